Source: an optimization exercise on an open RTL-to-GDS flow (aim: small area, a short achievable clock period and few clock cycles per item). Production flows keep margins and buffers that such runs may drop. Function was checked by simulation only, so behaviour that the tests miss may differ from the original. Runs are listed by start time; runs that overlapped did not see each other's results, and the first one shown may already differ from the original design. The series may have gaps, and a smaller design here may also do less where the tests do not look. No activity file was given, so power comes from the tool's default toggle rates.

[flow/design.v]
package dlsh_pkg;
    localparam int NUM_LETTERS_DEF = 36;
    localparam int COUNT_WIDTH_DEF = 16;
    localparam logic [15:0] CH_NUL   = 16'h0000;
    localparam logic [15:0] CH_LF    = 16'h000A;
    localparam logic [15:0] CH_FF    = 16'h000C;
    localparam logic [15:0] CH_CR    = 16'h000D;
    localparam logic [15:0] CH_SPACE = 16'h0020;
    localparam logic [15:0] CH_DOT   = 16'h002E;
    localparam logic [15:0] CH_QMARK = 16'h003F;
    typedef enum logic [2:0] {
        ST_IDLE,
        ST_EVAL,
        ST_CLASS,
        ST_PEND_WR,
        ST_BUMP_WR,
        ST_EMIT_RD,
        ST_EMIT_LD
    } dlsh_state_t;
    typedef enum logic [2:0] {
        RS_PEND,
        RS_SINGLE,
        RS_LETTER,
        RS_EMIT,
        RS_EMIT_NEXT
    } dlsh_rd_sel_t;
    typedef struct packed {
        logic         load_item;
        logic         rd_en;
        dlsh_rd_sel_t rd_sel;
        logic         bump_wr;
        logic         grow;
        logic         clr_pending;
        logic         set_pending;
        logic         set_prev;
        logic         emit_load;
        logic         clr_len;
    } dlsh_cmd_t;
    typedef struct packed {
        logic func;
        logic pend_valid;
        logic pend_match;
        logic is_end;
        logic is_skip;
        logic is_null;
        logic is_letter;
        logic is_lead;
        logic len_zero;
        logic out_free;
        logic emit_last;
    } dlsh_status_t;
    typedef struct packed {
        logic       hit;
        logic       lead;
        logic [5:0] pos;
    } dlsh_letter_t;
    function automatic dlsh_letter_t letter_lookup(input logic [15:0] c);
        dlsh_letter_t r;
        r = '0;
        r.hit = 1'b1;
        case (c)
            16'h0041, 16'h0061: r.pos = 6'd0;
            16'h0042, 16'h0062: r.pos = 6'd1;
            16'h0043, 16'h0063: r.pos = 6'd2;
            16'h00C7, 16'h00E7: r.pos = 6'd3;
            16'h0044, 16'h0064: begin r.pos = 6'd5;  r.lead = 1'b1; end
            16'h0045, 16'h0065: r.pos = 6'd6;
            16'h00CB, 16'h00EB: r.pos = 6'd7;
            16'h0046, 16'h0066: r.pos = 6'd8;
            16'h0047, 16'h0067: begin r.pos = 6'd10; r.lead = 1'b1; end
            16'h0048, 16'h0068: r.pos = 6'd11;
            16'h0049, 16'h0069: r.pos = 6'd12;
            16'h004A, 16'h006A: r.pos = 6'd13;
            16'h004B, 16'h006B: r.pos = 6'd14;
            16'h004C, 16'h006C: begin r.pos = 6'd16; r.lead = 1'b1; end
            16'h004D, 16'h006D: r.pos = 6'd17;
            16'h004E, 16'h006E: begin r.pos = 6'd19; r.lead = 1'b1; end
            16'h004F, 16'h006F: r.pos = 6'd20;
            16'h0050, 16'h0070: r.pos = 6'd21;
            16'h0051, 16'h0071: r.pos = 6'd22;
            16'h0052, 16'h0072: begin r.pos = 6'd24; r.lead = 1'b1; end
            16'h0053, 16'h0073: begin r.pos = 6'd26; r.lead = 1'b1; end
            16'h0054, 16'h0074: begin r.pos = 6'd28; r.lead = 1'b1; end
            16'h0055, 16'h0075: r.pos = 6'd29;
            16'h0056, 16'h0076: r.pos = 6'd30;
            16'h0058, 16'h0078: begin r.pos = 6'd32; r.lead = 1'b1; end
            16'h0059, 16'h0079: r.pos = 6'd33;
            16'h005A, 16'h007A: begin r.pos = 6'd35; r.lead = 1'b1; end
            default:            r.hit = 1'b0;
        endcase
        letter_lookup = r;
    endfunction
    function automatic logic digraph_second(input logic [5:0] pos, input logic [15:0] c);
        logic r;
        r = 1'b0;
        case (pos)
            6'd5, 6'd26, 6'd28, 6'd32, 6'd35: r = (c == 16'h0048) || (c == 16'h0068);
            6'd10, 6'd19:                      r = (c == 16'h004A) || (c == 16'h006A);
            6'd16:                             r = (c == 16'h004C) || (c == 16'h006C);
            6'd24:                             r = (c == 16'h0052) || (c == 16'h0072);
            default:                           r = 1'b0;
        endcase
        digraph_second = r;
    endfunction
endpackage
module dlsh_dp #(
    parameter int NUM_LETTERS = dlsh_pkg::NUM_LETTERS_DEF,
    parameter int COUNT_WIDTH = dlsh_pkg::COUNT_WIDTH_DEF
) (
    input  logic                   aclk,
    input  logic                   aresetn,
    input  logic                   s_func,
    input  logic [15:0]            s_char_code,
    input  dlsh_pkg::dlsh_cmd_t    cmd,
    output dlsh_pkg::dlsh_status_t status,
    input  logic                   m_ready,
    output logic                   m_valid,
    output logic [5:0]             m_letter_index,
    output logic [15:0]            m_letter_count,
    output logic [15:0]            m_sentence_length,
    output logic                   m_last
);
    localparam int AW = $clog2(NUM_LETTERS);
    localparam logic [AW-1:0] LAST_IDX = AW'(NUM_LETTERS - 1);
    localparam logic [COUNT_WIDTH-1:0] CMAX = '1;
    logic                   func_reg;
    logic [15:0]            char_reg;
    logic [15:0]            len_reg;
    logic [15:0]            prev_reg;
    logic                   pend_valid_reg;
    logic [5:0]             pend_idx_reg;
    logic [AW-1:0]          emit_idx_reg;
    logic [COUNT_WIDTH-1:0] count_mem [NUM_LETTERS];
    logic [NUM_LETTERS-1:0] valid_reg;
    logic [COUNT_WIDTH-1:0] rd_data_reg;
    logic [AW-1:0]          rd_addr_reg;
    logic                   m_valid_reg;
    logic [5:0]             m_index_reg;
    logic [15:0]            m_count_reg;
    logic [15:0]            m_len_reg;
    logic                   m_last_reg;
    dlsh_pkg::dlsh_letter_t           letter;
    logic [AW-1:0]          rd_addr;
    logic [COUNT_WIDTH-1:0] bump_val;
    logic                   emit_last;
    assign letter    = dlsh_pkg::letter_lookup(char_reg);
    assign emit_last = (emit_idx_reg == LAST_IDX);
    assign bump_val  = (rd_data_reg == CMAX) ? rd_data_reg
                                             : rd_data_reg + COUNT_WIDTH'(1);
    always_comb begin
        status            = '0;
        status.func       = func_reg;
        status.pend_valid = pend_valid_reg;
        status.pend_match = pend_valid_reg && !func_reg
                            && dlsh_pkg::digraph_second(pend_idx_reg, char_reg);
        status.is_end     = ((char_reg == dlsh_pkg::CH_DOT) && (prev_reg != dlsh_pkg::CH_DOT))
                            || ((char_reg == dlsh_pkg::CH_QMARK) && (prev_reg != dlsh_pkg::CH_QMARK));
        status.is_skip    = (char_reg == dlsh_pkg::CH_LF) || (char_reg == dlsh_pkg::CH_FF)
                            || (char_reg == dlsh_pkg::CH_CR)
                            || ((char_reg == dlsh_pkg::CH_SPACE) && (len_reg == 16'd0))
                            || ((prev_reg == dlsh_pkg::CH_DOT) && (char_reg == dlsh_pkg::CH_DOT));
        status.is_null    = (char_reg == dlsh_pkg::CH_NUL);
        status.is_letter  = letter.hit;
        status.is_lead    = letter.lead;
        status.len_zero   = (len_reg == 16'd0);
        status.out_free   = !m_valid_reg || m_ready;
        status.emit_last  = emit_last;
    end
    always_comb begin
        case (cmd.rd_sel)
            dlsh_pkg::RS_PEND:      rd_addr = AW'(pend_idx_reg);
            dlsh_pkg::RS_SINGLE:    rd_addr = AW'(pend_idx_reg - 6'd1);
            dlsh_pkg::RS_LETTER:    rd_addr = AW'(letter.pos);
            dlsh_pkg::RS_EMIT:      rd_addr = emit_idx_reg;
            dlsh_pkg::RS_EMIT_NEXT: rd_addr = emit_idx_reg + AW'(1);
            default:      rd_addr = '0;
        endcase
    end
    always_ff @(posedge aclk) begin
        if (cmd.load_item) begin
            func_reg <= s_func;
            char_reg <= s_char_code;
        end
    end
    always_ff @(posedge aclk) begin
        if (cmd.rd_en) begin
            rd_data_reg <= valid_reg[rd_addr] ? count_mem[rd_addr] : '0;
            rd_addr_reg <= rd_addr;
        end
        if (cmd.bump_wr) begin
            count_mem[rd_addr_reg] <= bump_val;
        end
    end
    always_ff @(posedge aclk) begin
        if (!aresetn) begin
            valid_reg <= '0;
        end else begin
            if (cmd.bump_wr) begin
                valid_reg[rd_addr_reg] <= 1'b1;
            end
            if (cmd.emit_load) begin
                valid_reg[emit_idx_reg] <= 1'b0;
            end
        end
    end
    always_ff @(posedge aclk) begin
        if (!aresetn) begin
            len_reg        <= '0;
            prev_reg       <= '0;
            pend_valid_reg <= 1'b0;
            pend_idx_reg   <= '0;
            emit_idx_reg   <= '0;
        end else begin
            if (cmd.clr_len) begin
                len_reg <= '0;
            end else if (cmd.grow && (len_reg != 16'hFFFF)) begin
                len_reg <= len_reg + 16'd1;
            end
            if (cmd.set_prev) begin
                prev_reg <= char_reg;
            end
            if (cmd.set_pending) begin
                pend_valid_reg <= 1'b1;
                pend_idx_reg   <= letter.pos;
            end else if (cmd.clr_pending) begin
                pend_valid_reg <= 1'b0;
            end
            if (cmd.emit_load) begin
                emit_idx_reg <= emit_last ? '0 : emit_idx_reg + AW'(1);
            end
        end
    end
    always_ff @(posedge aclk) begin
        if (!aresetn) begin
            m_valid_reg <= 1'b0;
        end else if (cmd.emit_load) begin
            m_valid_reg <= 1'b1;
        end else if (m_ready) begin
            m_valid_reg <= 1'b0;
        end
    end
    always_ff @(posedge aclk) begin
        if (cmd.emit_load) begin
            m_index_reg <= 6'(emit_idx_reg);
            m_count_reg <= 16'(rd_data_reg);
            m_len_reg   <= len_reg;
            m_last_reg  <= emit_last;
        end
    end
    assign m_valid           = m_valid_reg;
    assign m_letter_index    = m_index_reg;
    assign m_letter_count    = m_count_reg;
    assign m_sentence_length = m_len_reg;
    assign m_last            = m_last_reg;
endmodule
module dlsh_ctrl (
    input  logic                   aclk,
    input  logic                   aresetn,
    input  logic                   s_valid,
    output logic                   s_ready,
    input  dlsh_pkg::dlsh_status_t status,
    output dlsh_pkg::dlsh_cmd_t    cmd
);
    dlsh_pkg::dlsh_state_t state_reg;
    dlsh_pkg::dlsh_state_t state_next;
    always_ff @(posedge aclk) begin
        if (!aresetn) begin
            state_reg <= dlsh_pkg::ST_IDLE;
        end else begin
            state_reg <= state_next;
        end
    end
    always_comb begin
        cmd        = '0;
        s_ready    = 1'b0;
        state_next = state_reg;
        case (state_reg)
            dlsh_pkg::ST_IDLE: begin
                s_ready = 1'b1;
                if (s_valid) begin
                    cmd.load_item = 1'b1;
                    state_next    = dlsh_pkg::ST_EVAL;
                end
            end
            dlsh_pkg::ST_EVAL, dlsh_pkg::ST_CLASS: begin
                if ((state_reg == dlsh_pkg::ST_EVAL) && status.pend_valid) begin
                    cmd.clr_pending = 1'b1;
                    cmd.rd_en       = 1'b1;
                    if (status.pend_match) begin
                        cmd.rd_sel = dlsh_pkg::RS_PEND;
                        cmd.grow   = 1'b1;
                        state_next = dlsh_pkg::ST_BUMP_WR;
                    end else begin
                        cmd.rd_sel = dlsh_pkg::RS_SINGLE;
                        state_next = dlsh_pkg::ST_PEND_WR;
                    end
                end else if (status.func) begin
                    state_next = status.len_zero ? dlsh_pkg::ST_IDLE : dlsh_pkg::ST_EMIT_RD;
                end else if (status.is_end) begin
                    cmd.grow     = 1'b1;
                    cmd.set_prev = 1'b1;
                    state_next   = dlsh_pkg::ST_EMIT_RD;
                end else if (status.is_skip) begin
                    cmd.set_prev = 1'b1;
                    state_next   = dlsh_pkg::ST_IDLE;
                end else if (status.is_null) begin
                    state_next = dlsh_pkg::ST_IDLE;
                end else begin
                    cmd.grow   = 1'b1;
                    state_next = dlsh_pkg::ST_IDLE;
                    if (status.is_letter) begin
                        cmd.set_prev = 1'b1;
                        if (status.is_lead) begin
                            cmd.set_pending = 1'b1;
                        end else begin
                            cmd.rd_en  = 1'b1;
                            cmd.rd_sel = dlsh_pkg::RS_LETTER;
                            state_next = dlsh_pkg::ST_BUMP_WR;
                        end
                    end
                end
            end
            dlsh_pkg::ST_PEND_WR: begin
                cmd.bump_wr = 1'b1;
                state_next  = dlsh_pkg::ST_CLASS;
            end
            dlsh_pkg::ST_BUMP_WR: begin
                cmd.bump_wr = 1'b1;
                state_next  = dlsh_pkg::ST_IDLE;
            end
            dlsh_pkg::ST_EMIT_RD: begin
                cmd.rd_en  = 1'b1;
                cmd.rd_sel = dlsh_pkg::RS_EMIT;
                state_next = dlsh_pkg::ST_EMIT_LD;
            end
            dlsh_pkg::ST_EMIT_LD: begin
                if (status.out_free) begin
                    cmd.emit_load = 1'b1;
                    if (status.emit_last) begin
                        cmd.clr_len = 1'b1;
                        state_next  = dlsh_pkg::ST_IDLE;
                    end else begin
                        cmd.rd_en  = 1'b1;
                        cmd.rd_sel = dlsh_pkg::RS_EMIT_NEXT;
                    end
                end
            end
            default: begin
                state_next = dlsh_pkg::ST_IDLE;
            end
        endcase
    end
endmodule
module digraph_letter_sentence_histogram #(
    parameter int NUM_LETTERS = dlsh_pkg::NUM_LETTERS_DEF,
    parameter int COUNT_WIDTH = dlsh_pkg::COUNT_WIDTH_DEF
) (
    input  logic        aclk,
    input  logic        aresetn,
    input  logic        s_valid,
    output logic        s_ready,
    input  logic        s_func,
    input  logic [15:0] s_char_code,
    output logic        m_valid,
    input  logic        m_ready,
    output logic [5:0]  m_letter_index,
    output logic [15:0] m_letter_count,
    output logic [15:0] m_sentence_length,
    output logic        m_last
);
    dlsh_pkg::dlsh_cmd_t    cmd;
    dlsh_pkg::dlsh_status_t status;
    dlsh_ctrl u_ctrl (
        .aclk    (aclk),
        .aresetn (aresetn),
        .s_valid (s_valid),
        .s_ready (s_ready),
        .status  (status),
        .cmd     (cmd)
    );
    dlsh_dp #(
        .NUM_LETTERS (NUM_LETTERS),
        .COUNT_WIDTH (COUNT_WIDTH)
    ) u_dp (
        .aclk              (aclk),
        .aresetn           (aresetn),
        .s_func            (s_func),
        .s_char_code       (s_char_code),
        .cmd               (cmd),
        .status            (status),
        .m_ready           (m_ready),
        .m_valid           (m_valid),
        .m_letter_index    (m_letter_index),
        .m_letter_count    (m_letter_count),
        .m_sentence_length (m_sentence_length),
        .m_last            (m_last)
    );
endmodule
[flow/run.sh]
#!/bin/bash
# synth_recipe.tcl (not shown) runs the flow's synth.tcl, then flattens the netlist and writes it again
# the make line also repeats each setting of config.mk as NAME=value (left out here)
make -C /OpenROAD-flow-scripts/flow DESIGN_CONFIG=/design/flow/config.mk WORK_HOME=/design/flow/orfs CLKGATE_MAP_FILE= SYNTH_SCRIPT=/design/flow/synth_recipe.tcl finish
[flow/config.mk]
export PLATFORM = sky130hd
export DESIGN_NAME = digraph_letter_sentence_histogram
export DESIGN_NICKNAME = digraph_letter_sentence_histogram
export VERILOG_FILES = /design/flow/design.v
export SDC_FILE = /design/flow/constraint.sdc
export NUM_CORES = 4
export LEC_CHECK = 0
export CAP_MARGIN = 20
export CORE_MARGIN = 2
export CORE_UTILIZATION = 40
export SLEW_MARGIN = 20
[flow/constraint.sdc]
create_clock -name core_clock -period 6.0 [get_ports {aclk}]
set_input_delay 1.2000 -clock core_clock [delete_from_list [all_inputs] [get_ports {aclk}]]
set_output_delay 1.2000 -clock core_clock [all_outputs]
set_load 0.01 [all_outputs]
==> impl_metrics.py, run 1 <==
metrics = {
    "floorplan": {
        "fp.dieH_um": 285,
        "ioPinCount": 62,
        "die_x_um": 285,
        "floorplan.die_area_sq_um": 81000,
        "start_util_pct": 40.5,
        "core_area_sq_um": 77700,
        "num_rows": 102,
    },
    "detailed_routing": {
        "drc": 0,
        "drt-total-wl_mm": 82.9,
        "drt_iter0_drc": 1914,
        "viasPerCell": 5.65,
        "wl_per_cell_um": 22.8,
        "first_pass_iters": 6,
        "ant_nets": 0,
        "dr_total_vias": 20562,
    },
    "clocking": {
        "htree_num_levels": 3,
        "clkTransAtPathRegs_ns": 0.06,
        "cts_resized": 0,
        "cts_tree": "built",
        "cts-root-buf": "clkbuf_16",
        "cts_buffers": 82,
        "clock_path_buffers": 3,
        "cts.hold.buffers_added": 0,
        "cts_sinks": 747,
        "cts_setup_buffers": 0,
        "clock_latency_ns": 0.64,
    },
    "timing": {
        "setup_viol": 0,
        "finalHoldViolations": 0,
        "slew_headroom_pct": 28.7,
        "fin_crit_ns": 5.31,
        "min_period_over_period_pct": 88.5,
        "fin_ws_ns": 0.692,
        "setup_tns_ns": 0,
        "tightest_slew_ns": 1.06,
        "finClkSkew_ns": 0.0311,
        "slew_viol_final": 0,
        "max_freq_ghz": 0.188,
        "rsz0062_at_grt": "false",
    },
    "synthesis": {
        "synth.ff_latch_count": 747,
        "yosys_warnings": 2,
        "synth_top_area_share_pct": 62.4,
        "synthFlopType": "edfxtp_1",
        "avgSynthCellArea_sq_um": 12.8,
        "syn_nets": 2507,
        "syn_area_sq_um": 31500,
        "yosysTopAreaCell": "edfxtp_1",
        "synth_cells": 2464,
        "ys_types": 78,
        "synth_edf_count": 654,
        "synth_area_leaders": "edfxtp_1, dfxtp_1, nand2_1",
        "synthArstFlopShare_pct": 0,
        "ys_seq_area_share_pct": 68.3,
    },
    "power_and_ir_drop": {
        "powerDensity_nw_per_um2": 299,
        "clkPwrFrac_pct": 46.8,
        "cellLeakagePower_nw": 12.2,
        "vdd_drop_max_v": 0.000298,
        "p_seq_share_pct": 51.5,
        "combPwrFrac_pct": 1.7,
        "p_total_mw": 10.9,
        "p_int_mw": 8.75,
        "p_switching_mw": 2.18,
        "swShare_pct": 19.9,
    },
    "placement": {
        "place_hpwl_mm": 51.1,
        "pre_cts_ws_ns": 0.552,
        "placed_area_sq_um": 33700,
        "numPortBuffers": 61,
        "place_congestion": 0.896,
    },
    "grt": {
        "met3_usage_pct": 4.31,
        "grt_use_met1_pct": 27.0,
        "met2_usage_pct": 32.6,
        "antenna_found_initial": 1,
        "first_global_vias": 20227,
        "busiest_layer": "met2",
        "grt_use_total_pct": 20.2,
        "grt_pass1_wl_mm": 125,
        "grt_overflow": 0,
        "grt_max_degree": 121,
    },
    "setup_path": {
        "critPathCaptureType": "register",
        "critPathSlowestCell": "a2111oi_0",
        "critical_path_peak_fanout": 22,
        "crit_type": "register to register",
        "cp_common_cell": "buf_4",
        "arrival_ns": 5.75,
        "critPathRequiredTime_ns": 6.45,
        "cp-start-kind": "register",
        "critPathMaxStageDelay_ns": 0.81,
        "crit_chain": "or4_1, nor4_2, o211ai_1, a31o_1, a211oi_2, buf_4, a211oi_4, inv_6, mux2i_1, a2111oi_0, a211o_1, o211ai_2, buf_4, nor4_1",
    },
    "finish": {
        "drive_gt1_share_pct": 13.4,
        "syn_to_final_growth_pct": 16.0,
        "largest_reg_flops": 576,
        "final_area_sq_um": 36500,
        "n_antenna_cell": 0,
        "final_util_pct": 47.0,
        "num-nets-final": 2583,
    },
    "run_status": {
        "status": "no timing/DRC/antenna violations",
    },
    "flow_run": {
        "cap_violations": 0,
    },
    "worst_hold_path": {
        "hp-class": "register to register",
    },
}
## kinds of logic after synthesis
logic type	Yosys count	share of synthesized area (%)
flip-flops	747	68.3
XOR/XNOR	43	1.20
buffers and inverters	180	2.55
AO/OA/AOI/OAI	428	9.01
multiplexers	121	4.13
AND/OR/NAND/NOR	923	14.0
adder cells (fa/ha/maj)	22	0.874
## routing by layer
metal / up-vias / part of all wire [%]
met2: 799 / 48
met5: - / 0.11
met3: 134 / 7.6
met1: 10220 / 42
li1: 9407 / -
met4: 2 / 2.8
## path summary, 6_finish.rpt
path / startpoint / end / slack [ns] / depth (start not counted)
setup / recovery: u_dp.char_reg[15]$_DFFE_PP_ / u_dp.rd_data_reg[8]$_SDFFCE_PN0P_ / 0.69 / 14
hold / removal: u_dp.prev_reg[12]$_SDFFE_PN0P_ / u_dp.prev_reg[12]$_SDFFE_PN0P_ / 0.46 / 1
setup reg to reg: u_dp.char_reg[15]$_DFFE_PP_ / u_dp.rd_data_reg[8]$_SDFFCE_PN0P_ / 0.69 / 14
hold reg to reg: u_dp.prev_reg[12]$_SDFFE_PN0P_ / u_dp.prev_reg[12]$_SDFFE_PN0P_ / 0.46 / 1
## placed cells by master, fill, tap and decap left out, types with 11 or more instances in the layout
cell               n
clkinv_2          11
clkbuf_16         83
dfxtp_1           93
clkdlybuf4s50_1   61
a311oi_1          14
nor4_2            12
nand3_1           81
nand2_1          455
a21oi_1          117
a2111oi_0         11
and3_1            69
nor3b_1           11
nand2b_1          13
nand3b_1          11
a22oi_1           25
clkbuf_1          18
a31oi_1           46
xor2_1            19
o21ai_0           51
bufinv_16         12
nand4_1           13
a211oi_1          31
inv_1             30
buf_4             65
nor3_2            15
o221a_2           12
nor2_1            93
mux2_2            62
nor4_1            19
xnor2_1           14
edfxtp_1         654
nor3_1            37
o22ai_1           50
and2_1            24
mux2i_1           58
ha_1              22
a221oi_1          14
nor2b_1           19
## Yosys cell counts (6+ instances only)
master     count
edfxtp_1     654
nand2_1      457
a21oi_1      120
nor2_1       100
dfxtp_1       93
nand3_1       81
clkbuf_1      72
and3_1        69
mux2_2        62
mux2i_1       58
buf_2         56
nor3_1        54
o21ai_0       52
o22ai_1       50
a31oi_1       46
a211oi_1      32
inv_1         30
a22oi_1       25
and2_1        24
ha_1          22
xnor2_1       22
xor2_1        21
nor4_1        20
nor2b_1       19
a221oi_1      14
a311oi_1      14
nand2b_1      13
nand4_1       13
nor3b_1       12
o221a_2       12
a2111oi_0     11
nand3b_1      11
nor4_2        11
or3_1          9
a21boi_0       7
buf_1          7
buf_4          7
a32o_1         6
o211ai_1       6
## layout make-up
cell class              count  area [sq um]
repair buffers            138          1360
flip-flops and latches    747         21500
well taps                1040          1300
multi-input cells        1537          9500
clock inverters            44           572
inverters                  34           135
clock buffers             102          2160
fillers                  6815         41200
## power groups by stage
stage / clock [mW] / sequential, mW / combinational, mW
6_report: 5.12 / 5.63 / 0.183
5_1_grt: 5.42 / 5.63 / 0.201
4_1_cts: 5.20 / 5.63 / 0.181
3_5_place_dp: 0 / 5.74 / 0.180
3_3_place_gp: 0 / 5.74 / 0.175
2_1_floorplan: 0 / 5.73 / 0.119
## critical path: cells and delay by family (launching register included)
kind            cells  cell delay, ns
simple gates        3            1.44
buf+inv             3            0.77
compound gates      7            2.38
mux                 1            0.11
flops               1            0.38
## through the flow
step	instances	hold slack [ns]
2_1_floorplan	2464	0.406
4_1_cts	3637	0.459
3_5_place_dp	3491	0.442
6_report	3642	0.459
5_1_grt	3642	0.492
3_3_place_gp	3490	0.445
Testbench counts, summed over its fixed seeds: cycles 116,826, items 32,123.
==> run 2: changes to the inputs <==
==> flow/design.v (replaced) <==
package dlsh_pkg;
    localparam int NUM_LETTERS_DEF = 36;
    localparam int COUNT_WIDTH_DEF = 16;
endpackage
module digraph_letter_sentence_histogram (
    input  logic        aclk,
    input  logic        aresetn,
    input  logic        s_valid,
    output logic        s_ready,
    input  logic        s_func,
    input  logic [15:0] s_char_code,
    output logic        m_valid,
    input  logic        m_ready,
    output logic [5:0]  m_letter_index,
    output logic [15:0] m_letter_count,
    output logic [15:0] m_sentence_length,
    output logic        m_last
);
    localparam int DW = 2;
    localparam logic [DW-1:0] DFULL = '1;
    function automatic logic [5:0] glob_a(input int j);
        logic [5:0] r;
        case (j / 2)
            0:       r = 6'd4;
            1:       r = 6'd9;
            2:       r = 6'd15;
            3:       r = 6'd18;
            4:       r = 6'd23;
            5:       r = 6'd25;
            6:       r = 6'd27;
            7:       r = 6'd31;
            default: r = 6'd34;
        endcase
        glob_a = r + 6'(j % 2);
    endfunction
    function automatic logic [5:0] glob_b(input int j);
        case (j)
            0:  glob_b = 6'd0;
            1:  glob_b = 6'd1;
            2:  glob_b = 6'd2;
            3:  glob_b = 6'd3;
            4:  glob_b = 6'd6;
            5:  glob_b = 6'd7;
            6:  glob_b = 6'd8;
            7:  glob_b = 6'd11;
            8:  glob_b = 6'd12;
            9:  glob_b = 6'd13;
            10: glob_b = 6'd14;
            11: glob_b = 6'd17;
            12: glob_b = 6'd20;
            13: glob_b = 6'd21;
            14: glob_b = 6'd22;
            15: glob_b = 6'd29;
            16: glob_b = 6'd30;
            default: glob_b = 6'd33;
        endcase
    endfunction
    function automatic logic [5:0] gmap(input logic [5:0] g);
        logic [5:0] r;
        r = {1'b1, 5'd17};
        for (int j = 0; j < 18; j++) begin
            if (g == glob_a(j)) r = {1'b1, 5'(j)};
            if (g == glob_b(j)) r = {1'b0, 5'(j)};
        end
        gmap = r;
    endfunction
    function automatic logic [15:0] sat_inc(input logic [15:0] x);
        sat_inc = (x == 16'hFFFF) ? x : x + 16'd1;
    endfunction
    typedef struct packed {
        logic       f;       
        logic       cd;      
        logic       cq;      
        logic       cs;      
        logic       cctl;    
        logic       cnul;    
        logic       isb;     
        logic [4:0] bl;
        logic       isl;     
        logic [3:0] ll;
        logic [3:0] tl;      
    } req_t;
    function automatic req_t decode(input logic f, input logic [15:0] c);
        req_t       r;
        logic       hz, asc, ext;
        logic [4:0] n;
        r    = '0;
        hz   = (c[15:8] == 8'h00);
        asc  = hz && (c[7:6] == 2'b01) && !f;
        ext  = hz && (c[7:6] == 2'b11) && !f;
        n    = c[4:0];
        r.f    = f;
        r.cd   = !f && (c == 16'h002E);
        r.cq   = !f && (c == 16'h003F);
        r.cs   = !f && (c == 16'h0020);
        r.cctl = !f && ((c == 16'h000A) || (c == 16'h000C) || (c == 16'h000D));
        r.cnul = !f && (c == 16'h0000);
        if (asc) begin
            case (n)
                5'd1:  begin r.isb = 1'b1; r.bl = 5'd0;  end
                5'd2:  begin r.isb = 1'b1; r.bl = 5'd1;  end
                5'd3:  begin r.isb = 1'b1; r.bl = 5'd2;  end
                5'd4:  begin r.isl = 1'b1; r.ll = 4'd0;  end
                5'd5:  begin r.isb = 1'b1; r.bl = 5'd4;  end
                5'd6:  begin r.isb = 1'b1; r.bl = 5'd6;  end
                5'd7:  begin r.isl = 1'b1; r.ll = 4'd1;  end
                5'd8:  begin r.isb = 1'b1; r.bl = 5'd7;  end
                5'd9:  begin r.isb = 1'b1; r.bl = 5'd8;  end
                5'd10: begin r.isb = 1'b1; r.bl = 5'd9;  end
                5'd11: begin r.isb = 1'b1; r.bl = 5'd10; end
                5'd12: begin r.isl = 1'b1; r.ll = 4'd2;  end
                5'd13: begin r.isb = 1'b1; r.bl = 5'd11; end
                5'd14: begin r.isl = 1'b1; r.ll = 4'd3;  end
                5'd15: begin r.isb = 1'b1; r.bl = 5'd12; end
                5'd16: begin r.isb = 1'b1; r.bl = 5'd13; end
                5'd17: begin r.isb = 1'b1; r.bl = 5'd14; end
                5'd18: begin r.isl = 1'b1; r.ll = 4'd4;  end
                5'd19: begin r.isl = 1'b1; r.ll = 4'd5;  end
                5'd20: begin r.isl = 1'b1; r.ll = 4'd6;  end
                5'd21: begin r.isb = 1'b1; r.bl = 5'd15; end
                5'd22: begin r.isb = 1'b1; r.bl = 5'd16; end
                5'd24: begin r.isl = 1'b1; r.ll = 4'd7;  end
                5'd25: begin r.isb = 1'b1; r.bl = 5'd17; end
                5'd26: begin r.isl = 1'b1; r.ll = 4'd8;  end
                default: ;
            endcase
            r.tl[0] = (n == 5'd8);    
            r.tl[1] = (n == 5'd10);   
            r.tl[2] = (n == 5'd12);   
            r.tl[3] = (n == 5'd18);   
        end
        if (ext) begin
            case (n)
                5'd7:  begin r.isb = 1'b1; r.bl = 5'd3; end   
                5'd11: begin r.isb = 1'b1; r.bl = 5'd5; end   
                default: ;
            endcase
        end
        decode = r;
    endfunction
    function automatic logic [3:0] tail_of(input logic [3:0] l);
        case (l)
            4'd1, 4'd3: tail_of = 4'b0010;   
            4'd2:       tail_of = 4'b0100;   
            4'd4:       tail_of = 4'b1000;   
            default:    tail_of = 4'b0001;   
        endcase
    endfunction
    logic        r0_v, sk_v, s_rdy;
    req_t        r0, sk;
    logic        pend_v;
    logic [3:0]  pend_l;
    logic [3:0]  pend_t;
    logic        prev_dot, prev_q;
    logic        lenz;
    logic [15:0] len;
    logic        win, win2, silent;
    logic [35:0] opv;         
    logic [5:0]  e;
    logic        eA;
    logic [4:0]  eloc;
    logic [15:0] emit_len, emit_len2;
    logic [DW-1:0] dA [18];
    logic [DW-1:0] dB [18];
    logic        opA_v, opB_v;
    logic [4:0]  opA_i, opB_i;
    logic        wbA_v, wbB_v, wbA_inc, wbB_inc;
    logic [4:0]  wbA_i, wbB_i;
    logic [15:0] rdA, rdB;
    logic [DW-1:0] dv;
    logic [15:0] cA [18];
    logic [15:0] cB [18];
    logic        m_v, q_v, m_lst;
    logic [15:0] m_cnt, q_cnt;
    logic [5:0]  m_idx;
    logic emit_now, push, pop, drained;
    assign emit_now = opv[35] && (eA ? !opA_v : !opB_v) && (silent || !q_v);
    assign push     = emit_now && !silent;
    assign pop      = m_v && m_ready;
    assign drained  = win && !opv[35] && !m_v && !q_v;
    logic [17:0] oldA_v, oldB_v, blkA_v, blkB_v, fullA_v, fullB_v;
    always_comb begin
        for (int j = 0; j < 18; j++) begin
            oldA_v[j]  = win2 || (emit_now ? opv[glob_a(j) - 6'd1] : opv[glob_a(j)]);
            blkA_v[j]  = win2 && opv[glob_a(j)];
            fullA_v[j] = (dA[j] == DFULL);
            if (glob_b(j) == 6'd0)
                oldB_v[j] = win2 || (!emit_now && opv[0]);
            else
                oldB_v[j] = win2 || (emit_now ? opv[glob_b(j) - 6'd1] : opv[glob_b(j)]);
            blkB_v[j]  = win2 && opv[glob_b(j)];
            fullB_v[j] = (dB[j] == DFULL);
        end
    end
    logic       pm, cont, chr, is_end, is_skip, grow, close, doB, setp;
    logic [4:0] aloc;
    logic       oldA, oldB, stall, fire1;
    assign pm      = pend_v && ((pend_t & r0.tl) != 4'b0000);
    assign cont    = !pm;
    assign chr     = cont && !r0.f;
    assign is_end  = cont && ((r0.cd && !prev_dot) || (r0.cq && !prev_q));
    assign is_skip = cont && (r0.cctl || (r0.cs && lenz) || (r0.cd && prev_dot));
    assign grow    = pm || (chr && !is_skip && !r0.cnul);
    assign close   = cont && (r0.f ? !lenz : is_end);
    assign doB     = cont && r0.isb;
    assign setp    = cont && r0.isl;
    assign aloc    = {pend_l, pm};
    assign oldA    = oldA_v[aloc];
    assign oldB    = oldB_v[r0.bl];
    assign stall = (close && win2)
                || (pend_v && (blkA_v[aloc] || (oldA && fullA_v[aloc])))
                || (doB && (blkB_v[r0.bl] || (oldB && fullB_v[r0.bl])));
    assign fire1 = r0_v && !stall;
    req_t din;
    assign din     = decode(s_func, s_char_code);
    assign s_ready = s_rdy;
    always_ff @(posedge aclk) begin
        if (!aresetn) begin
            r0_v  <= 1'b0;
            sk_v  <= 1'b0;
            s_rdy <= 1'b1;
        end else if (!r0_v || fire1) begin
            r0_v  <= sk_v || s_valid;
            sk_v  <= 1'b0;
            s_rdy <= 1'b1;
        end else if (s_valid && !sk_v) begin
            sk_v  <= 1'b1;
            s_rdy <= 1'b0;
        end
    end
    always_ff @(posedge aclk) begin
        if (!r0_v || fire1) r0 <= sk_v ? sk : din;
        if (!sk_v) sk <= din;
    end
    logic [15:0] len_inc, len_fin;
    assign len_inc = sat_inc(len);
    assign len_fin = grow ? len_inc : len;
    always_ff @(posedge aclk) begin
        if (!aresetn) begin
            pend_v   <= 1'b0;
            prev_dot <= 1'b0;
            prev_q   <= 1'b0;
            lenz     <= 1'b1;
            len      <= 16'd0;
            opA_v    <= 1'b0;
            opB_v    <= 1'b0;
        end else begin
            opA_v <= fire1 && pend_v && !oldA;
            opB_v <= fire1 && doB && !oldB;
            if (fire1) begin
                pend_v <= setp;
                if (is_end || is_skip) begin
                    prev_dot <= r0.cd;
                    prev_q   <= r0.cq;
                end else if (cont && (r0.isb || r0.isl)) begin
                    prev_dot <= 1'b0;
                    prev_q   <= 1'b0;
                end
                if (close) begin
                    len  <= 16'd0;
                    lenz <= 1'b1;
                end else if (grow) begin
                    len  <= len_inc;
                    lenz <= 1'b0;
                end
            end
        end
    end
    always_ff @(posedge aclk) begin
        if (fire1) begin
            opA_i <= aloc;
            opB_i <= r0.bl;
        end
        if (fire1 && setp) begin
            pend_l <= r0.ll;
            pend_t <= tail_of(r0.ll);
        end
        if (fire1 && close) emit_len2 <= len_fin;
        if (fire1 && close && (!win || drained)) begin
            emit_len <= len_fin;
        end else if (drained && win2) begin
            emit_len <= emit_len2;
        end
    end
    logic [5:0] gm_next;
    assign gm_next = gmap(emit_now ? e + 6'd1 : 6'd0);
    always_ff @(posedge aclk) begin
        if (!aresetn) begin
            win    <= 1'b1;
            win2   <= 1'b0;
            silent <= 1'b1;
            opv    <= '1;
            e      <= 6'd0;
            eA     <= 1'b0;
            eloc   <= 5'd0;
            for (int j = 0; j < 18; j++) begin
                dA[j] <= '0;
                dB[j] <= '0;
            end
        end else begin
            if (emit_now) begin
                e          <= e + 6'd1;
                {eA, eloc} <= gm_next;
                opv        <= {opv[34:0], 1'b0};
                if (fire1 && close) win2 <= 1'b1;
            end else if (drained) begin
                silent <= 1'b0;
                if (win2 || (fire1 && close)) begin
                    win2       <= 1'b0;
                    e          <= 6'd0;
                    {eA, eloc} <= gm_next;
                    opv        <= '1;
                end else begin
                    win <= 1'b0;
                end
            end else if (fire1 && close) begin
                if (win) begin
                    win2 <= 1'b1;
                end else begin
                    win        <= 1'b1;
                    e          <= 6'd0;
                    {eA, eloc} <= gm_next;
                    opv        <= '1;
                end
            end
            for (int j = 0; j < 18; j++) begin
                if (emit_now && eA && (eloc == 5'(j)))
                    dA[j] <= '0;
                else if (fire1 && pend_v && oldA && (aloc == 5'(j)))
                    dA[j] <= dA[j] + DW'(1);
                if (emit_now && !eA && (eloc == 5'(j)))
                    dB[j] <= '0;
                else if (fire1 && doB && oldB && (r0.bl == 5'(j)))
                    dB[j] <= dB[j] + DW'(1);
            end
        end
    end
    logic [4:0]  aA, aB;
    logic [15:0] frA, frB, wdA, wdB;
    assign aA  = opA_v ? opA_i : eloc;
    assign aB  = opB_v ? opB_i : eloc;
    assign wdA = wbA_inc ? sat_inc(rdA) : {{(16-DW){1'b0}}, dv};
    assign wdB = wbB_inc ? sat_inc(rdB) : {{(16-DW){1'b0}}, dv};
    assign frA = (wbA_v && (wbA_i == aA)) ? wdA : cA[aA];
    assign frB = (wbB_v && (wbB_i == aB)) ? wdB : cB[aB];
    always_ff @(posedge aclk) begin
        if (!aresetn) begin
            wbA_v <= 1'b0;
            wbB_v <= 1'b0;
        end else begin
            wbA_v <= opA_v || (emit_now && eA);
            wbB_v <= opB_v || (emit_now && !eA);
        end
    end
    always_ff @(posedge aclk) begin
        wbA_i   <= aA;
        wbB_i   <= aB;
        wbA_inc <= opA_v;
        wbB_inc <= opB_v;
        rdA     <= frA;
        rdB     <= frB;
        dv      <= eA ? dA[eloc] : dB[eloc];
        for (int j = 0; j < 18; j++) begin
            if (wbA_v && (wbA_i == 5'(j))) cA[j] <= wdA;
            if (wbB_v && (wbB_i == 5'(j))) cB[j] <= wdB;
        end
    end
    always_ff @(posedge aclk) begin
        if (!aresetn) begin
            m_v   <= 1'b0;
            q_v   <= 1'b0;
            m_idx <= 6'd0;
            m_lst <= 1'b0;
        end else begin
            if (pop) begin
                m_idx <= m_lst ? 6'd0 : m_idx + 6'd1;
                m_lst <= (m_idx == 6'd34);
            end
            if (pop || !m_v) begin
                if (q_v) begin
                    m_v <= 1'b1;
                    q_v <= 1'b0;
                end else begin
                    m_v <= push;
                end
            end else if (push) begin
                q_v <= 1'b1;
            end
        end
    end
    always_ff @(posedge aclk) begin
        if (pop || !m_v) m_cnt <= q_v ? q_cnt : (eA ? frA : frB);
        if (!q_v) q_cnt <= eA ? frA : frB;
    end
    assign m_valid           = m_v;
    assign m_letter_index    = m_idx;
    assign m_letter_count    = m_cnt;
    assign m_sentence_length = emit_len;
    assign m_last            = m_lst;
endmodule
==> run 2 against run 1 <==
Sequential power increased by 26%. Combinational power grew to 6.3 times the previous value. Register-to-register slack hardly changed. Total power rose by 31%. Cell area grew 22%. Worst setup slack gained 0.011 ns. Non-clock buffer count increased by 31. Critical path depth shrank 4. First-iteration DRC count grew 77%. Via count is 33% higher. Sequential cell count increased by 158.
==> impl_metrics.py, run 2 <==
metrics = {
    "finish": {
        "drive_gt1_share_pct": 11.5,
        "fill_cells": 8682,
        "final_common_cell": "edfxtp_1",
        "syn_to_final_growth_pct": 15.2,
        "num-nets-final": 3300,
        "final_area_sq_um": 44600,
        "most-common-layout-cells": "edfxtp_1, nand2_1, dfxtp_1, nor2_1, a21oi_1",
        "n_antenna_cell": 0,
    },
    "clocking": {
        "cts_resized": 0,
        "clock_latency_ns": 0.69,
        "htree_num_levels": 3,
        "cts_sinks": 905,
        "cts_setup_buffers": 0,
        "cts_buffers": 96,
        "clock_path_buffers": 3,
        "cts_tree": "built",
        "clkTransAtPathRegs_ns": 0.06,
        "cts.hold.buffers_added": 0,
        "cts-root-buf": "clkbuf_16",
    },
    "power_and_ir_drop": {
        "p_seq_share_pct": 49.6,
        "p_switching_mw": 3.46,
        "clkPwrFrac_pct": 42.3,
        "combPwrFrac_pct": 8.1,
        "swShare_pct": 24.3,
        "cellLeakagePower_nw": 15.6,
        "p_int_mw": 10.8,
        "p_total_mw": 14.3,
        "vdd_drop_max_v": 0.000233,
        "powerDensity_nw_per_um2": 320,
    },
    "grt": {
        "antenna_found_initial": 2,
        "met3_usage_pct": 2.90,
        "grt_max_degree": 40,
        "met2_usage_pct": 35.2,
        "busiest_layer": "met2",
        "grt_overflow": 0,
        "first_global_vias": 25990,
        "grt_use_total_pct": 22.3,
        "grt_pass1_wl_mm": 167,
        "grt_use_met1_pct": 32.2,
    },
    "synthesis": {
        "synthAdderAreaFrac_pct": 1.52,
        "syn_nets": 3215,
        "avgSynthCellArea_sq_um": 12.3,
        "yosysTopAreaCell": "edfxtp_1",
        "synthFlopType": "edfxtp_1",
        "yosys_warnings": 5,
        "syn_area_sq_um": 38700,
        "synth.ff_latch_count": 905,
        "ys_seq_area_share_pct": 64.0,
        "synth_comb_area_leader": "compound AO/OA/AOI/OAI gates",
        "yosysMostFrequentCell": "edfxtp_1",
        "muxShareOfSynthArea_pct": 3.96,
        "synth_top_area_share_pct": 51.5,
        "synth_xor_area_share_pct": 1.27,
        "synth_edf_count": 663,
        "synth_area_leaders": "edfxtp_1, dfxtp_1, nand2_1",
        "synthTopCellsByCount": "edfxtp_1, nand2_1, dfxtp_1",
        "synthSimpleGateAreaFrac_pct": 12.6,
        "synth_cells": 3147,
        "synthArstFlopShare_pct": 0,
        "synth_compound_area_share_pct": 14.3,
        "ys_types": 88,
    },
    "timing": {
        "finalHoldViolations": 0,
        "max_freq_ghz": 0.189,
        "slew_viol_final": 0,
        "rsz0062_at_grt": "false",
        "tightest_slew_ns": 1.14,
        "setup_viol": 0,
        "slew_headroom_pct": 23.8,
        "fin_crit_ns": 5.30,
        "setup_tns_ns": 0,
        "fin_ws_ns": 0.703,
        "finClkSkew_ns": 0.0563,
        "holdWs_ns": 0.461,
        "min_period_over_period_pct": 88.3,
    },
    "detailed_routing": {
        "ant_nets": 0,
        "drt-total-wl_mm": 113,
        "viasPerCell": 5.97,
        "wl_per_cell_um": 24.6,
        "dr_total_vias": 27415,
        "drc": 0,
        "drt_iter0_drc": 3380,
        "first_pass_iters": 7,
    },
    "setup_path": {
        "critPathCaptureType": "register",
        "arrival_ns": 5.59,
        "cp-start-kind": "register",
        "critical_path_peak_fanout": 23,
        "crit_type": "register to register",
        "critPathRequiredTime_ns": 6.29,
    },
    "worst_hold_path": {
        "hp-class": "register to register",
    },
    "placement": {
        "pre_cts_ws_ns": 0.749,
        "place_hpwl_mm": 72.2,
        "place_congestion": 0.893,
        "placed_area_sq_um": 41300,
        "numPortBuffers": 61,
    },
    "run_status": {
        "status": "no timing/DRC/antenna violations",
    },
    "floorplan": {
        "start_util_pct": 40.2,
        "floorplan.die_area_sq_um": 99200,
        "fp.dieH_um": 315,
        "ioPinCount": 62,
        "num_rows": 114,
        "die_x_um": 315,
        "core_area_sq_um": 96300,
    },
    "flow_run": {
        "cap_violations": 0,
    },
}
-- run 2: changes by cell type after synthesis, sizes merged, moves of 40 or more --
cell	before	now
a221oi	14	79
a22o	0	59
a22oi	25	120
buf	74	28
clkbuf	72	154
dfxtp	93	242
mux2i	58	112
nand2	457	346
nand4	13	80
nor2	101	184
o21ai	53	93
-- run 2: cell type report --
type	count	area [sq um]	share of cell area (%)
Inverter	57	214	0.480
Tap cell	1276	1600	3.58
Clock buffer	117	2590	5.82
Sequential cell	905	24800	55.5
Timing Repair Buffer	169	1420	3.19
Clock inverter	63	664	1.49
Multi-Input combinational cell	2003	13300	29.9
-- run 2: routing by layer --
| layer | part of all wire, % | up-vias |
|---|---|---|
| met5 | 0 | - |
| met4 | 2.6 | 0 |
| met3 | 7.6 | 200 |
| met2 | 46 | 1143 |
| met1 | 44 | 13675 |
| li1 | - | 12397 |
-- run 2: kinds of logic after synthesis --
kind of cell / after synthesis
compound gates: 760
xor+xnor: 56
simple gates: 995
fa+ha+maj: 47
flops: 905
mux: 145
buf+inv: 239
-- run 2: path summary, 6_finish.rpt --
path                                       start                    end  slack (ns)  cells after the start
worst min register to register     sk[8]$_DFF_P_          sk[8]$_DFF_P_        0.46                      2
worst max register to register  opB_v$_SDFF_PN0_  emit_len[5]$_DFFE_PP_        0.70                     10
worst min-delay path               sk[8]$_DFF_P_          sk[8]$_DFF_P_        0.46                      2
worst max-delay path            opB_v$_SDFF_PN0_  emit_len[5]$_DFFE_PP_        0.70                     10
-- run 2: through the flow --
stage	cells	utilization (%)
after floorplan	3147	-
after global placement	4408	42.9
after detailed placement	4409	42.9
after CTS	4589	46.3
after global routing	4590	46.3
final	4590	46.3
-- run 2: power by group through the flow --
stage | registers (mW) | clock network, mW | logic (mW)
floorplan | 7.16 | 0 | 0.648
global placement | 7.20 | 0 | 1.13
detailed placement | 7.20 | 0 | 1.14
CTS | 7.07 | 6.13 | 1.14
global route | 7.10 | 6.36 | 1.23
finish | 7.08 | 6.05 | 1.15
-- run 2: worst max-delay path, stage by stage (launching register included) --
cell and delay (ns):
dfxtp_1 0.55, mux2i_2 0.64, nand3_1 0.55, buf_4 0.35, nor2_1 0.12, a221oi_1 0.10, or4_1 0.60, or2_0 0.29
a2111oi_4 0.45, a21boi_4 0.60, nand2b_1 0.68
Testbench counts for the RTL of run 2, summed over its fixed seeds: cycles 34,895, items 32,123.
==> run 3: changes to the inputs <==
--- a/flow/design.v
+++ b/flow/design.v
@@ -155,5 +155,5 @@
     logic        lenz;
     logic [15:0] len;
-    logic        win, win2, silent;
+    logic        win, win2, silent, fresh;
     logic [35:0] opv;         
     logic [5:0]  e;
@@ -164,5 +164,4 @@
     logic [DW-1:0] dB [18];
     logic        opA_v, opB_v;
-    logic [4:0]  opA_i, opB_i;
     logic        wbA_v, wbB_v, wbA_inc, wbB_inc;
     logic [4:0]  wbA_i, wbB_i;
@@ -175,20 +174,20 @@
     logic [5:0]  m_idx;
     logic emit_now, push, pop, drained;
-    assign emit_now = opv[35] && (eA ? !opA_v : !opB_v) && (silent || !q_v);
+    assign emit_now = opv[35] && !fresh && (eA ? !opA_v : !opB_v) && (silent || !q_v);
     assign push     = emit_now && !silent;
     assign pop      = m_v && m_ready;
     assign drained  = win && !opv[35] && !m_v && !q_v;
-    logic [17:0] oldA_v, oldB_v, blkA_v, blkB_v, fullA_v, fullB_v;
+    logic [17:0] oldA_v, oldB_v, xA_v, xB_v;
     always_comb begin
         for (int j = 0; j < 18; j++) begin
-            oldA_v[j]  = win2 || (emit_now ? opv[glob_a(j) - 6'd1] : opv[glob_a(j)]);
-            blkA_v[j]  = win2 && opv[glob_a(j)];
-            fullA_v[j] = (dA[j] == DFULL);
+            oldA_v[j] = win2 || (emit_now ? opv[glob_a(j) - 6'd1] : opv[glob_a(j)]);
+            xA_v[j]   = (win2 && opv[glob_a(j)])
+                     || ((win2 || opv[glob_a(j)]) && (dA[j] == DFULL));
             if (glob_b(j) == 6'd0)
                 oldB_v[j] = win2 || (!emit_now && opv[0]);
             else
                 oldB_v[j] = win2 || (emit_now ? opv[glob_b(j) - 6'd1] : opv[glob_b(j)]);
-            blkB_v[j]  = win2 && opv[glob_b(j)];
-            fullB_v[j] = (dB[j] == DFULL);
+            xB_v[j]   = (win2 && opv[glob_b(j)])
+                     || ((win2 || opv[glob_b(j)]) && (dB[j] == DFULL));
         end
     end
@@ -208,7 +207,10 @@
     assign oldA    = oldA_v[aloc];
     assign oldB    = oldB_v[r0.bl];
+    logic xa_s, xa_d;
+    assign xa_s  = xA_v[{pend_l, 1'b0}];
+    assign xa_d  = xA_v[{pend_l, 1'b1}];
     assign stall = (close && win2)
-                || (pend_v && (blkA_v[aloc] || (oldA && fullA_v[aloc])))
-                || (doB && (blkB_v[r0.bl] || (oldB && fullB_v[r0.bl])));
+                || (pend_v && (pm ? xa_d : xa_s))
+                || (doB && xB_v[r0.bl]);
     assign fire1 = r0_v && !stall;
     req_t din;
@@ -268,8 +270,4 @@
     end
     always_ff @(posedge aclk) begin
-        if (fire1) begin
-            opA_i <= aloc;
-            opB_i <= r0.bl;
-        end
         if (fire1 && setp) begin
             pend_l <= r0.ll;
@@ -284,5 +282,10 @@
     end
     logic [5:0] gm_next;
-    assign gm_next = gmap(emit_now ? e + 6'd1 : 6'd0);
+    logic       eA_n;
+    logic [4:0] eloc_n;
+    logic       open_now;
+    assign gm_next  = gmap(emit_now ? e + 6'd1 : 6'd0);
+    assign open_now = drained ? (win2 || (fire1 && close)) : (!win && fire1 && close);
+    assign {eA_n, eloc_n} = (emit_now || open_now) ? gm_next : {eA, eloc};
     always_ff @(posedge aclk) begin
         if (!aresetn) begin
@@ -290,4 +293,5 @@
             win2   <= 1'b0;
             silent <= 1'b1;
+            fresh  <= 1'b0;
             opv    <= '1;
             e      <= 6'd0;
@@ -299,4 +303,5 @@
             end
         end else begin
+            fresh <= open_now && !win2;
             if (emit_now) begin
                 e          <= e + 6'd1;
@@ -337,11 +342,20 @@
     end
     logic [4:0]  aA, aB;
-    logic [15:0] frA, frB, wdA, wdB;
-    assign aA  = opA_v ? opA_i : eloc;
-    assign aB  = opB_v ? opB_i : eloc;
+    logic [15:0] raA, raB, frA, frB, wdA, wdB;
+    always_ff @(posedge aclk) begin
+        if (!aresetn) begin
+            aA <= 5'd0;
+            aB <= 5'd0;
+        end else begin
+            aA <= (fire1 && pend_v && !oldA) ? aloc : eloc_n;
+            aB <= (fire1 && doB && !oldB) ? r0.bl : eloc_n;
+        end
+    end
+    assign raA = cA[aA];
+    assign raB = cB[aB];
     assign wdA = wbA_inc ? sat_inc(rdA) : {{(16-DW){1'b0}}, dv};
     assign wdB = wbB_inc ? sat_inc(rdB) : {{(16-DW){1'b0}}, dv};
-    assign frA = (wbA_v && (wbA_i == aA)) ? wdA : cA[aA];
-    assign frB = (wbB_v && (wbB_i == aB)) ? wdB : cB[aB];
+    assign frA = (wbA_v && (wbA_i == aA)) ? wdA : raA;
+    assign frB = (wbB_v && (wbB_i == aB)) ? wdB : raB;
     always_ff @(posedge aclk) begin
         if (!aresetn) begin
@@ -390,6 +404,6 @@
     end
     always_ff @(posedge aclk) begin
-        if (pop || !m_v) m_cnt <= q_v ? q_cnt : (eA ? frA : frB);
-        if (!q_v) q_cnt <= eA ? frA : frB;
+        if (pop || !m_v) m_cnt <= q_v ? q_cnt : (eA ? raA : raB);
+        if (!q_v) q_cnt <= eA ? raA : raB;
     end
     assign m_valid           = m_v;
--- a/flow/config.mk
+++ b/flow/config.mk
@@ -6,6 +6,8 @@
 export NUM_CORES = 4
 export LEC_CHECK = 0
+export ABC_CLOCK_PERIOD_IN_PS = 2700
 export CAP_MARGIN = 20
 export CORE_MARGIN = 2
 export CORE_UTILIZATION = 40
+export SETUP_SLACK_MARGIN = 3.3
 export SLEW_MARGIN = 20
==> run 3 against run 2 <==
Clock power decreased by 3.8%. Sequential cell count grew 1. Cell area is 6.6% higher. Synthesized cell count is 1.1% lower. Worst setup slack better by 2.3 ns. Non-clock buffer count rose by 137. Count of clock-buffer cells in the layout grew 4. Hold slack got worse by 0.034 ns. Fmax is 78% higher. Wire length is 1.9% higher. Total power shrank 2.0%. Largest cell class unchanged. Largest power group unchanged.
==> impl_metrics.py, run 3 <==
metrics = {
    "run_status": {
        "status": "no timing/DRC/antenna violations",
    },
    "grt": {
        "grt_pass1_wl_mm": 168,
        "grt_use_total_pct": 22.4,
        "grt_overflow": 0,
        "grt_max_degree": 36,
        "first_global_vias": 26449,
        "antenna_found_initial": 0,
    },
    "synthesis": {
        "ys_types": 92,
        "syn_area_sq_um": 38500,
        "avgSynthCellArea_sq_um": 12.4,
        "synth_cells": 3111,
        "ys_seq_area_share_pct": 64.0,
        "synthFlopType": "edfxtp_1",
        "synth_edf_count": 653,
        "synth_area_leaders": "edfxtp_1, dfxtp_1, a22oi_1",
        "yosysTopAreaCell": "edfxtp_1",
        "synthTopCellsByCount": "edfxtp_1, nand2_1, dfxtp_1",
        "syn_nets": 3179,
        "yosys_warnings": 5,
        "synth_top_area_share_pct": 50.9,
        "yosysMostFrequentCell": "edfxtp_1",
        "synthArstFlopShare_pct": 0,
        "synth.ff_latch_count": 906,
    },
    "setup_path": {
        "arrival_ns": 3.56,
        "critical_path_peak_fanout": 5,
        "cp-start-kind": "register",
        "critPathRequiredTime_ns": 6.59,
        "crit_type": "register to register",
        "r2r_setup_slack_ns": 3.03,
        "critPathCaptureType": "register",
    },
    "placement": {
        "pre_cts_ws_ns": 1.85,
        "placed_area_sq_um": 41000,
        "place_hpwl_mm": 66.7,
        "place_congestion": 0.896,
        "numPortBuffers": 61,
    },
    "detailed_routing": {
        "first_pass_iters": 6,
        "drt-total-wl_mm": 115,
        "highest_layer": "met4",
        "route.met2.wl_mm": 53.4,
        "wirelength_met1_mm": 48.8,
        "viasPerCell": 5.95,
        "wl_met3_mm": 8.89,
        "dr_total_vias": 27964,
        "drt_iter0_drc": 3270,
        "wl_per_cell_um": 24.5,
        "ant_nets": 0,
        "drc": 0,
    },
    "finish": {
        "most-common-layout-cells": "edfxtp_1, nand2_1, dfxtp_1, a22oi_1, nor2_1",
        "n_antenna_cell": 0,
        "final_util_pct": 49.9,
        "syn_to_final_growth_pct": 23.4,
        "final_common_cell": "edfxtp_1",
        "num-nets-final": 3433,
        "drive_gt1_share_pct": 21.6,
        "final_area_sq_um": 47500,
    },
    "timing": {
        "rsz0062_at_grt": "true",
        "fin_ws_ns": 3.03,
        "slew_headroom_pct": 32.5,
        "fin_crit_ns": 2.97,
        "tightest_slew_ns": 1.01,
        "max_freq_ghz": 0.336,
        "setup_tns_ns": 0,
        "holdWs_ns": 0.426,
        "finClkSkew_ns": 0.0374,
        "slew_viol_final": 0,
        "finalHoldViolations": 0,
        "min_period_over_period_pct": 49.6,
        "setup_viol": 0,
    },
    "floorplan": {
        "floorplan.die_area_sq_um": 98800,
        "die_x_um": 314,
        "num_rows": 113,
        "fp.dieH_um": 314,
        "start_util_pct": 40.4,
        "core_area_sq_um": 95300,
        "ioPinCount": 62,
    },
    "clocking": {
        "htree_num_levels": 3,
        "cts_sinks": 906,
        "clock_path_buffers": 3,
        "cts.hold.buffers_added": 0,
        "cts_buffers": 93,
        "clkTransAtPathRegs_ns": 0.07,
        "cts_tree": "built",
        "clock_latency_ns": 0.68,
        "cts-root-buf": "clkbuf_16",
    },
    "power_and_ir_drop": {
        "cellLeakagePower_nw": 15.6,
        "powerDensity_nw_per_um2": 294,
        "vdd_drop_max_v": 0.000254,
    },
    "worst_hold_path": {
        "hp-class": "register to register",
    },
    "flow_run": {
        "cap_violations": 0,
    },
}
run 3: timing repair:
action                                  4_1_cts  5_1_grt
endpoints found under the setup margin      801      442
setup buffers                               109       25
resized for setup                           302      187
pin swaps                                    94      105
gates cloned                                 16       16
run 3: worst paths after layout:
kind / from / to / cells past startpoint
setup / recovery: r0[1]$_DFFE_PP_ / dA[11][0]$_SDFFE_PP0P_ / 12
setup reg to reg: r0[1]$_DFFE_PP_ / dA[11][0]$_SDFFE_PP0P_ / 12
hold reg to reg: opA_v$_SDFF_PN0_ / wbA_inc$_DFF_P_ / 0
hold / removal: opA_v$_SDFF_PN0_ / wbA_inc$_DFF_P_ / 0
run 3: cell families (layout without fill, tap and decap cells):
| family | Yosys count | in the layout | share of synthesized area (%) |
|---|---|---|---|
| simple gates | 960 | 980 | 12.1 |
| flops | 906 | 906 | 64.0 |
| compound gates | 758 | 760 | 13.9 |
| buf+inv | 203 | 506 | 2.15 |
| mux | 166 | 166 | 4.59 |
| fa+ha+maj | 62 | 62 | 1.92 |
| xor+xnor | 56 | 56 | 1.27 |
run 3: area by class of cell:
class	instances	area (sq um)
Clock buffer	121	2630
Clock inverter	45	469
Fill cell	8235	47800
Inverter	34	130
Multi-Input combinational cell	2024	14900
Sequential cell	906	24700
Tap cell	1265	1580
Timing Repair Buffer	306	3070
run 3: layer usage:
metal  GRT usage (%)  vias up
met5               0        -
met1            31.5    13828
li1                -    12600
met2            35.8     1261
met3            3.20      275
met4            7.29        0
run 3: per-stage QoR:
step / instances / total power [mW]
after CTS: 4659 / 14.0
after floorplan: 3111 / 7.73
after global routing: 4701 / 14.4
final: 4701 / 14.0
after detailed placement: 4368 / 8.17
after global placement: 4368 / 8.15
run 3: where the power goes:
part | leakage [nW] | internal [mW] | switching [mW]
clock network | 1.50 | 3.33 | 2.49
logic | 6.86 | 0.457 | 0.744
registers | 7.27 | 6.84 | 0.131
run 3: critical path: stages (launching register included):
cell and delay [ns]:
edfxtp_1 0.39, a22o_1 0.29, o21ai_4 0.20, buf_6 0.12, buf_6 0.11, buf_6 0.13
xnor2_2 0.08, o211ai_1 0.38, nor2b_2 0.12, buf_4 0.15, or4_4 0.45, or3_1 0.37
a21boi_1 0.11
Testbench counts for the RTL of run 3, summed over its fixed seeds: cycles 35,107, items 32,123.
==> run 4: changes to the inputs <==
--- a/flow/design.v
+++ b/flow/design.v
@@ -17,6 +17,5 @@
     output logic        m_last
 );
-    localparam int DW = 2;
-    localparam logic [DW-1:0] DFULL = '1;
+    localparam int DW = 3;
     function automatic logic [5:0] glob_a(input int j);
         logic [5:0] r;
@@ -65,4 +64,12 @@
         gmap = r;
     endfunction
+    function automatic int dw_of(input logic [5:0] g);
+        case (g)
+            6'd6, 6'd7, 6'd12, 6'd18, 6'd23, 6'd27, 6'd29:
+                dw_of = 3;   
+            default:
+                dw_of = 2;
+        endcase
+    endfunction
     function automatic logic [15:0] sat_inc(input logic [15:0] x);
         sat_inc = (x == 16'hFFFF) ? x : x + 16'd1;
@@ -152,4 +159,5 @@
     logic [3:0]  pend_l;
     logic [3:0]  pend_t;
+    logic [8:0]  pend_oh;
     logic        prev_dot, prev_q;
     logic        lenz;
@@ -161,6 +169,7 @@
     logic [4:0]  eloc;
     logic [15:0] emit_len, emit_len2;
-    logic [DW-1:0] dA [18];
+    logic [DW-1:0] dA [18];   
     logic [DW-1:0] dB [18];
+    logic [17:0]   fullA, fullB;
     logic        opA_v, opB_v;
     logic        wbA_v, wbB_v, wbA_inc, wbB_inc;
@@ -183,5 +192,5 @@
             oldA_v[j] = win2 || (emit_now ? opv[glob_a(j) - 6'd1] : opv[glob_a(j)]);
             xA_v[j]   = (win2 && opv[glob_a(j)])
-                     || ((win2 || opv[glob_a(j)]) && (dA[j] == DFULL));
+                     || ((win2 || opv[glob_a(j)]) && fullA[j]);
             if (glob_b(j) == 6'd0)
                 oldB_v[j] = win2 || (!emit_now && opv[0]);
@@ -189,28 +198,27 @@
                 oldB_v[j] = win2 || (emit_now ? opv[glob_b(j) - 6'd1] : opv[glob_b(j)]);
             xB_v[j]   = (win2 && opv[glob_b(j)])
-                     || ((win2 || opv[glob_b(j)]) && (dB[j] == DFULL));
+                     || ((win2 || opv[glob_b(j)]) && fullB[j]);
         end
     end
-    logic       pm, cont, chr, is_end, is_skip, grow, close, doB, setp;
+    logic       pm, is_end, is_skip, grow, close, doB, setp;
     logic [4:0] aloc;
+    logic [17:0] selA, selB;
     logic       oldA, oldB, stall, fire1;
-    assign pm      = pend_v && ((pend_t & r0.tl) != 4'b0000);
-    assign cont    = !pm;
-    assign chr     = cont && !r0.f;
-    assign is_end  = cont && ((r0.cd && !prev_dot) || (r0.cq && !prev_q));
-    assign is_skip = cont && (r0.cctl || (r0.cs && lenz) || (r0.cd && prev_dot));
-    assign grow    = pm || (chr && !is_skip && !r0.cnul);
-    assign close   = cont && (r0.f ? !lenz : is_end);
-    assign doB     = cont && r0.isb;
-    assign setp    = cont && r0.isl;
+    assign is_end  = (r0.cd && !prev_dot) || (r0.cq && !prev_q);
+    assign is_skip = r0.cctl || (r0.cs && lenz) || (r0.cd && prev_dot);
+    assign grow    = !r0.f && !is_skip && !r0.cnul;
+    assign close   = r0.f ? !lenz : is_end;
+    assign doB     = !pm && r0.isb;
+    assign setp    = !pm && r0.isl;
     assign aloc    = {pend_l, pm};
-    assign oldA    = oldA_v[aloc];
-    assign oldB    = oldB_v[r0.bl];
-    logic xa_s, xa_d;
-    assign xa_s  = xA_v[{pend_l, 1'b0}];
-    assign xa_d  = xA_v[{pend_l, 1'b1}];
-    assign stall = (close && win2)
-                || (pend_v && (pm ? xa_d : xa_s))
-                || (doB && xB_v[r0.bl]);
+    always_comb begin
+        for (int j = 0; j < 18; j++) begin
+            selA[j] = pend_v && pend_oh[j / 2] && ((j % 2 == 1) ? pm : !pm);
+            selB[j] = doB && (r0.bl == 5'(j));
+        end
+    end
+    assign oldA  = |(selA & oldA_v);
+    assign oldB  = |(selB & oldB_v);
+    assign stall = (close && win2) || |(selA & xA_v) || |(selB & xB_v);
     assign fire1 = r0_v && !stall;
     req_t din;
@@ -231,11 +239,22 @@
         end
     end
+    req_t nxt;
+    assign nxt = sk_v ? sk : din;
     always_ff @(posedge aclk) begin
-        if (!r0_v || fire1) r0 <= sk_v ? sk : din;
+        if (!r0_v || fire1) r0 <= nxt;
         if (!sk_v) sk <= din;
     end
+    always_ff @(posedge aclk) begin
+        if (!aresetn) begin
+            pm <= 1'b0;
+        end else if (fire1) begin
+            pm <= setp && ((tail_of(r0.ll) & nxt.tl) != 4'b0000);
+        end else if (!r0_v) begin
+            pm <= pend_v && ((pend_t & nxt.tl) != 4'b0000);
+        end
+    end
     logic [15:0] len_inc, len_fin;
     assign len_inc = sat_inc(len);
-    assign len_fin = grow ? len_inc : len;
+    assign len_fin = r0.f ? len : len_inc;
     always_ff @(posedge aclk) begin
         if (!aresetn) begin
@@ -255,5 +274,5 @@
                     prev_dot <= r0.cd;
                     prev_q   <= r0.cq;
-                end else if (cont && (r0.isb || r0.isl)) begin
+                end else if (r0.isb || r0.isl) begin
                     prev_dot <= 1'b0;
                     prev_q   <= 1'b0;
@@ -271,12 +290,13 @@
     always_ff @(posedge aclk) begin
         if (fire1 && setp) begin
-            pend_l <= r0.ll;
-            pend_t <= tail_of(r0.ll);
+            pend_l  <= r0.ll;
+            pend_t  <= tail_of(r0.ll);
+            pend_oh <= 9'(1) << r0.ll;
         end
-        if (fire1 && close) emit_len2 <= len_fin;
-        if (fire1 && close && (!win || drained)) begin
-            emit_len <= len_fin;
-        end else if (drained && win2) begin
+        if (r0_v && close && !win2) emit_len2 <= len_fin;
+        if (drained && win2) begin
             emit_len <= emit_len2;
+        end else if (r0_v && close && (!win || drained)) begin
+            emit_len <= len_fin;
         end
     end
@@ -286,5 +306,5 @@
     logic       open_now;
     assign gm_next  = gmap(emit_now ? e + 6'd1 : 6'd0);
-    assign open_now = drained ? (win2 || (fire1 && close)) : (!win && fire1 && close);
+    assign open_now = drained ? (win2 || (r0_v && close)) : (!win && r0_v && close);
     assign {eA_n, eloc_n} = (emit_now || open_now) ? gm_next : {eA, eloc};
     always_ff @(posedge aclk) begin
@@ -298,8 +318,4 @@
             eA     <= 1'b0;
             eloc   <= 5'd0;
-            for (int j = 0; j < 18; j++) begin
-                dA[j] <= '0;
-                dB[j] <= '0;
-            end
         end else begin
             fresh <= open_now && !win2;
@@ -311,5 +327,5 @@
             end else if (drained) begin
                 silent <= 1'b0;
-                if (win2 || (fire1 && close)) begin
+                if (open_now) begin
                     win2       <= 1'b0;
                     e          <= 6'd0;
@@ -319,25 +335,38 @@
                     win <= 1'b0;
                 end
-            end else if (fire1 && close) begin
-                if (win) begin
-                    win2 <= 1'b1;
-                end else begin
-                    win        <= 1'b1;
-                    e          <= 6'd0;
-                    {eA, eloc} <= gm_next;
-                    opv        <= '1;
-                end
+            end else if (open_now) begin
+                win        <= 1'b1;
+                e          <= 6'd0;
+                {eA, eloc} <= gm_next;
+                opv        <= '1;
+            end else if (fire1 && close && win) begin
+                win2 <= 1'b1;
             end
-            for (int j = 0; j < 18; j++) begin
+        end
+    end
+    for (genvar j = 0; j < 18; j++) begin : g_d
+        localparam int WA = dw_of(glob_a(j));
+        localparam int WB = dw_of(glob_b(j));
+        logic [WA-1:0] ra;
+        logic [WB-1:0] rb;
+        always_ff @(posedge aclk) begin
+            if (!aresetn) begin
+                ra <= '0;
+                rb <= '0;
+            end else begin
                 if (emit_now && eA && (eloc == 5'(j)))
-                    dA[j] <= '0;
-                else if (fire1 && pend_v && oldA && (aloc == 5'(j)))
-                    dA[j] <= dA[j] + DW'(1);
+                    ra <= '0;
+                else if (fire1 && selA[j] && oldA_v[j])
+                    ra <= ra + WA'(1);
                 if (emit_now && !eA && (eloc == 5'(j)))
-                    dB[j] <= '0;
-                else if (fire1 && doB && oldB && (r0.bl == 5'(j)))
-                    dB[j] <= dB[j] + DW'(1);
+                    rb <= '0;
+                else if (fire1 && selB[j] && oldB_v[j])
+                    rb <= rb + WB'(1);
             end
         end
+        assign dA[j]    = DW'(ra);
+        assign dB[j]    = DW'(rb);
+        assign fullA[j] = &ra;
+        assign fullB[j] = &rb;
     end
     logic [4:0]  aA, aB;
--- a/flow/config.mk
+++ b/flow/config.mk
@@ -6,8 +6,8 @@
 export NUM_CORES = 4
 export LEC_CHECK = 0
-export ABC_CLOCK_PERIOD_IN_PS = 2700
+export ABC_CLOCK_PERIOD_IN_PS = 2500
 export CAP_MARGIN = 20
 export CORE_MARGIN = 2
 export CORE_UTILIZATION = 40
-export SETUP_SLACK_MARGIN = 3.3
+export SETUP_SLACK_MARGIN = 3.5
 export SLEW_MARGIN = 20
==> run 4 against run 3 <==
Sequential cell count grew 14. Clock skew fell by 0.0054 ns. Still clean. Synthesized area up 2.1%. Worst setup slack got worse by 0.22 ns. Die area up 2.1%. Core utilization is 1.1 points higher. Combinational power rose by about 80%.
==> impl_metrics.py, run 4 <==
metrics = {
    "synthesis": {
        "yosysTopAreaCell": "edfxtp_1",
        "synth_edf_count": 658,
        "synthTopCellsByCount": "edfxtp_1, dfxtp_1, nand2_1",
        "syn_area_sq_um": 39400,
        "synthArstFlopShare_pct": 0,
        "avgSynthCellArea_sq_um": 12.3,
        "synth_area_leaders": "edfxtp_1, dfxtp_1, a22oi_1",
        "yosys_warnings": 5,
        "syn_nets": 3275,
        "synth_top_area_share_pct": 50.2,
        "ys_seq_area_share_pct": 63.5,
        "synthFlopType": "edfxtp_1",
        "synth_cells": 3200,
        "ys_types": 87,
        "yosysMostFrequentCell": "edfxtp_1",
        "synth.ff_latch_count": 920,
    },
    "grt": {
        "grt_overflow": 0,
        "antenna_found_initial": 1,
        "grt_max_degree": 51,
        "grt_use_total_pct": 24.5,
        "grt_pass1_wl_mm": 188,
        "first_global_vias": 28420,
    },
    "power_and_ir_drop": {
        "vdd_drop_max_v": 0.000221,
        "powerDensity_nw_per_um2": 312,
        "cellLeakagePower_nw": 16.3,
    },
    "setup_path": {
        "arrival_ns": 3.79,
        "crit_type": "register to register",
        "r2r_setup_slack_ns": 2.80,
        "critPathCaptureType": "register",
        "worst_r2r_path_depth": 13,
        "critPathRequiredTime_ns": 6.59,
        "critical_path_peak_fanout": 6,
        "cp-start-kind": "register",
    },
    "worst_hold_path": {
        "hold_depth": 0,
        "hp-class": "register to register",
    },
    "detailed_routing": {
        "first_pass_iters": 9,
        "dr_total_vias": 30119,
        "ant_nets": 0,
        "drt_iter0_drc": 4568,
        "drc": 0,
        "viasPerCell": 6.23,
        "drt-total-wl_mm": 131,
        "wl_per_cell_um": 27.1,
    },
    "clocking": {
        "cts_buffers": 95,
        "clock_latency_ns": 0.69,
        "clkTransAtPathRegs_ns": 0.07,
        "cts_tree": "built",
        "cts_sinks": 920,
        "cts-root-buf": "clkbuf_16",
        "cts.hold.buffers_added": 0,
        "clock_path_buffers": 3,
        "htree_num_levels": 3,
    },
    "placement": {
        "numPortBuffers": 61,
        "place_congestion": 0.964,
        "place_hpwl_mm": 75.5,
    },
    "floorplan": {
        "fp.dieH_um": 318,
        "start_util_pct": 40.2,
        "num_rows": 115,
        "core_area_sq_um": 98000,
        "ioPinCount": 62,
        "die_x_um": 318,
        "floorplan.die_area_sq_um": 101000,
    },
    "timing": {
        "rsz0062_at_grt": "true",
        "finalHoldViolations": 0,
        "min_period_over_period_pct": 53.3,
        "slew_headroom_pct": 11.1,
        "finClkSkew_ns": 0.0321,
        "slew_viol_final": 0,
        "tightest_slew_ns": 1.32,
        "setup_viol": 0,
        "max_freq_ghz": 0.313,
        "fin_crit_ns": 3.20,
        "setup_tns_ns": 0,
    },
    "finish": {
        "num-nets-final": 3538,
        "regArea_sq_um": 25100,
        "drive_gt1_share_pct": 30.2,
        "multiInputGateArea_sq_um": 16100,
        "most-common-layout-cells": "edfxtp_1, dfxtp_1, a22oi_1, buf_4, nand2_1",
        "final_common_cell": "edfxtp_1",
        "syn_to_final_growth_pct": 27.0,
        "final_util_pct": 51.0,
        "fill_cells": 8302,
    },
    "run_status": {
        "status": "no timing/DRC/antenna violations",
    },
    "flow_run": {
        "cap_violations": 0,
    },
}
run 4: power by group:
group | switching, mW | leakage (nW) | internal, mW
Clock | 2.58 | 1.56 | 3.52
Sequential | 0.258 | 7.47 | 7.08
Combinational | 1.25 | 7.30 | 0.907
run 4: worst paths after layout:
| kind | endpoint | start |
|---|---|---|
| worst max-delay path | aB[1]$_SDFF_PN0_ | g_d[6].ra[1]$_SDFFE_PP0P_ |
| worst min-delay path | wbB_i[1]$_DFF_P_ | aB[1]$_SDFF_PN0_ |
| worst max register to register | aB[1]$_SDFF_PN0_ | g_d[6].ra[1]$_SDFFE_PP0P_ |
| worst min register to register | wbB_i[1]$_DFF_P_ | aB[1]$_SDFF_PN0_ |
run 4: area by class of cell:
cell class,count,share of cell area [%]
inverter,43,0.323
clock buffer,127,5.22
sequential,920,50.3
timing repair buffer,370,7.55
multi-input combinational,2033,32.2
antenna,1,0.00501
clock inverter,50,1.17
tap,1287,3.22
run 4: layer usage:
metal	part of all wire, %	track usage, %
met1	40	33.4
met2	46	38.9
met3	9.7	4.51
met4	4.3	9.46
met5	0.0099	0
run 4: critical path: stages (launching register included):
cell     delay [ns]
dfxtp_1        0.36
ha_4           0.18
ha_4           0.16
maj3_2         0.31
a32oi_1        0.17
nand4_1        0.20
buf_4          0.20
nor3b_4        0.23
buf_4          0.17
buf_4          0.11
buf_6          0.09
nand4_1        0.21
nor4b_4        0.50
o22a_1         0.22
run 4: logic make-up after synthesis:
kind of cell / synth area share [%]
AO/OA/AOI/OAI: 14.0
XOR/XNOR: 1.20
adder cells (fa/ha/maj): 2.51
buffers and inverters: 2.56
flip-flops: 63.5
multiplexers: 2.66
AND/OR/NAND/NOR: 13.5
run 4: what timing repair did:
action | in CTS | in global routing
setup buffers | 132 | 64
gates resized for setup | 622 | 313
pin swaps | 171 | 175
endpoints found under the setup margin | 733 | 580
cloned | 25 | 10
run 4: through the flow:
stage               std cells  total power, mW  instance area, sq um  hold WS (ns)  setup slack, ns
CTS                      4756             15.5                 48200         0.451             2.99
detailed placement       4422             9.11                 41800         0.446             2.07
global route             4830             16.1                 50000         0.444             2.77
floorplan                3200             8.40                 39700         0.329             3.22
global placement         4421             9.09                 41800         0.436             2.13
finish                   4831             15.6                 50000         0.437             2.80
Testbench counts for the RTL of run 4, summed over its fixed seeds: cycles 34,123, items 32,123.
==> run 5: changes to the inputs <==
--- a/flow/config.mk
+++ b/flow/config.mk
@@ -6,8 +6,8 @@
 export NUM_CORES = 4
 export LEC_CHECK = 0
-export ABC_CLOCK_PERIOD_IN_PS = 2500
+export ABC_CLOCK_PERIOD_IN_PS = 2800
 export CAP_MARGIN = 20
 export CORE_MARGIN = 2
 export CORE_UTILIZATION = 40
-export SETUP_SLACK_MARGIN = 3.5
+export SETUP_SLACK_MARGIN = 3.2
 export SLEW_MARGIN = 20
==> run 5 against run 4 <==
Still clean. Register-to-register slack improved by 0.11 ns. Synthesized cell count unchanged. Non-clock buffer count is 93 lower. Via count is 3.4% lower. Critical endpoint is now aB[0]$_SDFF_PN0_. Largest power group unchanged.
==> impl_metrics.py, run 5 <==
metrics = {
    "detailed_routing": {
        "dr_total_vias": 29083,
        "first_pass_iters": 6,
        "drt_iter0_drc": 3554,
        "viasPerCell": 6.15,
        "drc": 0,
        "wl_per_cell_um": 26.4,
        "ant_nets": 0,
        "drt-total-wl_mm": 125,
    },
    "floorplan": {
        "num_rows": 115,
        "floorplan.die_area_sq_um": 101000,
        "core_area_sq_um": 98000,
        "start_util_pct": 40.2,
        "die_x_um": 318,
        "fp.dieH_um": 318,
        "ioPinCount": 62,
    },
    "timing": {
        "setup_tns_ns": 0,
        "holdWs_ns": 0.433,
        "finalHoldViolations": 0,
        "fin_ws_ns": 2.91,
        "finClkSkew_ns": 0.0454,
        "max_freq_ghz": 0.324,
        "fin_crit_ns": 3.09,
        "setup_viol": 0,
        "min_period_over_period_pct": 51.5,
        "rsz0062_at_grt": "true",
        "tightest_slew_ns": 1.06,
        "slew_headroom_pct": 29.1,
        "slew_viol_final": 0,
    },
    "placement": {
        "numPortBuffers": 61,
        "place_congestion": 0.935,
        "placed_area_sq_um": 41800,
        "place_hpwl_mm": 75.3,
        "pre_cts_ws_ns": 1.79,
        "placedCellCount": 4437,
    },
    "finish": {
        "final_util_pct": 48.9,
        "syn_to_final_growth_pct": 21.8,
        "n_antenna_cell": 0,
        "num-nets-final": 3445,
        "final_area_sq_um": 47900,
        "most-common-layout-cells": "edfxtp_1, dfxtp_1, nand2_1, a22oi_1, buf_4",
        "final_common_cell": "edfxtp_1",
        "drive_gt1_share_pct": 23.7,
        "stdcell_count": 4732,
    },
    "synthesis": {
        "syn_nets": 3275,
        "ys_types": 87,
        "synthTopCellsByCount": "edfxtp_1, dfxtp_1, nand2_1",
        "muxShareOfSynthArea_pct": 2.66,
        "avgSynthCellArea_sq_um": 12.3,
        "synth_edf_count": 658,
        "syn_area_sq_um": 39400,
        "synth_compound_area_share_pct": 14.0,
        "yosys_warnings": 5,
        "yosysMostFrequentCell": "edfxtp_1",
        "synth.ff_latch_count": 920,
        "synthFlopType": "edfxtp_1",
        "synth_top_area_share_pct": 50.2,
        "ys_seq_area_share_pct": 63.5,
        "synthAdderAreaFrac_pct": 2.51,
        "synth_cells": 3200,
        "synth_comb_area_leader": "compound AO/OA/AOI/OAI gates",
        "synth_area_leaders": "edfxtp_1, dfxtp_1, a22oi_1",
        "synth_xor_area_share_pct": 1.20,
        "synthSimpleGateAreaFrac_pct": 13.5,
        "yosysTopAreaCell": "edfxtp_1",
        "synthArstFlopShare_pct": 0,
    },
    "setup_path": {
        "worst_r2r_path_depth": 12,
        "critPathMaxStageDelay_ns": 0.59,
        "critPathCaptureType": "register",
        "path_delay_family": "simple AND/OR/NAND/NOR gates",
        "path_buf_inv": 3,
        "cp-start-kind": "register",
        "cp.depth": 12,
        "critPathRequiredTime_ns": 6.57,
        "cp_common_cell": "buf_6",
        "crit_chain": "ha_4, ha_4, maj3_2, a32oi_2, nand4_1, buf_6, nor3b_4, buf_6, buf_6, nand3_4, or4b_4, o22a_1",
        "r2r_setup_slack_ns": 2.91,
        "critical_path_peak_fanout": 7,
        "crit_type": "register to register",
        "critical_path.startpoint": "g_d[8].ra[0]$_SDFFE_PP0P_",
        "arrival_ns": 3.66,
        "r2r-start": "g_d[8].ra[0]$_SDFFE_PP0P_",
        "critPathSlowestCell": "or4b_4",
    },
    "grt": {
        "antenna_found_initial": 1,
        "grt_overflow": 0,
        "grt_pass1_wl_mm": 180,
        "grt_use_total_pct": 23.7,
        "grt_max_degree": 43,
        "first_global_vias": 27353,
    },
    "power_and_ir_drop": {
        "cellLeakagePower_nw": 15.5,
        "powerDensity_nw_per_um2": 318,
        "p_total_mw": 15.2,
        "vdd_drop_max_v": 0.000243,
    },
    "clocking": {
        "clock_latency_ns": 0.69,
        "cts.hold.buffers_added": 0,
        "clkTransAtPathRegs_ns": 0.06,
        "cts_sinks": 920,
        "cts_tree": "built",
        "cts-root-buf": "clkbuf_16",
        "htree_num_levels": 3,
        "cts_buffers": 95,
        "clock_path_buffers": 3,
    },
    "worst_hold_path": {
        "hold_path_startpoint": "aB[4]$_SDFF_PN0_",
        "hold_depth": 0,
        "hp-class": "register to register",
    },
    "run_status": {
        "status": "no timing/DRC/antenna violations",
    },
    "flow_run": {
        "cap_violations": 0,
    },
}
[run 5: final timing paths]
kind | end
setup / recovery | aB[0]$_SDFF_PN0_
hold / removal | wbB_i[4]$_DFF_P_
setup reg to reg | aB[0]$_SDFF_PN0_
hold reg to reg | wbB_i[4]$_DFF_P_
[run 5: layout make-up]
type                    count  area, sq um
clock inverters            54          654
inverters                  43          161
flip-flops and latches    920        25100
repair buffers            277         2690
clock buffers             118         2510
fillers                  8511        50000
well taps                1287         1610
multi-input cells        2033        15200
[run 5: routing by layer]
layer	vias to the layer above	part of all wire, %	GRT usage [%]
met5	-	0	0
met1	14479	42	33.2
met4	0	3.4	7.95
met2	1441	46	37.5
met3	265	8.6	3.68
li1	12898	-	-
[run 5: cells by family (layout without fill, tap and decap cells)]
logic type | after synthesis | count (layout)
multiplexers | 97 | 98
AO/OA/AOI/OAI | 794 | 795
adder cells (fa/ha/maj) | 85 | 85
XOR/XNOR | 54 | 54
buffers and inverters | 257 | 492
AND/OR/NAND/NOR | 993 | 1001
flip-flops | 920 | 920
[run 5: what timing repair did]
action | in CTS | in global routing
resized for setup | 262 | 261
pin swaps | 82 | 116
setup endpoints to repair | 597 | 276
hold endpoints to repair | 0 | 0
gates cloned | 18 | 6
setup buffers | 76 | 23
[run 5: power breakdown]
group / switching [mW] / internal, mW / leakage (nW)
Combinational: 1.13 / 0.759 / 6.54
Sequential: 0.244 / 7.09 / 7.46
Clock: 2.55 / 3.47 / 1.53
==> run 6: changes to the inputs <==
--- a/flow/design.v
+++ b/flow/design.v
@@ -72,4 +72,10 @@
         endcase
     endfunction
+    function automatic logic [2:0] johnson_val(input logic [2:0] q, input int w);
+        int c;
+        c = 0;
+        for (int i = 0; i < 3; i++) if (i < w && q[i]) c++;
+        johnson_val = q[w - 1] ? 3'(2 * w - c) : 3'(c);
+    endfunction
     function automatic logic [15:0] sat_inc(input logic [15:0] x);
         sat_inc = (x == 16'hFFFF) ? x : x + 16'd1;
@@ -159,5 +165,5 @@
     logic [3:0]  pend_l;
     logic [3:0]  pend_t;
-    logic [8:0]  pend_oh;
+    logic [8:0]  pend_oh;    
     logic        prev_dot, prev_q;
     logic        lenz;
@@ -191,12 +197,8 @@
         for (int j = 0; j < 18; j++) begin
             oldA_v[j] = win2 || (emit_now ? opv[glob_a(j) - 6'd1] : opv[glob_a(j)]);
-            xA_v[j]   = (win2 && opv[glob_a(j)])
-                     || ((win2 || opv[glob_a(j)]) && fullA[j]);
             if (glob_b(j) == 6'd0)
                 oldB_v[j] = win2 || (!emit_now && opv[0]);
             else
                 oldB_v[j] = win2 || (emit_now ? opv[glob_b(j) - 6'd1] : opv[glob_b(j)]);
-            xB_v[j]   = (win2 && opv[glob_b(j)])
-                     || ((win2 || opv[glob_b(j)]) && fullB[j]);
         end
     end
@@ -213,4 +215,14 @@
     assign aloc    = {pend_l, pm};
     always_comb begin
+        pend_l = 4'd0;
+        pend_t = 4'd0;
+        for (int l = 0; l < 9; l++) begin
+            if (pend_oh[l]) begin
+                pend_l = pend_l | 4'(l);
+                pend_t = pend_t | tail_of(4'(l));
+            end
+        end
+    end
+    always_comb begin
         for (int j = 0; j < 18; j++) begin
             selA[j] = pend_v && pend_oh[j / 2] && ((j % 2 == 1) ? pm : !pm);
@@ -290,6 +302,4 @@
     always_ff @(posedge aclk) begin
         if (fire1 && setp) begin
-            pend_l  <= r0.ll;
-            pend_t  <= tail_of(r0.ll);
             pend_oh <= 9'(1) << r0.ll;
         end
@@ -308,4 +318,9 @@
     assign open_now = drained ? (win2 || (r0_v && close)) : (!win && r0_v && close);
     assign {eA_n, eloc_n} = (emit_now || open_now) ? gm_next : {eA, eloc};
+    logic [35:0] opv_n;
+    logic        win2_nf, win2_ns;
+    assign opv_n   = emit_now ? {opv[34:0], 1'b0} : (open_now ? '1 : opv);
+    assign win2_ns = (drained && open_now) ? 1'b0 : win2;
+    assign win2_nf = (drained && open_now) ? 1'b0 : (win2 || (r0_v && close && win));
     always_ff @(posedge aclk) begin
         if (!aresetn) begin
@@ -350,4 +365,31 @@
         logic [WA-1:0] ra;
         logic [WB-1:0] rb;
+        logic          clra, clrb, prea, preb, nfa, nfb;
+        logic          fa_f, fa_s, fb_f, fb_s;
+        logic          oa, ob;
+        assign clra = emit_now && eA && (eloc == 5'(j));
+        assign clrb = emit_now && !eA && (eloc == 5'(j));
+        assign prea = selA[j] && oldA_v[j];
+        assign preb = selB[j] && oldB_v[j];
+        assign nfa  = (WA == 2) ? (ra[1] && ra[0]) : (ra[WA-1] && ra[WA-2] && !ra[0]);
+        assign nfb  = (WB == 2) ? (rb[1] && rb[0]) : (rb[WB-1] && rb[WB-2] && !rb[0]);
+        assign fa_s = !clra && fullA[j];
+        assign fa_f = !clra && (prea ? nfa : fullA[j]);
+        assign fb_s = !clrb && fullB[j];
+        assign fb_f = !clrb && (preb ? nfb : fullB[j]);
+        assign oa   = opv_n[glob_a(j)];
+        assign ob   = opv_n[glob_b(j)];
+        always_ff @(posedge aclk) begin
+            if (!aresetn) begin
+                xA_v[j] <= 1'b0;
+                xB_v[j] <= 1'b0;
+            end else if (fire1) begin
+                xA_v[j] <= win2_nf ? (oa || fa_f) : (oa && fa_f);
+                xB_v[j] <= win2_nf ? (ob || fb_f) : (ob && fb_f);
+            end else begin
+                xA_v[j] <= win2_ns ? (oa || fa_s) : (oa && fa_s);
+                xB_v[j] <= win2_ns ? (ob || fb_s) : (ob && fb_s);
+            end
+        end
         always_ff @(posedge aclk) begin
             if (!aresetn) begin
@@ -355,18 +397,18 @@
                 rb <= '0;
             end else begin
-                if (emit_now && eA && (eloc == 5'(j)))
+                if (clra)
                     ra <= '0;
-                else if (fire1 && selA[j] && oldA_v[j])
-                    ra <= ra + WA'(1);
-                if (emit_now && !eA && (eloc == 5'(j)))
+                else if (fire1 && prea)
+                    ra <= {ra[WA-2:0], !ra[WA-1]};
+                if (clrb)
                     rb <= '0;
-                else if (fire1 && selB[j] && oldB_v[j])
-                    rb <= rb + WB'(1);
+                else if (fire1 && preb)
+                    rb <= {rb[WB-2:0], !rb[WB-1]};
             end
         end
-        assign dA[j]    = DW'(ra);
-        assign dB[j]    = DW'(rb);
-        assign fullA[j] = &ra;
-        assign fullB[j] = &rb;
+        assign dA[j]    = johnson_val(DW'(ra), WA);
+        assign dB[j]    = johnson_val(DW'(rb), WB);
+        assign fullA[j] = ra[WA-1] && !ra[WA-2];
+        assign fullB[j] = rb[WB-1] && !rb[WB-2];
     end
     logic [4:0]  aA, aB;
--- a/flow/config.mk
+++ b/flow/config.mk
@@ -6,8 +6,8 @@
 export NUM_CORES = 4
 export LEC_CHECK = 0
-export ABC_CLOCK_PERIOD_IN_PS = 2800
+export ABC_CLOCK_PERIOD_IN_PS = 2700
 export CAP_MARGIN = 20
 export CORE_MARGIN = 2
 export CORE_UTILIZATION = 40
-export SETUP_SLACK_MARGIN = 3.2
+export SETUP_SLACK_MARGIN = 3.3
 export SLEW_MARGIN = 20
==> run 6 against run 5 <==
Critical path depth is 4 lower. Clock skew is 0.0072 ns lower. Global-route usage hardly changed. Core utilization hardly changed. Fmax is 1.3% lower. Count of clock-buffer cells in the layout is 28 higher. Hold slack worse by 0.0038 ns. Critical endpoint is now aB[4]$_SDFF_PN0_.
==> impl_metrics.py, run 6 <==
metrics = {
    "run_status": {
        "status": "no timing/DRC/antenna violations",
    },
    "timing": {
        "fin_ws_ns": 2.87,
        "setup_tns_ns": 0,
        "fin_crit_ns": 3.13,
        "setup_viol": 0,
        "slew_viol_final": 0,
        "slew_headroom_pct": 24.2,
        "finClkSkew_ns": 0.0383,
        "rsz0062_at_grt": "true",
        "holdWs_ns": 0.430,
        "finalHoldViolations": 0,
        "max_freq_ghz": 0.319,
        "min_period_over_period_pct": 52.2,
        "tightest_slew_ns": 1.13,
    },
    "finish": {
        "most-common-layout-cells": "edfxtp_1, nand2_1, nor2_1, dfxtp_1, a22oi_1",
        "final_common_cell": "edfxtp_1",
        "final_area_sq_um": 52200,
        "syn_to_final_growth_pct": 21.6,
        "stdcell_count": 5503,
        "multiInputGateArea_sq_um": 18100,
        "final_util_pct": 48.9,
        "fill_cells": 9438,
        "regArea_sq_um": 25500,
        "n_antenna_cell": 0,
        "drive_gt1_share_pct": 19.6,
        "num-nets-final": 4172,
    },
    "power_and_ir_drop": {
        "cellLeakagePower_nw": 17.5,
        "p_seq_share_pct": 48.6,
        "powerDensity_nw_per_um2": 292,
        "combPwrFrac_pct": 10.5,
        "p_total_mw": 15.2,
        "swShare_pct": 25.3,
        "p_switching_mw": 3.86,
        "clkPwrFrac_pct": 40.8,
        "p_int_mw": 11.4,
        "vdd_drop_max_v": 0.000235,
    },
    "synthesis": {
        "synth_edf_count": 650,
        "yosysMostFrequentCell": "edfxtp_1",
        "synth_comb_area_leader": "simple AND/OR/NAND/NOR gates",
        "synthTopCellsByCount": "edfxtp_1, nand2_1, nor2_1",
        "yosys_warnings": 5,
        "synth.ff_latch_count": 948,
        "synth_compound_area_share_pct": 13.2,
        "yosysTopAreaCell": "edfxtp_1",
        "synthSimpleGateAreaFrac_pct": 13.9,
        "avgSynthCellArea_sq_um": 11.4,
        "muxShareOfSynthArea_pct": 5.19,
        "synth_cells": 3760,
        "syn_nets": 3920,
        "ys_seq_area_share_pct": 59.3,
        "synthAdderAreaFrac_pct": 4.77,
        "synth_xor_area_share_pct": 1.12,
        "synthArstFlopShare_pct": 0,
        "synth_top_area_share_pct": 45.4,
        "ys_types": 80,
        "synthFlopType": "edfxtp_1",
        "synth_area_leaders": "edfxtp_1, dfxtp_1, ha_1",
        "syn_area_sq_um": 43000,
    },
    "detailed_routing": {
        "dr_total_vias": 32674,
        "drc": 0,
        "ant_nets": 0,
        "first_pass_iters": 6,
        "viasPerCell": 5.94,
        "drt_iter0_drc": 3796,
        "drt-total-wl_mm": 136,
        "wl_per_cell_um": 24.6,
    },
    "placement": {
        "numPortBuffers": 61,
        "placedCellCount": 5144,
        "placed_area_sq_um": 45700,
        "place_congestion": 0.947,
        "pre_cts_ws_ns": 1.64,
        "place_hpwl_mm": 81.5,
    },
    "setup_path": {
        "critPathSlowestCell": "edfxtp_1",
        "critPathMaxStageDelay_ns": 0.50,
        "cp-start-kind": "register",
        "critPathRequiredTime_ns": 6.61,
        "crit_chain": "a222oi_1, nand3_1, a32o_1, a2111o_1, or2_4, or4_4, or2_4, a21oi_1",
        "critical_path_peak_fanout": 7,
        "crit_type": "register to register",
        "arrival_ns": 3.74,
        "critPathCaptureType": "register",
        "cp_common_cell": "or2_4",
    },
    "grt": {
        "grt_overflow": 0,
        "grt_max_degree": 60,
        "antenna_found_initial": 1,
        "first_global_vias": 30609,
        "grt_pass1_wl_mm": 198,
        "grt_use_total_pct": 23.7,
    },
    "clocking": {
        "clock_latency_ns": 0.71,
        "cts_tree": "built",
        "clock_path_buffers": 3,
        "cts_sinks": 948,
        "htree_num_levels": 3,
        "cts.hold.buffers_added": 0,
        "cts_buffers": 101,
        "clkTransAtPathRegs_ns": 0.06,
        "cts-root-buf": "clkbuf_16",
    },
    "floorplan": {
        "core_area_sq_um": 107000,
        "start_util_pct": 40.3,
        "ioPinCount": 62,
        "die_x_um": 332,
        "num_rows": 120,
        "fp.dieH_um": 332,
        "floorplan.die_area_sq_um": 110000,
    },
    "worst_hold_path": {
        "hp-class": "register to register",
    },
    "flow_run": {
        "cap_violations": 0,
    },
}
run 6: path summary, 6_finish.rpt:
check	start	to	slack (ns)	cells after the start
worst max-delay path	pend_oh[0]$_SDFFCE_PP0P_	aB[4]$_SDFF_PN0_	2.87	8
worst min-delay path	aA[2]$_SDFF_PN0_	wbA_i[2]$_DFF_P_	0.43	0
worst max register to register	pend_oh[0]$_SDFFCE_PP0P_	aB[4]$_SDFF_PN0_	2.87	8
worst min register to register	aA[2]$_SDFF_PN0_	wbA_i[2]$_DFF_P_	0.43	0
run 6: power by group through the flow:
stage	clock, mW	combinational (mW)	sequential [mW]
final	6.22	1.60	7.41
after global routing	6.57	1.70	7.44
after CTS	6.32	1.52	7.40
after detailed placement	0	1.37	7.53
after global placement	0	1.36	7.54
after floorplan	0	0.819	7.49
run 6: area by class of cell:
| class | instances | area share [%] |
|---|---|---|
| multi-input combinational | 2541 | 34.7 |
| tap | 1403 | 3.36 |
| inverter | 93 | 0.668 |
| clock buffer | 146 | 5.54 |
| sequential | 948 | 48.9 |
| timing repair buffer | 327 | 6.06 |
| clock inverter | 45 | 0.845 |
run 6: worst max-delay path: cells and delay by family, from the launching register on:
kind	cells	cell delay, ns
simple gates	4	1.33
compound gates	4	1.21
flops	1	0.50
run 6: cells by family (layout without fill, tap and decap cells):
family / Yosys count / in the layout
multiplexers: 212 / 213
buffers and inverters: 284 / 611
adder cells (fa/ha/maj): 170 / 170
AND/OR/NAND/NOR: 1264 / 1276
AO/OA/AOI/OAI: 827 / 827
flip-flops: 948 / 948
XOR/XNOR: 55 / 55
run 6: what timing repair did:
item,in CTS,in global routing
pin swaps,63,48
setup buffers,102,43
gates cloned,18,5
resized for setup,320,128
endpoints found under the setup margin,721,440
run 6: layer usage:
layer,global-route usage (%),routed length (um),up-vias
li1,-,-,14732
met1,32.4,57000,16042
met4,9.69,6140,0
met2,37.0,61300,1506
met5,0,0,-
met3,4.45,11100,394
Testbench counts for the RTL of run 6, summed over its fixed seeds: cycles 34,222, items 32,123.
==> run 7: changes to the inputs <==
--- a/flow/config.mk
+++ b/flow/config.mk
@@ -6,8 +6,9 @@
 export NUM_CORES = 4
 export LEC_CHECK = 0
-export ABC_CLOCK_PERIOD_IN_PS = 2700
+export ABC_CLOCK_PERIOD_IN_PS = 2400
 export CAP_MARGIN = 20
 export CORE_MARGIN = 2
 export CORE_UTILIZATION = 40
-export SETUP_SLACK_MARGIN = 3.3
+export SETUP_SLACK_MARGIN = 3.6
 export SLEW_MARGIN = 20
+export TNS_END_PERCENT = 100
==> run 7 against run 6 <==
Combinational power grew 12%. Clock power grew 4.0%. Still clean. Worst setup slack lost 0.019 ns. Non-clock buffer count grew 158. Synthesized area is the same. Sequential power is essentially flat. Sequential cell count is the same.
==> impl_metrics.py, run 7 <==
metrics = {
    "detailed_routing": {
        "drc": 0,
        "ant_nets": 0,
        "wl_per_cell_um": 24.7,
        "drt-total-wl_mm": 140,
        "dr_total_vias": 33399,
        "drt_iter0_drc": 3637,
        "viasPerCell": 5.90,
        "first_pass_iters": 7,
    },
    "clocking": {
        "clock_latency_ns": 0.70,
        "cts_sinks": 948,
        "cts_buffers": 100,
        "cts_tree": "built",
        "clock_path_buffers": 3,
        "clkTransAtPathRegs_ns": 0.06,
        "htree_num_levels": 3,
        "cts.hold.buffers_added": 0,
        "cts-root-buf": "clkbuf_16",
    },
    "synthesis": {
        "syn_area_sq_um": 43000,
        "ys_seq_area_share_pct": 59.3,
        "synth_edf_count": 650,
        "synthArstFlopShare_pct": 0,
        "avgSynthCellArea_sq_um": 11.4,
        "synthTopCellsByCount": "edfxtp_1, nand2_1, nor2_1",
        "yosys_warnings": 5,
        "synth_top_area_share_pct": 45.4,
        "synthFlopType": "edfxtp_1",
        "synth_cells": 3760,
        "yosysMostFrequentCell": "edfxtp_1",
        "yosysTopAreaCell": "edfxtp_1",
        "ys_types": 80,
        "synth.ff_latch_count": 948,
        "synth_area_leaders": "edfxtp_1, dfxtp_1, ha_1",
        "syn_nets": 3920,
    },
    "floorplan": {
        "core_area_sq_um": 107000,
        "start_util_pct": 40.3,
        "ioPinCount": 62,
        "num_rows": 120,
        "floorplan.die_area_sq_um": 110000,
        "fp.dieH_um": 332,
        "die_x_um": 332,
    },
    "timing": {
        "slew_viol_final": 0,
        "slew_headroom_pct": 31.9,
        "max_freq_ghz": 0.318,
        "finalHoldViolations": 0,
        "tightest_slew_ns": 1.02,
        "setup_tns_ns": 0,
        "setup_viol": 0,
        "fin_crit_ns": 3.15,
        "fin_ws_ns": 2.85,
        "rsz0062_at_grt": "true",
        "finClkSkew_ns": 0.0503,
        "min_period_over_period_pct": 52.5,
    },
    "finish": {
        "drive_gt1_share_pct": 29.2,
        "syn_to_final_growth_pct": 29.4,
        "final_common_cell": "edfxtp_1",
        "num-nets-final": 4330,
        "most-common-layout-cells": "edfxtp_1, nand2_1, buf_4, nor2_1, dfxtp_1",
    },
    "setup_path": {
        "critPathCaptureType": "register",
        "critPathRequiredTime_ns": 6.63,
        "crit_type": "register to register",
        "arrival_ns": 3.77,
        "cp-start-kind": "register",
        "critical_path_peak_fanout": 2,
    },
    "placement": {
        "place_hpwl_mm": 82.9,
        "numPortBuffers": 61,
        "pre_cts_ws_ns": 2.11,
        "place_congestion": 0.937,
    },
    "grt": {
        "antenna_found_initial": 0,
        "met3_usage_pct": 3.94,
        "grt_use_met1_pct": 33.1,
        "grt_overflow": 0,
        "met2_usage_pct": 38.0,
        "grt_max_degree": 55,
        "first_global_vias": 32066,
        "grt_pass1_wl_mm": 205,
        "grt_use_total_pct": 24.3,
        "busiest_layer": "met2",
    },
    "power_and_ir_drop": {
        "powerDensity_nw_per_um2": 282,
        "cellLeakagePower_nw": 18.9,
        "vdd_drop_max_v": 0.000238,
    },
    "flow_run": {
        "cap_violations": 0,
    },
    "worst_hold_path": {
        "hp-class": "register to register",
    },
    "run_status": {
        "status": "no timing/DRC/antenna violations",
    },
}
run 7: cell counts after synthesis:
Identical to the previous run, type by type.
run 7: cells by family (layout without fill, tap and decap cells):
logic type | after synthesis | in the layout | synth area share [%]
and+or+nand+nor | 1264 | 1276 | 13.9
DFF | 948 | 948 | 59.3
AOI/OAI and AO/OA | 827 | 828 | 13.2
buffers and inverters | 284 | 766 | 2.58
muxes | 212 | 213 | 5.19
adders and majority gates | 170 | 170 | 4.77
xor gates and xnor gates | 55 | 55 | 1.12
other | 0 | 1 | 0
run 7: final timing paths:
path                                               start               end  slack (ns)  depth (start not counted)
worst max-delay path            pend_oh[0]$_SDFFCE_PP0P_  aA[4]$_SDFF_PN0_        2.85                         10
worst min-delay path                    opA_v$_SDFF_PN0_   wbA_inc$_DFF_P_        0.42                          0
worst max register to register  pend_oh[0]$_SDFFCE_PP0P_  aA[4]$_SDFF_PN0_        2.85                         10
worst min register to register          opA_v$_SDFF_PN0_   wbA_inc$_DFF_P_        0.42                          0
run 7: cell type report:
cell class              count  area, sq um
repair buffers            485         4760
flip-flops and latches    948        25600
diodes                      1         2.50
clock inverters            51          582
inverters                  93          352
clock buffers             137         2880
multi-input cells        2542        19700
fillers                  9018        51100
well taps                1403         1760
run 7: timing repair:
action	in CTS	in global routing
pin swaps	167	143
gates resized for setup	635	331
setup buffers	193	104
setup endpoints to repair	858	709
gates cloned	27	4
hold endpoints to repair	0	0
run 7: power by group:
group	total [mW]	switching [mW]	internal (mW)
combinational	1.79	1.08	0.710
clock	6.47	2.67	3.80
sequential	7.43	0.197	7.23
run 7: per-layer routing:
metal  vias up  wire length, um
li1      15088                -
met1     16409            58100
met4         0             6670
met3       390            11200
met2      1512            64100
met5         -                0
run 7: critical path, stage by stage, from the launching register on:
cell	delay (ns)
edfxtp_1	0.53
a222oi_1	0.38
nand3_1	0.22
a32o_1	0.30
a2111o_1	0.34
buf_6	0.15
nand4b_1	0.21
buf_4	0.19
or4_4	0.52
nor2_4	0.11
o22a_1	0.14
run 7: stage by stage:
step           std cells  cell area [sq um]  power, mW  hold WS [ns]  util [%]
4_1_cts             5551              53300       15.6         0.438      49.9
6_report            5660              55600       15.7         0.424      52.1
3_5_place_dp        5143              46000       8.93         0.429      43.1
5_1_grt             5659              55600       16.2         0.428      52.1
2_1_floorplan       3760              43600       8.34         0.329         -
3_3_place_gp        5143              46000       8.91         0.412      43.1
==> run 8: changes to the inputs <==
--- a/flow/design.v
+++ b/flow/design.v
@@ -72,10 +72,4 @@
         endcase
     endfunction
-    function automatic logic [2:0] johnson_val(input logic [2:0] q, input int w);
-        int c;
-        c = 0;
-        for (int i = 0; i < 3; i++) if (i < w && q[i]) c++;
-        johnson_val = q[w - 1] ? 3'(2 * w - c) : 3'(c);
-    endfunction
     function automatic logic [15:0] sat_inc(input logic [15:0] x);
         sat_inc = (x == 16'hFFFF) ? x : x + 16'd1;
@@ -165,5 +159,4 @@
     logic [3:0]  pend_l;
     logic [3:0]  pend_t;
-    logic [8:0]  pend_oh;    
     logic        prev_dot, prev_q;
     logic        lenz;
@@ -197,40 +190,35 @@
         for (int j = 0; j < 18; j++) begin
             oldA_v[j] = win2 || (emit_now ? opv[glob_a(j) - 6'd1] : opv[glob_a(j)]);
+            xA_v[j]   = (win2 && opv[glob_a(j)])
+                     || ((win2 || opv[glob_a(j)]) && fullA[j]);
             if (glob_b(j) == 6'd0)
                 oldB_v[j] = win2 || (!emit_now && opv[0]);
             else
                 oldB_v[j] = win2 || (emit_now ? opv[glob_b(j) - 6'd1] : opv[glob_b(j)]);
+            xB_v[j]   = (win2 && opv[glob_b(j)])
+                     || ((win2 || opv[glob_b(j)]) && fullB[j]);
         end
     end
-    logic       pm, is_end, is_skip, grow, close, doB, setp;
+    logic       pm, cont, chr, is_end, is_skip, grow, close, doB, setp;
     logic [4:0] aloc;
-    logic [17:0] selA, selB;
     logic       oldA, oldB, stall, fire1;
-    assign is_end  = (r0.cd && !prev_dot) || (r0.cq && !prev_q);
-    assign is_skip = r0.cctl || (r0.cs && lenz) || (r0.cd && prev_dot);
-    assign grow    = !r0.f && !is_skip && !r0.cnul;
-    assign close   = r0.f ? !lenz : is_end;
-    assign doB     = !pm && r0.isb;
-    assign setp    = !pm && r0.isl;
+    assign pm      = pend_v && ((pend_t & r0.tl) != 4'b0000);
+    assign cont    = !pm;
+    assign chr     = cont && !r0.f;
+    assign is_end  = cont && ((r0.cd && !prev_dot) || (r0.cq && !prev_q));
+    assign is_skip = cont && (r0.cctl || (r0.cs && lenz) || (r0.cd && prev_dot));
+    assign grow    = pm || (chr && !is_skip && !r0.cnul);
+    assign close   = cont && (r0.f ? !lenz : is_end);
+    assign doB     = cont && r0.isb;
+    assign setp    = cont && r0.isl;
     assign aloc    = {pend_l, pm};
-    always_comb begin
-        pend_l = 4'd0;
-        pend_t = 4'd0;
-        for (int l = 0; l < 9; l++) begin
-            if (pend_oh[l]) begin
-                pend_l = pend_l | 4'(l);
-                pend_t = pend_t | tail_of(4'(l));
-            end
-        end
-    end
-    always_comb begin
-        for (int j = 0; j < 18; j++) begin
-            selA[j] = pend_v && pend_oh[j / 2] && ((j % 2 == 1) ? pm : !pm);
-            selB[j] = doB && (r0.bl == 5'(j));
-        end
-    end
-    assign oldA  = |(selA & oldA_v);
-    assign oldB  = |(selB & oldB_v);
-    assign stall = (close && win2) || |(selA & xA_v) || |(selB & xB_v);
+    assign oldA    = oldA_v[aloc];
+    assign oldB    = oldB_v[r0.bl];
+    logic xa_s, xa_d;
+    assign xa_s  = xA_v[{pend_l, 1'b0}];
+    assign xa_d  = xA_v[{pend_l, 1'b1}];
+    assign stall = (close && win2)
+                || (pend_v && (pm ? xa_d : xa_s))
+                || (doB && xB_v[r0.bl]);
     assign fire1 = r0_v && !stall;
     req_t din;
@@ -251,22 +239,11 @@
         end
     end
-    req_t nxt;
-    assign nxt = sk_v ? sk : din;
     always_ff @(posedge aclk) begin
-        if (!r0_v || fire1) r0 <= nxt;
+        if (!r0_v || fire1) r0 <= sk_v ? sk : din;
         if (!sk_v) sk <= din;
     end
-    always_ff @(posedge aclk) begin
-        if (!aresetn) begin
-            pm <= 1'b0;
-        end else if (fire1) begin
-            pm <= setp && ((tail_of(r0.ll) & nxt.tl) != 4'b0000);
-        end else if (!r0_v) begin
-            pm <= pend_v && ((pend_t & nxt.tl) != 4'b0000);
-        end
-    end
     logic [15:0] len_inc, len_fin;
     assign len_inc = sat_inc(len);
-    assign len_fin = r0.f ? len : len_inc;
+    assign len_fin = grow ? len_inc : len;
     always_ff @(posedge aclk) begin
         if (!aresetn) begin
@@ -286,5 +263,5 @@
                     prev_dot <= r0.cd;
                     prev_q   <= r0.cq;
-                end else if (r0.isb || r0.isl) begin
+                end else if (cont && (r0.isb || r0.isl)) begin
                     prev_dot <= 1'b0;
                     prev_q   <= 1'b0;
@@ -302,11 +279,12 @@
     always_ff @(posedge aclk) begin
         if (fire1 && setp) begin
-            pend_oh <= 9'(1) << r0.ll;
+            pend_l <= r0.ll;
+            pend_t <= tail_of(r0.ll);
         end
-        if (r0_v && close && !win2) emit_len2 <= len_fin;
-        if (drained && win2) begin
-            emit_len <= emit_len2;
-        end else if (r0_v && close && (!win || drained)) begin
+        if (fire1 && close) emit_len2 <= len_fin;
+        if (fire1 && close && (!win || drained)) begin
             emit_len <= len_fin;
+        end else if (drained && win2) begin
+            emit_len <= emit_len2;
         end
     end
@@ -316,11 +294,6 @@
     logic       open_now;
     assign gm_next  = gmap(emit_now ? e + 6'd1 : 6'd0);
-    assign open_now = drained ? (win2 || (r0_v && close)) : (!win && r0_v && close);
+    assign open_now = drained ? (win2 || (fire1 && close)) : (!win && fire1 && close);
     assign {eA_n, eloc_n} = (emit_now || open_now) ? gm_next : {eA, eloc};
-    logic [35:0] opv_n;
-    logic        win2_nf, win2_ns;
-    assign opv_n   = emit_now ? {opv[34:0], 1'b0} : (open_now ? '1 : opv);
-    assign win2_ns = (drained && open_now) ? 1'b0 : win2;
-    assign win2_nf = (drained && open_now) ? 1'b0 : (win2 || (r0_v && close && win));
     always_ff @(posedge aclk) begin
         if (!aresetn) begin
@@ -342,5 +315,5 @@
             end else if (drained) begin
                 silent <= 1'b0;
-                if (open_now) begin
+                if (win2 || (fire1 && close)) begin
                     win2       <= 1'b0;
                     e          <= 6'd0;
@@ -350,11 +323,13 @@
                     win <= 1'b0;
                 end
-            end else if (open_now) begin
-                win        <= 1'b1;
-                e          <= 6'd0;
-                {eA, eloc} <= gm_next;
-                opv        <= '1;
-            end else if (fire1 && close && win) begin
-                win2 <= 1'b1;
+            end else if (fire1 && close) begin
+                if (win) begin
+                    win2 <= 1'b1;
+                end else begin
+                    win        <= 1'b1;
+                    e          <= 6'd0;
+                    {eA, eloc} <= gm_next;
+                    opv        <= '1;
+                end
             end
         end
@@ -365,31 +340,4 @@
         logic [WA-1:0] ra;
         logic [WB-1:0] rb;
-        logic          clra, clrb, prea, preb, nfa, nfb;
-        logic          fa_f, fa_s, fb_f, fb_s;
-        logic          oa, ob;
-        assign clra = emit_now && eA && (eloc == 5'(j));
-        assign clrb = emit_now && !eA && (eloc == 5'(j));
-        assign prea = selA[j] && oldA_v[j];
-        assign preb = selB[j] && oldB_v[j];
-        assign nfa  = (WA == 2) ? (ra[1] && ra[0]) : (ra[WA-1] && ra[WA-2] && !ra[0]);
-        assign nfb  = (WB == 2) ? (rb[1] && rb[0]) : (rb[WB-1] && rb[WB-2] && !rb[0]);
-        assign fa_s = !clra && fullA[j];
-        assign fa_f = !clra && (prea ? nfa : fullA[j]);
-        assign fb_s = !clrb && fullB[j];
-        assign fb_f = !clrb && (preb ? nfb : fullB[j]);
-        assign oa   = opv_n[glob_a(j)];
-        assign ob   = opv_n[glob_b(j)];
-        always_ff @(posedge aclk) begin
-            if (!aresetn) begin
-                xA_v[j] <= 1'b0;
-                xB_v[j] <= 1'b0;
-            end else if (fire1) begin
-                xA_v[j] <= win2_nf ? (oa || fa_f) : (oa && fa_f);
-                xB_v[j] <= win2_nf ? (ob || fb_f) : (ob && fb_f);
-            end else begin
-                xA_v[j] <= win2_ns ? (oa || fa_s) : (oa && fa_s);
-                xB_v[j] <= win2_ns ? (ob || fb_s) : (ob && fb_s);
-            end
-        end
         always_ff @(posedge aclk) begin
             if (!aresetn) begin
@@ -397,18 +345,18 @@
                 rb <= '0;
             end else begin
-                if (clra)
+                if (emit_now && eA && (eloc == 5'(j)))
                     ra <= '0;
-                else if (fire1 && prea)
-                    ra <= {ra[WA-2:0], !ra[WA-1]};
-                if (clrb)
+                else if (fire1 && pend_v && oldA && (aloc == 5'(j)))
+                    ra <= ra + WA'(1);
+                if (emit_now && !eA && (eloc == 5'(j)))
                     rb <= '0;
-                else if (fire1 && preb)
-                    rb <= {rb[WB-2:0], !rb[WB-1]};
+                else if (fire1 && doB && oldB && (r0.bl == 5'(j)))
+                    rb <= rb + WB'(1);
             end
         end
-        assign dA[j]    = johnson_val(DW'(ra), WA);
-        assign dB[j]    = johnson_val(DW'(rb), WB);
-        assign fullA[j] = ra[WA-1] && !ra[WA-2];
-        assign fullB[j] = rb[WB-1] && !rb[WB-2];
+        assign dA[j]    = DW'(ra);
+        assign dB[j]    = DW'(rb);
+        assign fullA[j] = &ra;
+        assign fullB[j] = &rb;
     end
     logic [4:0]  aA, aB;
--- a/flow/config.mk
+++ b/flow/config.mk
@@ -6,9 +6,9 @@
 export NUM_CORES = 4
 export LEC_CHECK = 0
-export ABC_CLOCK_PERIOD_IN_PS = 2400
+export ABC_CLOCK_PERIOD_IN_PS = 2700
 export CAP_MARGIN = 20
 export CORE_MARGIN = 2
-export CORE_UTILIZATION = 40
-export SETUP_SLACK_MARGIN = 3.6
+export CORE_UTILIZATION = 55
+export CTS_BUF_LIST = sky130_fd_sc_hd__clkbuf_8
+export SETUP_SLACK_MARGIN = 3.1
 export SLEW_MARGIN = 20
-export TNS_END_PERCENT = 100
==> run 8 against run 7 <==
Hold slack worse by 0.0043 ns. Synthesized area decreased by 11%. Die area fell by 35%. Worst setup slack worse by 0.30 ns. First-iteration DRC count down 23%. Combinational power fell by 41%. Sequential share of layout area up 7.2 points. Total power decreased by 16%. Critical path type unchanged. Largest power group unchanged.
==> impl_metrics.py, run 8 <==
metrics = {
    "worst_hold_path": {
        "hp-class": "register to register",
        "hold_path_startpoint": "aA[2]$_SDFF_PN0_",
    },
    "grt": {
        "grt_pass1_wl_mm": 167,
        "grt_use_total_pct": 31.4,
        "first_global_vias": 27214,
        "grt_overflow": 0,
        "grt_max_degree": 48,
        "antenna_found_initial": 3,
    },
    "clocking": {
        "clock_latency_ns": 0.81,
        "htree_num_levels": 4,
        "cts_tree": "built",
        "cts_buffers": 149,
        "clock_path_buffers": 3,
        "cts-root-buf": "clkbuf_8",
        "cts_sinks": 914,
        "clkTransAtPathRegs_ns": 0.07,
    },
    "setup_path": {
        "crit_type": "register to register",
        "critical_path.startpoint": "g_d[8].ra[1]$_SDFFE_PP0P_",
        "critPathSlowestCell": "or4_4",
        "arrival_ns": 4.07,
        "crit_chain": "ha_1, ha_1, a21oi_1, o32ai_1, mux4_2, nand2b_1, a31o_4, or4_4, buf_4, nor4_4, mux2i_1, nor2_1",
        "critPathRequiredTime_ns": 6.62,
        "path_buf_inv": 1,
        "r2r-start": "g_d[8].ra[1]$_SDFFE_PP0P_",
        "critical_path_peak_fanout": 7,
        "cp-start-kind": "register",
        "cp_common_cell": "ha_1",
        "critPathMaxStageDelay_ns": 0.50,
        "critPathCaptureType": "register",
        "path_delay_family": "simple AND/OR/NAND/NOR gates",
    },
    "placement": {
        "placed_area_sq_um": 40400,
        "numPortBuffers": 61,
        "pre_cts_ws_ns": 1.41,
        "place_congestion": 0.946,
        "place_hpwl_mm": 69.5,
        "placedCellCount": 3926,
    },
    "synthesis": {
        "avgSynthCellArea_sq_um": 12.8,
        "ys_seq_area_share_pct": 64.9,
        "yosys_warnings": 5,
        "synthTopCellsByCount": "edfxtp_1, dfxtp_1, nor2_1",
        "synth_area_leaders": "edfxtp_1, dfxtp_1, nor2_1",
        "syn_area_sq_um": 38300,
        "synth.ff_latch_count": 914,
        "synth_cells": 3000,
        "yosysMostFrequentCell": "edfxtp_1",
        "syn_nets": 3075,
        "synthArstFlopShare_pct": 0,
        "synth_edf_count": 653,
        "ys_types": 74,
        "synth_top_area_share_pct": 51.2,
        "yosysTopAreaCell": "edfxtp_1",
        "synthFlopType": "edfxtp_1",
    },
    "timing": {
        "finalHoldViolations": 0,
        "finClkSkew_ns": 0.0473,
        "rsz0062_at_grt": "true",
        "fin_crit_ns": 3.45,
        "fin_ws_ns": 2.55,
        "tightest_slew_ns": 1.09,
        "setup_viol": 0,
        "max_freq_ghz": 0.290,
        "slew_viol_final": 0,
        "slew_headroom_pct": 27.1,
        "min_period_over_period_pct": 57.5,
        "holdWs_ns": 0.419,
        "setup_tns_ns": 0,
    },
    "flow_run": {
        "cap_violations": 0,
    },
    "floorplan": {
        "floorplan.die_area_sq_um": 71700,
        "die_x_um": 268,
        "num_rows": 96,
        "start_util_pct": 55.7,
        "ioPinCount": 62,
        "fp.dieH_um": 268,
        "core_area_sq_um": 68700,
    },
    "finish": {
        "drive_gt1_share_pct": 23.9,
        "fill_cells": 4964,
        "final_common_cell": "edfxtp_1",
        "final_util_pct": 68.1,
        "stdcell_count": 4370,
        "num-nets-final": 3391,
        "most-common-layout-cells": "edfxtp_1, dfxtp_1, nand2_1, nor2_1, clkbuf_8",
        "final_area_sq_um": 46800,
        "syn_to_final_growth_pct": 22.2,
    },
    "power_and_ir_drop": {
        "p_total_mw": 13.2,
        "powerDensity_nw_per_um2": 283,
        "cellLeakagePower_nw": 15.7,
        "vdd_drop_max_v": 0.000212,
    },
    "detailed_routing": {
        "drt_iter0_drc": 2784,
        "first_pass_iters": 8,
        "drc": 0,
        "viasPerCell": 6.43,
        "drt-total-wl_mm": 116,
        "wl_per_cell_um": 26.5,
        "ant_nets": 0,
        "dr_total_vias": 28096,
    },
    "run_status": {
        "status": "no timing/DRC/antenna violations",
    },
}
run 8: cell count changes in the layout (fill, tap and decap cells not counted), sizes merged, moves of 42 or more:
cell    delta
a211oi    -44
a221oi    +48
a22o      +42
a22oi    -118
buf      -223
ha        -85
mux2i     -49
nand2    -163
nor2     -141
run 8: kinds of logic after synthesis:
family	share of synthesized area, %
fa+ha+maj	2.16
buf+inv	1.93
flops	64.9
xor+xnor	1.83
compound gates	13.6
simple gates	11.2
mux	4.40
run 8: final cells by class:
class	count	area, sq um	area share, %
Multi-Input combinational cell	1908	14600	31.2
Antenna cell	2	5.00	0.0107
Clock buffer	166	2280	4.88
Sequential cell	914	24900	53.2
Clock inverter	106	562	1.20
Inverter	34	139	0.297
Tap cell	931	1160	2.49
Timing Repair Buffer	307	3130	6.68
Timing Repair inverter	2	13.8	0.0294
run 8: path summary, 6_finish.rpt:
kind / end / slack (ns) / cells after the start
setup / recovery: g_d[6].rb[1]$_SDFFE_PP0P_ / 2.55 / 12
hold / removal: wbA_i[2]$_DFF_P_ / 0.42 / 0
setup reg to reg: g_d[6].rb[1]$_SDFFE_PP0P_ / 2.55 / 12
hold reg to reg: wbA_i[2]$_DFF_P_ / 0.42 / 0
run 8: power by group:
part           internal, mW  leakage [nW]  total, mW  switching, mW
sequential             6.88          7.43       7.02          0.145
clock                  2.65          1.65       5.13           2.49
combinational         0.437          6.65       1.06          0.621
run 8: repair_timing:
| item | 4_1_cts | 5_1_grt |
|---|---|---|
| resized for setup | 251 | 248 |
| cloned | 14 | 10 |
| setup buffers | 94 | 52 |
| pin swaps | 49 | 141 |
| hold buffers | 0 | 0 |
| setup endpoints to repair | 512 | 430 |
run 8: per-layer routing:
layer / track usage [%] / vias to the layer above / share of wire [%]
met3: 4.61 / 285 / 7.0
met2: 51.0 / 1355 / 47
li1: - / 12393 / -
met5: 0 / - / 0.010
met1: 42.5 / 14061 / 41
met4: 13.2 / 2 / 4.4
Testbench counts for the RTL of run 8, summed over its fixed seeds: cycles 34,123, items 32,123.
==> run 9: changes to the inputs <==
--- a/flow/config.mk
+++ b/flow/config.mk
@@ -9,6 +9,5 @@
 export CAP_MARGIN = 20
 export CORE_MARGIN = 2
-export CORE_UTILIZATION = 55
-export CTS_BUF_LIST = sky130_fd_sc_hd__clkbuf_8
-export SETUP_SLACK_MARGIN = 3.1
+export CORE_UTILIZATION = 40
+export SETUP_SLACK_MARGIN = 3.3
 export SLEW_MARGIN = 20
==> run 9 against run 8 <==
Critical path type unchanged. Critical path depth is the same. Final cell count grew 5.9%. First-iteration DRC count is 11% higher. Sequential power about the same. Cell area grew 3.1%.
==> impl_metrics.py, run 9 <==
metrics = {
    "run_status": {
        "status": "no timing/DRC/antenna violations",
    },
    "finish": {
        "fill_cells": 7896,
        "n_antenna_cell": 0,
        "regArea_sq_um": 24900,
        "final_util_pct": 50.8,
        "most-common-layout-cells": "edfxtp_1, dfxtp_1, nand2_1, nor2_1, buf_4",
        "drive_gt1_share_pct": 24.9,
        "num-nets-final": 3356,
        "syn_to_final_growth_pct": 26.0,
        "final_area_sq_um": 48200,
        "multiInputGateArea_sq_um": 14900,
        "final_common_cell": "edfxtp_1",
    },
    "synthesis": {
        "synth_area_leaders": "edfxtp_1, dfxtp_1, nor2_1",
        "synthFlopType": "edfxtp_1",
        "yosys_warnings": 5,
        "yosysTopAreaCell": "edfxtp_1",
        "synth.ff_latch_count": 914,
        "ys_types": 74,
        "synth_cells": 3000,
        "yosysMostFrequentCell": "edfxtp_1",
        "syn_nets": 3075,
        "synth_top_area_share_pct": 51.2,
        "synthArstFlopShare_pct": 0,
        "avgSynthCellArea_sq_um": 12.8,
        "synthTopCellsByCount": "edfxtp_1, dfxtp_1, nor2_1",
        "ys_seq_area_share_pct": 64.9,
        "syn_area_sq_um": 38300,
        "synth_edf_count": 653,
    },
    "clocking": {
        "cts.hold.buffers_added": 0,
        "cts_sinks": 914,
        "htree_num_levels": 3,
        "cts_tree": "built",
        "clkTransAtPathRegs_ns": 0.06,
        "clock_path_buffers": 3,
        "clock_latency_ns": 0.69,
        "cts-root-buf": "clkbuf_16",
        "cts_buffers": 96,
    },
    "grt": {
        "grt_overflow": 0,
        "grt_max_degree": 47,
        "first_global_vias": 26703,
        "grt_use_total_pct": 23.1,
        "antenna_found_initial": 0,
        "grt_pass1_wl_mm": 171,
    },
    "setup_path": {
        "critPathCaptureType": "register",
        "cp_common_cell": "buf_12",
        "critPathRequiredTime_ns": 6.53,
        "crit_chain": "ha_2, maj3_1, mux4_2, o22ai_4, nor4b_4, a31o_4, buf_12, or4_4, buf_12, nor4_4, mux2i_1, nor2_1",
        "path_buf_inv": 2,
        "arrival_ns": 4.09,
        "critical_path_peak_fanout": 5,
        "cp-start-kind": "register",
        "path_delay_family": "simple AND/OR/NAND/NOR gates",
        "critPathSlowestCell": "mux4_2",
        "critPathMaxStageDelay_ns": 0.50,
        "crit_type": "register to register",
    },
    "detailed_routing": {
        "drc": 0,
        "drt-total-wl_mm": 117,
        "ant_nets": 0,
        "first_pass_iters": 6,
        "viasPerCell": 5.96,
        "dr_total_vias": 27573,
        "drt_iter0_drc": 3086,
        "wl_per_cell_um": 25.4,
    },
    "timing": {
        "min_period_over_period_pct": 59.3,
        "tightest_slew_ns": 1.24,
        "holdWs_ns": 0.395,
        "setup_tns_ns": 0,
        "max_freq_ghz": 0.281,
        "fin_crit_ns": 3.56,
        "slew_headroom_pct": 16.8,
        "finalHoldViolations": 0,
        "slew_viol_final": 0,
        "rsz0062_at_grt": "true",
        "finClkSkew_ns": 0.0591,
        "setup_viol": 0,
    },
    "floorplan": {
        "fp.dieH_um": 313,
        "floorplan.die_area_sq_um": 98200,
        "num_rows": 113,
        "core_area_sq_um": 94900,
        "ioPinCount": 62,
        "die_x_um": 313,
        "start_util_pct": 40.3,
    },
    "power_and_ir_drop": {
        "cellLeakagePower_nw": 15.9,
        "powerDensity_nw_per_um2": 296,
        "vdd_drop_max_v": 0.000224,
    },
    "placement": {
        "placed_area_sq_um": 40800,
        "numPortBuffers": 61,
        "place_hpwl_mm": 71.0,
        "place_congestion": 0.905,
    },
    "worst_hold_path": {
        "hp-class": "register to register",
    },
    "flow_run": {
        "cap_violations": 0,
    },
}
[run 9: cell counts after synthesis]
Identical to the previous run, type by type.
[run 9: worst paths after layout]
check | from | endpoint | slack, ns | depth (start not counted)
setup / recovery | g_d[12].rb[0]$_SDFFE_PP0P_ | g_d[13].rb[1]$_SDFFE_PP0P_ | 2.44 | 12
hold / removal | aA[2]$_SDFF_PN0_ | wbA_i[2]$_DFF_P_ | 0.39 | 0
setup reg to reg | g_d[12].rb[0]$_SDFFE_PP0P_ | g_d[13].rb[1]$_SDFFE_PP0P_ | 2.44 | 12
hold reg to reg | aA[2]$_SDFF_PN0_ | wbA_i[2]$_DFF_P_ | 0.39 | 0
[run 9: power breakdown]
group          leakage (nW)  switching (mW)  internal (mW)  total (mW)
registers              7.44           0.131           6.88        7.01
clock network          1.61            2.53           3.60        6.12
logic                  6.84           0.674          0.463        1.14
[run 9: metrics by stage]
stage          setup WS [ns]  total power, mW  instances
6_report                2.44             14.3       4630
5_1_grt                 2.35             14.7       4630
4_1_cts                 2.51             14.3       4563
3_5_place_dp            1.45             8.10       4245
3_3_place_gp            1.47             8.08       4244
2_1_floorplan           2.61             7.70       3000
[run 9: cell families (layout without fill, tap and decap cells)]
logic type | count (synthesis) | in the layout | synth area share, %
fa+ha+maj | 69 | 69 | 2.16
xor+xnor | 80 | 80 | 1.83
mux | 151 | 151 | 4.40
simple gates | 862 | 874 | 11.2
buf+inv | 191 | 542 | 1.93
compound gates | 733 | 735 | 13.6
flops | 914 | 914 | 64.9
[run 9: what timing repair did]
item / CTS / global route
pin swaps: 74 / 122
setup endpoints to repair: 734 / 707
resized for setup: 369 / 226
cloned: 18 / 9
setup buffers: 118 / 58
[run 9: worst register-to-register path: cells and delay by family (launching register included)]
| family | cells | cell delay (ns) |
|---|---|---|
| compound gates | 2 | 0.45 |
| mux | 2 | 0.77 |
| flops | 1 | 0.34 |
| buf+inv | 2 | 0.30 |
| fa+ha+maj | 2 | 0.57 |
| simple gates | 4 | 0.98 |
[run 9: area by class of cell]
class,count,share of cell area [%]
clock buffers,121,5.36
clock inverters,61,1.48
inverters,34,0.306
multi-input cells,1909,30.9
flip-flops and latches,914,51.6
well taps,1265,3.28
repair buffers,323,6.95
repair inverters,3,0.101
[run 9: routing by layer]
layer,share of wire [%],GRT usage (%),routed length (um),vias to the layer above
li1,-,-,-,12306
met1,43,32.2,50200,13892
met2,47,37.4,55400,1119
met3,6.7,3.38,7810,256
met4,3.4,7.33,3960,0
met5,0,0,0,-
==> run 10: changes to the inputs <==
--- a/flow/design.v
+++ b/flow/design.v
@@ -72,4 +72,10 @@
         endcase
     endfunction
+    function automatic logic [2:0] johnson_val(input logic [2:0] q, input int w);
+        int c;
+        c = 0;
+        for (int i = 0; i < 3; i++) if (i < w && q[i]) c++;
+        johnson_val = q[w - 1] ? 3'(2 * w - c) : 3'(c);
+    endfunction
     function automatic logic [15:0] sat_inc(input logic [15:0] x);
         sat_inc = (x == 16'hFFFF) ? x : x + 16'd1;
@@ -159,4 +165,5 @@
     logic [3:0]  pend_l;
     logic [3:0]  pend_t;
+    logic [8:0]  pend_oh;    
     logic        prev_dot, prev_q;
     logic        lenz;
@@ -189,36 +196,39 @@
     always_comb begin
         for (int j = 0; j < 18; j++) begin
-            oldA_v[j] = win2 || (emit_now ? opv[glob_a(j) - 6'd1] : opv[glob_a(j)]);
-            xA_v[j]   = (win2 && opv[glob_a(j)])
-                     || ((win2 || opv[glob_a(j)]) && fullA[j]);
-            if (glob_b(j) == 6'd0)
-                oldB_v[j] = win2 || (!emit_now && opv[0]);
-            else
-                oldB_v[j] = win2 || (emit_now ? opv[glob_b(j) - 6'd1] : opv[glob_b(j)]);
-            xB_v[j]   = (win2 && opv[glob_b(j)])
-                     || ((win2 || opv[glob_b(j)]) && fullB[j]);
+            oldA_v[j] = win2 || opv[glob_a(j)];
+            oldB_v[j] = win2 || opv[glob_b(j)];
         end
     end
-    logic       pm, cont, chr, is_end, is_skip, grow, close, doB, setp;
+    logic       pm, is_end, is_skip, grow, close, doB, setp;
     logic [4:0] aloc;
+    logic [17:0] selA, selB;
     logic       oldA, oldB, stall, fire1;
-    assign pm      = pend_v && ((pend_t & r0.tl) != 4'b0000);
-    assign cont    = !pm;
-    assign chr     = cont && !r0.f;
-    assign is_end  = cont && ((r0.cd && !prev_dot) || (r0.cq && !prev_q));
-    assign is_skip = cont && (r0.cctl || (r0.cs && lenz) || (r0.cd && prev_dot));
-    assign grow    = pm || (chr && !is_skip && !r0.cnul);
-    assign close   = cont && (r0.f ? !lenz : is_end);
-    assign doB     = cont && r0.isb;
-    assign setp    = cont && r0.isl;
+    assign is_end  = (r0.cd && !prev_dot) || (r0.cq && !prev_q);
+    assign is_skip = r0.cctl || (r0.cs && lenz) || (r0.cd && prev_dot);
+    assign grow    = !r0.f && !is_skip && !r0.cnul;
+    assign close   = r0.f ? !lenz : is_end;
+    assign doB     = !pm && r0.isb;
+    assign setp    = !pm && r0.isl;
     assign aloc    = {pend_l, pm};
-    assign oldA    = oldA_v[aloc];
-    assign oldB    = oldB_v[r0.bl];
-    logic xa_s, xa_d;
-    assign xa_s  = xA_v[{pend_l, 1'b0}];
-    assign xa_d  = xA_v[{pend_l, 1'b1}];
-    assign stall = (close && win2)
-                || (pend_v && (pm ? xa_d : xa_s))
-                || (doB && xB_v[r0.bl]);
+    always_comb begin
+        pend_l = 4'd0;
+        pend_t = 4'd0;
+        for (int l = 0; l < 9; l++) begin
+            if (pend_oh[l]) begin
+                pend_l = pend_l | 4'(l);
+                pend_t = pend_t | tail_of(4'(l));
+            end
+        end
+    end
+    always_comb begin
+        for (int j = 0; j < 18; j++) begin
+            selA[j] = pend_v && pend_oh[j / 2] && ((j % 2 == 1) ? pm : !pm);
+            selB[j] = doB && (r0.bl == 5'(j));
+        end
+    end
+    assign oldA  = |(selA & oldA_v);
+    assign oldB  = |(selB & oldB_v);
+    logic stall_r;
+    assign stall = stall_r;
     assign fire1 = r0_v && !stall;
     req_t din;
@@ -239,11 +249,31 @@
         end
     end
+    req_t nxt;
+    assign nxt = sk_v ? sk : din;
     always_ff @(posedge aclk) begin
-        if (!r0_v || fire1) r0 <= sk_v ? sk : din;
+        if (!r0_v || fire1) r0 <= nxt;
         if (!sk_v) sk <= din;
     end
+    logic       pend_v_n, pm_n, lenz_n, prev_dot_n, prev_q_n;
+    logic [8:0] pend_oh_n;
+    assign pend_v_n   = fire1 ? setp : pend_v;
+    assign pend_oh_n  = (fire1 && setp) ? (9'(1) << r0.ll) : pend_oh;
+    assign pm_n       = fire1 ? (setp && ((tail_of(r0.ll) & nxt.tl) != 4'b0000))
+                      : (!r0_v ? (pend_v && ((pend_t & nxt.tl) != 4'b0000)) : pm);
+    assign lenz_n     = fire1 ? (close || (!grow && lenz)) : lenz;
+    assign prev_dot_n = (fire1 && (is_end || is_skip)) ? r0.cd
+                      : ((fire1 && (r0.isb || r0.isl)) ? 1'b0 : prev_dot);
+    assign prev_q_n   = (fire1 && (is_end || is_skip)) ? r0.cq
+                      : ((fire1 && (r0.isb || r0.isl)) ? 1'b0 : prev_q);
+    always_ff @(posedge aclk) begin
+        if (!aresetn) begin
+            pm <= 1'b0;
+        end else begin
+            pm <= pm_n;
+        end
+    end
     logic [15:0] len_inc, len_fin;
     assign len_inc = sat_inc(len);
-    assign len_fin = grow ? len_inc : len;
+    assign len_fin = r0.f ? len : len_inc;
     always_ff @(posedge aclk) begin
         if (!aresetn) begin
@@ -263,5 +293,5 @@
                     prev_dot <= r0.cd;
                     prev_q   <= r0.cq;
-                end else if (cont && (r0.isb || r0.isl)) begin
+                end else if (r0.isb || r0.isl) begin
                     prev_dot <= 1'b0;
                     prev_q   <= 1'b0;
@@ -279,12 +309,11 @@
     always_ff @(posedge aclk) begin
         if (fire1 && setp) begin
-            pend_l <= r0.ll;
-            pend_t <= tail_of(r0.ll);
+            pend_oh <= 9'(1) << r0.ll;
         end
-        if (fire1 && close) emit_len2 <= len_fin;
-        if (fire1 && close && (!win || drained)) begin
-            emit_len <= len_fin;
-        end else if (drained && win2) begin
+        if (r0_v && close && !win2) emit_len2 <= len_fin;
+        if (drained && win2) begin
             emit_len <= emit_len2;
+        end else if (r0_v && close && (!win || drained)) begin
+            emit_len <= len_fin;
         end
     end
@@ -294,6 +323,12 @@
     logic       open_now;
     assign gm_next  = gmap(emit_now ? e + 6'd1 : 6'd0);
-    assign open_now = drained ? (win2 || (fire1 && close)) : (!win && fire1 && close);
+    assign open_now = drained ? (win2 || (r0_v && close)) : (!win && r0_v && close);
     assign {eA_n, eloc_n} = (emit_now || open_now) ? gm_next : {eA, eloc};
+    logic [35:0] opv_n;
+    logic        win2_nf, win2_ns;
+    logic [17:0] xnA, xnB;
+    assign opv_n   = emit_now ? {opv[34:0], 1'b0} : (open_now ? '1 : opv);
+    assign win2_ns = (drained && open_now) ? 1'b0 : win2;
+    assign win2_nf = (drained && open_now) ? 1'b0 : (win2 || (r0_v && close && win));
     always_ff @(posedge aclk) begin
         if (!aresetn) begin
@@ -315,5 +350,5 @@
             end else if (drained) begin
                 silent <= 1'b0;
-                if (win2 || (fire1 && close)) begin
+                if (open_now) begin
                     win2       <= 1'b0;
                     e          <= 6'd0;
@@ -323,13 +358,11 @@
                     win <= 1'b0;
                 end
-            end else if (fire1 && close) begin
-                if (win) begin
-                    win2 <= 1'b1;
-                end else begin
-                    win        <= 1'b1;
-                    e          <= 6'd0;
-                    {eA, eloc} <= gm_next;
-                    opv        <= '1;
-                end
+            end else if (open_now) begin
+                win        <= 1'b1;
+                e          <= 6'd0;
+                {eA, eloc} <= gm_next;
+                opv        <= '1;
+            end else if (fire1 && close && win) begin
+                win2 <= 1'b1;
             end
         end
@@ -340,4 +373,32 @@
         logic [WA-1:0] ra;
         logic [WB-1:0] rb;
+        logic          clra, clrb, prea, preb, nfa, nfb;
+        logic          fa_f, fa_s, fb_f, fb_s;
+        logic          oa, ob;
+        assign clra = emit_now && eA && (eloc == 5'(j));
+        assign clrb = emit_now && !eA && (eloc == 5'(j));
+        assign prea = selA[j] && oldA_v[j];
+        assign preb = selB[j] && oldB_v[j];
+        assign nfa  = (WA == 2) ? (ra[1] && ra[0]) : (ra[WA-1] && ra[WA-2] && !ra[0]);
+        assign nfb  = (WB == 2) ? (rb[1] && rb[0]) : (rb[WB-1] && rb[WB-2] && !rb[0]);
+        assign fa_s = !clra && fullA[j];
+        assign fa_f = !clra && (prea ? nfa : fullA[j]);
+        assign fb_s = !clrb && fullB[j];
+        assign fb_f = !clrb && (preb ? nfb : fullB[j]);
+        assign oa   = opv_n[glob_a(j)];
+        assign ob   = opv_n[glob_b(j)];
+        assign xnA[j] = fire1 ? (win2_nf ? (oa || fa_f) : (oa && fa_f))
+                              : (win2_ns ? (oa || fa_s) : (oa && fa_s));
+        assign xnB[j] = fire1 ? (win2_nf ? (ob || fb_f) : (ob && fb_f))
+                              : (win2_ns ? (ob || fb_s) : (ob && fb_s));
+        always_ff @(posedge aclk) begin
+            if (!aresetn) begin
+                xA_v[j] <= 1'b0;
+                xB_v[j] <= 1'b0;
+            end else begin
+                xA_v[j] <= xnA[j];
+                xB_v[j] <= xnB[j];
+            end
+        end
         always_ff @(posedge aclk) begin
             if (!aresetn) begin
@@ -345,21 +406,42 @@
                 rb <= '0;
             end else begin
-                if (emit_now && eA && (eloc == 5'(j)))
+                if (clra)
                     ra <= '0;
-                else if (fire1 && pend_v && oldA && (aloc == 5'(j)))
-                    ra <= ra + WA'(1);
-                if (emit_now && !eA && (eloc == 5'(j)))
+                else if (fire1 && prea)
+                    ra <= {ra[WA-2:0], !ra[WA-1]};
+                if (clrb)
                     rb <= '0;
-                else if (fire1 && doB && oldB && (r0.bl == 5'(j)))
-                    rb <= rb + WB'(1);
+                else if (fire1 && preb)
+                    rb <= {rb[WB-2:0], !rb[WB-1]};
             end
         end
-        assign dA[j]    = DW'(ra);
-        assign dB[j]    = DW'(rb);
-        assign fullA[j] = &ra;
-        assign fullB[j] = &rb;
+        assign dA[j]    = johnson_val(DW'(ra), WA);
+        assign dB[j]    = johnson_val(DW'(rb), WB);
+        assign fullA[j] = ra[WA-1] && !ra[WA-2];
+        assign fullB[j] = rb[WB-1] && !rb[WB-2];
+    end
+    req_t        nr;
+    logic [17:0] selA_n, selB_n;
+    logic        close_n, stall_n;
+    assign nr = (r0_v && !fire1) ? r0 : nxt;
+    always_comb begin
+        for (int j = 0; j < 18; j++) begin
+            selA_n[j] = pend_v_n && pend_oh_n[j / 2] && ((j % 2 == 1) ? pm_n : !pm_n);
+            selB_n[j] = !pm_n && nr.isb && (nr.bl == 5'(j));
+        end
+    end
+    assign close_n = nr.f ? !lenz_n : ((nr.cd && !prev_dot_n) || (nr.cq && !prev_q_n));
+    assign stall_n = (close_n && (fire1 ? win2_nf : win2_ns))
+                  || |(selA_n & xnA) || |(selB_n & xnB);
+    always_ff @(posedge aclk) begin
+        if (!aresetn) stall_r <= 1'b0;
+        else          stall_r <= stall_n;
     end
     logic [4:0]  aA, aB;
     logic [15:0] raA, raB, frA, frB, wdA, wdB;
+    logic [DW-1:0] dv0;
+    logic          inc_e;
+    assign dv0   = eA ? dA[eloc] : dB[eloc];
+    assign inc_e = fire1 && (eA ? selA[eloc] : selB[eloc]);
     always_ff @(posedge aclk) begin
         if (!aresetn) begin
@@ -393,5 +475,5 @@
         rdA     <= frA;
         rdB     <= frB;
-        dv      <= eA ? dA[eloc] : dB[eloc];
+        dv      <= inc_e ? dv0 + DW'(1) : dv0;
         for (int j = 0; j < 18; j++) begin
             if (wbA_v && (wbA_i == 5'(j))) cA[j] <= wdA;
==> run 10 against run 9 <==
Non-clock buffer count increased by 49. Sequential share of layout area is 3.1 points lower. Core utilization down 2.1 points. First-iteration DRC count grew 17%. Critical endpoint is now stall_r$_SDFF_PN0_. Fmax increased by 5.3%. Clock power fell by 5.2%. Die area rose by 10%. Total power increased by 4.1%. Synthesized area rose by 11%. Wire length is 16% higher. Hold slack improved by 0.013 ns. Clock skew shrank 0.011 ns. Largest power group unchanged. Still clean on timing, DRC and antenna.
==> impl_metrics.py, run 10 <==
metrics = {
    "setup_path": {
        "crit_chain": "buf_12, clkinvlp_4, ha_4, nor4bb_2, nand4_1, a211oi_2, nor4_4, buf_4, a2111o_1, a2111o_1, o41ai_4, o311ai_2",
        "critPathSlowestCell": "a2111o_1",
        "cp-start-kind": "input pin",
        "crit_type": "input pin to register",
        "critical_path_peak_fanout": 6,
        "critPathMaxStageDelay_ns": 0.45,
        "cp_common_cell": "a2111o_1",
        "critPathRequiredTime_ns": 6.54,
        "r2r_setup_slack_ns": 2.63,
        "critPathCaptureType": "register",
        "path_buf_inv": 3,
        "arrival_ns": 3.92,
        "path_delay_family": "compound AO/OA/AOI/OAI gates",
    },
    "detailed_routing": {
        "drt_iter0_drc": 3619,
        "drc": 0,
        "wl_per_cell_um": 25.0,
        "dr_total_vias": 32588,
        "viasPerCell": 5.98,
        "ant_nets": 0,
        "drt-total-wl_mm": 136,
        "first_pass_iters": 6,
    },
    "synthesis": {
        "synth.ff_latch_count": 913,
        "yosysTopAreaCell": "edfxtp_1",
        "avgSynthCellArea_sq_um": 11.5,
        "synth_compound_area_share_pct": 13.8,
        "synth_edf_count": 650,
        "muxShareOfSynthArea_pct": 3.88,
        "synthSimpleGateAreaFrac_pct": 14.6,
        "synth_comb_area_leader": "simple AND/OR/NAND/NOR gates",
        "synth_top_area_share_pct": 46.1,
        "ys_types": 98,
        "synth_cells": 3690,
        "synthAdderAreaFrac_pct": 5.19,
        "yosys_warnings": 5,
        "synth_area_leaders": "edfxtp_1, dfxtp_1, ha_1",
        "synthArstFlopShare_pct": 0,
        "syn_area_sq_um": 42300,
        "yosysMostFrequentCell": "edfxtp_1",
        "synth_xor_area_share_pct": 1.32,
        "ys_seq_area_share_pct": 58.6,
        "synthTopCellsByCount": "edfxtp_1, nand2_1, nor2_1",
        "synthFlopType": "edfxtp_1",
        "syn_nets": 3852,
    },
    "worst_hold_path": {
        "hp-class": "register to register",
    },
    "placement": {
        "numPortBuffers": 61,
        "place_hpwl_mm": 82.8,
        "placedCellCount": 5067,
        "pre_cts_ws_ns": 0.845,
        "place_congestion": 0.935,
    },
    "clocking": {
        "htree_num_levels": 3,
        "cts_sinks": 913,
        "cts_buffers": 95,
        "clock_latency_ns": 0.70,
        "clkTransAtPathRegs_ns": 0.06,
        "clock_path_buffers": 3,
        "cts_tree": "built",
        "cts-root-buf": "clkbuf_16",
    },
    "power_and_ir_drop": {
        "p_seq_share_pct": 48.5,
        "combPwrFrac_pct": 12.4,
        "powerDensity_nw_per_um2": 290,
        "clkPwrFrac_pct": 39.0,
        "p_switching_mw": 3.88,
        "swShare_pct": 26.1,
        "p_int_mw": 11.0,
        "vdd_drop_max_v": 0.000240,
        "p_total_mw": 14.9,
        "cellLeakagePower_nw": 17.2,
    },
    "run_status": {
        "status": "no timing/DRC/antenna violations",
    },
    "finish": {
        "fill_cells": 9388,
        "stdcell_count": 5450,
        "most-common-layout-cells": "edfxtp_1, nand2_1, nor2_1, buf_4, dfxtp_1",
        "final_common_cell": "edfxtp_1",
        "drive_gt1_share_pct": 21.0,
        "num-nets-final": 4141,
        "syn_to_final_growth_pct": 21.1,
    },
    "floorplan": {
        "ioPinCount": 62,
        "floorplan.die_area_sq_um": 108000,
        "fp.dieH_um": 329,
        "num_rows": 119,
        "start_util_pct": 40.3,
        "core_area_sq_um": 105000,
        "die_x_um": 329,
    },
    "timing": {
        "fin_crit_ns": 3.38,
        "fin_ws_ns": 2.62,
        "setup_tns_ns": 0,
        "max_freq_ghz": 0.296,
        "rsz0062_at_grt": "true",
        "finalHoldViolations": 0,
        "finClkSkew_ns": 0.0478,
        "setup_viol": 0,
        "min_period_over_period_pct": 56.3,
        "slew_headroom_pct": 28.7,
        "tightest_slew_ns": 1.06,
        "slew_viol_final": 0,
    },
    "grt": {
        "first_global_vias": 30666,
        "grt_max_degree": 69,
        "antenna_found_initial": 2,
        "grt_pass1_wl_mm": 198,
        "grt_use_total_pct": 24.3,
        "grt_overflow": 0,
    },
    "flow_run": {
        "cap_violations": 0,
    },
}
## run 10: metal layers
layer | vias to the layer above | share of wire (%) | global-route usage, %
met4 | 0 | 4.9 | 10.6
met5 | - | 0 | 0
met3 | 358 | 8.2 | 3.70
li1 | 14658 | - | -
met2 | 1542 | 46 | 38.7
met1 | 16030 | 41 | 32.9
## run 10: what timing repair did
action	4_1_cts	5_1_grt
hold buffers	0	0
pin swaps	70	66
setup buffers	133	60
setup endpoints to repair	579	470
cloned	6	7
gates resized for setup	342	138
## run 10: power by group through the flow
stage | Combinational [mW] | Sequential, mW | Clock (mW)
2_1_floorplan | 0.987 | 7.26 | 0
3_5_place_dp | 1.59 | 7.33 | 0
4_1_cts | 1.72 | 7.19 | 5.88
3_3_place_gp | 1.58 | 7.33 | 0
5_1_grt | 1.97 | 7.23 | 6.13
6_report | 1.85 | 7.21 | 5.80
## run 10: cell families after synthesis
| logic type | count (synthesis) |
|---|---|
| flops | 913 |
| xor+xnor | 64 |
| buf+inv | 273 |
| fa+ha+maj | 184 |
| mux | 151 |
| simple gates | 1283 |
| compound gates | 822 |
## run 10: path summary, 6_finish.rpt
check,depth (start not counted),from,endpoint
max reg2reg,11,win2$_SDFFE_PN0P_,stall_r$_SDFF_PN0_
min,0,opB_v$_SDFF_PN0_,wbB_inc$_DFF_P_
min reg2reg,0,opB_v$_SDFF_PN0_,wbB_inc$_DFF_P_
max,12,s_char_code[0],stall_r$_SDFF_PN0_
## run 10: cell type report
class	instances	area, sq um	area share, %
antenna	1	2.50	0.00488
clock buffer	139	2680	5.24
clock inverter	37	362	0.706
inverter	87	330	0.645
multi-input combinational	2510	18000	35.2
sequential	913	24900	48.5
tap	1391	1740	3.40
timing repair buffer	372	3210	6.27
## run 10: worst register-to-register path: cells and delay by family (launching register included)
kind / cells / cell delay [ns]
compound gates: 8 / 2.06
buf+inv: 1 / 0.28
flops: 1 / 0.39
mux: 1 / 0.23
simple gates: 1 / 0.27
## run 10: per-stage QoR
step	utilization [%]	hold slack, ns	instance area (sq um)
2_1_floorplan	-	0.329	42400
3_3_place_gp	42.9	0.438	45100
3_5_place_dp	42.9	0.443	45100
4_1_cts	47.7	0.393	50200
5_1_grt	48.7	0.411	51200
6_report	48.7	0.408	51200
Testbench counts for the RTL of run 10, summed over its fixed seeds: cycles 34,163, items 32,123.
==> run 11: changes to the inputs <==
--- a/flow/design.v
+++ b/flow/design.v
@@ -72,10 +72,4 @@
         endcase
     endfunction
-    function automatic logic [2:0] johnson_val(input logic [2:0] q, input int w);
-        int c;
-        c = 0;
-        for (int i = 0; i < 3; i++) if (i < w && q[i]) c++;
-        johnson_val = q[w - 1] ? 3'(2 * w - c) : 3'(c);
-    endfunction
     function automatic logic [15:0] sat_inc(input logic [15:0] x);
         sat_inc = (x == 16'hFFFF) ? x : x + 16'd1;
@@ -380,6 +374,6 @@
         assign prea = selA[j] && oldA_v[j];
         assign preb = selB[j] && oldB_v[j];
-        assign nfa  = (WA == 2) ? (ra[1] && ra[0]) : (ra[WA-1] && ra[WA-2] && !ra[0]);
-        assign nfb  = (WB == 2) ? (rb[1] && rb[0]) : (rb[WB-1] && rb[WB-2] && !rb[0]);
+        assign nfa  = (&ra[WA-1:1]) && !ra[0];
+        assign nfb  = (&rb[WB-1:1]) && !rb[0];
         assign fa_s = !clra && fullA[j];
         assign fa_f = !clra && (prea ? nfa : fullA[j]);
@@ -409,15 +403,15 @@
                     ra <= '0;
                 else if (fire1 && prea)
-                    ra <= {ra[WA-2:0], !ra[WA-1]};
+                    ra <= ra + WA'(1);
                 if (clrb)
                     rb <= '0;
                 else if (fire1 && preb)
-                    rb <= {rb[WB-2:0], !rb[WB-1]};
+                    rb <= rb + WB'(1);
             end
         end
-        assign dA[j]    = johnson_val(DW'(ra), WA);
-        assign dB[j]    = johnson_val(DW'(rb), WB);
-        assign fullA[j] = ra[WA-1] && !ra[WA-2];
-        assign fullB[j] = rb[WB-1] && !rb[WB-2];
+        assign dA[j]    = DW'(ra);
+        assign dB[j]    = DW'(rb);
+        assign fullA[j] = &ra;
+        assign fullB[j] = &rb;
     end
     req_t        nr;
--- a/flow/config.mk
+++ b/flow/config.mk
@@ -9,5 +9,6 @@
 export CAP_MARGIN = 20
 export CORE_MARGIN = 2
-export CORE_UTILIZATION = 40
+export CORE_UTILIZATION = 55
+export CTS_BUF_LIST = sky130_fd_sc_hd__clkbuf_8
 export SETUP_SLACK_MARGIN = 3.3
 export SLEW_MARGIN = 20
==> run 11 against run 10 <==
Still clean on timing, DRC and antenna. Synthesized cell count fell by 5.4%. Final cell count fell by 11%. Clock skew rose by 0.016 ns. Critical path depth fell by 2. Clock power fell by 11%. Non-clock buffer count fell by 29. Total power fell by 7.6%. Combinational power fell by about 20%. Critical path type is now register to register. Highest routed layer unchanged.
==> impl_metrics.py, run 11 <==
metrics = {
    "finish": {
        "multiInputGateArea_sq_um": 16900,
        "final_area_sq_um": 49300,
        "drive_gt1_share_pct": 22.8,
        "syn_to_final_growth_pct": 20.2,
        "regArea_sq_um": 24800,
        "final_common_cell": "edfxtp_1",
        "fill_cells": 5502,
        "most-common-layout-cells": "edfxtp_1, nor2_1, nand2_1, dfxtp_1, buf_4",
        "num-nets-final": 3889,
    },
    "setup_path": {
        "critical_path_peak_fanout": 17,
        "crit_type": "register to register",
        "cp-start-kind": "register",
        "r2r_setup_slack_ns": 2.63,
        "critPathCaptureType": "register",
        "critPathRequiredTime_ns": 6.71,
        "arrival_ns": 4.08,
    },
    "synthesis": {
        "ys_seq_area_share_pct": 60.4,
        "yosys_warnings": 5,
        "synth_area_leaders": "edfxtp_1, dfxtp_1, a22oi_1",
        "synthArstFlopShare_pct": 0,
        "synth.ff_latch_count": 913,
        "yosysMostFrequentCell": "edfxtp_1",
        "synth_edf_count": 650,
        "synth_top_area_share_pct": 47.6,
        "ys_types": 96,
        "avgSynthCellArea_sq_um": 11.7,
        "synth_cells": 3492,
        "syn_area_sq_um": 41000,
        "synthFlopType": "edfxtp_1",
        "synthTopCellsByCount": "edfxtp_1, nor2_1, nand2_1",
        "yosysTopAreaCell": "edfxtp_1",
        "syn_nets": 3598,
    },
    "power_and_ir_drop": {
        "vdd_drop_max_v": 0.000159,
        "p_total_mw": 13.7,
        "p_int_mw": 10.1,
        "p_seq_share_pct": 51.6,
        "swShare_pct": 26.4,
        "powerDensity_nw_per_um2": 279,
        "combPwrFrac_pct": 10.8,
        "clkPwrFrac_pct": 37.6,
        "cellLeakagePower_nw": 16.4,
        "p_switching_mw": 3.63,
    },
    "timing": {
        "min_period_over_period_pct": 56.1,
        "max_freq_ghz": 0.297,
        "setup_tns_ns": 0,
        "slew_headroom_pct": 29.6,
        "setup_viol": 0,
        "rsz0062_at_grt": "true",
        "slew_viol_final": 0,
        "fin_ws_ns": 2.63,
        "finalHoldViolations": 0,
        "tightest_slew_ns": 1.06,
        "finClkSkew_ns": 0.0642,
        "fin_crit_ns": 3.37,
    },
    "placement": {
        "pre_cts_ws_ns": 1.20,
        "placed_area_sq_um": 43300,
        "numPortBuffers": 61,
        "place_hpwl_mm": 88.0,
        "place_congestion": 0.980,
    },
    "detailed_routing": {
        "viasPerCell": 6.68,
        "drt_iter0_drc": 4020,
        "drc": 0,
        "wl_per_cell_um": 28.3,
        "first_pass_iters": 6,
        "drt-total-wl_mm": 138,
        "dr_total_vias": 32568,
        "ant_nets": 0,
    },
    "run_status": {
        "status": "no timing/DRC/antenna violations",
    },
    "grt": {
        "first_global_vias": 31758,
        "antenna_found_initial": 1,
        "grt_overflow": 0,
        "grt_pass1_wl_mm": 201,
        "grt_use_total_pct": 35.0,
        "grt_max_degree": 64,
    },
    "floorplan": {
        "floorplan.die_area_sq_um": 76800,
        "num_rows": 100,
        "ioPinCount": 62,
        "fp.dieH_um": 277,
        "start_util_pct": 55.4,
        "die_x_um": 277,
        "core_area_sq_um": 74100,
    },
    "clocking": {
        "cts.hold.buffers_added": 0,
        "clock_latency_ns": 0.84,
        "clock_path_buffers": 3,
        "cts_sinks": 913,
        "cts-root-buf": "clkbuf_8",
        "clkTransAtPathRegs_ns": 0.07,
        "cts_buffers": 147,
        "htree_num_levels": 4,
        "cts_tree": "built",
    },
    "worst_hold_path": {
        "hp-class": "register to register",
    },
    "flow_run": {
        "cap_violations": 0,
    },
}
==> run 11: cell types whose count changed after synthesis, sizes merged, moves of 25 or more <==
cell and delta:
nand2 -124, ha -56, clkbuf +43, xnor2 +38, nand3 -31, inv -26, buf -25
==> run 11: power by group through the flow <==
stage	clock, mW	combinational (mW)	sequential, mW
detailed placement	0	1.25	7.21
global placement	0	1.23	7.20
CTS	5.22	1.35	7.07
finish	5.16	1.48	7.09
floorplan	0	0.767	7.15
global route	5.51	1.57	7.11
==> run 11: routing by layer <==
metal | global-route usage (%) | routed length (um) | vias up
met5 | 0 | 0 | -
met4 | 19.8 | 8000 | 0
met3 | 6.80 | 13100 | 493
met2 | 56.9 | 65700 | 1989
met1 | 44.2 | 51400 | 15939
li1 | - | - | 14147
==> run 11: worst max-delay path, cell delays in order, from the launching register on <==
cell	delay (ns)
dfxtp_1	0.67
nand4bb_1	0.30
clkinv_2	0.30
nand2_1	0.37
a221o_1	0.26
nand3_4	0.12
nor4b_2	0.32
nor4b_2	0.23
a22oi_1	0.14
o41ai_2	0.39
o41ai_2	0.13
==> run 11: repair_timing <==
item,CTS,global route
gates cloned,6,2
pin swaps,59,51
hold endpoints to repair,0,0
setup buffers,97,56
gates resized for setup,370,137
endpoints found under the setup margin,632,385
==> run 11: worst paths after layout <==
check / from / endpoint / cells past startpoint
max: stall_r$_SDFF_PN0_ / stall_r$_SDFF_PN0_ / 10
min: aB[2]$_SDFF_PN0_ / wbB_i[2]$_DFF_P_ / 0
max reg2reg: stall_r$_SDFF_PN0_ / stall_r$_SDFF_PN0_ / 10
min reg2reg: aB[2]$_SDFF_PN0_ / wbB_i[2]$_DFF_P_ / 0
==> run 11: logic make-up (layout without fill, tap and decap cells) <==
logic type / count (synthesis) / in the layout / synth area share [%]
simple gates: 1113 / 1114 / 13.3
buf+inv: 266 / 675 / 2.47
other cells: 0 / 2 / 0
mux: 121 / 121 / 3.17
flops: 913 / 913 / 60.4
compound gates: 876 / 877 / 15.5
fa+ha+maj: 113 / 113 / 3.28
xor+xnor: 90 / 90 / 1.92
==> run 11: final cells by class <==
type,count,area share [%]
well taps,969,2.46
clock inverters,107,1.23
flip-flops and latches,913,50.4
multi-input cells,2315,34.3
clock buffers,162,4.52
inverters,62,0.487
repair inverters,1,0.0102
repair buffers,343,6.53
diodes,2,0.0102
==> run 11: through the flow <==
step                      cells  utilization [%]  hold slack [ns]
after floorplan            3492                -            0.329
after global placement     4441             58.4            0.422
after detailed placement   4441             58.4            0.442
after CTS                  4813             65.0            0.439
after global routing       4873             66.5            0.443
final                      4874             66.5            0.426
Testbench counts for the RTL of run 11, summed over its fixed seeds: cycles 34,066, items 32,123.
==> run 12: changes to the inputs <==
==> flow/design.v: back to that of run 3 <==
==> run 12 against run 11 <==
Core utilization rose by 0.79 points. Clock power decreased by 1%. First-iteration DRC count is 22% lower. Die area decreased by 6.0%. Sequential power shrank 1%. Critical endpoint is now opv[24]$_SDFFE_PN1P_. Largest power group unchanged.
==> impl_metrics.py, run 12 <==
metrics = {
    "synthesis": {
        "yosysMostFrequentCell": "edfxtp_1",
        "syn_area_sq_um": 38500,
        "synthTopCellsByCount": "edfxtp_1, nand2_1, dfxtp_1",
        "avgSynthCellArea_sq_um": 12.4,
        "synth_top_area_share_pct": 50.9,
        "synth_edf_count": 653,
        "synthFlopType": "edfxtp_1",
        "synth_area_leaders": "edfxtp_1, dfxtp_1, a22oi_1",
        "yosysTopAreaCell": "edfxtp_1",
        "yosys_warnings": 5,
        "synth.ff_latch_count": 906,
        "ys_types": 92,
        "synthArstFlopShare_pct": 0,
        "syn_nets": 3179,
        "ys_seq_area_share_pct": 64.0,
        "synth_cells": 3111,
    },
    "grt": {
        "antenna_found_initial": 3,
        "grt_overflow": 0,
        "grt_max_degree": 40,
        "grt_pass1_wl_mm": 175,
        "first_global_vias": 28294,
        "grt_use_total_pct": 32.9,
    },
    "finish": {
        "fill_cells": 5116,
        "most-common-layout-cells": "edfxtp_1, nand2_1, dfxtp_1, a22oi_1, nor2_1",
        "drive_gt1_share_pct": 22.6,
        "final_common_cell": "edfxtp_1",
        "syn_to_final_growth_pct": 21.7,
        "num-nets-final": 3499,
    },
    "detailed_routing": {
        "drc": 0,
        "wl_per_cell_um": 26.7,
        "drt_iter0_drc": 3144,
        "drt-total-wl_mm": 120,
        "first_pass_iters": 7,
        "dr_total_vias": 28984,
        "viasPerCell": 6.46,
        "ant_nets": 0,
    },
    "timing": {
        "min_period_over_period_pct": 54.5,
        "finalHoldViolations": 0,
        "rsz0062_at_grt": "true",
        "tightest_slew_ns": 1.12,
        "max_freq_ghz": 0.306,
        "slew_viol_final": 0,
        "finClkSkew_ns": 0.0486,
        "setup_viol": 0,
        "slew_headroom_pct": 24.8,
        "fin_ws_ns": 2.73,
        "setup_tns_ns": 0,
        "fin_crit_ns": 3.27,
    },
    "setup_path": {
        "r2r-start": "r0[0]$_DFFE_PP_",
        "critPathRequiredTime_ns": 6.69,
        "worst_r2r_path_depth": 16,
        "critPathCaptureType": "register",
        "crit_type": "register to register",
        "worst_r2r_endpoint": "opv[24]$_SDFFE_PN1P_",
        "cp-start-kind": "register",
        "arrival_ns": 3.96,
        "critical_path_peak_fanout": 7,
        "r2r_setup_slack_ns": 2.73,
    },
    "power_and_ir_drop": {
        "powerDensity_nw_per_um2": 284,
        "cellLeakagePower_nw": 15.7,
        "vdd_drop_max_v": 0.000170,
    },
    "worst_hold_path": {
        "hold_path_end": "wbA_inc$_DFF_P_",
        "hold_path_startpoint": "opA_v$_SDFF_PN0_",
        "hp-class": "register to register",
        "hold_depth": 0,
    },
    "floorplan": {
        "fp.dieH_um": 269,
        "num_rows": 97,
        "start_util_pct": 55.3,
        "floorplan.die_area_sq_um": 72200,
        "die_x_um": 269,
        "ioPinCount": 62,
        "core_area_sq_um": 69700,
    },
    "clocking": {
        "cts-root-buf": "clkbuf_8",
        "cts_sinks": 906,
        "clkTransAtPathRegs_ns": 0.06,
        "htree_num_levels": 4,
        "cts_tree": "built",
        "cts_buffers": 147,
        "clock_path_buffers": 3,
        "clock_latency_ns": 0.81,
    },
    "placement": {
        "place_hpwl_mm": 70.6,
        "place_congestion": 0.911,
        "numPortBuffers": 61,
        "pre_cts_ws_ns": 1.56,
    },
    "flow_run": {
        "cap_violations": 0,
    },
    "run_status": {
        "status": "no timing/DRC/antenna violations",
    },
}
## run 12: cell types whose count changed after synthesis, moves of 24 or more
cell / delta
a211oi_1: -34
a222oi_1: -66
a22oi_1: +40
clkbuf_1: -58
ha_1: -38
inv_1: -26
mux2i_1: +57
nor2_1: -108
o21ai_0: -24
xnor2_1: -32
## run 12: cells by family after synthesis
kind of cell    synth area share [%]
simple gates                    12.1
flops                           64.0
compound gates                  13.9
buf+inv                         2.15
mux                             4.59
fa+ha+maj                       1.92
xor+xnor                        1.27
## run 12: how the worst max path moves through the flow
stage,startpoint,to,slack (ns),depth (start not counted)
final,r0[0]$_DFFE_PP_,opv[24]$_SDFFE_PN1P_,2.73,16
after global routing,r0[0]$_DFFE_PP_,dA[8][0]$_SDFFE_PP0P_,2.65,11
after CTS,r0[1]$_DFFE_PP_,dA[11][0]$_SDFFE_PP0P_,2.81,10
after detailed placement,pend_t[0]$_DFFE_PP_,opv[0]$_SDFFE_PN1P_,1.56,8
after global placement,pend_t[0]$_DFFE_PP_,opv[0]$_SDFFE_PN1P_,1.63,8
after floorplan,win2$_SDFFE_PN0P_,emit_len2[0]$_DFFE_PP_,3.15,12
## run 12: report_power, final
group	switching (mW)	leakage [nW]	internal, mW
combinational	0.735	6.78	0.469
clock	2.49	1.65	2.62
sequential	0.161	7.27	6.85
## run 12: timing repair
action                     in CTS  in global routing
setup endpoints to repair     709                522
hold endpoints to repair        0                  0
pin swaps                     135                 80
hold buffers                    0                  0
gates resized for setup       342                145
cloned                         27                  2
setup buffers                 115                 40
## run 12: metal layers
layer  wire, um  track usage [%]  up-vias
li1           -                -    12757
met1      47700             43.1    14287
met2      56500             53.5     1506
met3       9420             5.79      434
met4       6040             15.4        0
met5          0                0        -
## run 12: metrics by stage
step	instances	power (mW)	area (sq um)	util (%)	hold slack [ns]
detailed placement	4038	8.17	40600	58.3	0.385
global route	4485	13.8	46900	67.3	0.413
finish	4485	13.3	46900	67.3	0.393
global placement	4038	8.15	40600	58.3	0.380
floorplan	3111	7.73	38600	-	0.329
CTS	4442	13.3	45900	66.0	0.394
## run 12: final cells by class
class / instances / area [sq um] / share of cell area [%]
Clock buffer: 153 / 2110 / 4.49
Clock inverter: 109 / 691 / 1.47
Inverter: 34 / 128 / 0.272
Multi-Input combinational cell: 2021 / 14800 / 31.5
Antenna cell: 1 / 2.50 / 0.00534
Tap cell: 940 / 1180 / 2.51
Timing Repair Buffer: 321 / 3310 / 7.06
Sequential cell: 906 / 24700 / 52.7
## run 12: worst max-delay path, cell delays in order, from the launching register on
cell      delay, ns
edfxtp_1       0.39
a22o_1         0.29
o21ai_4        0.38
mux2i_1        0.14
a222oi_1       0.36
buf_4          0.20
buf_4          0.11
buf_6          0.09
buf_6          0.08
buf_6          0.09
a21oi_4        0.05
a211oi_4       0.23
buf_4          0.17
buf_12         0.14
buf_12         0.13
nand2_8        0.07
o22a_1         0.21
Testbench counts for the RTL of run 12, summed over its fixed seeds: cycles 35,107, items 32,123.
==> run 13: changes to the inputs <==
--- a/flow/design.v
+++ b/flow/design.v
@@ -17,6 +17,5 @@
     output logic        m_last
 );
-    localparam int DW = 2;
-    localparam logic [DW-1:0] DFULL = '1;
+    localparam int DW = 3;
     function automatic logic [5:0] glob_a(input int j);
         logic [5:0] r;
@@ -65,4 +64,18 @@
         gmap = r;
     endfunction
+    function automatic int dw_of(input logic [5:0] g);
+        case (g)
+            6'd6, 6'd7, 6'd12, 6'd18, 6'd23, 6'd27, 6'd29:
+                dw_of = 3;   
+            default:
+                dw_of = 2;
+        endcase
+    endfunction
+    function automatic logic [2:0] johnson_val(input logic [2:0] q, input int w);
+        int c;
+        c = 0;
+        for (int i = 0; i < 3; i++) if (i < w && q[i]) c++;
+        johnson_val = q[w - 1] ? 3'(2 * w - c) : 3'(c);
+    endfunction
     function automatic logic [15:0] sat_inc(input logic [15:0] x);
         sat_inc = (x == 16'hFFFF) ? x : x + 16'd1;
@@ -161,6 +174,7 @@
     logic [4:0]  eloc;
     logic [15:0] emit_len, emit_len2;
-    logic [DW-1:0] dA [18];
+    logic [DW-1:0] dA [18];   
     logic [DW-1:0] dB [18];
+    logic [17:0]   fullA, fullB;
     logic        opA_v, opB_v;
     logic        wbA_v, wbB_v, wbA_inc, wbB_inc;
@@ -183,5 +197,5 @@
             oldA_v[j] = win2 || (emit_now ? opv[glob_a(j) - 6'd1] : opv[glob_a(j)]);
             xA_v[j]   = (win2 && opv[glob_a(j)])
-                     || ((win2 || opv[glob_a(j)]) && (dA[j] == DFULL));
+                     || ((win2 || opv[glob_a(j)]) && fullA[j]);
             if (glob_b(j) == 6'd0)
                 oldB_v[j] = win2 || (!emit_now && opv[0]);
@@ -189,5 +203,5 @@
                 oldB_v[j] = win2 || (emit_now ? opv[glob_b(j) - 6'd1] : opv[glob_b(j)]);
             xB_v[j]   = (win2 && opv[glob_b(j)])
-                     || ((win2 || opv[glob_b(j)]) && (dB[j] == DFULL));
+                     || ((win2 || opv[glob_b(j)]) && fullB[j]);
         end
     end
@@ -298,8 +312,4 @@
             eA     <= 1'b0;
             eloc   <= 5'd0;
-            for (int j = 0; j < 18; j++) begin
-                dA[j] <= '0;
-                dB[j] <= '0;
-            end
         end else begin
             fresh <= open_now && !win2;
@@ -329,15 +339,30 @@
                 end
             end
-            for (int j = 0; j < 18; j++) begin
+        end
+    end
+    for (genvar j = 0; j < 18; j++) begin : g_d
+        localparam int WA = dw_of(glob_a(j));
+        localparam int WB = dw_of(glob_b(j));
+        logic [WA-1:0] ra;
+        logic [WB-1:0] rb;
+        always_ff @(posedge aclk) begin
+            if (!aresetn) begin
+                ra <= '0;
+                rb <= '0;
+            end else begin
                 if (emit_now && eA && (eloc == 5'(j)))
-                    dA[j] <= '0;
+                    ra <= '0;
                 else if (fire1 && pend_v && oldA && (aloc == 5'(j)))
-                    dA[j] <= dA[j] + DW'(1);
+                    ra <= {ra[WA-2:0], !ra[WA-1]};
                 if (emit_now && !eA && (eloc == 5'(j)))
-                    dB[j] <= '0;
+                    rb <= '0;
                 else if (fire1 && doB && oldB && (r0.bl == 5'(j)))
-                    dB[j] <= dB[j] + DW'(1);
+                    rb <= {rb[WB-2:0], !rb[WB-1]};
             end
         end
+        assign dA[j]    = DW'(ra);
+        assign dB[j]    = DW'(rb);
+        assign fullA[j] = ra[WA-1] && !ra[WA-2];
+        assign fullB[j] = rb[WB-1] && !rb[WB-2];
     end
     logic [4:0]  aA, aB;
@@ -374,5 +399,5 @@
         rdA     <= frA;
         rdB     <= frB;
-        dv      <= eA ? dA[eloc] : dB[eloc];
+        dv      <= johnson_val(eA ? dA[eloc] : dB[eloc], dw_of(e));
         for (int j = 0; j < 18; j++) begin
             if (wbA_v && (wbA_i == 5'(j))) cA[j] <= wdA;
==> run 13 against run 12 <==
Cell area up 1.1%. Wire length decreased by 3.1%. Combinational power about the same. Sequential power barely moved. Register-to-register slack gained 0.23 ns. Clock skew increased by 0.012 ns. Critical path depth fell by 4. Synthesized area decreased by 0.19%. Non-clock buffer count is 14 higher. Hold slack better by 0.0083 ns. Fmax up 7.5%. Worst setup slack better by 0.23 ns. Critical endpoint is now g_d[7].rb[1]$_SDFFE_PP0P_. Largest power group unchanged.
==> impl_metrics.py, run 13 <==
metrics = {
    "setup_path": {
        "critPathCaptureType": "register",
        "critPathMaxStageDelay_ns": 0.40,
        "crit_chain": "bufbuf_16, maj3_1, mux2i_2, nor3_2, a211oi_4, nand2_4, nor4_4, buf_6, buf_12, buf_6, nand3_2, mux2i_1",
        "path_delay_family": "buffers and inverters",
        "arrival_ns": 3.73,
        "critical_path_peak_fanout": 9,
        "path_buf_inv": 4,
        "r2r-start": "win2$_SDFFE_PN0P_",
        "critPathSlowestCell": "dfxtp_4",
        "critical_path.startpoint": "win2$_SDFFE_PN0P_",
        "crit_type": "register to register",
        "cp-start-kind": "register",
        "critPathRequiredTime_ns": 6.68,
        "cp_common_cell": "buf_6",
    },
    "synthesis": {
        "synth_edf_count": 653,
        "synthArstFlopShare_pct": 0,
        "synth.ff_latch_count": 914,
        "avgSynthCellArea_sq_um": 12.7,
        "synthTopCellsByCount": "edfxtp_1, nand2_1, dfxtp_1",
        "ys_types": 103,
        "yosysMostFrequentCell": "edfxtp_1",
        "synth_top_area_share_pct": 51.0,
        "ys_seq_area_share_pct": 64.6,
        "synth_area_leaders": "edfxtp_1, dfxtp_1, mux2i_1",
        "synthFlopType": "edfxtp_1",
        "synth_cells": 3039,
        "yosysTopAreaCell": "edfxtp_1",
        "yosys_warnings": 5,
        "syn_nets": 3077,
        "syn_area_sq_um": 38500,
    },
    "finish": {
        "drive_gt1_share_pct": 26.1,
        "fill_cells": 5010,
        "syn_to_final_growth_pct": 23.3,
        "final_common_cell": "edfxtp_1",
        "final_util_pct": 68.8,
        "num-nets-final": 3417,
        "most-common-layout-cells": "edfxtp_1, nand2_1, dfxtp_1, buf_4, clkbuf_8",
    },
    "timing": {
        "slew_viol_final": 0,
        "finalHoldViolations": 0,
        "setup_viol": 0,
        "min_period_over_period_pct": 50.7,
        "rsz0062_at_grt": "true",
        "slew_headroom_pct": 25.2,
        "fin_crit_ns": 3.04,
        "finClkSkew_ns": 0.0607,
        "max_freq_ghz": 0.329,
        "setup_tns_ns": 0,
        "tightest_slew_ns": 1.12,
        "fin_ws_ns": 2.96,
    },
    "grt": {
        "grt_pass1_wl_mm": 170,
        "grt_use_met1_pct": 41.8,
        "antenna_found_initial": 1,
        "grt_use_total_pct": 31.8,
        "grt_overflow": 0,
        "busiest_layer": "met2",
        "grt_max_degree": 60,
        "met2_usage_pct": 52.3,
        "met3_usage_pct": 5.29,
        "first_global_vias": 27822,
    },
    "flow_run": {
        "cap_violations": 0,
    },
    "detailed_routing": {
        "dr_total_vias": 28275,
        "first_pass_iters": 6,
        "ant_nets": 0,
        "drt_iter0_drc": 2989,
        "drt-total-wl_mm": 116,
        "viasPerCell": 6.38,
        "drc": 0,
        "wl_per_cell_um": 26.1,
    },
    "power_and_ir_drop": {
        "cellLeakagePower_nw": 16.1,
        "p_total_mw": 13.3,
        "powerDensity_nw_per_um2": 280,
        "vdd_drop_max_v": 0.000224,
    },
    "clocking": {
        "cts_buffers": 150,
        "cts_tree": "built",
        "clock_path_buffers": 3,
        "clkTransAtPathRegs_ns": 0.06,
        "cts-root-buf": "clkbuf_8",
        "cts_sinks": 914,
        "clock_latency_ns": 0.82,
        "htree_num_levels": 4,
    },
    "placement": {
        "place_congestion": 0.885,
        "place_hpwl_mm": 69.3,
        "pre_cts_ws_ns": 2.12,
        "numPortBuffers": 61,
    },
    "run_status": {
        "status": "no timing/DRC/antenna violations",
    },
    "floorplan": {
        "fp.dieH_um": 268,
        "floorplan.die_area_sq_um": 72000,
        "core_area_sq_um": 68900,
        "ioPinCount": 62,
        "start_util_pct": 55.8,
        "num_rows": 96,
        "die_x_um": 268,
    },
    "worst_hold_path": {
        "hp-class": "register to register",
        "hold_path_startpoint": "aB[3]$_SDFF_PN0_",
    },
}
==> run 13: cells by family after synthesis <==
kind of cell	share of synthesized area [%]
adders and majority gates	1.28
DFF	64.6
AOI/OAI and AO/OA	13.1
muxes	5.98
and+or+nand+nor	11.7
xor gates and xnor gates	1.18
buffers and inverters	2.13
==> run 13: report_power, final <==
| group | leakage (nW) | internal (mW) | switching (mW) |
|---|---|---|---|
| clock network | 1.60 | 2.52 | 2.54 |
| logic | 7.08 | 0.482 | 0.695 |
| registers | 7.41 | 6.89 | 0.148 |
| total | 16.1 | 9.89 | 3.38 |
==> run 13: final timing paths <==
kind | end | slack (ns) | cells past startpoint
worst max-delay path | g_d[7].rb[1]$_SDFFE_PP0P_ | 2.96 | 12
worst min-delay path | wbB_i[3]$_DFF_P_ | 0.40 | 0
worst max register to register | g_d[7].rb[1]$_SDFFE_PP0P_ | 2.96 | 12
worst min register to register | wbB_i[3]$_DFF_P_ | 0.40 | 0
==> run 13: final cells by class <==
type	count	area, sq um	area share, %
clock buffer	158	2170	4.59
timing repair buffer	335	3500	7.37
clock inverter	118	604	1.27
tap	931	1160	2.46
multi-input combinational	1935	14900	31.4
antenna	1	2.50	0.00528
inverter	43	178	0.375
sequential	914	24900	52.5
==> run 13: routing by layer <==
layer,share of wire [%],wire length (um),up-vias
met5,0,0,-
met4,4.2,4840,0
met3,7.4,8560,318
met2,48,56100,1334
met1,40,46400,14162
li1,-,-,12461
==> run 13: through the flow <==
stage	instance area (sq um)	instances	hold slack, ns
after CTS	46200	4392	0.414
after global placement	40500	3965	0.438
after detailed placement	40500	3966	0.431
after global routing	47400	4435	0.411
final	47400	4435	0.401
after floorplan	38600	3039	0.329
==> run 13: worst register-to-register path: cells and delay by family, from the launching register on <==
| family | cells | cell delay [ns] |
|---|---|---|
| AOI/OAI and AO/OA | 1 | 0.33 |
| adders and majority gates | 1 | 0.39 |
| buffers and inverters | 4 | 0.73 |
| DFF | 1 | 0.40 |
| muxes | 2 | 0.41 |
| and+or+nand+nor | 4 | 0.70 |
==> run 13: timing repair <==
item	CTS	global route
setup endpoints to repair	611	587
hold buffers	0	0
resized for setup	420	175
setup buffers	132	38
gates cloned	18	4
pin swaps	69	90
Testbench counts for the RTL of run 13, summed over its fixed seeds: cycles 34,222, items 32,123.
==> run 14: changes to the inputs <==
--- a/flow/design.v
+++ b/flow/design.v
@@ -209,5 +209,4 @@
     logic [4:0] aloc;
     logic       oldA, oldB, stall, fire1;
-    assign pm      = pend_v && ((pend_t & r0.tl) != 4'b0000);
     assign cont    = !pm;
     assign chr     = cont && !r0.f;
@@ -228,5 +227,6 @@
                 || (doB && xB_v[r0.bl]);
     assign fire1 = r0_v && !stall;
-    req_t din;
+    req_t din, nxt;
+    assign nxt = sk_v ? sk : din;
     assign din     = decode(s_func, s_char_code);
     assign s_ready = s_rdy;
@@ -246,7 +246,16 @@
     end
     always_ff @(posedge aclk) begin
-        if (!r0_v || fire1) r0 <= sk_v ? sk : din;
+        if (!r0_v || fire1) r0 <= nxt;
         if (!sk_v) sk <= din;
     end
+    always_ff @(posedge aclk) begin
+        if (!aresetn) begin
+            pm <= 1'b0;
+        end else if (fire1) begin
+            pm <= setp && ((tail_of(r0.ll) & nxt.tl) != 4'b0000);
+        end else if (!r0_v) begin
+            pm <= pend_v && ((pend_t & nxt.tl) != 4'b0000);
+        end
+    end
     logic [15:0] len_inc, len_fin;
     assign len_inc = sat_inc(len);
--- a/flow/config.mk
+++ b/flow/config.mk
@@ -9,6 +9,5 @@
 export CAP_MARGIN = 20
 export CORE_MARGIN = 2
-export CORE_UTILIZATION = 55
-export CTS_BUF_LIST = sky130_fd_sc_hd__clkbuf_8
+export CORE_UTILIZATION = 40
 export SETUP_SLACK_MARGIN = 3.3
 export SLEW_MARGIN = 20
==> run 14 against run 13 <==
Wire length is 3.8% higher. Critical path depth rose by 2. Cell area up 2.3%. Fmax down 2.7%. Hold slack got worse by 0.021 ns. Core utilization is 18 points lower. Sequential share of layout area down 1.4 points. Die area grew 37%. Highest routed layer is now met5.
==> impl_metrics.py, run 14 <==
metrics = {
    "run_status": {
        "status": "no timing/DRC/antenna violations",
    },
    "timing": {
        "finalHoldViolations": 0,
        "slew_viol_final": 0,
        "min_period_over_period_pct": 52.1,
        "finClkSkew_ns": 0.0421,
        "tightest_slew_ns": 1.01,
        "fin_crit_ns": 3.13,
        "holdWs_ns": 0.380,
        "setup_viol": 0,
        "slew_headroom_pct": 32.4,
        "rsz0062_at_grt": "true",
        "max_freq_ghz": 0.320,
        "setup_tns_ns": 0,
    },
    "detailed_routing": {
        "viasPerCell": 6.03,
        "first_pass_iters": 6,
        "drt_iter0_drc": 3525,
        "drt-total-wl_mm": 120,
        "dr_total_vias": 28668,
        "ant_nets": 0,
        "drc": 0,
        "wl_per_cell_um": 25.3,
    },
    "clocking": {
        "clock_path_buffers": 3,
        "htree_num_levels": 3,
        "cts_sinks": 911,
        "cts-root-buf": "clkbuf_16",
        "cts_buffers": 93,
        "cts_tree": "built",
        "clock_latency_ns": 0.68,
        "clkTransAtPathRegs_ns": 0.07,
    },
    "synthesis": {
        "synthTopCellsByCount": "edfxtp_1, nor2_1, dfxtp_1",
        "muxShareOfSynthArea_pct": 4.78,
        "syn_area_sq_um": 38400,
        "synth_cells": 3106,
        "syn_nets": 3144,
        "synth_area_leaders": "edfxtp_1, dfxtp_1, nor2_1",
        "synthSimpleGateAreaFrac_pct": 12.9,
        "yosysTopAreaCell": "edfxtp_1",
        "ys_seq_area_share_pct": 64.4,
        "synth_comb_area_leader": "compound AO/OA/AOI/OAI gates",
        "synth_xor_area_share_pct": 1.35,
        "synthFlopType": "edfxtp_1",
        "ys_types": 90,
        "synth_edf_count": 649,
        "yosysMostFrequentCell": "edfxtp_1",
        "synth_compound_area_share_pct": 12.9,
        "synthArstFlopShare_pct": 0,
        "synth.ff_latch_count": 911,
        "synthAdderAreaFrac_pct": 1.43,
        "synth_top_area_share_pct": 50.8,
        "avgSynthCellArea_sq_um": 12.4,
        "yosys_warnings": 5,
    },
    "placement": {
        "place_congestion": 0.969,
        "place_hpwl_mm": 70.3,
        "numPortBuffers": 61,
    },
    "floorplan": {
        "floorplan.die_area_sq_um": 98500,
        "core_area_sq_um": 95000,
        "num_rows": 113,
        "start_util_pct": 40.4,
        "ioPinCount": 62,
        "fp.dieH_um": 314,
        "die_x_um": 314,
    },
    "setup_path": {
        "cp-start-kind": "register",
        "crit_type": "register to register",
        "critPathCaptureType": "register",
        "cp_common_cell": "nand2_1",
        "crit_chain": "buf_4, nor2_1, nand2_1, nor2_2, a221oi_2, o2111ai_1, o22a_1, or2_4, ha_4, xor2_2, fa_2, xor2_1, nand2_1, o31ai_1",
        "critical_path_peak_fanout": 6,
        "critPathMaxStageDelay_ns": 0.40,
        "critPathRequiredTime_ns": 6.53,
        "critPathSlowestCell": "dfxtp_4",
        "arrival_ns": 3.65,
    },
    "finish": {
        "fill_cells": 8088,
        "final_common_cell": "edfxtp_1",
        "drive_gt1_share_pct": 26.7,
        "most-common-layout-cells": "edfxtp_1, nand2_1, dfxtp_1, nor2_1, buf_4",
        "num-nets-final": 3450,
        "syn_to_final_growth_pct": 26.4,
    },
    "power_and_ir_drop": {
        "powerDensity_nw_per_um2": 295,
        "vdd_drop_max_v": 0.000267,
        "cellLeakagePower_nw": 15.9,
    },
    "grt": {
        "first_global_vias": 27014,
        "grt_pass1_wl_mm": 174,
        "grt_overflow": 0,
        "antenna_found_initial": 2,
        "grt_max_degree": 53,
        "grt_use_total_pct": 23.3,
    },
    "flow_run": {
        "cap_violations": 0,
    },
    "worst_hold_path": {
        "hp-class": "register to register",
    },
}
## run 14: cell count changes after synthesis, moves of 37 or more
cell / before / now
nand3_1: 65 / 120
a22oi_1: 108 / 145
a222oi_1: 1 / 69
nor2_1: 203 / 300
mux2i_1: 146 / 104
nand2_1: 299 / 261
## run 14: kinds of logic after synthesis
| kind of cell | after synthesis |
|---|---|
| adder cells (fa/ha/maj) | 50 |
| buffers and inverters | 206 |
| XOR/XNOR | 59 |
| AND/OR/NAND/NOR | 1025 |
| multiplexers | 168 |
| flip-flops | 911 |
| AO/OA/AOI/OAI | 687 |
## run 14: worst max-delay path, delay by kind of cell (launching register included)
kind	cells	cell delay, ns
simple gates	5	0.63
fa+ha+maj	2	0.62
flops	1	0.40
xor+xnor	2	0.33
compound gates	4	0.80
buf+inv	1	0.19
## run 14: path summary, 6_finish.rpt
check	startpoint	to	slack, ns	cells past startpoint
worst max register to register	eloc[0]$_SDFFE_PN0P_	dv[2]$_DFF_P_	2.87	14
worst max-delay path	eloc[0]$_SDFFE_PN0P_	dv[2]$_DFF_P_	2.87	14
worst min register to register	aB[3]$_SDFF_PN0_	wbB_i[3]$_DFF_P_	0.38	0
worst min-delay path	aB[3]$_SDFF_PN0_	wbB_i[3]$_DFF_P_	0.38	0
## run 14: report_power, final
group	switching, mW	total [mW]	internal (mW)
sequential	0.141	7.03	6.88
clock	2.51	5.96	3.45
combinational	0.792	1.32	0.526
total	3.45	14.3	10.9
## run 14: through the flow
step	total power, mW	cells	worst slack, ns	cell area [sq um]	util [%]
6_report	14.3	4758	2.87	48500	51.1
5_1_grt	14.8	4757	2.77	48500	51.1
4_1_cts	14.3	4673	2.96	46700	49.2
3_5_place_dp	8.28	4378	1.61	41200	43.4
3_3_place_gp	8.28	4376	1.68	41200	43.3
2_1_floorplan	7.82	3106	2.80	38700	-
## run 14: final cells by class
type | instances | area (sq um) | share of cell area [%]
clock buffer | 115 | 2490 | 5.14
inverter | 49 | 196 | 0.405
tap | 1265 | 1580 | 3.26
timing repair buffer | 356 | 3510 | 7.23
antenna | 1 | 2.50 | 0.00516
sequential | 911 | 24800 | 51.2
clock inverter | 60 | 681 | 1.40
multi-input combinational | 2001 | 15200 | 31.4
## run 14: layer usage
layer	up-vias	track usage (%)	share of wire, %
li1	12659	-	-
met1	14109	31.7	40
met2	1541	37.2	46
met3	357	4.16	9.1
met4	2	9.08	4.4
met5	-	0	0.013
## run 14: timing repair
| item | in CTS | in global routing |
|---|---|---|
| endpoints found under the setup margin | 576 | 550 |
| pin swaps | 77 | 125 |
| gates cloned | 20 | 13 |
| hold buffers | 0 | 0 |
| setup buffers | 100 | 71 |
| gates resized for setup | 359 | 284 |
Testbench counts for the RTL of run 14, summed over its fixed seeds: cycles 34,222, items 32,123.
==> run 15: changes to the inputs <==
--- a/flow/design.v
+++ b/flow/design.v
@@ -210,9 +210,8 @@
     logic       oldA, oldB, stall, fire1;
     assign cont    = !pm;
-    assign chr     = cont && !r0.f;
-    assign is_end  = cont && ((r0.cd && !prev_dot) || (r0.cq && !prev_q));
-    assign is_skip = cont && (r0.cctl || (r0.cs && lenz) || (r0.cd && prev_dot));
-    assign grow    = pm || (chr && !is_skip && !r0.cnul);
-    assign close   = cont && (r0.f ? !lenz : is_end);
+    assign is_end  = (r0.cd && !prev_dot) || (r0.cq && !prev_q);
+    assign is_skip = r0.cctl || (r0.cs && lenz) || (r0.cd && prev_dot);
+    assign grow    = !r0.f && !is_skip && !r0.cnul;
+    assign close   = r0.f ? !lenz : is_end;
     assign doB     = cont && r0.isb;
     assign setp    = cont && r0.isl;
@@ -297,9 +296,9 @@
             pend_t <= tail_of(r0.ll);
         end
-        if (fire1 && close) emit_len2 <= len_fin;
-        if (fire1 && close && (!win || drained)) begin
-            emit_len <= len_fin;
-        end else if (drained && win2) begin
+        if (r0_v && close && !win2) emit_len2 <= len_fin;
+        if (drained && win2) begin
             emit_len <= emit_len2;
+        end else if (r0_v && close && (!win || drained)) begin
+            emit_len <= len_fin;
         end
     end
@@ -309,5 +308,5 @@
     logic       open_now;
     assign gm_next  = gmap(emit_now ? e + 6'd1 : 6'd0);
-    assign open_now = drained ? (win2 || (fire1 && close)) : (!win && fire1 && close);
+    assign open_now = drained ? (win2 || (r0_v && close)) : (!win && r0_v && close);
     assign {eA_n, eloc_n} = (emit_now || open_now) ? gm_next : {eA, eloc};
     always_ff @(posedge aclk) begin
@@ -330,5 +329,5 @@
             end else if (drained) begin
                 silent <= 1'b0;
-                if (win2 || (fire1 && close)) begin
+                if (open_now) begin
                     win2       <= 1'b0;
                     e          <= 6'd0;
@@ -338,13 +337,11 @@
                     win <= 1'b0;
                 end
-            end else if (fire1 && close) begin
-                if (win) begin
-                    win2 <= 1'b1;
-                end else begin
-                    win        <= 1'b1;
-                    e          <= 6'd0;
-                    {eA, eloc} <= gm_next;
-                    opv        <= '1;
-                end
+            end else if (open_now) begin
+                win        <= 1'b1;
+                e          <= 6'd0;
+                {eA, eloc} <= gm_next;
+                opv        <= '1;
+            end else if (fire1 && close && win) begin
+                win2 <= 1'b1;
             end
         end
==> run 15 against run 14 <==
Still clean on timing, DRC and antenna. Worst setup slack improved by 0.10 ns. Final cell count increased by 2.1%. Register-to-register slack better by 0.10 ns. Sequential power rose by 2%. Synthesized cell count up 2.9%. Hold slack better by 0.057 ns. Clock power increased by 3%. Highest routed layer unchanged.
==> impl_metrics.py, run 15 <==
metrics = {
    "clocking": {
        "cts.hold.buffers_added": 0,
        "cts-root-buf": "clkbuf_16",
        "clock_latency_ns": 0.68,
        "cts_tree": "built",
        "cts_sinks": 911,
        "clkTransAtPathRegs_ns": 0.06,
        "htree_num_levels": 3,
        "cts_buffers": 94,
        "clock_path_buffers": 3,
    },
    "setup_path": {
        "r2r_setup_slack_ns": 2.97,
        "worst_r2r_endpoint": "dv[1]$_DFF_P_",
        "critPathRequiredTime_ns": 6.55,
        "arrival_ns": 3.58,
        "worst_r2r_path_depth": 12,
        "cp-start-kind": "register",
        "r2r-start": "eloc[4]$_SDFFE_PN0N_",
        "critPathCaptureType": "register",
        "crit_type": "register to register",
        "critical_path_peak_fanout": 5,
    },
    "detailed_routing": {
        "wirelength_met1_mm": 50.5,
        "first_pass_iters": 7,
        "wl_met3_mm": 10.2,
        "highest_layer": "met5",
        "drt_iter0_drc": 3924,
        "dr_total_vias": 29487,
        "drc": 0,
        "route.met2.wl_mm": 56.9,
        "wl_per_cell_um": 25.1,
        "ant_nets": 0,
        "drt-total-wl_mm": 122,
        "viasPerCell": 6.07,
    },
    "finish": {
        "stdcell_count": 4860,
        "final_common_cell": "edfxtp_1",
        "regArea_sq_um": 24800,
        "drive_gt1_share_pct": 25.0,
        "most-common-layout-cells": "edfxtp_1, nand2_1, buf_4, dfxtp_1, a22oi_1",
        "num-nets-final": 3543,
        "fill_cells": 8272,
        "syn_to_final_growth_pct": 25.0,
        "multiInputGateArea_sq_um": 14900,
        "n_antenna_cell": 0,
    },
    "synthesis": {
        "synth_edf_count": 649,
        "avgSynthCellArea_sq_um": 12.1,
        "yosys_warnings": 5,
        "synthAdderAreaFrac_pct": 1.22,
        "syn_area_sq_um": 38700,
        "synth_area_leaders": "edfxtp_1, dfxtp_1, a22oi_1",
        "synth.ff_latch_count": 911,
        "synthArstFlopShare_pct": 0,
        "synth_compound_area_share_pct": 13.3,
        "syn_nets": 3235,
        "synthFlopType": "edfxtp_1",
        "yosysTopAreaCell": "edfxtp_1",
        "ys_seq_area_share_pct": 63.9,
        "ys_types": 100,
        "muxShareOfSynthArea_pct": 3.17,
        "synth_comb_area_leader": "simple AND/OR/NAND/NOR gates",
        "synth_xor_area_share_pct": 1.20,
        "synthTopCellsByCount": "edfxtp_1, nand2_1, dfxtp_1",
        "yosysMostFrequentCell": "edfxtp_1",
        "synth_cells": 3197,
        "synth_top_area_share_pct": 50.4,
        "synthSimpleGateAreaFrac_pct": 14.7,
    },
    "power_and_ir_drop": {
        "powerDensity_nw_per_um2": 307,
        "vdd_drop_max_v": 0.000210,
        "cellLeakagePower_nw": 15.9,
    },
    "floorplan": {
        "floorplan.die_area_sq_um": 99200,
        "die_x_um": 315,
        "fp.dieH_um": 315,
        "ioPinCount": 62,
        "start_util_pct": 40.2,
        "num_rows": 114,
        "core_area_sq_um": 96300,
    },
    "timing": {
        "slew_viol_final": 0,
        "fin_crit_ns": 3.03,
        "min_period_over_period_pct": 50.5,
        "max_freq_ghz": 0.330,
        "setup_viol": 0,
        "rsz0062_at_grt": "true",
        "slew_headroom_pct": 28.0,
        "finalHoldViolations": 0,
        "tightest_slew_ns": 1.07,
        "setup_tns_ns": 0,
        "finClkSkew_ns": 0.0447,
    },
    "grt": {
        "grt_overflow": 0,
        "grt_use_total_pct": 23.6,
        "first_global_vias": 27701,
        "grt_max_degree": 39,
        "antenna_found_initial": 1,
        "grt_pass1_wl_mm": 177,
    },
    "placement": {
        "numPortBuffers": 61,
        "place_hpwl_mm": 71.4,
        "placedCellCount": 4454,
        "place_congestion": 0.924,
    },
    "worst_hold_path": {
        "hold_path_startpoint": "aA[2]$_SDFF_PN0_",
        "hold_path_end": "wbA_i[2]$_DFF_P_",
        "hold_depth": 0,
        "hp-class": "register to register",
    },
    "run_status": {
        "status": "no timing/DRC/antenna violations",
    },
    "flow_run": {
        "cap_violations": 0,
    },
}
run 15: changes by cell type in the layout (fill, tap and decap cells not counted), sizes merged, moves of 33 or more:
| cell | delta |
|---|---|
| a21oi | +40 |
| a22oi | +49 |
| mux2i | -40 |
| nand3 | +33 |
| nand4 | +45 |
| nor2 | -63 |
run 15: metrics by stage:
| step | hold slack [ns] | power, mW | instance area, sq um | util, % | worst slack, ns |
|---|---|---|---|---|---|
| 2_1_floorplan | 0.329 | 8.04 | 38800 | - | 2.96 |
| 3_3_place_gp | 0.442 | 8.59 | 41200 | 42.8 | 2.13 |
| 3_5_place_dp | 0.438 | 8.61 | 41200 | 42.8 | 2.02 |
| 4_1_cts | 0.439 | 14.8 | 46800 | 48.6 | 3.04 |
| 5_1_grt | 0.444 | 15.3 | 48400 | 50.2 | 2.89 |
| 6_report | 0.438 | 14.8 | 48400 | 50.2 | 2.97 |
run 15: report_power, final:
part           total, mW  internal, mW  switching, mW
Sequential          7.15          6.97          0.183
Clock               6.14          3.56           2.58
Combinational       1.55         0.602          0.950
run 15: routing by layer:
layer | up-vias | global-route usage [%]
li1 | 13028 | -
met1 | 14593 | 32.6
met2 | 1567 | 38.3
met3 | 297 | 3.59
met4 | 2 | 7.45
met5 | - | 0
run 15: cell families (layout without fill, tap and decap cells):
family          count (synthesis)  count (layout)
buf+inv                       236             606
compound gates                727             729
fa+ha+maj                      42              42
mux                           111             113
flops                         911             911
xor+xnor                       53              53
simple gates                 1117            1130
run 15: critical path: stages (launching register included):
cell,delay [ns]
dfxtp_4,0.40
and3b_4,0.23
and2_4,0.17
a22o_1,0.21
a221oi_2,0.23
nand4_1,0.14
a2111oi_2,0.23
nand2_1,0.16
and2_4,0.18
ha_4,0.23
xnor2_4,0.13
fa_2,0.53
o21ai_1,0.06
run 15: cell type report:
class | instances | area share [%]
clock buffers | 113 | 5.29
clock inverters | 62 | 1.49
inverters | 48 | 0.406
multi-input cells | 2067 | 30.8
flip-flops and latches | 911 | 51.3
well taps | 1276 | 3.30
repair buffers | 383 | 7.38
run 15: worst max-delay path by stage:
stage	from	end	slack, ns	cells past startpoint
6_report	eloc[4]$_SDFFE_PN0N_	dv[1]$_DFF_P_	2.97	12
3_3_place_gp	r0[9]$_DFFE_PP_	pend_l[1]$_DFFE_PP_	2.13	6
2_1_floorplan	s_char_code[14]	pm$_SDFFE_PN0P_	2.96	9
4_1_cts	eloc[3]$_SDFFE_PN0N_	dv[1]$_DFF_P_	3.04	13
3_5_place_dp	eloc[0]$_SDFFE_PN0N_	dv[1]$_DFF_P_	2.02	9
5_1_grt	eloc[0]$_SDFFE_PN0N_	dv[1]$_DFF_P_	2.89	12
run 15: timing repair:
item	4_1_cts	5_1_grt
cloned	18	5
endpoints found under the setup margin	553	421
setup buffers	145	63
pin swaps	66	121
gates resized for setup	316	241
Testbench counts for the RTL of run 15, summed over its fixed seeds: cycles 34,222, items 32,123.
==> run 16: changes to the inputs <==
==> flow/design.v: back to that of run 3 <==
--- a/flow/config.mk
+++ b/flow/config.mk
@@ -12,2 +12,3 @@
 export SETUP_SLACK_MARGIN = 3.3
 export SLEW_MARGIN = 20
+export TNS_END_PERCENT = 5
==> run 16 against run 15 <==
Core utilization shrank 2.7 points. Via count decreased by 7.4%. Critical path depth decreased by 5. Register-to-register slack got worse by 0.06 ns. Largest cell class unchanged. Still clean on timing, DRC and antenna.
==> impl_metrics.py, run 16 <==
metrics = {
    "synthesis": {
        "yosysTopAreaCell": "edfxtp_1",
        "yosys_warnings": 5,
        "synthTopCellsByCount": "edfxtp_1, nand2_1, dfxtp_1",
        "yosysMostFrequentCell": "edfxtp_1",
        "synthFlopType": "edfxtp_1",
        "synth_cells": 3111,
        "syn_nets": 3179,
        "ys_seq_area_share_pct": 64.0,
        "synthArstFlopShare_pct": 0,
        "avgSynthCellArea_sq_um": 12.4,
        "synth.ff_latch_count": 906,
        "synth_area_leaders": "edfxtp_1, dfxtp_1, a22oi_1",
        "synth_edf_count": 653,
        "ys_types": 92,
        "synth_top_area_share_pct": 50.9,
        "syn_area_sq_um": 38500,
    },
    "setup_path": {
        "worst_r2r_path_depth": 7,
        "crit_chain": "or3b_2, nor3_1, a22o_1, a221oi_1, nand4_1, nor2_1, a31oi_1",
        "path_buf_inv": 0,
        "cp-start-kind": "register",
        "arrival_ns": 3.64,
        "critPathRequiredTime_ns": 6.55,
        "critical_path_peak_fanout": 8,
        "r2r_setup_slack_ns": 2.91,
        "cp.depth": 7,
        "critPathSlowestCell": "nor3_1",
        "path_delay_family": "simple AND/OR/NAND/NOR gates",
        "critPathCaptureType": "register",
        "critPathMaxStageDelay_ns": 0.87,
        "crit_type": "register to register",
    },
    "grt": {
        "first_global_vias": 25907,
        "grt_pass1_wl_mm": 165,
        "antenna_found_initial": 0,
        "grt_overflow": 0,
        "grt_max_degree": 47,
        "grt_use_total_pct": 22.0,
    },
    "power_and_ir_drop": {
        "vdd_drop_max_v": 0.000224,
        "p_total_mw": 13.8,
        "powerDensity_nw_per_um2": 304,
        "cellLeakagePower_nw": 14.7,
    },
    "clocking": {
        "clock_latency_ns": 0.69,
        "cts.hold.buffers_added": 0,
        "clkTransAtPathRegs_ns": 0.06,
        "cts_tree": "built",
        "htree_num_levels": 3,
        "cts_buffers": 94,
        "cts_sinks": 906,
        "clock_path_buffers": 3,
        "cts-root-buf": "clkbuf_16",
    },
    "floorplan": {
        "die_x_um": 314,
        "floorplan.die_area_sq_um": 98800,
        "core_area_sq_um": 95300,
        "start_util_pct": 40.4,
        "ioPinCount": 62,
        "num_rows": 113,
        "fp.dieH_um": 314,
    },
    "timing": {
        "finalHoldViolations": 0,
        "min_period_over_period_pct": 51.4,
        "setup_tns_ns": 0,
        "setup_viol": 0,
        "fin_crit_ns": 3.09,
        "max_freq_ghz": 0.324,
        "finClkSkew_ns": 0.0452,
        "tightest_slew_ns": 1.10,
        "rsz0062_at_grt": "true",
        "slew_viol_final": 0,
        "slew_headroom_pct": 25.8,
    },
    "finish": {
        "num-nets-final": 3341,
        "final_util_pct": 47.5,
        "syn_to_final_growth_pct": 17.5,
        "final_common_cell": "edfxtp_1",
        "drive_gt1_share_pct": 15.3,
        "most-common-layout-cells": "edfxtp_1, nand2_1, dfxtp_1, a22oi_1, nor2_1",
        "final_area_sq_um": 45300,
        "n_antenna_cell": 0,
    },
    "detailed_routing": {
        "drc": 0,
        "drt-total-wl_mm": 111,
        "dr_total_vias": 27298,
        "wl_per_cell_um": 24.0,
        "first_pass_iters": 10,
        "drt_iter0_drc": 3133,
        "viasPerCell": 5.91,
        "ant_nets": 0,
    },
    "placement": {
        "placed_area_sq_um": 41100,
        "place_congestion": 0.920,
        "place_hpwl_mm": 68.0,
        "numPortBuffers": 61,
    },
    "run_status": {
        "status": "no timing/DRC/antenna violations",
    },
    "worst_hold_path": {
        "hp-class": "register to register",
        "hold_depth": 0,
    },
    "flow_run": {
        "cap_violations": 0,
    },
}
run 16: cell count changes after synthesis, sizes merged, moves of 21 or more:
cell	delta
or3	-23
a221oi	+24
ha	+31
a21boi	+23
nand3	-74
o22a	+22
a22oi	+24
clkbuf	-21
nor2b	-30
mux2i	+42
o21ai	-37
a222oi	-66
run 16: cell families after synthesis:
group,count (synthesis),synth area share (%)
simple gates,960,12.1
fa+ha+maj,62,1.92
mux,166,4.59
compound gates,758,13.9
xor+xnor,56,1.27
buf+inv,203,2.15
flops,906,64.0
run 16: report_power, final:
group / internal [mW] / total [mW] / switching, mW
registers: 6.84 / 6.99 / 0.150
clock network: 3.22 / 5.70 / 2.48
logic: 0.421 / 1.09 / 0.670
total: 10.5 / 13.8 / 3.30
run 16: final cells by class:
class                           instances  area (sq um)
Multi-Input combinational cell       2009         13700
Clock inverter                         45           458
Fill cell                            8550         50000
Clock buffer                          131          2580
Sequential cell                       906         24700
Timing Repair Buffer                  228          2130
Tap cell                             1265          1580
Inverter                               34           128
run 16: worst paths after layout:
check,start,endpoint
hold / removal,aB[3]$_SDFF_PN0_,wbB_i[3]$_DFF_P_
hold reg to reg,aB[3]$_SDFF_PN0_,wbB_i[3]$_DFF_P_
setup / recovery,eloc[2]$_SDFFE_PN0P_,dv[0]$_DFF_P_
setup reg to reg,eloc[2]$_SDFFE_PN0P_,dv[0]$_DFF_P_
run 16: timing repair:
| item | in CTS | in global routing |
|---|---|---|
| pin swaps | 31 | 2 |
| cloned | 8 | 3 |
| setup endpoints to repair | 718 | 656 |
| setup buffers | 48 | 10 |
| gates resized for setup | 93 | 13 |
run 16: through the flow:
stage | setup slack, ns | hold slack [ns] | instances
6_report | 2.91 | 0.441 | 4618
2_1_floorplan | 3.15 | 0.329 | 3111
3_3_place_gp | 2.01 | 0.409 | 4371
3_5_place_dp | 1.91 | 0.414 | 4372
4_1_cts | 3.03 | 0.438 | 4604
5_1_grt | 2.88 | 0.456 | 4618
run 16: layer usage:
metal,vias to the layer above,GRT usage [%],wire length (um)
li1,12386,-,-
met1,13511,30.6,47300
met2,1181,35.4,51800
met3,220,3.67,8430
met4,0,6.29,3290
met5,-,0,0
Testbench counts for the RTL of run 16, summed over its fixed seeds: cycles 35,107, items 32,123.
==> run 17: changes to the inputs <==
==> flow/design.v: back to that of run 13 <==
==> run 17 against run 16 <==
First-iteration DRC count down 14%. Global-route usage down 0.36 points. Cell area up 2.2%. Largest cell class unchanged. Die area down 0.19%. Clock skew up 0.0053 ns. Via count down 2.0%. Sequential power up 0.6%. Still clean on timing, DRC and antenna. Core utilization up 1.1 points.
==> impl_metrics.py, run 17 <==
metrics = {
    "grt": {
        "grt_overflow": 0,
        "grt_max_degree": 49,
        "grt_use_total_pct": 21.6,
        "grt_pass1_wl_mm": 162,
        "antenna_found_initial": 1,
        "first_global_vias": 25748,
    },
    "power_and_ir_drop": {
        "cellLeakagePower_nw": 15.3,
        "p_total_mw": 14.3,
        "combPwrFrac_pct": 7.9,
        "swShare_pct": 23.7,
        "p_seq_share_pct": 49.3,
        "p_switching_mw": 3.37,
        "clkPwrFrac_pct": 42.8,
        "powerDensity_nw_per_um2": 308,
        "vdd_drop_max_v": 0.000227,
        "p_int_mw": 10.9,
    },
    "clocking": {
        "cts_tree": "built",
        "cts.hold.buffers_added": 0,
        "cts_buffers": 96,
        "clkTransAtPathRegs_ns": 0.06,
        "clock_latency_ns": 0.71,
        "cts-root-buf": "clkbuf_16",
        "clock_path_buffers": 3,
        "htree_num_levels": 3,
        "cts_sinks": 914,
    },
    "floorplan": {
        "num_rows": 113,
        "core_area_sq_um": 95200,
        "fp.dieH_um": 314,
        "start_util_pct": 40.4,
        "die_x_um": 314,
        "ioPinCount": 62,
        "floorplan.die_area_sq_um": 98600,
    },
    "setup_path": {
        "cp-start-kind": "register",
        "critPathCaptureType": "register",
        "r2r-start": "r0[9]$_DFFE_PP_",
        "r2r_setup_slack_ns": 2.97,
        "crit_type": "register to register",
        "critical_path.startpoint": "r0[9]$_DFFE_PP_",
        "critical_path_peak_fanout": 8,
        "arrival_ns": 3.58,
        "critPathRequiredTime_ns": 6.55,
        "worst_r2r_path_depth": 12,
    },
    "synthesis": {
        "synth_edf_count": 653,
        "ys_seq_area_share_pct": 64.6,
        "synthAdderAreaFrac_pct": 1.28,
        "synthArstFlopShare_pct": 0,
        "synth_compound_area_share_pct": 13.1,
        "yosysMostFrequentCell": "edfxtp_1",
        "synthFlopType": "edfxtp_1",
        "ys_types": 103,
        "synth_area_leaders": "edfxtp_1, dfxtp_1, mux2i_1",
        "synthTopCellsByCount": "edfxtp_1, nand2_1, dfxtp_1",
        "synth_top_area_share_pct": 51.0,
        "syn_area_sq_um": 38500,
        "synth_xor_area_share_pct": 1.18,
        "synth_cells": 3039,
        "synth.ff_latch_count": 914,
        "yosysTopAreaCell": "edfxtp_1",
        "yosys_warnings": 5,
        "synth_comb_area_leader": "compound AO/OA/AOI/OAI gates",
        "avgSynthCellArea_sq_um": 12.7,
        "syn_nets": 3077,
        "muxShareOfSynthArea_pct": 5.98,
        "synthSimpleGateAreaFrac_pct": 11.7,
    },
    "detailed_routing": {
        "wl_per_cell_um": 23.7,
        "wl_met3_mm": 8.51,
        "ant_nets": 0,
        "first_pass_iters": 5,
        "viasPerCell": 5.81,
        "dr_total_vias": 26743,
        "drt_iter0_drc": 2684,
        "drt-total-wl_mm": 109,
        "wirelength_met1_mm": 46.8,
        "highest_layer": "met5",
        "route.met2.wl_mm": 50.4,
        "drc": 0,
    },
    "worst_hold_path": {
        "hold_path_startpoint": "opB_v$_SDFF_PN0_",
        "hp-class": "register to register",
        "hold_depth": 0,
    },
    "timing": {
        "fin_crit_ns": 3.03,
        "rsz0062_at_grt": "true",
        "min_period_over_period_pct": 50.5,
        "holdWs_ns": 0.409,
        "slew_headroom_pct": 27.2,
        "fin_ws_ns": 2.97,
        "tightest_slew_ns": 1.09,
        "finalHoldViolations": 0,
        "max_freq_ghz": 0.330,
        "setup_tns_ns": 0,
        "setup_viol": 0,
        "slew_viol_final": 0,
        "finClkSkew_ns": 0.0504,
    },
    "placement": {
        "placed_area_sq_um": 40900,
        "numPortBuffers": 61,
        "pre_cts_ws_ns": 1.95,
        "place_congestion": 0.900,
        "place_hpwl_mm": 65.7,
    },
    "finish": {
        "final_area_sq_um": 46300,
        "final_common_cell": "edfxtp_1",
        "most-common-layout-cells": "edfxtp_1, nand2_1, dfxtp_1, buf_4, nor2_1",
        "drive_gt1_share_pct": 19.7,
        "syn_to_final_growth_pct": 20.4,
        "num-nets-final": 3288,
    },
    "flow_run": {
        "cap_violations": 0,
    },
    "run_status": {
        "status": "no timing/DRC/antenna violations",
    },
}
-- run 17: critical path, cell delays in order, from the launching register on --
cell and delay (ns):
edfxtp_1 0.37, buf_6 0.14, buf_6 0.12, or4_4 0.56
buf_4 0.16, buf_4 0.13, o22a_1 0.16, o21ai_0 0.10
a211oi_2 0.11, o211ai_2 0.24, or4b_4 0.59, nand2_2 0.13
o22ai_1 0.09
-- run 17: cell type report --
cell class              count  area, sq um
clock buffers             121         2630
well taps                1265         1580
fillers                  8331        48900
inverters                  43          166
multi-input cells        1934        13900
clock inverters            61          666
repair buffers            261         2410
flip-flops and latches    914        24900
diodes                      1         2.50
-- run 17: timing repair --
| item | CTS | global route |
|---|---|---|
| setup endpoints to repair | 618 | 704 |
| setup buffers | 64 | 39 |
| pin swaps | 20 | 38 |
| resized for setup | 147 | 87 |
| gates cloned | 7 | 3 |
-- run 17: logic make-up (layout without fill, tap and decap cells) --
family,count (synthesis),count (layout)
XOR/XNOR,52,52
flip-flops,914,914
AND/OR/NAND/NOR,919,923
AO/OA/AOI/OAI,700,701
other,0,1
multiplexers,214,214
buffers and inverters,196,486
adder cells (fa/ha/maj),44,44
-- run 17: routing by layer --
layer | up-vias | track usage [%]
met5 | - | 0
met4 | 2 | 7.07
met3 | 222 | 4.07
met2 | 1095 | 34.0
met1 | 13230 | 30.2
li1 | 12194 | -
-- run 17: through the flow --
stage | utilization [%] | cells
final | 48.6 | 4600
after global routing | 48.6 | 4599
after CTS | 47.8 | 4556
after detailed placement | 43.0 | 4303
after global placement | 43.0 | 4302
after floorplan | - | 3039
-- run 17: worst paths after layout --
check                                         to
worst max register to register  aB[1]$_SDFF_PN0_
worst max-delay path            aB[1]$_SDFF_PN0_
worst min register to register   wbB_inc$_DFF_P_
worst min-delay path             wbB_inc$_DFF_P_
-- run 17: power by group through the flow --
stage / sequential (mW) / combinational [mW] / clock [mW]
finish: 7.03 / 1.13 / 6.11
global route: 7.05 / 1.21 / 6.44
detailed placement: 7.16 / 1.04 / 0
floorplan: 7.12 / 0.659 / 0
global placement: 7.16 / 1.03 / 0
CTS: 7.03 / 1.09 / 6.20
Testbench counts for the RTL of run 17, summed over its fixed seeds: cycles 34,222, items 32,123.
==> run 18: changes to the inputs <==
==> flow/design.v: back to that of run 15 <==
==> run 18 against run 17 <==
Critical endpoint is now dv[1]$_DFF_P_. Total power up 1.1%. Sequential cell count down 3. First-iteration DRC count up 49%. Hold slack better by 0.030 ns. Core utilization down 0.36 points. Critical path depth down 1. Synthesized area up 0.59%. Clock skew down 0.018 ns. Sequential share of layout area down 0.39 points.
==> impl_metrics.py, run 18 <==
metrics = {
    "timing": {
        "slew_headroom_pct": 21.7,
        "finalHoldViolations": 0,
        "min_period_over_period_pct": 50.9,
        "slew_viol_final": 0,
        "fin_crit_ns": 3.06,
        "finClkSkew_ns": 0.0320,
        "rsz0062_at_grt": "true",
        "max_freq_ghz": 0.327,
        "tightest_slew_ns": 1.17,
        "setup_tns_ns": 0,
        "holdWs_ns": 0.439,
        "setup_viol": 0,
    },
    "setup_path": {
        "crit_chain": "buf_4, buf_4, mux2i_1, nor2_1, a2111oi_0, a22oi_2, buf_4, ha_4, xnor2_4, fa_2, o21ai_2",
        "critPathRequiredTime_ns": 6.56,
        "arrival_ns": 3.61,
        "cp_common_cell": "buf_4",
        "critPathMaxStageDelay_ns": 0.54,
        "worst_r2r_path_depth": 11,
        "critPathSlowestCell": "a2111oi_0",
        "worst_r2r_endpoint": "dv[1]$_DFF_P_",
        "critical_path_peak_fanout": 5,
        "r2r_setup_slack_ns": 2.94,
        "critPathCaptureType": "register",
        "r2r-start": "eloc[0]$_SDFFE_PN0N_",
        "cp-start-kind": "register",
        "crit_type": "register to register",
    },
    "synthesis": {
        "synth_edf_count": 649,
        "synth_comb_area_leader": "simple AND/OR/NAND/NOR gates",
        "synth_compound_area_share_pct": 13.3,
        "synthSimpleGateAreaFrac_pct": 14.7,
        "synth_area_leaders": "edfxtp_1, dfxtp_1, a22oi_1",
        "syn_nets": 3235,
        "synthTopCellsByCount": "edfxtp_1, nand2_1, dfxtp_1",
        "yosysMostFrequentCell": "edfxtp_1",
        "synth.ff_latch_count": 911,
        "ys_seq_area_share_pct": 63.9,
        "synth_cells": 3197,
        "synthArstFlopShare_pct": 0,
        "synth_xor_area_share_pct": 1.20,
        "syn_area_sq_um": 38700,
        "avgSynthCellArea_sq_um": 12.1,
        "synth_top_area_share_pct": 50.4,
        "synthFlopType": "edfxtp_1",
        "synthAdderAreaFrac_pct": 1.22,
        "ys_types": 100,
        "yosysTopAreaCell": "edfxtp_1",
        "muxShareOfSynthArea_pct": 3.17,
        "yosys_warnings": 5,
    },
    "flow_run": {
        "cap_violations": 0,
    },
    "power_and_ir_drop": {
        "p_seq_share_pct": 49.5,
        "combPwrFrac_pct": 10.3,
        "powerDensity_nw_per_um2": 310,
        "cellLeakagePower_nw": 15.1,
        "p_int_mw": 10.9,
        "p_switching_mw": 3.56,
        "p_total_mw": 14.4,
        "clkPwrFrac_pct": 40.2,
        "swShare_pct": 24.7,
        "vdd_drop_max_v": 0.000244,
    },
    "worst_hold_path": {
        "hold_path_end": "wbA_i[2]$_DFF_P_",
        "hp-class": "register to register",
        "hold_depth": 0,
        "hold_path_startpoint": "aA[2]$_SDFF_PN0_",
    },
    "detailed_routing": {
        "viasPerCell": 5.99,
        "wl_per_cell_um": 24.8,
        "first_pass_iters": 9,
        "drt_iter0_drc": 3999,
        "ant_nets": 0,
        "drc": 0,
        "dr_total_vias": 28668,
        "drt-total-wl_mm": 119,
    },
    "floorplan": {
        "start_util_pct": 40.2,
        "floorplan.die_area_sq_um": 99200,
        "ioPinCount": 62,
        "core_area_sq_um": 96300,
        "die_x_um": 315,
        "fp.dieH_um": 315,
        "num_rows": 114,
    },
    "clocking": {
        "clock_path_buffers": 3,
        "cts_sinks": 911,
        "cts-root-buf": "clkbuf_16",
        "cts.hold.buffers_added": 0,
        "cts_buffers": 93,
        "htree_num_levels": 3,
        "clock_latency_ns": 0.69,
        "cts_tree": "built",
        "clkTransAtPathRegs_ns": 0.06,
    },
    "placement": {
        "numPortBuffers": 61,
        "place_hpwl_mm": 70.4,
        "place_congestion": 0.934,
        "placedCellCount": 4456,
    },
    "finish": {
        "regArea_sq_um": 24800,
        "drive_gt1_share_pct": 19.5,
        "multiInputGateArea_sq_um": 14000,
        "most-common-layout-cells": "edfxtp_1, nand2_1, dfxtp_1, buf_4, nor2_1",
        "syn_to_final_growth_pct": 20.2,
        "fill_cells": 8510,
        "final_util_pct": 48.3,
        "num-nets-final": 3469,
        "final_common_cell": "edfxtp_1",
        "stdcell_count": 4782,
    },
    "grt": {
        "grt_pass1_wl_mm": 176,
        "grt_use_total_pct": 23.5,
        "antenna_found_initial": 0,
        "grt_max_degree": 46,
        "grt_overflow": 0,
        "first_global_vias": 27441,
    },
    "run_status": {
        "status": "no timing/DRC/antenna violations",
    },
}
-- run 18: cell types whose count changed after synthesis, moves of 30 or more --
cell and change:
a22oi_1 +86, nand3_1 +86, mux2i_1 -82, a222oi_1 +66, a221oi_1 -57, a22o_1 -45, o21ai_0 +45, o22ai_1 -43
or3_1 +40, clkbuf_1 +36, nor2_1 +35, a211o_1 -30, nand2b_1 -30
-- run 18: per-layer routing --
metal | wire length (um) | vias to the layer above | GRT usage [%]
met5 | 0 | - | 0
met3 | 10300 | 292 | 3.65
met1 | 49700 | 14069 | 32.9
met2 | 54300 | 1462 | 37.0
met4 | 4390 | 0 | 8.77
li1 | - | 12845 | -
-- run 18: cell type report --
| cell class | instances | share of cell area [%] |
|---|---|---|
| flip-flops and latches | 911 | 53.4 |
| inverters | 48 | 0.420 |
| clock buffers | 119 | 5.39 |
| repair inverters | 1 | 0.0108 |
| repair buffers | 316 | 6.13 |
| diodes | 1 | 0.00538 |
| well taps | 1276 | 3.43 |
| clock inverters | 50 | 1.14 |
| multi-input cells | 2060 | 30.1 |
-- run 18: how the worst max path moves through the flow --
stage	startpoint	to	cells after the start
final	eloc[0]$_SDFFE_PN0N_	dv[1]$_DFF_P_	11
after global routing	rdB[3]$_DFF_P_	rdB[7]$_DFF_P_	7
after CTS	eloc[3]$_SDFFE_PN0N_	dv[1]$_DFF_P_	13
after detailed placement	eA$_SDFFE_PN0N_	g_d[5].ra[1]$_SDFFE_PP0P_	9
after global placement	eA$_SDFFE_PN0N_	g_d[4].ra[0]$_SDFFE_PP0P_	9
after floorplan	s_char_code[14]	pm$_SDFFE_PN0P_	9
-- run 18: power by group through the flow --
stage                     sequential (mW)  clock, mW  combinational, mW
after floorplan                      7.23          0              0.813
after global placement               7.28          0               1.31
after detailed placement             7.28          0               1.32
after CTS                            7.13       5.87               1.41
after global routing                 7.17       6.13               1.59
final                                7.14       5.80               1.48
-- run 18: worst max-delay path: cells and delay by family, from the launching register on --
kind                       cells  cell delay (ns)
AOI/OAI and AO/OA              3             0.81
xor gates and xnor gates       1             0.13
adders and majority gates      2             0.79
buffers and inverters          3             0.51
DFF                            1             0.40
muxes                          1             0.21
and+or+nand+nor                1             0.09
-- run 18: through the flow --
stage | cell area [sq um] | setup WS, ns
after floorplan | 38800 | 2.94
after global placement | 41200 | 1.82
after detailed placement | 41200 | 1.77
after CTS | 46200 | 2.91
after global routing | 46500 | 2.88
final | 46500 | 2.94
-- run 18: cell families after synthesis --
| family | count (synthesis) |
|---|---|
| buffers and inverters | 236 |
| and+or+nand+nor | 1117 |
| muxes | 111 |
| xor gates and xnor gates | 53 |
| adders and majority gates | 42 |
| AOI/OAI and AO/OA | 727 |
| DFF | 911 |
-- run 18: timing repair --
item                                    4_1_cts  5_1_grt
pin swaps                                    47       20
setup buffers                               126       16
endpoints found under the setup margin      547      559
gates cloned                                 13        1
gates resized for setup                     184       50
Testbench counts for the RTL of run 18, summed over its fixed seeds: cycles 34,222, items 32,123.
==> run 19: changes to the inputs <==
==> flow/design.v: back to that of run 13 <==
--- a/flow/config.mk
+++ b/flow/config.mk
@@ -9,5 +9,5 @@
 export CAP_MARGIN = 20
 export CORE_MARGIN = 2
-export CORE_UTILIZATION = 40
+export CORE_UTILIZATION = 55
 export SETUP_SLACK_MARGIN = 3.3
 export SLEW_MARGIN = 20
==> run 19 against run 18 <==
Worst setup slack better by 0.023 ns. Cell area down 1.5%. Global-route usage up 6.9 points. Count of clock-buffer cells in the layout grew 6. Sequential share of layout area grew 0.97 points. Sequential cell count grew 3. Critical path type unchanged. Highest routed layer unchanged.
==> impl_metrics.py, run 19 <==
metrics = {
    "run_status": {
        "status": "no timing/DRC/antenna violations",
    },
    "finish": {
        "final_common_cell": "edfxtp_1",
        "drive_gt1_share_pct": 19.7,
        "fill_cells": 5115,
        "most-common-layout-cells": "edfxtp_1, nand2_1, dfxtp_1, buf_4, nor2_1",
        "syn_to_final_growth_pct": 19.1,
        "num-nets-final": 3287,
        "n_antenna_cell": 0,
    },
    "floorplan": {
        "ioPinCount": 62,
        "fp.dieH_um": 268,
        "die_x_um": 268,
        "start_util_pct": 55.8,
        "num_rows": 96,
        "core_area_sq_um": 68900,
        "floorplan.die_area_sq_um": 72000,
    },
    "clocking": {
        "cts_tree": "built",
        "cts-root-buf": "clkbuf_16",
        "cts_buffers": 94,
        "clock_path_buffers": 3,
        "htree_num_levels": 3,
        "cts.hold.buffers_added": 0,
        "clock_latency_ns": 0.65,
        "cts_sinks": 914,
        "clkTransAtPathRegs_ns": 0.06,
    },
    "grt": {
        "grt_overflow": 0,
        "grt_pass1_wl_mm": 164,
        "first_global_vias": 26477,
        "antenna_found_initial": 0,
        "grt_max_degree": 61,
        "grt_use_total_pct": 30.4,
    },
    "synthesis": {
        "yosysTopAreaCell": "edfxtp_1",
        "yosysMostFrequentCell": "edfxtp_1",
        "synth_cells": 3039,
        "synthFlopType": "edfxtp_1",
        "synthArstFlopShare_pct": 0,
        "syn_area_sq_um": 38500,
        "synth.ff_latch_count": 914,
        "ys_seq_area_share_pct": 64.6,
        "synth_edf_count": 653,
        "synth_area_leaders": "edfxtp_1, dfxtp_1, mux2i_1",
        "synth_top_area_share_pct": 51.0,
        "synthTopCellsByCount": "edfxtp_1, nand2_1, dfxtp_1",
        "avgSynthCellArea_sq_um": 12.7,
        "syn_nets": 3077,
        "yosys_warnings": 5,
        "ys_types": 103,
    },
    "detailed_routing": {
        "drt-total-wl_mm": 111,
        "viasPerCell": 6.45,
        "dr_total_vias": 27480,
        "wl_per_cell_um": 26.1,
        "drc": 0,
        "drt_iter0_drc": 2962,
        "ant_nets": 0,
        "first_pass_iters": 6,
    },
    "setup_path": {
        "critPathCaptureType": "register",
        "arrival_ns": 3.54,
        "critPathSlowestCell": "or4_4",
        "critPathMaxStageDelay_ns": 0.59,
        "path_buf_inv": 1,
        "crit_type": "register to register",
        "critPathRequiredTime_ns": 6.51,
        "cp-start-kind": "register",
        "critical_path_peak_fanout": 8,
        "crit_chain": "mux2_4, or4_4, buf_4, o22a_1, o21ai_0, a211oi_1, o211ai_2, or4b_4, nand2_1, o22ai_1",
        "path_delay_family": "simple AND/OR/NAND/NOR gates",
    },
    "timing": {
        "slew_headroom_pct": 20.0,
        "finClkSkew_ns": 0.0233,
        "slew_viol_final": 0,
        "min_period_over_period_pct": 50.5,
        "fin_crit_ns": 3.03,
        "holdWs_ns": 0.438,
        "finalHoldViolations": 0,
        "setup_tns_ns": 0,
        "tightest_slew_ns": 1.20,
        "setup_viol": 0,
        "rsz0062_at_grt": "true",
        "max_freq_ghz": 0.330,
    },
    "flow_run": {
        "cap_violations": 0,
    },
    "placement": {
        "numPortBuffers": 61,
        "place_congestion": 0.912,
        "place_hpwl_mm": 68.1,
    },
    "worst_hold_path": {
        "hp-class": "register to register",
    },
    "power_and_ir_drop": {
        "powerDensity_nw_per_um2": 304,
        "vdd_drop_max_v": 0.000210,
        "cellLeakagePower_nw": 15.3,
    },
}
run 19: per-layer routing:
metal	wire length [um]	vias up	share of wire (%)	track usage, %
met5	0	-	0	0
met4	3920	0	3.5	10.8
met3	7830	260	7.0	4.05
met2	53900	1219	48	50.7
met1	45600	13818	41	41.2
li1	-	12183	-	-
run 19: cell type report:
cell class | instances | area [sq um] | area share (%)
flip-flops and latches | 914 | 24900 | 54.3
multi-input cells | 1933 | 14100 | 30.7
clock inverters | 50 | 448 | 0.978
well taps | 931 | 1160 | 2.54
inverters | 43 | 170 | 0.372
repair buffers | 263 | 2470 | 5.40
clock buffers | 125 | 2590 | 5.66
run 19: stage by stage:
step / std cells / area, sq um / total power [mW] / worst slack [ns] / utilization (%)
2_1_floorplan: 3039 / 38500 / 7.78 / 3.08 / -
3_3_place_gp: 3963 / 40500 / 8.18 / 2.13 / 58.7
3_5_place_dp: 3963 / 40500 / 8.21 / 2.08 / 58.7
4_1_cts: 4225 / 45200 / 13.9 / 2.99 / 65.5
5_1_grt: 4259 / 45800 / 14.3 / 2.88 / 66.4
6_report: 4259 / 45800 / 13.9 / 2.97 / 66.4
run 19: final timing paths:
kind / start / endpoint / slack, ns / cells past startpoint
min: opB_v$_SDFF_PN0_ / wbB_inc$_DFF_P_ / 0.44 / 0
max: eA$_SDFFE_PN0P_ / aB[1]$_SDFF_PN0_ / 2.97 / 10
max reg2reg: eA$_SDFFE_PN0P_ / aB[1]$_SDFF_PN0_ / 2.97 / 10
min reg2reg: opB_v$_SDFF_PN0_ / wbB_inc$_DFF_P_ / 0.44 / 0
run 19: report_power, final:
group	leakage, nW	switching (mW)	internal, mW	total (mW)
Sequential	7.41	0.159	6.89	7.05
Combinational	6.36	0.660	0.484	1.14
Clock	1.49	2.46	3.27	5.72
Total	15.3	3.27	10.6	13.9
run 19: cells by family (layout without fill, tap and decap cells):
group / Yosys count / count (layout) / share of synthesized area (%)
compound gates: 700 / 702 / 13.1
xor+xnor: 52 / 52 / 1.18
fa+ha+maj: 44 / 44 / 1.28
buf+inv: 196 / 481 / 2.13
flops: 914 / 914 / 64.6
mux: 214 / 214 / 5.98
simple gates: 919 / 921 / 11.7
run 19: worst reg2reg max path: cells and delay by family, from the launching register on:
family          cells  cell delay [ns]
mux                 1             0.34
compound gates      5             0.71
flops               1             0.36
simple gates        3             1.32
buf+inv             1             0.17
run 19: what timing repair did:
item                                    4_1_cts  5_1_grt
setup buffers                                79       32
endpoints found under the setup margin      637      697
cloned                                        8        2
resized for setup                           193       75
pin swaps                                    41       17
Testbench counts for the RTL of run 19, summed over its fixed seeds: cycles 34,222, items 32,123.
==> run 20: changes to the inputs <==
--- a/flow/config.mk
+++ b/flow/config.mk
@@ -12,3 +12,3 @@
 export SETUP_SLACK_MARGIN = 3.3
 export SLEW_MARGIN = 20
-export TNS_END_PERCENT = 5
+export TNS_END_PERCENT = 1
==> run 20 against run 19 <==
Via count decreased by 1.6%. Total power increased by 0.22%. Still clean. Largest cell class unchanged. Global-route usage about the same. Die area unchanged. Count of clock-buffer cells in the layout decreased by 3.
==> impl_metrics.py, run 20 <==
metrics = {
    "run_status": {
        "status": "no timing/DRC/antenna violations",
    },
    "grt": {
        "antenna_found_initial": 1,
        "busiest_layer": "met2",
        "grt_max_degree": 61,
        "grt_use_total_pct": 30.4,
        "first_global_vias": 26239,
        "grt_pass1_wl_mm": 163,
        "met3_usage_pct": 4.17,
        "met2_usage_pct": 50.0,
        "grt_use_met1_pct": 41.2,
        "grt_overflow": 0,
    },
    "flow_run": {
        "cap_violations": 0,
    },
    "clocking": {
        "clkTransAtPathRegs_ns": 0.06,
        "cts-root-buf": "clkbuf_16",
        "clock_latency_ns": 0.64,
        "cts_sinks": 914,
        "cts.hold.buffers_added": 0,
        "cts_buffers": 92,
        "htree_num_levels": 3,
        "cts_tree": "built",
        "clock_path_buffers": 3,
    },
    "timing": {
        "setup_tns_ns": 0,
        "finalHoldViolations": 0,
        "rsz0062_at_grt": "true",
        "fin_crit_ns": 3.12,
        "slew_viol_final": 0,
        "max_freq_ghz": 0.321,
        "holdWs_ns": 0.428,
        "fin_ws_ns": 2.88,
        "setup_viol": 0,
        "min_period_over_period_pct": 51.9,
        "finClkSkew_ns": 0.0233,
        "tightest_slew_ns": 1.19,
        "slew_headroom_pct": 20.4,
    },
    "synthesis": {
        "synth.ff_latch_count": 914,
        "synth_edf_count": 653,
        "synthTopCellsByCount": "edfxtp_1, nand2_1, dfxtp_1",
        "synth_area_leaders": "edfxtp_1, dfxtp_1, mux2i_1",
        "synth_top_area_share_pct": 51.0,
        "yosys_warnings": 5,
        "syn_area_sq_um": 38500,
        "syn_nets": 3077,
        "ys_seq_area_share_pct": 64.6,
        "yosysTopAreaCell": "edfxtp_1",
        "ys_types": 103,
        "avgSynthCellArea_sq_um": 12.7,
        "yosysMostFrequentCell": "edfxtp_1",
        "synth_cells": 3039,
        "synthFlopType": "edfxtp_1",
        "synthArstFlopShare_pct": 0,
    },
    "power_and_ir_drop": {
        "p_total_mw": 13.9,
        "p_seq_share_pct": 50.6,
        "cellLeakagePower_nw": 14.9,
        "powerDensity_nw_per_um2": 310,
        "clkPwrFrac_pct": 41.6,
        "p_int_mw": 10.7,
        "combPwrFrac_pct": 7.9,
        "vdd_drop_max_v": 0.000195,
        "swShare_pct": 23.1,
        "p_switching_mw": 3.22,
    },
    "setup_path": {
        "critPathCaptureType": "register",
        "critical_path_peak_fanout": 7,
        "critPathRequiredTime_ns": 6.51,
        "r2r-start": "eloc[3]$_SDFFE_PN0P_",
        "cp-start-kind": "register",
        "arrival_ns": 3.62,
        "r2r_setup_slack_ns": 2.88,
        "critical_path.startpoint": "eloc[3]$_SDFFE_PN0P_",
        "worst_r2r_endpoint": "dv[2]$_DFF_P_",
        "crit_type": "register to register",
        "worst_r2r_path_depth": 14,
    },
    "detailed_routing": {
        "wl_per_cell_um": 26.1,
        "first_pass_iters": 6,
        "ant_nets": 0,
        "viasPerCell": 6.42,
        "drc": 0,
        "drt-total-wl_mm": 110,
        "dr_total_vias": 27052,
        "drt_iter0_drc": 2870,
    },
    "floorplan": {
        "ioPinCount": 62,
        "core_area_sq_um": 68900,
        "die_x_um": 268,
        "fp.dieH_um": 268,
        "num_rows": 96,
        "start_util_pct": 55.8,
        "floorplan.die_area_sq_um": 72000,
    },
    "finish": {
        "stdcell_count": 4213,
        "drive_gt1_share_pct": 17.5,
        "n_antenna_cell": 0,
        "final_common_cell": "edfxtp_1",
        "syn_to_final_growth_pct": 17.0,
        "num-nets-final": 3243,
        "most-common-layout-cells": "edfxtp_1, nand2_1, dfxtp_1, nor2_1, mux2i_1",
        "final_util_pct": 65.2,
        "final_area_sq_um": 45000,
    },
    "placement": {
        "numPortBuffers": 61,
        "place_hpwl_mm": 68.3,
        "placedCellCount": 3966,
        "placed_area_sq_um": 40500,
        "place_congestion": 0.943,
        "pre_cts_ws_ns": 2.00,
    },
    "worst_hold_path": {
        "hold_depth": 0,
        "hp-class": "register to register",
        "hold_path_startpoint": "opB_v$_SDFF_PN0_",
        "hold_path_end": "wbB_inc$_DFF_P_",
    },
}
run 20: changes by cell type in the layout (fill, tap and decap cells not counted), moves of 6 or more:
cell      previous run  this run
buf_12              15         9
clkinv_2            20        11
buf_4              175       140
nand3_1             55        61
nor2_2              31        24
nor2_1             150       158
nand3_4             13         2
run 20: worst max-delay path, stage by stage (launching register included):
cell     delay [ns]
dfxtp_4        0.41
or3b_4         0.44
buf_12         0.16
nor2_4         0.24
a22oi_2        0.14
nand2_1        0.09
nor2_1         0.04
nand4_1        0.18
o31ai_4        0.15
o21ai_4        0.11
ha_4           0.24
xnor2_2        0.14
fa_2           0.39
xnor2_2        0.17
o32ai_2        0.09
run 20: cells by family after synthesis:
kind of cell,Yosys count,synth area share (%)
simple gates,919,11.7
fa+ha+maj,44,1.28
xor+xnor,52,1.18
flops,914,64.6
mux,214,5.98
buf+inv,196,2.13
compound gates,700,13.1
run 20: worst max-delay path by stage:
stage,end,depth (start not counted),slack (ns)
2_1_floorplan,dv[2]$_DFF_P_,15,3.08
3_3_place_gp,g_d[8].rb[0]$_SDFFE_PP0P_,10,2.17
3_5_place_dp,g_d[8].rb[2]$_SDFFE_PP0P_,10,2.00
4_1_cts,dv[2]$_DFF_P_,14,2.96
5_1_grt,dv[2]$_DFF_P_,14,2.84
6_report,dv[2]$_DFF_P_,14,2.88
run 20: cell type report:
cell class	count	area (sq um)
clock inverters	49	532
flip-flops and latches	914	24900
inverters	43	168
multi-input cells	1933	13800
repair buffers	221	1960
clock buffers	122	2510
well taps	931	1160
fillers	5227	24000
run 20: what timing repair did:
item                                    4_1_cts  5_1_grt
pin swaps                                    25       21
setup buffers                                56       13
resized for setup                           131       55
endpoints found under the setup margin      651      681
gates cloned                                  4        1
run 20: metal layers:
metal	routed length [um]	up-vias
met1	44600	13513
met5	0	-
li1	-	12071
met2	52900	1214
met3	8260	254
met4	4370	0
run 20: power by group through the flow:
| stage | clock network (mW) | logic [mW] | registers, mW |
|---|---|---|---|
| floorplan | 0 | 0.659 | 7.12 |
| global placement | 0 | 1.02 | 7.17 |
| detailed placement | 0 | 1.04 | 7.17 |
| CTS | 5.87 | 1.09 | 7.04 |
| global route | 6.13 | 1.18 | 7.06 |
| finish | 5.80 | 1.10 | 7.05 |
==> run 21: changes to the inputs <==
--- a/flow/config.mk
+++ b/flow/config.mk
@@ -10,5 +10,5 @@
 export CORE_MARGIN = 2
 export CORE_UTILIZATION = 55
-export SETUP_SLACK_MARGIN = 3.3
+export SETUP_SLACK_MARGIN = 3.1
 export SLEW_MARGIN = 20
-export TNS_END_PERCENT = 1
+export TNS_END_PERCENT = 5
==> run 21 against run 20 <==
Register-to-register slack about the same. Final cell count increased by 0.47%. Still clean. Via count increased by 0.30%.
==> impl_metrics.py, run 21 <==
metrics = {
    "power_and_ir_drop": {
        "clkPwrFrac_pct": 42.0,
        "cellLeakagePower_nw": 15.1,
        "p_switching_mw": 3.24,
        "swShare_pct": 23.0,
        "p_seq_share_pct": 50.1,
        "powerDensity_nw_per_um2": 311,
        "p_int_mw": 10.8,
        "combPwrFrac_pct": 7.9,
        "vdd_drop_max_v": 0.000260,
        "p_total_mw": 14.1,
    },
    "grt": {
        "grt_use_total_pct": 30.2,
        "antenna_found_initial": 3,
        "grt_pass1_wl_mm": 162,
        "first_global_vias": 26158,
        "grt_max_degree": 61,
        "grt_overflow": 0,
    },
    "synthesis": {
        "synth_top_area_share_pct": 51.0,
        "synth_cells": 3039,
        "synth_area_leaders": "edfxtp_1, dfxtp_1, mux2i_1",
        "synth_edf_count": 653,
        "synthTopCellsByCount": "edfxtp_1, nand2_1, dfxtp_1",
        "yosys_warnings": 5,
        "synth.ff_latch_count": 914,
        "yosysMostFrequentCell": "edfxtp_1",
        "syn_nets": 3077,
        "yosysTopAreaCell": "edfxtp_1",
        "ys_types": 103,
        "synthFlopType": "edfxtp_1",
        "avgSynthCellArea_sq_um": 12.7,
        "synthArstFlopShare_pct": 0,
        "syn_area_sq_um": 38500,
        "ys_seq_area_share_pct": 64.6,
    },
    "timing": {
        "finClkSkew_ns": 0.0416,
        "slew_headroom_pct": 25.8,
        "setup_viol": 0,
        "tightest_slew_ns": 1.11,
        "finalHoldViolations": 0,
        "rsz0062_at_grt": "true",
        "max_freq_ghz": 0.322,
        "setup_tns_ns": 0,
        "fin_crit_ns": 3.11,
        "min_period_over_period_pct": 51.8,
        "slew_viol_final": 0,
    },
    "clocking": {
        "clock_path_buffers": 3,
        "cts_buffers": 92,
        "clkTransAtPathRegs_ns": 0.06,
        "cts-root-buf": "clkbuf_16",
        "cts_tree": "built",
        "clock_latency_ns": 0.65,
        "cts_sinks": 914,
        "htree_num_levels": 3,
    },
    "setup_path": {
        "arrival_ns": 3.61,
        "r2r-start": "eloc[1]$_SDFFE_PN0P_",
        "critPathRequiredTime_ns": 6.51,
        "critPathSlowestCell": "nor3_2",
        "crit_type": "register to register",
        "cp-start-kind": "register",
        "cp_common_cell": "xnor2_2",
        "crit_chain": "nand2_1, nor3_2, a22oi_1, nand3_1, nor3_1, a21oi_2, nor2_4, inv_2, ha_4, xnor2_2, fa_2, xnor2_2, o32ai_2",
        "critical_path_peak_fanout": 8,
        "critPathMaxStageDelay_ns": 0.54,
        "critical_path.startpoint": "eloc[1]$_SDFFE_PN0P_",
        "critPathCaptureType": "register",
    },
    "floorplan": {
        "start_util_pct": 55.8,
        "floorplan.die_area_sq_um": 72000,
        "num_rows": 96,
        "ioPinCount": 62,
        "fp.dieH_um": 268,
        "die_x_um": 268,
        "core_area_sq_um": 68900,
    },
    "detailed_routing": {
        "drt_iter0_drc": 2905,
        "wl_per_cell_um": 26.0,
        "dr_total_vias": 27134,
        "first_pass_iters": 6,
        "drt-total-wl_mm": 110,
        "viasPerCell": 6.41,
        "drc": 0,
        "ant_nets": 0,
    },
    "finish": {
        "syn_to_final_growth_pct": 17.7,
        "most-common-layout-cells": "edfxtp_1, nand2_1, dfxtp_1, buf_4, nor2_1",
        "final_area_sq_um": 45300,
        "num-nets-final": 3263,
        "drive_gt1_share_pct": 17.9,
        "final_common_cell": "edfxtp_1",
    },
    "placement": {
        "place_congestion": 0.900,
        "numPortBuffers": 61,
        "place_hpwl_mm": 67.9,
        "placed_area_sq_um": 40500,
    },
    "run_status": {
        "status": "no timing/DRC/antenna violations",
    },
    "worst_hold_path": {
        "hp-class": "register to register",
        "hold_path_startpoint": "opB_v$_SDFF_PN0_",
    },
    "flow_run": {
        "cap_violations": 0,
    },
}
==> run 21: cell counts after synthesis <==
Identical to the previous run, type by type.
==> run 21: cells by family (layout without fill, tap and decap cells) <==
group	Yosys count	after routing	share of synthesized area, %
AND/OR/NAND/NOR	919	922	11.7
flip-flops	914	914	64.6
AO/OA/AOI/OAI	700	702	13.1
multiplexers	214	214	5.98
buffers and inverters	196	452	2.13
XOR/XNOR	52	52	1.18
adder cells (fa/ha/maj)	44	44	1.28
other	0	2	0
==> run 21: timing repair <==
action                                  in CTS  in global routing
hold buffers                                 0                  0
pin swaps                                   26                 17
endpoints found under the setup margin     470                594
setup buffers                               37                 50
resized for setup                          118                 71
cloned                                       6                  5
==> run 21: final timing paths <==
kind                                        end  slack, ns  cells past startpoint
worst min register to register  wbB_inc$_DFF_P_       0.42                      0
worst min-delay path            wbB_inc$_DFF_P_       0.42                      0
worst max register to register    dv[2]$_DFF_P_       2.89                     13
worst max-delay path              dv[2]$_DFF_P_       2.89                     13
==> run 21: through the flow <==
step | cells | hold slack [ns] | utilization (%) | worst slack [ns]
after floorplan | 3039 | 0.329 | - | 2.83
after CTS | 4176 | 0.412 | 64.5 | 2.80
after detailed placement | 3964 | 0.430 | 58.7 | 1.97
after global placement | 3964 | 0.427 | 58.7 | 2.04
final | 4233 | 0.420 | 65.7 | 2.89
after global routing | 4233 | 0.430 | 65.7 | 2.79
==> run 21: power by group through the flow <==
| stage | sequential [mW] | combinational [mW] | clock (mW) |
|---|---|---|---|
| after floorplan | 7.12 | 0.658 | 0 |
| after global placement | 7.17 | 1.02 | 0 |
| after detailed placement | 7.17 | 1.04 | 0 |
| after CTS | 7.04 | 1.09 | 5.98 |
| after global routing | 7.07 | 1.19 | 6.23 |
| final | 7.05 | 1.11 | 5.91 |
==> run 21: critical path: cells and delay by family (launching register included) <==
family / cells / cell delay [ns]
simple gates: 5 / 1.06
fa+ha+maj: 2 / 0.59
compound gates: 3 / 0.48
flops: 1 / 0.45
xor+xnor: 2 / 0.31
buf+inv: 1 / 0.07
==> run 21: metal layers <==
| metal | vias up | wire length (um) | global-route usage, % |
|---|---|---|---|
| met2 | 1226 | 53400 | 50.4 |
| li1 | 12125 | - | - |
| met5 | - | 13 | 0 |
| met4 | 2 | 3720 | 10.0 |
| met3 | 240 | 8590 | 4.72 |
| met1 | 13541 | 44500 | 40.6 |
==> run 21: final cells by class <==
class / instances / area [sq um]
Clock inverter: 51 / 667
Tap cell: 931 / 1160
Antenna cell: 2 / 5.00
Multi-Input combinational cell: 1934 / 13800
Inverter: 43 / 169
Fill cell: 5185 / 23700
Clock buffer: 118 / 2460
Timing Repair Buffer: 240 / 2160
Sequential cell: 914 / 24900

separate check: timing with driven ports:
No port has a modelled driver above. Below, the same layouts with a new extraction and two added sets of constraints.
Step 1: set_driving_cell puts a clkbuf_16 on aclk and a buf_2 on each other input, an assumption about the parent block.
Step 2 times the ports against the registers' clock, not the clock port: input delays grow and output delays shrink by t, the midpoint of the rising clock arrivals with the driver on.
Slacks: no drivers / after step 1 / after step 2; pairs: no drivers / after step 1.
run | t, ns | setup WS [ns] | worst setup path after step 2 | slew at the worst register clock pin (ns)
run 1 | 0.694 | 0.692 / 0.692 / 0.370 | input to register | 0.07 / 0.07
run 2 | 0.738 | 0.703 / 0.703 / 0.703 | register to register | 0.07 / 0.07
run 3 | 0.724 | 3.025 / 3.025 / 2.582 | input to register | 0.07 / 0.07
run 4 | 0.742 | 2.804 / 2.804 / 2.646 | input to register | 0.07 / 0.07
run 5 | 0.734 | 2.910 / 2.910 / 2.555 | input to register | 0.07 / 0.07
run 6 | 0.764 | 2.870 / 2.870 / 2.533 | input to register | 0.06 / 0.06
run 7 | 0.741 | 2.851 / 2.851 / 2.601 | input to register | 0.07 / 0.07
run 8 | 0.847 | 2.551 / 2.551 / 2.394 | input to register | 0.07 / 0.07
run 9 | 0.732 | 2.441 / 2.441 / 2.441 | register to register | 0.06 / 0.06
run 10 | 0.746 | 2.619 / 2.634 / 1.895 | input to register | 0.07 / 0.07
run 11 | 0.875 | 2.633 / 2.633 / 1.829 | input to register | 0.07 / 0.07
run 12 | 0.845 | 2.729 / 2.729 / 2.196 | input to register | 0.07 / 0.07
run 13 | 0.847 | 2.957 / 2.957 / 2.605 | input to register | 0.07 / 0.07
run 14 | 0.724 | 2.873 / 2.873 / 2.701 | input to register | 0.07 / 0.07
run 15 | 0.728 | 2.972 / 2.972 / 2.669 | input to register | 0.07 / 0.07
run 16 | 0.732 | 2.913 / 2.913 / 2.293 | input to register | 0.06 / 0.06
run 17 | 0.756 | 2.969 / 2.920 / 2.336 | input to register | 0.07 / 0.07
run 18 | 0.733 | 2.945 / 2.945 / 2.291 | input to register | 0.07 / 0.07
run 19 | 0.710 | 2.968 / 2.968 / 2.442 | input to register | 0.07 / 0.07
run 20 | 0.704 | 2.885 / 2.885 / 2.399 | input to register | 0.06 / 0.06
run 21 | 0.692 | 2.894 / 2.894 / 2.466 | input to register | 0.07 / 0.07
After both steps every run listed still meets setup and hold. For run 11, which loses most, drivers alone change the setup slack by 0.000 ns; drivers and shift together by -0.804 ns.
